Background: an optimization exercise with open tools, aiming at small area, a short achievable clock period and few clock cycles. Do not read the settings as production practice.
Only simulation tests tie the RTL to the original design; equivalence was not proved.
Runs are listed by start time; runs that overlapped did not see each other's results, and the first one shown may already differ from the original design.
The series may have gaps, and a smaller design here may also do less where the tests do not look.
Power is estimated from default activity; no workload was simulated.

==> flow/config.mk <==
export PLATFORM = sky130hd
export DESIGN_NAME = timed_task_dispatcher_unit
export DESIGN_NICKNAME = timed_task_dispatcher_unit
export VERILOG_FILES = /design/flow/design.v
export SDC_FILE = /design/flow/constraint.sdc
export NUM_CORES = 4
export LEC_CHECK = 0
export CAP_MARGIN = 20
export CORE_MARGIN = 2
export CORE_UTILIZATION = 40
export SLEW_MARGIN = 20
==> flow/constraint.sdc <==
create_clock -name core_clock -period 10.0 [get_ports {i_clk}]
set_input_delay 2.0000 -clock core_clock [delete_from_list [all_inputs] [get_ports {i_clk}]]
set_output_delay 2.0000 -clock core_clock [all_outputs]
set_load 0.01 [all_outputs]
==> flow/run.sh <==
#!/bin/bash
# synth_recipe.tcl (not shown) runs the flow's synth.tcl, then flattens the netlist and writes it again
# the make line also repeats each setting of config.mk as NAME=value (left out here)
make -C /OpenROAD-flow-scripts/flow DESIGN_CONFIG=/design/flow/config.mk WORK_HOME=/design/flow/orfs CLKGATE_MAP_FILE= SYNTH_SCRIPT=/design/flow/synth_recipe.tcl finish
==> flow/design.v <==
package tdu_pkg;
    localparam int TASK_SLOTS_DEF = 16;
    localparam int TIME_W         = 32;
    localparam int DIVISOR_W      = 16;
    localparam int PADDR_W        = 3;
    localparam logic [7:0]  HPL_RESET = 8'd128;
    localparam logic [15:0] TP_RESET  = 16'd10;
    localparam logic REG_HPL = 1'b0;
    localparam logic REG_TP  = 1'b1;
    localparam logic REQ_ADD  = 1'b0;
    localparam logic REQ_TICK = 1'b1;
    typedef struct packed {
        logic              req_type;
        logic [7:0]        task_tag;
        logic [TIME_W-1:0] due_time;
        logic [7:0]        task_priority;
        logic              is_recurring;
        logic [TIME_W-1:0] repeat_interval;
        logic [TIME_W-1:0] current_time;
    } t_req;
    typedef struct packed {
        logic              accepted;
        logic              dispatch_valid;
        logic [7:0]        dispatched_tag;
        logic              last_of_run;
        logic [TIME_W-1:0] next_due;
        logic              queue_empty;
    } t_rsp;
endpackage
module tdu_div (
    input  logic                          i_clk,
    input  logic                          i_rst_n,
    input  logic                          i_start,
    input  logic [tdu_pkg::TIME_W-1:0]    i_dividend,
    input  logic [tdu_pkg::DIVISOR_W-1:0] i_divisor,
    output logic                          o_done,
    output logic [tdu_pkg::TIME_W-1:0]    o_quotient
);
    localparam int SW = $clog2(tdu_pkg::TIME_W);
    logic                 r_busy, n_busy;
    logic                 r_done, n_done;
    logic [SW-1:0]        r_cnt, n_cnt;
    logic [tdu_pkg::DIVISOR_W-1:0] r_rem, n_rem;
    logic [tdu_pkg::DIVISOR_W-1:0] r_dsr, n_dsr;
    logic [tdu_pkg::TIME_W-1:0]    r_quo, n_quo;
    logic [tdu_pkg::DIVISOR_W:0]   trial;
    always_comb begin
        n_busy = r_busy;
        n_done = 1'b0;
        n_cnt  = r_cnt;
        n_rem  = r_rem;
        n_dsr  = r_dsr;
        n_quo  = r_quo;
        trial  = {r_rem, r_quo[tdu_pkg::TIME_W-1]};
        if (i_start) begin
            n_busy = 1'b1;
            n_cnt  = '0;
            n_rem  = '0;
            n_dsr  = i_divisor;
            n_quo  = i_dividend;
        end else if (r_busy) begin
            if (trial >= {1'b0, r_dsr}) begin
                n_rem = tdu_pkg::DIVISOR_W'(trial - {1'b0, r_dsr});
                n_quo = {r_quo[tdu_pkg::TIME_W-2:0], 1'b1};
            end else begin
                n_rem = trial[tdu_pkg::DIVISOR_W-1:0];
                n_quo = {r_quo[tdu_pkg::TIME_W-2:0], 1'b0};
            end
            n_cnt = r_cnt + SW'(1);
            if (r_cnt == SW'(tdu_pkg::TIME_W - 1)) begin
                n_busy = 1'b0;
                n_done = 1'b1;
            end
        end
    end
    always_ff @(posedge i_clk) begin
        if (!i_rst_n) begin
            r_busy <= 1'b0;
            r_done <= 1'b0;
        end else begin
            r_busy <= n_busy;
            r_done <= n_done;
        end
        r_cnt <= n_cnt;
        r_rem <= n_rem;
        r_dsr <= n_dsr;
        r_quo <= n_quo;
    end
    assign o_done     = r_done;
    assign o_quotient = r_quo;
endmodule
module timed_task_dispatcher_unit #(
    parameter int TASK_SLOTS = tdu_pkg::TASK_SLOTS_DEF
) (
    input  logic                        i_clk,
    input  logic                        i_rst_n,
    input  logic                        i_in_valid,
    output logic                        o_in_ready,
    input  logic [113:0]                i_in_data,
    output logic                        o_out_valid,
    input  logic                        i_out_ready,
    output logic [43:0]                 o_out_data,
    input  logic                        psel,
    input  logic                        penable,
    input  logic                        pwrite,
    input  logic [tdu_pkg::PADDR_W-1:0] paddr,
    input  logic [31:0]                 pwdata,
    output logic [31:0]                 prdata,
    output logic                        pready
);
    localparam int IW = (TASK_SLOTS > 1) ? $clog2(TASK_SLOTS) : 1;
    localparam int CW = $clog2(TASK_SLOTS + 1);
    localparam logic [IW-1:0] LAST_IDX = IW'(TASK_SLOTS - 1);
    typedef struct packed {
        logic [7:0]        tag;
        logic [tdu_pkg::TIME_W-1:0] due;
        logic [7:0]        prio;
        logic              rep;
        logic [tdu_pkg::TIME_W-1:0] ivl;
    } t_info;
    typedef struct packed {
        t_info             info;
        logic [tdu_pkg::TIME_W-1:0] score;
    } t_slot;
    typedef enum logic [13:0] {
        S_IDLE     = 14'b00000000000001,
        S_ADD      = 14'b00000000000010,
        S_SCAN_RD  = 14'b00000000000100,
        S_SCAN_EV  = 14'b00000000001000,
        S_DIV      = 14'b00000000010000,
        S_SEL      = 14'b00000000100000,
        S_SEL_END  = 14'b00000001000000,
        S_GRAB     = 14'b00000010000000,
        S_COPY     = 14'b00000100000000,
        S_REST_RD  = 14'b00001000000000,
        S_REST_WR  = 14'b00010000000000,
        S_NEXT     = 14'b00100000000000,
        S_NEXT_END = 14'b01000000000000,
        S_LAST     = 14'b10000000000000
    } t_state;
    function automatic logic [IW-1:0] first_free(input logic [TASK_SLOTS-1:0] used);
        logic [IW-1:0] idx;
        idx = '0;
        for (int i = TASK_SLOTS - 1; i >= 0; i--) begin
            if (!used[i]) idx = IW'(i);
        end
        first_free = idx;
    endfunction
    logic [112:0] r_slot_mem [0:TASK_SLOTS-1];
    t_slot r_slot_q;
    logic [80:0]  r_pend_mem [0:TASK_SLOTS-1];
    t_info r_pend_q;
    logic          slot_we;
    logic [IW-1:0] slot_wa, slot_ra;
    t_slot         slot_wd;
    logic          pend_we;
    t_info         pend_wd;
    t_state                  r_state, n_state;
    logic [7:0]              r_hpl, n_hpl;
    logic [15:0]             r_tp, n_tp;
    logic [TASK_SLOTS-1:0]   r_used, n_used;
    logic [TASK_SLOTS-1:0]   r_picked, n_picked;
    logic [CW-1:0]           r_count, n_count;
    logic [tdu_pkg::TIME_W-1:0]       r_now, n_now;
    logic [tdu_pkg::DIVISOR_W-1:0]    r_div, n_div;
    logic [IW-1:0]           r_idx, n_idx;
    t_info                   r_ent, n_ent;
    logic [IW-1:0]           r_best, n_best;
    logic [tdu_pkg::TIME_W-1:0]       r_best_score, n_best_score;
    logic                    r_have, n_have;
    logic                    r_chk_vld, n_chk_vld;
    logic [IW-1:0]           r_chk_idx, n_chk_idx;
    logic [CW-1:0]           r_n, n_n;
    logic [IW-1:0]           r_k, n_k;
    logic [7:0]              r_last_tag, n_last_tag;
    logic                    r_disp, n_disp;
    logic [tdu_pkg::TIME_W-1:0]       r_nd, n_nd;
    logic [tdu_pkg::TIME_W-1:0]       r_nd_key, n_nd_key;
    logic                    r_any, n_any;
    logic                    r_acc, n_acc;
    logic                    r_out_valid, n_out_valid;
    tdu_pkg::t_rsp                    r_out, n_out;
    tdu_pkg::t_req                    in_req;
    logic                    out_free;
    logic                    full;
    logic [tdu_pkg::TIME_W-1:0]       elapsed;
    logic                    is_due;
    logic [9:0]              band;
    logic                    div_start, div_done;
    logic [tdu_pkg::TIME_W-1:0]       div_quo;
    logic [TASK_SLOTS-1:0]   best_mask;
    logic [TASK_SLOTS-1:0]   rest;
    logic [tdu_pkg::TIME_W-1:0]       cand_key;
    logic [IW-1:0]           free_idx;
    tdu_div u_div (
        .i_clk      (i_clk),
        .i_rst_n    (i_rst_n),
        .i_start    (div_start),
        .i_dividend (elapsed),
        .i_divisor  (r_div),
        .o_done     (div_done),
        .o_quotient (div_quo)
    );
    assign in_req    = i_in_data;
    assign out_free  = !r_out_valid || i_out_ready;
    assign full      = (r_count == CW'(TASK_SLOTS));
    assign elapsed   = r_now - r_slot_q.info.due;
    assign is_due    = r_used[r_idx] && !elapsed[tdu_pkg::TIME_W-1];
    assign div_start = (r_state == S_SCAN_EV) && is_due;
    assign band      = (r_ent.prio >= r_hpl) ? {r_ent.prio, 2'b00}
                                             : {1'b0, r_ent.prio, 1'b0};
    assign cand_key  = (r_slot_q.info.due - r_now) ^ {1'b1, {(tdu_pkg::TIME_W-1){1'b0}}};
    assign free_idx  = first_free(r_used);
    always_comb begin
        best_mask         = '0;
        best_mask[r_best] = 1'b1;
        rest              = r_picked & ~best_mask;
    end
    always_comb begin
        n_state      = r_state;
        n_hpl        = r_hpl;
        n_tp         = r_tp;
        n_used       = r_used;
        n_picked     = r_picked;
        n_count      = r_count;
        n_now        = r_now;
        n_div        = r_div;
        n_idx        = r_idx;
        n_ent        = r_ent;
        n_best       = r_best;
        n_best_score = r_best_score;
        n_have       = r_have;
        n_chk_vld    = 1'b0;
        n_chk_idx    = r_chk_idx;
        n_n          = r_n;
        n_k          = r_k;
        n_last_tag   = r_last_tag;
        n_disp       = r_disp;
        n_nd         = r_nd;
        n_nd_key     = r_nd_key;
        n_any        = r_any;
        n_acc        = r_acc;
        n_out_valid  = r_out_valid && !i_out_ready;
        n_out        = r_out;
        slot_we      = 1'b0;
        slot_wa      = free_idx;
        slot_wd      = '0;
        slot_ra      = r_idx;
        pend_we      = 1'b0;
        pend_wd      = r_slot_q.info;
        if (psel && penable && pwrite) begin
            case (paddr[2])
                tdu_pkg::REG_HPL: n_hpl = pwdata[7:0];
                tdu_pkg::REG_TP:  n_tp  = pwdata[15:0];
                default: ;
            endcase
        end
        if (r_chk_vld && (r_state == S_SEL || r_state == S_SEL_END)) begin
            if (r_picked[r_chk_idx] && (!r_have || r_slot_q.score > r_best_score)) begin
                n_have       = 1'b1;
                n_best       = r_chk_idx;
                n_best_score = r_slot_q.score;
            end
        end
        if (r_chk_vld && (r_state == S_NEXT || r_state == S_NEXT_END)) begin
            if (r_used[r_chk_idx] && (!r_any || cand_key < r_nd_key)) begin
                n_any    = 1'b1;
                n_nd_key = cand_key;
                n_nd     = r_slot_q.info.due;
            end
        end
        case (r_state)
            S_IDLE: begin
                if (i_in_valid) begin
                    if (in_req.req_type == tdu_pkg::REQ_ADD) begin
                        n_acc = !full;
                        if (!full) begin
                            slot_we        = 1'b1;
                            slot_wd.info   = {in_req.task_tag, in_req.due_time,
                                              in_req.task_priority,
                                              in_req.is_recurring,
                                              in_req.repeat_interval};
                            n_used[free_idx] = 1'b1;
                            n_count        = r_count + CW'(1);
                        end
                        n_state = S_ADD;
                    end else begin
                        n_now    = in_req.current_time;
                        n_div    = (r_tp == '0) ? tdu_pkg::DIVISOR_W'(1) : r_tp;
                        n_idx    = '0;
                        n_picked = '0;
                        n_n      = '0;
                        n_disp   = 1'b0;
                        n_state  = S_SCAN_RD;
                    end
                end
            end
            S_ADD: begin
                if (out_free) begin
                    n_out_valid        = 1'b1;
                    n_out              = '0;
                    n_out.accepted     = r_acc;
                    n_out.last_of_run  = 1'b1;
                    n_out.queue_empty  = (r_count == '0);
                    n_state            = S_IDLE;
                end
            end
            S_SCAN_RD: n_state = S_SCAN_EV;
            S_SCAN_EV, S_DIV: begin
                if (r_state == S_SCAN_EV) n_ent = r_slot_q.info;
                if (r_state == S_SCAN_EV && is_due) begin
                    n_picked[r_idx] = 1'b1;
                    n_state         = S_DIV;
                end else if (r_state == S_DIV && !div_done) begin
                    n_state = S_DIV;
                end else begin
                    if (r_state == S_DIV) begin
                        slot_we       = 1'b1;
                        slot_wa       = r_idx;
                        slot_wd.info  = r_ent;
                        slot_wd.score = {{(tdu_pkg::TIME_W-10){1'b0}}, band} + div_quo;
                    end
                    if (r_idx == LAST_IDX) begin
                        n_idx  = '0;
                        n_have = 1'b0;
                        n_any  = 1'b0;
                        n_state = (n_picked != '0) ? S_SEL : S_NEXT;
                    end else begin
                        n_idx   = r_idx + IW'(1);
                        n_state = S_SCAN_RD;
                    end
                end
            end
            S_SEL: begin
                n_chk_vld = 1'b1;
                n_chk_idx = r_idx;
                if (r_idx == LAST_IDX) begin
                    n_state = S_SEL_END;
                end else begin
                    n_idx = r_idx + IW'(1);
                end
            end
            S_SEL_END: n_state = S_GRAB;
            S_GRAB: begin
                slot_ra = r_best;
                n_state = S_COPY;
            end
            S_COPY: begin
                slot_ra = r_best;
                pend_we = 1'b1;
                if (rest != '0) begin
                    if (out_free) begin
                        n_out_valid          = 1'b1;
                        n_out                = '0;
                        n_out.dispatch_valid = 1'b1;
                        n_out.dispatched_tag = r_slot_q.info.tag;
                        n_picked             = rest;
                        n_used               = r_used & ~best_mask;
                        n_count              = r_count - CW'(1);
                        n_n                  = r_n + CW'(1);
                        n_idx                = '0;
                        n_have               = 1'b0;
                        n_state              = S_SEL;
                    end
                end else begin
                    n_picked   = rest;
                    n_used     = r_used & ~best_mask;
                    n_count    = r_count - CW'(1);
                    n_n        = r_n + CW'(1);
                    n_last_tag = r_slot_q.info.tag;
                    n_disp     = 1'b1;
                    n_k        = '0;
                    n_state    = S_REST_RD;
                end
            end
            S_REST_RD: n_state = S_REST_WR;
            S_REST_WR: begin
                if (r_pend_q.rep) begin
                    slot_we            = 1'b1;
                    slot_wd.info       = r_pend_q;
                    slot_wd.info.due   = r_pend_q.due + r_pend_q.ivl;
                    n_used[free_idx]   = 1'b1;
                    n_count            = r_count + CW'(1);
                end
                if (CW'(r_k) + CW'(1) == r_n) begin
                    n_idx   = '0;
                    n_any   = 1'b0;
                    n_state = S_NEXT;
                end else begin
                    n_k     = r_k + IW'(1);
                    n_state = S_REST_RD;
                end
            end
            S_NEXT: begin
                n_chk_vld = 1'b1;
                n_chk_idx = r_idx;
                if (r_idx == LAST_IDX) begin
                    n_state = S_NEXT_END;
                end else begin
                    n_idx = r_idx + IW'(1);
                end
            end
            S_NEXT_END: n_state = S_LAST;
            S_LAST: begin
                if (out_free) begin
                    n_out_valid          = 1'b1;
                    n_out                = '0;
                    n_out.dispatch_valid = r_disp;
                    n_out.dispatched_tag = r_disp ? r_last_tag : 8'd0;
                    n_out.last_of_run    = 1'b1;
                    n_out.next_due       = r_any ? r_nd
                                         : r_now + {{(tdu_pkg::TIME_W-tdu_pkg::DIVISOR_W){1'b0}}, r_div};
                    n_out.queue_empty    = !r_any;
                    n_state              = S_IDLE;
                end
            end
            default: n_state = S_IDLE;
        endcase
    end
    always_ff @(posedge i_clk) begin
        if (slot_we) r_slot_mem[slot_wa] <= slot_wd;
        r_slot_q <= r_slot_mem[slot_ra];
        if (pend_we) r_pend_mem[r_n[IW-1:0]] <= pend_wd;
        r_pend_q <= r_pend_mem[r_k];
    end
    always_ff @(posedge i_clk) begin
        if (!i_rst_n) begin
            r_state     <= S_IDLE;
            r_hpl       <= tdu_pkg::HPL_RESET;
            r_tp        <= tdu_pkg::TP_RESET;
            r_used      <= '0;
            r_picked    <= '0;
            r_count     <= '0;
            r_chk_vld   <= 1'b0;
            r_out_valid <= 1'b0;
        end else begin
            r_state     <= n_state;
            r_hpl       <= n_hpl;
            r_tp        <= n_tp;
            r_used      <= n_used;
            r_picked    <= n_picked;
            r_count     <= n_count;
            r_chk_vld   <= n_chk_vld;
            r_out_valid <= n_out_valid;
        end
        r_now        <= n_now;
        r_div        <= n_div;
        r_idx        <= n_idx;
        r_ent        <= n_ent;
        r_best       <= n_best;
        r_best_score <= n_best_score;
        r_have       <= n_have;
        r_chk_idx    <= n_chk_idx;
        r_n          <= n_n;
        r_k          <= n_k;
        r_last_tag   <= n_last_tag;
        r_disp       <= n_disp;
        r_nd         <= n_nd;
        r_nd_key     <= n_nd_key;
        r_any        <= n_any;
        r_acc        <= n_acc;
        r_out        <= n_out;
    end
    assign o_in_ready  = (r_state == S_IDLE);
    assign o_out_valid = r_out_valid;
    assign o_out_data  = r_out;
    assign pready      = 1'b1;
    assign prdata      = (paddr[2] == tdu_pkg::REG_TP) ? {16'd0, r_tp} : {24'd0, r_hpl};
endmodule
==> results.yml, run 1 <==
sta:
  max_freq_ghz: 0.134
  setup_violations: 0
  tightestPinTransition_ns: 1.14
  fin_tns_setup_ns: 0
  slew_headroom: 0.237
  final-max-slew-violation-count: 0
  fin_crit_sh: 0.746
  fin_crit_ns: 7.46
  final_hold_viol_count: 0
  rsz0062_at_grt: "false"
  fin_skew_ns: 0.0523
final_layout:
  fin_nets: 9377
  n_fill_cell: 31300
  drive_above_1_share: 0.139
  finalNonFillerCells: 14300
  area_growth_pct: 14.3
global_route:
  grt_use_total: 0.213
  first_global_vias: 80000
  grt_max_degree: 134
  antenna_found_initial: 33
  grt_pass1_wl_um: 584000
  grt_overflow: 0
min_path:
  whs_endpoint: "r_best_score[12]"
  whs_path_depth: 0
  hold_path_class: "flip-flop to flip-flop"
  min_from: "r_slot_q[12]"
clock_tree:
  path_clk_slew_ns: 0.06
  clkLatencyLatePin_ns: 0.94
  clockRootBuffer: "clkbuf_16"
  cts_tree: "built"
  hold_buffers: 0
  clock_path_buffers: 4
  cts_setup_buffers: 0
  clock-sinks: 3748
  h-tree-depth: 5
  cts_resized: 0
  cts_buffers: 378
worst_setup_path:
  critPathKind: "flip-flop to flip-flop"
  critical_path_required_ns: 10.55
  r2r_slack_ns: 2.54
  max_stage_delay_ns: 0.88
  cp_slowest_cell: "dfxtp_1"
  rr_startpoint: "r_slot_q[74]"
  cp.arrival_ns: 8.01
  path_buf_inv: 3
  path_common_cell: "a21o_1"
  crit_fanout: 37
  rr_endpoint: "r_nd_key[29]"
  path_cells: "buf_4 > inv_1 > ha_1 > nor2b_1 > o31a_1 > o41ai_1 > o21ai_0 > a31oi_1 > o31ai_1 > a21o_1 > a21oi_1 > xnor2_1 > ha_1 > a21o_1 > a21o_1 > a21o_1 > a21oi_1 > nor2b_1 > o21ai_0 > nand2b_1 > a221oi_1 > o311a_2 > buf_4"
  start_kind: "flip-flop"
  cp_top_family: "compound AO/OA/AOI/OAI gates"
  setup.worst_path.end_class: "flip-flop"
  ff2ff_path_depth: 23
routing:
  route.detailed.drc: 0
  wire_per_inst_um: 29.0
  drt_iter0_drc: 9431
  ant_nets: 0
  viasPerCell: 5.67
  routed_wirelength_um: 415000
  first_pass_iters: 10
  via_count: 81100
logic_synthesis:
  synth.avg_cell_area_sq_um: 17.2
  syn_inst: 8666
  synth_cell_type_count: 86
  async_reset_ff_frac: 0
  yosys_warnings: 2
  synthFlopType: "edfxtp_1"
  synth_edf_count: 3452
  yosysSeqAreaShare: 0.734
  syn_area_sq_um: 149000
  synth.ff_latch_count: 3748
die:
  start_util: 0.401
  coreArea_sq_um: 372000
  die_h_um: 615
  die_area_sq_um: 378000
  io_pins: 235
  dieWidth_um: 615
  rows: 224
placement:
  numPortBuffers: 199
  place_congestion: 0.922
  dpl.hpwl_um: 239000
  placed_cells: 13600
outcome:
  status: "finished clean"
power:
  p_per_area_nw_per_um2: 213
  power_leakage_nw: 59.8
  ir_drop_mv: 0.141
run:
  drv_cap: 0
## layer usage
| metal | vias to the layer above | GRT usage | wire length, um |
|---|---|---|---|
| li1 | 34900 | - | - |
| met1 | 42400 | 0.282 | 168000 |
| met2 | 3138 | 0.353 | 201000 |
| met3 | 611 | 0.0297 | 28100 |
| met4 | 2 | 0.0895 | 18700 |
| met5 | - | 0 | 13 |
## report_power, final
group	leakage, nW	total, mW	internal, mW	switching, mW
logic	18.8	3.55	1.15	2.40
clock network	6.21	14.4	8.38	6.00
registers	34.8	18.4	17.9	0.566
## placed cells by master, fill, tap and decap left out, drive strengths merged, types with 31 or more instances in the layout
master         count
edfxtp          3452
mux2i            927
clkbuf           502
o22ai            459
nor2             433
mux4             420
nand2            332
inv              299
dfxtp            296
ha               227
a21oi            211
clkdlybuf4s50    199
o21ai            184
buf              174
clkinv           137
xnor2            100
a21o              76
nand3             66
xor2              63
a222oi            60
nor3              54
nand4             42
bufinv            39
a31oi             38
and2              36
nor2b             32
nand2b            32
and3              31
## cell type report
| class | count | area (sq um) | share of cell area |
|---|---|---|---|
| Sequential cell | 3748 | 110000 | 0.642 |
| Multi-Input combinational cell | 4197 | 37300 | 0.218 |
| Tap cell | 4972 | 6220 | 0.0365 |
| Antenna cell | 18 | 45.0 | 0.000264 |
| Clock buffer | 499 | 10400 | 0.0611 |
| Inverter | 286 | 1080 | 0.00631 |
| Timing Repair Buffer | 376 | 3750 | 0.0220 |
| Clock inverter | 208 | 2270 | 0.0133 |
## worst max path at each step
| stage | startpoint | endpoint | slack [ns] | depth (start not counted) |
|---|---|---|---|---|
| after global placement | r_slot_q[74] | r_nd_key[31] | 2.52 | 23 |
| after global routing | r_slot_q[74] | r_nd[13] | 2.15 | 23 |
| after CTS | r_slot_q[74] | r_nd[18] | 2.60 | 23 |
| after detailed placement | r_slot_q[74] | r_nd[9] | 2.65 | 23 |
| after floorplan | i_in_valid | r_slot_mem[4][0] | 2.08 | 6 |
| final | r_slot_q[74] | r_nd_key[29] | 2.54 | 23 |
## kinds of logic (layout without fill, tap and decap cells)
kind of cell / count (synthesis) / count (layout) / synth area share
AOI/OAI and AO/OA: 1264 / 1264 / 0.0550
xor gates and xnor gates: 163 / 163 / 0.00956
adders and majority gates: 234 / 234 / 0.0200
buffers and inverters: 736 / 1369 / 0.0195
DFF: 3748 / 3748 / 0.734
muxes: 1360 / 1360 / 0.126
other: 2 / 35 / 0.0000503
and+or+nand+nor: 1159 / 1159 / 0.0354
## state kept, by name, indices dropped and copies added (netlist names), 5 cells and up
name          count
r_picked         16
r_state          14
r_tp             16
r_n               5
r_nd_key         32
r_count           5
u_div.r_cnt       5
r_slot_q        113
r_ent            81
u_div.r_dsr      16
u_div.r_quo      32
r_div            16
r_best_score     32
r_hpl             8
r_slot_mem     1808
r_used           16
r_pend_mem     1296
r_last_tag        8
r_now            32
r_nd             32
u_div.r_rem      16
r_out            44
r_pend_q         81
## per-stage QoR
stage	setup WS, ns	util	area, sq um	hold WS [ns]	total power [mW]
6_report	2.54	0.459	171000	0.442	36.4
5_1_grt	2.15	0.459	171000	0.453	37.4
4_1_cts	2.60	0.458	170000	0.435	36.5
3_5_place_dp	2.65	0.424	158000	0.427	22.2
3_3_place_gp	2.52	0.424	158000	0.420	22.2
2_1_floorplan	2.08	-	149000	0.408	20.6
## cells in the mapped netlist (42+ instances only)
cell,n,area share
dfxtp_1,296,0.040
nor2_1,433,0.011
inv_1,284,0.0071
mux4_2,420,0.063
buf_2,67,0.0022
mux2i_1,927,0.062
edfxtp_1,3452,0.69
nand4_1,42,0.0018
ha_1,227,0.019
o21ai_0,180,0.0060
buf_1,79,0.0020
nand2_1,332,0.0083
a222oi_1,60,0.0040
nand3_1,66,0.0022
clkbuf_1,286,0.0072
xor2_1,63,0.0037
a21oi_1,211,0.0071
a21o_1,76,0.0038
o22ai_1,459,0.019
nor3_1,54,0.0018
xnor2_1,100,0.0059
Testbench counts, summed over its fixed seeds: cycles 490,537.
==> run 2, diff against run 1 <==
==> flow/design.v (replaced) <==
package tdu_pkg;
    localparam int TASK_SLOTS_DEF = 16;
    localparam int TIME_W         = 32;
    localparam int DIVISOR_W      = 16;
    localparam int PADDR_W        = 3;
    localparam logic [7:0]  HPL_RESET = 8'd128;
    localparam logic [15:0] TP_RESET  = 16'd10;
    localparam logic REG_HPL = 1'b0;
    localparam logic REG_TP  = 1'b1;
    localparam logic REQ_ADD  = 1'b0;
    localparam logic REQ_TICK = 1'b1;
    typedef struct packed {
        logic              req_type;
        logic [7:0]        task_tag;
        logic [TIME_W-1:0] due_time;
        logic [7:0]        task_priority;
        logic              is_recurring;
        logic [TIME_W-1:0] repeat_interval;
        logic [TIME_W-1:0] current_time;
    } t_req;
    typedef struct packed {
        logic              accepted;
        logic              dispatch_valid;
        logic [7:0]        dispatched_tag;
        logic              last_of_run;
        logic [TIME_W-1:0] next_due;
        logic              queue_empty;
    } t_rsp;
endpackage
module tdu_cmp #(
    parameter int W = 32,
    parameter int S = 8
) (
    input  logic [W-1:0] i_a,
    input  logic [W-1:0] i_b,
    output logic         o_gt,
    output logic         o_eq
);
    localparam int NSG = (W + S - 1) / S;
    logic [NSG*S-1:0] a, b;
    logic [NSG-1:0]   sg, se;
    assign a = (NSG * S)'(i_a);
    assign b = (NSG * S)'(i_b);
    for (genvar k = 0; k < NSG; k++) begin : g_seg
        assign sg[k] = a[k*S +: S] > b[k*S +: S];
        assign se[k] = a[k*S +: S] == b[k*S +: S];
    end
    always_comb begin
        o_gt = 1'b0;
        o_eq = 1'b1;
        for (int k = NSG - 1; k >= 0; k--) begin
            o_gt = o_gt | (o_eq & sg[k]);
            o_eq = o_eq & se[k];
        end
    end
endmodule
module tdu_add #(
    parameter int W = 32
) (
    input  logic [W-1:0] i_a,
    input  logic [W-1:0] i_b,
    input  logic         i_ci,
    output logic [W-1:0] o_s,
    output logic         o_co
);
    localparam int WL = W / 2;
    localparam int WH = W - WL;
    logic [WL:0] lo;
    logic [WH:0] h0, h1;
    assign lo  = {1'b0, i_a[WL-1:0]} + {1'b0, i_b[WL-1:0]} + {{WL{1'b0}}, i_ci};
    assign h0  = {1'b0, i_a[W-1:WL]} + {1'b0, i_b[W-1:WL]};
    assign h1  = {1'b0, i_a[W-1:WL]} + {1'b0, i_b[W-1:WL]} + {{WH{1'b0}}, 1'b1};
    assign o_s  = {lo[WL] ? h1[WH-1:0] : h0[WH-1:0], lo[WL-1:0]};
    assign o_co = lo[WL] ? h1[WH] : h0[WH];
endmodule
module tdu_div #(
    parameter int RD = 2
) (
    input  logic [15:0]     i_rem,      
    input  logic [2*RD-1:0] i_bits,     
    input  logic [15:0]     i_dsr,      
    input  logic [17:0]     i_dsr3,     
    output logic [15:0]     o_rem,
    output logic [2*RD-1:0] o_qbits
);
    logic [15:0] r [RD+1];
    assign r[0] = i_rem;
    for (genvar k = 0; k < RD; k++) begin : g_dig
        logic [17:0] t, m1, m2, m3, s1, s2, s3;
        logic        c1, c2, c3;
        assign t  = {r[k], i_bits[2*(RD-1-k)+1], i_bits[2*(RD-1-k)]};
        assign m1 = {2'b00, i_dsr};
        assign m2 = {1'b0, i_dsr, 1'b0};
        assign m3 = i_dsr3;
        tdu_add #(.W(18)) u_s1 (.i_a(t), .i_b(~m1), .i_ci(1'b1), .o_s(s1), .o_co(c1));
        tdu_add #(.W(18)) u_s2 (.i_a(t), .i_b(~m2), .i_ci(1'b1), .o_s(s2), .o_co(c2));
        tdu_add #(.W(18)) u_s3 (.i_a(t), .i_b(~m3), .i_ci(1'b1), .o_s(s3), .o_co(c3));
        always_comb begin
            if (c3) begin
                o_qbits[2*(RD-1-k) +: 2] = 2'd3;
                r[k+1] = s3[15:0];
            end else if (c2) begin
                o_qbits[2*(RD-1-k) +: 2] = 2'd2;
                r[k+1] = s2[15:0];
            end else if (c1) begin
                o_qbits[2*(RD-1-k) +: 2] = 2'd1;
                r[k+1] = s1[15:0];
            end else begin
                o_qbits[2*(RD-1-k) +: 2] = 2'd0;
                r[k+1] = t[15:0];
            end
        end
    end
    assign o_rem = r[RD];
endmodule
module timed_task_dispatcher_unit #(
    parameter int TASK_SLOTS = tdu_pkg::TASK_SLOTS_DEF
) (
    input  logic                        i_clk,
    input  logic                        i_rst_n,
    input  logic                        i_in_valid,
    output logic                        o_in_ready,
    input  logic [113:0]                i_in_data,
    output logic                        o_out_valid,
    input  logic                        i_out_ready,
    output logic [43:0]                 o_out_data,
    input  logic                        psel,
    input  logic                        penable,
    input  logic                        pwrite,
    input  logic [tdu_pkg::PADDR_W-1:0] paddr,
    input  logic [31:0]                 pwdata,
    output logic [31:0]                 prdata,
    output logic                        pready
);
    localparam int NS = 16;           
    localparam int RD = 2;            
    localparam int G  = 2 * RD;       
    localparam int NB = 8;            
    localparam int NP = 32 / NB;      
    typedef enum logic [0:0] {S_IDLE, S_RUN} t_state;
    function automatic logic [NS-1:0] lowest(input logic [NS-1:0] m);
        logic [NS-1:0] r;
        logic          f;
        r = '0;
        f = 1'b0;
        for (int i = 0; i < NS; i++) begin
            if (m[i] && !f) begin
                r[i] = 1'b1;
                f    = 1'b1;
            end
        end
        lowest = r;
    endfunction
    function automatic logic [3:0] enc(input logic [NS-1:0] oh);
        logic [3:0] r;
        r = '0;
        for (int i = 0; i < NS; i++) if (oh[i]) r = r | 4'(i);
        enc = r;
    endfunction
    function automatic logic [5:0] bitlen32(input logic [31:0] x);
        logic [5:0] r;
        r = '0;
        for (int i = 0; i < 32; i++) if (x[i]) r = 6'(i + 1);
        bitlen32 = r;
    endfunction
    function automatic logic [4:0] popc(input logic [NS-1:0] x);
        logic [4:0] r;
        r = '0;
        for (int i = 0; i < NS; i++) r = r + 5'(x[i]);
        popc = r;
    endfunction
    t_state               st_q;
    logic [7:0]           hpl_q;
    logic [15:0]          tp_q;
    logic [NS-1:0]        v_q;
    logic [NS-1:0][3:0]   lid_q;
    logic [NS-1:0][7:0]   tag_q;
    logic [NS-1:0][31:0]  due_q;
    logic [NS-1:0][7:0]   pri_q;
    logic [NS-1:0]        rep_q;
    logic [NS-1:0][31:0]  ivl_q;
    logic [NS-1:0]        lu_q;        
    logic [31:0]          t_q;         
    logic [15:0]          d_q;         
    logic [17:0]          d3_q;        
    logic [4:0]           ld_q;        
    logic [NS-1:0]        disp_q;      
    logic [NS-1:0]        todo_q;      
    logic [NS-1:0]        l1_oh_q;     
    logic [4:0]           n_q;         
    logic                 first_q;     
    logic [NS-1:0]        done_q;      
    logic [4:0]           nrk_q;
    logic [NS-1:0][NS-1:0] beat_q;     
    logic [NS-1:0]        sent_q;      
    logic [NS-1:0][31:0]  score_q;
    logic [3:0]           m_q;         
    logic                 l1_v_q;
    logic [31:0]          l1_e_q;
    logic [9:0]           l1_band_q;
    logic [3:0]           l1_lid_q;
    logic [3:0]           l1_idx_q;
    logic [1:0]           dv_v_q;
    logic [1:0][3:0]      dv_cnt_q;
    logic [1:0][15:0]     dv_rem_q;
    logic [1:0][31:0]     dv_x_q;
    logic [1:0][9:0]      dv_band_q;
    logic [1:0][3:0]      dv_lid_q;
    logic [1:0][3:0]      dv_idx_q;
    logic                 a_v_q;
    logic [31:0]          a_q_q;
    logic [9:0]           a_band_q;
    logic [3:0]           a_lid_q;
    logic [3:0]           a_idx_q;
    logic [NS-1:0]        nd_c_q;
    logic [NS-1:0]        wr_q;
    logic [1:0]           nd_wait_q;   
    logic                 ra_v_q;      
    logic [NS-1:0]        ra_oh_q;
    logic [31:0]          ra_due_q;
    logic [2:0]           nd_pass_q;
    logic                 nd_v_q;
    logic                 out_v_q;
    logic [43:0]          out_q;
    logic                 pend_q;      
    logic                 pend_acc_q;
    logic                 out_free;
    logic [NS-1:0]        dm;          
    logic [NS-1:0]        wr;          
    logic [NS-1:0]        lid_clr;
    logic                 acc_in, add_fire, tick_fire;
    logic [NS-1:0]        p_free, l_free;
    logic [3:0]           l_free_idx;
    assign out_free   = !out_v_q || i_out_ready;
    assign add_fire   = (st_q == S_IDLE) && !pend_q && i_in_valid && !i_in_data[113];
    assign tick_fire  = (st_q == S_IDLE) && !pend_q && i_in_valid &&  i_in_data[113];
    assign acc_in     = !(&v_q);
    assign p_free     = lowest(~v_q);
    assign l_free     = lowest(~lu_q);
    assign l_free_idx = enc(l_free);
    logic [NS-1:0] gt31, eq31;
    logic [31:0]   cmp_t;           
    assign cmp_t = (st_q == S_IDLE) ? i_in_data[31:0] : t_q;
    for (genvar p = 0; p < NS; p++) begin : g_cmp
        tdu_cmp #(.W(31), .S(8)) u_cmp (.i_a(due_q[p][30:0]), .i_b(cmp_t[30:0]),
                                        .o_gt(gt31[p]), .o_eq(eq31[p]));
    end
    always_comb begin
        lid_clr = '0;
        for (int p = 0; p < NS; p++) begin
            dm[p]   = v_q[p] && (gt31[p] ^ due_q[p][31] ^ ~cmp_t[31]);
            wr[p]   = (due_q[p][31] == cmp_t[31]) ? ~due_q[p][31] : (~gt31[p] && ~eq31[p]);
            if (disp_q[p]) lid_clr[lid_q[p]] = 1'b1;
        end
    end
    logic [NS-1:0] rd_sel;
    logic [31:0]   rd_due, rd_ivl;
    logic [7:0]    rd_pri;
    logic [3:0]    rd_lid;
    logic          rd_rep;
    assign rd_sel = (todo_q != '0) ? l1_oh_q : lowest(nd_c_q);
    always_comb begin
        rd_due = '0; rd_ivl = '0; rd_pri = '0; rd_lid = '0; rd_rep = 1'b0;
        for (int p = 0; p < NS; p++) begin
            if (rd_sel[p]) begin
                rd_due = rd_due | due_q[p];
                rd_ivl = rd_ivl | ivl_q[p];
                rd_pri = rd_pri | pri_q[p];
                rd_lid = rd_lid | lid_q[p];
                rd_rep = rd_rep | rep_q[p];
            end
        end
    end
    logic        l1_fire;
    logic [9:0]  rd_band;
    assign rd_band = (rd_pri >= hpl_q) ? {rd_pri, 2'b00} : {1'b0, rd_pri, 1'b0};
    logic [5:0]  le, nq;
    logic [3:0]  cnt0;
    logic [15:0] rem0;
    always_comb begin
        le   = bitlen32(l1_e_q);
        nq   = le - {1'b0, ld_q} + 6'd1;
        cnt0 = (le < {1'b0, ld_q}) ? 4'd0 : 4'((nq + 6'(G - 1)) / 6'(G));
        rem0 = 16'(l1_e_q >> (6'(cnt0) * 6'(G)));
    end
    logic [1:0][15:0] dv_rem_n;
    logic [1:0][31:0] dv_xn, dv_res;
    logic [1:0]       dv_req, dv_gnt, dv_load, dv_free;
    for (genvar u = 0; u < 2; u++) begin : g_dv
        logic [G-1:0] qb;
        tdu_div #(.RD(RD)) u_div (
            .i_rem  (dv_rem_q[u]),
            .i_bits (dv_x_q[u][31 -: G]),
            .i_dsr  (d_q),
            .i_dsr3 (d3_q),
            .o_rem  (dv_rem_n[u]),
            .o_qbits(qb)
        );
        assign dv_xn[u]  = {dv_x_q[u][31-G:0], qb};
        assign dv_res[u] = (dv_cnt_q[u] == 4'd0) ? dv_x_q[u] : dv_xn[u];
        assign dv_req[u] = dv_v_q[u] && (dv_cnt_q[u] <= 4'd1);
    end
    logic l1_bypass;        
    assign dv_gnt[0] = dv_req[0];
    assign dv_gnt[1] = dv_req[1] && !dv_req[0];
    assign l1_bypass = l1_v_q && (cnt0 == 4'd0) && (dv_req == 2'b00);
    assign dv_free   = ~dv_v_q | dv_gnt;
    assign dv_load[0] = l1_v_q && (cnt0 != 4'd0) && dv_free[0];
    assign dv_load[1] = l1_v_q && (cnt0 != 4'd0) && !dv_free[0] && dv_free[1];
    logic [31:0] b_sum;
    logic        co_sc;
    tdu_add #(.W(32)) u_score (.i_a(a_q_q), .i_b({22'd0, a_band_q}), .i_ci(1'b0), .o_s(b_sum), .o_co(co_sc));
    logic [NS-1:0] gt;
    for (genvar p = 0; p < NS; p++) begin : g_rk
        logic rg, re;
        tdu_cmp #(.W(36), .S(9)) u_cmp (.i_a({score_q[p], ~lid_q[p]}), .i_b({b_sum, ~a_lid_q}),
                                        .o_gt(rg), .o_eq(re));
        assign gt[p] = done_q[p] && rg;
    end
    logic [NS-1:0] bsel;
    logic [7:0]    b_tag;
    logic          b_rep;
    logic          rank_ready, beat_last, beat_go;
    logic [31:0]   nd_val;
    logic          qe;
    logic [NS-1:0] unsent;
    assign unsent = disp_q & ~sent_q;
    always_comb begin
        b_tag = '0;
        b_rep = 1'b0;
        for (int j = 0; j < NS; j++) begin
            bsel[j] = unsent[j];
            for (int p = 0; p < NS; p++) begin
                if (p < j && unsent[p] &&  beat_q[p][j]) bsel[j] = 1'b0;
                if (p > j && unsent[p] && !beat_q[j][p]) bsel[j] = 1'b0;
            end
        end
        for (int p = 0; p < NS; p++) begin
            if (bsel[p]) begin
                b_tag = b_tag | tag_q[p];
                b_rep = b_rep | rep_q[p];
            end
        end
    end
    assign qe         = (v_q == '0);
    assign nd_val     = qe ? (t_q + {16'd0, d_q}) : rd_due;
    assign n_q        = popc(disp_q);
    assign rank_ready = (st_q == S_RUN) && ((n_q <= 5'd1) ? (todo_q == '0) : (nrk_q == n_q));
    assign beat_last  = (n_q == 5'd0) || ({1'b0, m_q} == n_q - 5'd1);
    assign beat_go    = rank_ready && out_free && (!beat_last || nd_v_q);
    logic [NS-1:0] nd_c_n;
    logic          nd_run;
    logic [NS-1:0] ndc, ndz, ndkb;
    assign nd_run = (st_q == S_RUN) && (todo_q == '0) && !nd_v_q && (nd_wait_q == 2'd0);
    always_comb begin
        ndkb = '0;
        if (nd_pass_q == 3'd0) begin
            ndc = v_q;
            ndz = ndc & ~wr_q;
            if (ndz != '0) ndc = ndz;
        end else begin
            ndc = nd_c_q;
        end
        for (int b = 0; b < NB; b++) begin
            for (int p = 0; p < NS; p++) begin
                case (nd_pass_q[1:0])
                    2'd0:    ndkb[p] = due_q[p][31 - b];
                    2'd1:    ndkb[p] = due_q[p][23 - b];
                    2'd2:    ndkb[p] = due_q[p][15 - b];
                    default: ndkb[p] = due_q[p][7 - b];
                endcase
            end
            ndz = ndc & ~ndkb;
            if (ndz != '0) ndc = ndz;
        end
        nd_c_n = ndc;
    end
    logic        push;
    logic [43:0] push_d;
    always_comb begin
        push   = 1'b0;
        push_d = '0;
        if (pend_q && out_free) begin
            push   = 1'b1;
            push_d = {pend_acc_q, 1'b0, 8'd0, 1'b1, 32'd0, 1'b0};
        end else if (add_fire && out_free) begin
            push   = 1'b1;
            push_d = {acc_in, 1'b0, 8'd0, 1'b1, 32'd0, 1'b0};
        end else if (beat_go) begin
            push   = 1'b1;
            if (n_q == 5'd0)    push_d = {1'b0, 1'b0, 8'd0, 1'b1, nd_val, qe};
            else if (beat_last) push_d = {1'b0, 1'b1, b_tag, 1'b1, nd_val, qe};
            else                push_d = {1'b0, 1'b1, b_tag, 1'b0, 32'd0, 1'b0};
        end
    end
    logic [31:0] due_wd;
    logic [31:0] rearm_due, l1_e;
    logic        co_rearm, co_el;
    tdu_add #(.W(32)) u_rearm (.i_a(rd_due), .i_b(rd_ivl), .i_ci(1'b0), .o_s(rearm_due), .o_co(co_rearm));
    tdu_add #(.W(32)) u_el    (.i_a(t_q), .i_b(~rd_due), .i_ci(1'b1), .o_s(l1_e), .o_co(co_el));
    assign due_wd  = (st_q == S_IDLE) ? i_in_data[104:73] : ra_due_q;
    assign l1_fire = (st_q == S_RUN) && (todo_q != '0) && (!l1_v_q || l1_bypass || (dv_load != 2'b00));
    always_ff @(posedge i_clk) begin
        if (!i_rst_n) begin
            st_q     <= S_IDLE;
            hpl_q    <= tdu_pkg::HPL_RESET;
            tp_q     <= tdu_pkg::TP_RESET;
            v_q      <= '0;
            lu_q     <= '0;
            out_v_q  <= 1'b0;
            pend_q   <= 1'b0;
            l1_v_q   <= 1'b0;
            dv_v_q   <= 1'b0;
            a_v_q    <= 1'b0;
            todo_q   <= '0;
            ra_v_q   <= 1'b0;
        end else begin
            if (psel && penable && pwrite) begin
                if (paddr[2]) tp_q  <= pwdata[15:0];
                else          hpl_q <= pwdata[7:0];
            end
            if (push)          out_v_q <= 1'b1;
            else if (out_free) out_v_q <= 1'b0;
            if (pend_q && out_free) pend_q <= 1'b0;
            case (st_q)
                S_IDLE: begin
                    if (add_fire) begin
                        if (acc_in) begin
                            v_q  <= v_q | p_free;
                            lu_q <= lu_q | l_free;
                        end
                        if (!out_free) begin
                            pend_q     <= 1'b1;
                            pend_acc_q <= acc_in;
                        end
                    end
                    if (tick_fire) begin
                        st_q   <= S_RUN;
                        todo_q <= dm;
                    end
                end
                S_RUN: begin
                    if (first_q) begin
                        v_q  <= v_q & ~(disp_q & ~rep_q);
                        lu_q <= lu_q & ~lid_clr;
                    end
                    if (l1_fire) todo_q <= todo_q & ~l1_oh_q;
                    if (beat_go) begin
                        if (n_q != 5'd0 && b_rep) lu_q <= lu_q | l_free;
                        if (beat_last) st_q <= S_IDLE;
                    end
                end
                default: st_q <= S_IDLE;
            endcase
            ra_v_q <= l1_fire && rd_rep;
            if (l1_fire)                   l1_v_q <= (n_q >= 5'd2);
            else if (l1_bypass || (dv_load != 2'b00)) l1_v_q <= 1'b0;
            for (int u = 0; u < 2; u++) begin
                if (dv_load[u])     dv_v_q[u] <= 1'b1;
                else if (dv_gnt[u]) dv_v_q[u] <= 1'b0;
            end
            a_v_q <= (dv_gnt != 2'b00) || l1_bypass;
        end
    end
    always_ff @(posedge i_clk) begin
        for (int p = 0; p < NS; p++)
            if ((add_fire && acc_in && p_free[p]) || (ra_v_q && ra_oh_q[p]))
                due_q[p] <= due_wd;
        if (add_fire && acc_in) begin
            for (int p = 0; p < NS; p++) begin
                if (p_free[p]) begin
                    tag_q[p] <= i_in_data[112:105];
                    pri_q[p] <= i_in_data[72:65];
                    rep_q[p] <= i_in_data[64];
                    ivl_q[p] <= i_in_data[63:32];
                    lid_q[p] <= l_free_idx;
                end
            end
        end
        if (st_q == S_RUN && beat_go && n_q != 5'd0 && b_rep) begin
            for (int p = 0; p < NS; p++)
                if (bsel[p]) lid_q[p] <= l_free_idx;
        end
        if (tick_fire) begin
            t_q  <= i_in_data[31:0];
            d_q  <= (tp_q == 16'd0) ? 16'd1 : tp_q;
            d3_q <= (tp_q == 16'd0) ? 18'd3 : ({2'b00, tp_q} + {1'b0, tp_q, 1'b0});
            ld_q <= (tp_q == 16'd0) ? 5'd1 : 5'(bitlen32({16'd0, tp_q}));
        end
        first_q <= tick_fire;
        if (tick_fire) begin
            disp_q    <= dm;
            l1_oh_q   <= lowest(dm);
            done_q    <= '0;
            nrk_q     <= '0;
            sent_q    <= '0;
            m_q       <= '0;
            nd_v_q    <= 1'b0;
            nd_pass_q <= '0;
            nd_wait_q <= (dm == '0) ? 2'd0 : 2'd2;
        end else if (l1_fire) begin
            l1_oh_q   <= lowest(todo_q & ~l1_oh_q);
        end
        if (l1_fire) begin
            l1_e_q    <= l1_e;
            l1_band_q <= rd_band;
            l1_lid_q  <= rd_lid;
            l1_idx_q  <= enc(l1_oh_q);
        end
        for (int u = 0; u < 2; u++) begin
            if (dv_load[u]) begin
                dv_cnt_q[u]  <= cnt0;
                dv_rem_q[u]  <= rem0;
                dv_x_q[u]    <= l1_e_q << (6'd32 - 6'(cnt0) * 6'(G));
                dv_band_q[u] <= l1_band_q;
                dv_lid_q[u]  <= l1_lid_q;
                dv_idx_q[u]  <= l1_idx_q;
            end else if (dv_v_q[u] && dv_cnt_q[u] != 4'd0) begin
                dv_cnt_q[u] <= dv_cnt_q[u] - 4'd1;
                dv_rem_q[u] <= dv_rem_n[u];
                dv_x_q[u]   <= dv_xn[u];
            end
        end
        if (dv_gnt[0]) begin
            a_q_q    <= dv_res[0];
            a_band_q <= dv_band_q[0];
            a_lid_q  <= dv_lid_q[0];
            a_idx_q  <= dv_idx_q[0];
        end else if (dv_gnt[1]) begin
            a_q_q    <= dv_res[1];
            a_band_q <= dv_band_q[1];
            a_lid_q  <= dv_lid_q[1];
            a_idx_q  <= dv_idx_q[1];
        end else begin
            a_q_q    <= '0;
            a_band_q <= l1_band_q;
            a_lid_q  <= l1_lid_q;
            a_idx_q  <= l1_idx_q;
        end
        if (a_v_q) begin
            for (int p = 0; p < NS; p++) begin
                if (4'(p) == a_idx_q) begin
                    score_q[p] <= b_sum;
                    done_q[p]  <= 1'b1;
                end
                for (int j = 0; j < NS; j++) begin
                    if (p < j && 4'(j) == a_idx_q && done_q[p]) beat_q[p][j] <= gt[p];
                    if (p < j && 4'(p) == a_idx_q && done_q[j]) beat_q[p][j] <= !gt[j];
                end
            end
            nrk_q <= nrk_q + 5'd1;
        end
        if (beat_go) sent_q <= sent_q | bsel;
        wr_q     <= wr;
        ra_oh_q  <= l1_oh_q;
        ra_due_q <= rearm_due;
        if (st_q == S_RUN && todo_q == '0 && nd_wait_q != 2'd0) nd_wait_q <= nd_wait_q - 2'd1;
        if (nd_run) begin
            nd_c_q    <= nd_c_n;
            nd_pass_q <= nd_pass_q + 3'd1;
            if (nd_pass_q == 3'(NP - 1)) nd_v_q <= 1'b1;
        end
        if (beat_go) m_q <= m_q + 4'd1;
        if (push)    out_q <= push_d;
    end
    assign o_in_ready  = (st_q == S_IDLE) && !pend_q;
    assign o_out_valid = out_v_q;
    assign o_out_data  = out_q;
    assign pready      = 1'b1;
    assign prdata      = paddr[2] ? {16'd0, tp_q} : {24'd0, hpl_q};
endmodule
--- a/flow/config.mk
+++ b/flow/config.mk
@@ -7,5 +7,6 @@
 export LEC_CHECK = 0
 export CAP_MARGIN = 20
 export CORE_MARGIN = 2
-export CORE_UTILIZATION = 40
-export SLEW_MARGIN = 20
+export CORE_UTILIZATION = 50
+export SETUP_SLACK_MARGIN = 1.0
+export SLEW_MARGIN = 30
==> run 2 against run 1 <==
Net effect:
- still clean on timing, DRC and antenna
- fmax is 16% lower
- count of clock-buffer cells in the layout down 106
- power shrank 18%
- clock power decreased by 22%
- die area fell by 20%
- global-route usage rose by 16 points
- combinational power up 71%
- non-clock buffer count up 437
==> results.yml, run 2 <==
global_route:
  grtUsageMet3: 0.0787
  first_global_vias: 116000
  antenna_found_initial: 38
  globalRouteMet2Util: 0.585
  grtUsageMet1: 0.500
  grt_pass1_wl_um: 826000
  grt_overflow: 0
  busiest_layer: "met2"
  grt_max_degree: 76
  grt_use_total: 0.377
sta:
  fin_tns_setup_ns: 0
  fin_crit_sh: 0.884
  final_hold_viol_count: 0
  fin_skew_ns: 0.0831
  rsz0062_at_grt: "true"
  setup_violations: 0
  fin_ws_ns: 1.16
  max_freq_ghz: 0.113
  final-max-slew-violation-count: 0
  slew_headroom: 0.218
  tightestPinTransition_ns: 1.17
  fin_crit_ns: 8.84
logic_synthesis:
  netlist.area_leader.share: 0.462
  synth_most_common_cell: "edfxtp_1"
  yosys_warnings: 5
  synth.area.top_cells: "edfxtp_1 (46%), ha_1 (13%), dfxtp_1 (3.7%), a21oi_1 (2.6%), nand2_1 (2.4%)"
  yosysSeqAreaShare: 0.499
  synth.avg_cell_area_sq_um: 11.4
  syn_inst: 13200
  synthFlopType: "edfxtp_1"
  syn_area_sq_um: 150000
  synth_edf_count: 2307
  synth_cell_type_count: 112
  synth.ff_latch_count: 2582
  async_reset_ff_frac: 0
  synthTopCellsByCount: "edfxtp_1 (2,307), ha_1 (1,503), nand2_1 (958), a21oi_1 (764), o21ai_0 (685)"
  yosysTopAreaCell: "edfxtp_1"
routing:
  viasPerCell: 6.63
  ant_nets: 0
  via_count: 119000
  routed_wirelength_um: 589000
  drt_iter0_drc: 16500
  first_pass_iters: 13
  route.detailed.drc: 0
  wire_per_inst_um: 32.8
final_layout:
  final_common_cell: "edfxtp_1"
  mostFrequentLayoutCells: "edfxtp_1 (2,307), ha_1 (1,499), nand2_1 (955)"
  drive_above_1_share: 0.106
  area_growth_pct: 14.0
  fin_nets: 15500
worst_setup_path:
  path_buf_inv: 10
  critical_path_required_ns: 10.72
  cp.arrival_ns: 9.56
  crit_fanout: 22
  max_stage_delay_ns: 0.63
  start_kind: "flip-flop"
  cp_top_family: "compound AO/OA/AOI/OAI gates"
  setup.worst_path.end_class: "flip-flop"
  critPathKind: "flip-flop to flip-flop"
  path_common_cell: "buf_4"
  cp_slowest_cell: "a222oi_1"
power:
  p_per_area_nw_per_um2: 174
  ir_drop_mv: 0.190
  power_leakage_nw: 64.5
die:
  coreArea_sq_um: 299000
  io_pins: 235
  die_area_sq_um: 304000
  rows: 201
  dieWidth_um: 552
  die_h_um: 552
  start_util: 0.501
clock_tree:
  cts_tree: "built"
  h-tree-depth: 5
  clockRootBuffer: "clkbuf_16"
  clock_path_buffers: 4
  clkLatencyLatePin_ns: 0.96
  hold_buffers: 0
  clock-sinks: 2582
  cts_buffers: 297
  path_clk_slew_ns: 0.07
placement:
  numPortBuffers: 199
  dpl.hpwl_um: 440000
  place_congestion: 1.04
  pre_cts_ws_ns: 0.801
outcome:
  status: "finished clean"
run:
  drv_cap: 0
min_path:
  hold_path_class: "flip-flop to flip-flop"
run 2: where the power goes:
part / internal (mW) / switching [mW]
combinational: 2.14 / 3.94
clock: 6.55 / 4.78
sequential: 12.1 / 0.190
run 2: path summary, 6_finish.rpt:
path,startpoint,endpoint,slack (ns),cells past startpoint
max reg2reg,nd_pass_q[0],nd_c_q[1],1.16,34
min reg2reg,l1_oh_q[11],ra_oh_q[11],0.44,0
min,l1_oh_q[11],ra_oh_q[11],0.44,0
max,nd_pass_q[0],nd_c_q[1],1.16,34
run 2: routing by layer:
metal	wire, um	share of wire
met3	58600	0.099
met4	35900	0.061
met2	261000	0.44
met5	123	0.00021
met1	234000	0.40
run 2: kinds of logic (layout without fill, tap and decap cells):
group / after synthesis / count (layout) / synth area share
AOI/OAI and AO/OA: 3634 / 3634 / 0.170
xor gates and xnor gates: 462 / 462 / 0.0270
adders and majority gates: 1546 / 1546 / 0.131
buffers and inverters: 1191 / 1982 / 0.0310
DFF: 2582 / 2582 / 0.499
muxes: 454 / 454 / 0.0320
other: 2 / 25 / 0.0000501
and+or+nand+nor: 3322 / 3322 / 0.110
run 2: repair_timing:
item,in CTS,in global routing
gates resized for setup,7,45
pin swaps,2,12
setup endpoints to repair,14,59
setup buffers,0,23
run 2: final cells by class:
type                            count  area (sq um)
Antenna cell                        8          20.0
Clock buffer                      393          8020
Clock inverter                    151          2080
Fill cell                       24800        128000
Inverter                          625          2360
Multi-Input combinational cell   9435         71800
Sequential cell                  2582         74800
Tap cell                         3958          4950
Timing Repair Buffer              813          6820
run 2: metrics by stage:
step           power [mW]  instance area [sq um]  cells   util  hold WS [ns]
5_1_grt              30.5                 171000  18000  0.571         0.458
6_report             29.7                 171000  18000  0.571         0.442
3_3_place_gp         18.2                 160000  17400  0.535         0.406
3_5_place_dp         18.3                 160000  17400  0.536         0.414
4_1_cts              29.5                 170000  17900  0.570         0.441
2_1_floorplan        15.8                 150000  13200      -         0.371
Testbench counts for the RTL of run 2, summed over its fixed seeds: cycles 26,156.
==> run 3, diff against run 2 <==
--- a/flow/config.mk
+++ b/flow/config.mk
@@ -7,6 +7,6 @@
 export LEC_CHECK = 0
 export CAP_MARGIN = 20
 export CORE_MARGIN = 2
-export CORE_UTILIZATION = 50
-export SETUP_SLACK_MARGIN = 1.0
+export CORE_UTILIZATION = 60
+export SETUP_SLACK_MARGIN = 2.0
 export SLEW_MARGIN = 30
==> run 3 against run 2 <==
Net effect:
- non-clock buffer count rose by 126
- sequential power barely moved
- clock skew rose by 0.098 ns
- synthesized cell count did not move
- global-route usage rose by 8.7 points
- critical path type unchanged
- largest cell class unchanged
- largest power group unchanged
==> results.yml, run 3 <==
final_layout:
  fin_nets: 15600
  final_util: 0.692
  mostFrequentLayoutCells: "edfxtp_1 (2,307), ha_1 (1,497), nand2_1 (943)"
  final_common_cell: "edfxtp_1"
  drive_above_1_share: 0.125
  area_growth_pct: 14.7
  final_area_sq_um: 172000
worst_setup_path:
  cp_slowest_cell: "a21oi_1"
  r2r_slack_ns: 1.82
  ff2ff_path_depth: 30
  path_depth: 30
  path_buf_inv: 11
  start_kind: "flip-flop"
  critPathKind: "flip-flop to flip-flop"
  critical_path_required_ns: 10.77
  max_stage_delay_ns: 0.78
  cp_top_family: "compound AO/OA/AOI/OAI gates"
  cp.arrival_ns: 8.95
  setup.worst_path.end_class: "flip-flop"
  crit_fanout: 57
global_route:
  grt_overflow: 0
  grt_use_total: 0.465
  grt_pass1_wl_um: 859000
  antenna_found_initial: 49
  first_global_vias: 122000
  grt_max_degree: 77
logic_synthesis:
  yosysTopAreaCell: "edfxtp_1"
  synth_cell_type_count: 112
  synth_edf_count: 2307
  async_reset_ff_frac: 0
  syn_area_sq_um: 150000
  syn_inst: 13200
  netlist.area_leader.share: 0.462
  synth.ff_latch_count: 2582
  synth.area.top_cells: "edfxtp_1 (46%), ha_1 (13%), dfxtp_1 (3.7%), a21oi_1 (2.6%), nand2_1 (2.4%)"
  synthTopCellsByCount: "edfxtp_1 (2,307), ha_1 (1,503), nand2_1 (958), a21oi_1 (764), o21ai_0 (685)"
  yosys_warnings: 5
  synth_most_common_cell: "edfxtp_1"
  synth.avg_cell_area_sq_um: 11.4
  synthFlopType: "edfxtp_1"
  yosysSeqAreaShare: 0.499
sta:
  holdWs_ns: 0.456
  final_hold_viol_count: 0
  fin_tns_setup_ns: 0
  slew_headroom: 0.200
  rsz0062_at_grt: "true"
  setup_violations: 0
  fin_crit_ns: 8.18
  fin_crit_sh: 0.818
  final-max-slew-violation-count: 0
  tightestPinTransition_ns: 1.17
  fin_skew_ns: 0.181
  max_freq_ghz: 0.122
clock_tree:
  clock_path_buffers: 4
  cts_buffers: 291
  clockRootBuffer: "clkbuf_16"
  clkLatencyLatePin_ns: 1.08
  path_clk_slew_ns: 0.06
  h-tree-depth: 5
  hold_buffers: 0
  cts_tree: "built"
  clock-sinks: 2582
routing:
  first_pass_iters: 14
  ant_nets: 0
  via_count: 126000
  wire_per_inst_um: 35.3
  route.detailed.drc: 0
  routed_wirelength_um: 616000
  drt_iter0_drc: 22800
  viasPerCell: 7.25
power:
  ir_drop_mv: 0.190
  pwr-share-clk: 0.360
  p_switching_mw: 9.05
  p_per_area_nw_per_um2: 172
  switching_share: 0.307
  power_leakage_nw: 65.1
  p_comb_frac: 0.225
  seqPwrFrac: 0.416
  intPower_mw: 20.4
  power_mw: 29.5
placement:
  dpl.hpwl_um: 432000
  numPortBuffers: 199
  placed_cell_area_sq_um: 159000
  place_congestion: 1.08
die:
  die_area_sq_um: 254000
  die_h_um: 504
  rows: 183
  io_pins: 235
  dieWidth_um: 504
  coreArea_sq_um: 248000
  start_util: 0.603
outcome:
  status: "finished clean"
run:
  drv_cap: 0
min_path:
  hold_path_class: "flip-flop to flip-flop"
  whs_path_depth: 0
-- run 3: changes by cell type in the layout (fill, tap and decap cells not counted), sizes merged --
cell	change
a22o	+1
nand2	+1
a21o	+1
diode	+15
bufinv	-11
clkbuf	-30
xnor2	+1
clkinv	+6
buf	+120
inv	-3
clkinvlp	+4
-- run 3: area by class of cell --
class / count / area (sq um)
antenna: 23 / 57.6
clock buffer: 357 / 7730
clock inverter: 147 / 1330
fill: 16900 / 76500
inverter: 625 / 2380
multi-input combinational: 9439 / 73100
sequential: 2582 / 74800
tap: 3330 / 4170
timing repair buffer: 939 / 8350
-- run 3: metal layers --
layer / GRT usage / part of all wire / wire [um] / up-vias
li1: - / - / - / 52300
met1: 0.574 / 0.34 / 209000 / 60900
met2: 0.704 / 0.43 / 267000 / 10600
met3: 0.132 / 0.14 / 83700 / 2610
met4: 0.328 / 0.092 / 56500 / 32
met5: 0.00131 / 0.00045 / 277 / -
-- run 3: path summary, 6_finish.rpt --
path / startpoint / end
worst max-delay path: nd_pass_q[1] / nd_c_q[1]
worst min-delay path: l1_oh_q[11] / ra_oh_q[11]
worst max register to register: nd_pass_q[1] / nd_c_q[1]
worst min register to register: l1_oh_q[11] / ra_oh_q[11]
-- run 3: through the flow --
stage	std cells	worst slack [ns]
6_report	17400	1.82
3_3_place_gp	16700	0.858
2_1_floorplan	13200	2.01
3_5_place_dp	16700	0.722
4_1_cts	17300	2.01
5_1_grt	17400	1.79
-- run 3: kinds of logic (layout without fill, tap and decap cells) --
| family | after synthesis | after routing | synth area share |
|---|---|---|---|
| other | 2 | 40 | 0.0000501 |
| multiplexers | 454 | 454 | 0.0320 |
| XOR/XNOR | 462 | 463 | 0.0270 |
| flip-flops | 2582 | 2582 | 0.499 |
| AND/OR/NAND/NOR | 3322 | 3323 | 0.110 |
| AO/OA/AOI/OAI | 3634 | 3636 | 0.170 |
| buffers and inverters | 1191 | 2068 | 0.0310 |
| adder cells (fa/ha/maj) | 1546 | 1546 | 0.131 |
-- run 3: power groups by stage --
stage	clock network, mW	registers (mW)	logic, mW
detailed placement	0	12.5	5.78
finish	10.6	12.3	6.62
floorplan	0	12.4	3.43
CTS	10.5	12.3	6.07
global placement	0	12.5	5.63
global route	10.9	12.3	6.87
-- run 3: repair_timing --
action,CTS,global route
gates resized for setup,183,249
cloned,3,10
setup buffers,90,94
endpoints found under the setup margin,82,83
pin swaps,59,116
-- run 3: worst reg2reg max path: cells and delay by family (launching register included) --
family                   cells  cell delay [ns]
AO/OA/AOI/OAI               11             3.48
flip-flops                   1             0.50
adder cells (fa/ha/maj)      1             0.20
AND/OR/NAND/NOR              7             1.67
buffers and inverters       11             2.13
==> run 4, diff against run 3 <==
--- a/flow/config.mk
+++ b/flow/config.mk
@@ -7,6 +7,6 @@
 export LEC_CHECK = 0
 export CAP_MARGIN = 20
 export CORE_MARGIN = 2
-export CORE_UTILIZATION = 60
-export SETUP_SLACK_MARGIN = 2.0
+export CORE_UTILIZATION = 50
+export SETUP_SLACK_MARGIN = 3.0
 export SLEW_MARGIN = 30
==> run 4 against run 3 <==
Net effect:
- clock power hardly changed
- register-to-register slack lost 0.26 ns
- sequential power about the same
- sequential share of layout area decreased by 1.4 points
- power is 2.7% higher
- final cell count is 5.4% higher
- flip-flop and latch count stayed put
- count of clock-buffer cells in the layout is 13 higher
- critical path type unchanged
- critical endpoint is now nd_c_q[11]
- largest cell class unchanged
- largest power group unchanged
==> results.yml, run 4 <==
global_route:
  grt_overflow: 0
  grt_max_degree: 76
  antenna_found_initial: 36
  grt_pass1_wl_um: 852000
  first_global_vias: 118000
  grt_use_total: 0.390
placement:
  numPortBuffers: 199
  placed_cell_area_sq_um: 160000
  dpl.hpwl_um: 443000
  place_congestion: 1.05
logic_synthesis:
  synth_edf_count: 2307
  yosysTopAreaCell: "edfxtp_1"
  netlist.area_leader.share: 0.462
  yosysSeqAreaShare: 0.499
  async_reset_ff_frac: 0
  synth.area.top_cells: "edfxtp_1 (46%), ha_1 (13%), dfxtp_1 (3.7%), a21oi_1 (2.6%), nand2_1 (2.4%)"
  synthFlopType: "edfxtp_1"
  syn_area_sq_um: 150000
  synth.ff_latch_count: 2582
  syn_inst: 13200
  yosys_warnings: 5
  synth_cell_type_count: 112
  synthTopCellsByCount: "edfxtp_1 (2,307), ha_1 (1,503), nand2_1 (958), a21oi_1 (764), o21ai_0 (685)"
  synth.avg_cell_area_sq_um: 11.4
  synth_most_common_cell: "edfxtp_1"
final_layout:
  mostFrequentLayoutCells: "edfxtp_1 (2,307), ha_1 (1,480), nand2_1 (913)"
  final_common_cell: "edfxtp_1"
  area_growth_pct: 18.5
  drive_above_1_share: 0.162
  fin_nets: 15900
  final_area_sq_um: 178000
die:
  die_h_um: 552
  die_area_sq_um: 304000
  io_pins: 235
  coreArea_sq_um: 299000
  rows: 201
  start_util: 0.501
  dieWidth_um: 552
clock_tree:
  cts_tree: "built"
  clkLatencyLatePin_ns: 0.96
  cts_buffers: 293
  h-tree-depth: 5
  clock_path_buffers: 4
  path_clk_slew_ns: 0.06
  hold_buffers: 0
  clockRootBuffer: "clkbuf_16"
  clock-sinks: 2582
worst_setup_path:
  cp_slowest_cell: "or4b_4"
  setup.worst_path.end_class: "flip-flop"
  path_common_cell: "buf_12"
  crit_fanout: 8
  cp.arrival_ns: 9.13
  critical_path_required_ns: 10.69
  max_stage_delay_ns: 0.68
  start_kind: "flip-flop"
  critPathKind: "flip-flop to flip-flop"
routing:
  drt_iter0_drc: 16900
  first_pass_iters: 14
  via_count: 122000
  wire_per_inst_um: 33.4
  routed_wirelength_um: 614000
  ant_nets: 0
  viasPerCell: 6.65
  route.detailed.drc: 0
sta:
  final-max-slew-violation-count: 0
  tightestPinTransition_ns: 1.23
  slew_headroom: 0.182
  fin_crit_sh: 0.844
  setup_violations: 0
  fin_crit_ns: 8.44
  final_hold_viol_count: 0
  fin_tns_setup_ns: 0
  max_freq_ghz: 0.118
  fin_skew_ns: 0.104
  rsz0062_at_grt: "true"
power:
  power_leakage_nw: 67.3
  ir_drop_mv: 0.176
  p_comb_frac: 0.237
  seqPwrFrac: 0.405
  switching_share: 0.309
  p_switching_mw: 9.36
  intPower_mw: 20.9
  power_mw: 30.3
  p_per_area_nw_per_um2: 171
  pwr-share-clk: 0.358
min_path:
  hold_path_class: "flip-flop to flip-flop"
outcome:
  status: "finished clean"
run:
  drv_cap: 0
==> run 4: logic make-up (layout without fill, tap and decap cells) <==
logic type | after synthesis | after routing | synth area share
and+or+nand+nor | 3322 | 3325 | 0.110
other | 2 | 35 | 0.0000501
buffers and inverters | 1191 | 2378 | 0.0310
adders and majority gates | 1546 | 1546 | 0.131
muxes | 454 | 454 | 0.0320
AOI/OAI and AO/OA | 3634 | 3642 | 0.170
DFF | 2582 | 2582 | 0.499
xor gates and xnor gates | 462 | 462 | 0.0270
==> run 4: layout make-up <==
class / instances / area, sq um
fill: 24100 / 121000
sequential: 2582 / 74800
multi-input combinational: 9446 / 74400
timing repair buffer: 1223 / 11400
clock buffer: 370 / 7960
tap: 3958 / 4950
inverter: 625 / 2450
clock inverter: 160 / 1570
antenna: 18 / 45.0
==> run 4: routing by layer <==
layer | up-vias | global-route usage | wire (um)
li1 | 53000 | - | -
met1 | 60900 | 0.505 | 235000
met5 | - | 0 | 184
met2 | 6914 | 0.609 | 274000
met3 | 1513 | 0.0875 | 63800
met4 | 28 | 0.215 | 41500
==> run 4: worst paths after layout <==
kind / startpoint / endpoint / slack [ns] / cells after the start
setup / recovery: nd_pass_q[1] / nd_c_q[11] / 1.56 / 32
hold / removal: l1_oh_q[5] / ra_oh_q[5] / 0.43 / 0
setup reg to reg: nd_pass_q[1] / nd_c_q[11] / 1.56 / 32
hold reg to reg: l1_oh_q[5] / ra_oh_q[5] / 0.43 / 0
==> run 4: worst max-delay path, delay by kind of cell, from the launching register on <==
kind            cells  cell delay (ns)
compound gates     14             3.33
fa+ha+maj           1             0.33
buf+inv             8             1.24
flops               1             0.43
simple gates        9             2.79
==> run 4: metrics by stage <==
| step | util | setup slack [ns] | cells | hold slack [ns] |
|---|---|---|---|---|
| 2_1_floorplan | - | 2.89 | 13200 | 0.371 |
| 3_3_place_gp | 0.534 | 0.826 | 17300 | 0.397 |
| 3_5_place_dp | 0.535 | 0.795 | 17300 | 0.418 |
| 4_1_cts | 0.584 | 1.90 | 18200 | 0.424 |
| 5_1_grt | 0.594 | 1.44 | 18400 | 0.441 |
| 6_report | 0.594 | 1.56 | 18400 | 0.431 |
==> run 4: what timing repair did <==
action,4_1_cts,5_1_grt
setup endpoints to repair,358,476
cloned,23,9
endpoints found under the hold margin,0,0
pin swaps,220,208
setup buffers,310,145
resized for setup,531,354
==> run 4: power groups by stage <==
stage | registers, mW | logic [mW] | clock network [mW]
after detailed placement | 12.5 | 5.86 | 0
after CTS | 12.2 | 6.58 | 10.9
after global placement | 12.5 | 5.77 | 0
after floorplan | 12.4 | 3.44 | 0
final | 12.3 | 7.19 | 10.8
after global routing | 12.3 | 7.54 | 11.3
==> run 5, diff against run 4 <==
--- a/flow/design.v
+++ b/flow/design.v
@@ -136,7 +136,6 @@
     localparam int RD = 2;            
     localparam int G  = 2 * RD;       
     localparam int NB = 8;            
-    localparam int NP = 32 / NB;      
     typedef enum logic [0:0] {S_IDLE, S_RUN} t_state;
     function automatic logic [NS-1:0] lowest(input logic [NS-1:0] m);
         logic [NS-1:0] r;
@@ -213,12 +212,7 @@
     logic [3:0]           a_lid_q;
     logic [3:0]           a_idx_q;
     logic [NS-1:0]        nd_c_q;
-    logic [NS-1:0]        wr_q;
-    logic [1:0]           nd_wait_q;   
-    logic                 ra_v_q;      
-    logic [NS-1:0]        ra_oh_q;
-    logic [31:0]          ra_due_q;
-    logic [2:0]           nd_pass_q;
+    logic [4:0]           nd_ph_q;     
     logic                 nd_v_q;
     logic                 out_v_q;
     logic [43:0]          out_q;
@@ -351,29 +345,20 @@
     logic [NS-1:0] nd_c_n;
     logic          nd_run;
     logic [NS-1:0] ndc, ndz, ndkb;
-    assign nd_run = (st_q == S_RUN) && (todo_q == '0) && !nd_v_q && (nd_wait_q == 2'd0);
+    assign nd_run = (st_q == S_RUN) && (todo_q == '0) && !nd_v_q;
+    logic [NS-1:0] nd_pf;
+    assign nd_pf = ((v_q & ~wr) != '0) ? (v_q & ~wr) : v_q;
     always_comb begin
-        ndkb = '0;
-        if (nd_pass_q == 3'd0) begin
-            ndc = v_q;
-            ndz = ndc & ~wr_q;
-            if (ndz != '0) ndc = ndz;
-        end else begin
-            ndc = nd_c_q;
-        end
+        ndc = nd_c_q;
+        ndz = '0;
         for (int b = 0; b < NB; b++) begin
-            for (int p = 0; p < NS; p++) begin
-                case (nd_pass_q[1:0])
-                    2'd0:    ndkb[p] = due_q[p][31 - b];
-                    2'd1:    ndkb[p] = due_q[p][23 - b];
-                    2'd2:    ndkb[p] = due_q[p][15 - b];
-                    default: ndkb[p] = due_q[p][7 - b];
-                endcase
-            end
+            for (int p = 0; p < NS; p++)
+                ndkb[p] = (nd_ph_q[1] & due_q[p][31 - b]) | (nd_ph_q[2] & due_q[p][23 - b]) |
+                          (nd_ph_q[3] & due_q[p][15 - b]) | (nd_ph_q[4] & due_q[p][7 - b]);
             ndz = ndc & ~ndkb;
             if (ndz != '0) ndc = ndz;
         end
-        nd_c_n = ndc;
+        nd_c_n = nd_ph_q[0] ? nd_pf : ndc;
     end
     logic        push;
     logic [43:0] push_d;
@@ -398,7 +383,7 @@
     logic        co_rearm, co_el;
     tdu_add #(.W(32)) u_rearm (.i_a(rd_due), .i_b(rd_ivl), .i_ci(1'b0), .o_s(rearm_due), .o_co(co_rearm));
     tdu_add #(.W(32)) u_el    (.i_a(t_q), .i_b(~rd_due), .i_ci(1'b1), .o_s(l1_e), .o_co(co_el));
-    assign due_wd  = (st_q == S_IDLE) ? i_in_data[104:73] : ra_due_q;
+    assign due_wd  = (st_q == S_IDLE) ? i_in_data[104:73] : rearm_due;
     assign l1_fire = (st_q == S_RUN) && (todo_q != '0) && (!l1_v_q || l1_bypass || (dv_load != 2'b00));
     always_ff @(posedge i_clk) begin
         if (!i_rst_n) begin
@@ -413,7 +398,6 @@
             dv_v_q   <= 1'b0;
             a_v_q    <= 1'b0;
             todo_q   <= '0;
-            ra_v_q   <= 1'b0;
         end else begin
             if (psel && penable && pwrite) begin
                 if (paddr[2]) tp_q  <= pwdata[15:0];
@@ -452,7 +436,6 @@
                 end
                 default: st_q <= S_IDLE;
             endcase
-            ra_v_q <= l1_fire && rd_rep;
             if (l1_fire)                   l1_v_q <= (n_q >= 5'd2);
             else if (l1_bypass || (dv_load != 2'b00)) l1_v_q <= 1'b0;
             for (int u = 0; u < 2; u++) begin
@@ -464,7 +447,7 @@
     end
     always_ff @(posedge i_clk) begin
         for (int p = 0; p < NS; p++)
-            if ((add_fire && acc_in && p_free[p]) || (ra_v_q && ra_oh_q[p]))
+            if ((add_fire && acc_in && p_free[p]) || (l1_fire && rd_rep && l1_oh_q[p]))
                 due_q[p] <= due_wd;
         if (add_fire && acc_in) begin
             for (int p = 0; p < NS; p++) begin
@@ -496,8 +479,7 @@
             sent_q    <= '0;
             m_q       <= '0;
             nd_v_q    <= 1'b0;
-            nd_pass_q <= '0;
-            nd_wait_q <= (dm == '0) ? 2'd0 : 2'd2;
+            nd_ph_q   <= 5'b00001;
         end else if (l1_fire) begin
             l1_oh_q   <= lowest(todo_q & ~l1_oh_q);
         end
@@ -551,14 +533,10 @@
             nrk_q <= nrk_q + 5'd1;
         end
         if (beat_go) sent_q <= sent_q | bsel;
-        wr_q     <= wr;
-        ra_oh_q  <= l1_oh_q;
-        ra_due_q <= rearm_due;
-        if (st_q == S_RUN && todo_q == '0 && nd_wait_q != 2'd0) nd_wait_q <= nd_wait_q - 2'd1;
         if (nd_run) begin
             nd_c_q    <= nd_c_n;
-            nd_pass_q <= nd_pass_q + 3'd1;
-            if (nd_pass_q == 3'(NP - 1)) nd_v_q <= 1'b1;
+            nd_ph_q   <= {nd_ph_q[3:0], 1'b0};
+            if (nd_ph_q[4]) nd_v_q <= 1'b1;
         end
         if (beat_go) m_q <= m_q + 4'd1;
         if (push)    out_q <= push_d;
--- a/flow/config.mk
+++ b/flow/config.mk
@@ -7,6 +7,6 @@
 export LEC_CHECK = 0
 export CAP_MARGIN = 20
 export CORE_MARGIN = 2
-export CORE_UTILIZATION = 50
-export SETUP_SLACK_MARGIN = 3.0
+export CORE_UTILIZATION = 55
+export SETUP_SLACK_MARGIN = 2.0
 export SLEW_MARGIN = 30
==> run 5 against run 4 <==
Net effect:
- synthesized area shrank 2.4%
- register-to-register slack gained 0.23 ns
- sequential share of layout area grew 1.3 points
- core utilization grew 4.5 points
- die area shrank 11%
- synthesized cell count shrank 2.8%
- combinational power shrank 17%
- critical endpoint is now nd_c_q[15]
==> results.yml, run 5 <==
outcome:
  status: "finished clean"
power:
  power_leakage_nw: 65.0
  power_mw: 28.6
  ir_drop_mv: 0.214
  p_per_area_nw_per_um2: 169
die:
  start_util: 0.553
  die_area_sq_um: 270000
  rows: 189
  io_pins: 235
  die_h_um: 520
  dieWidth_um: 520
  coreArea_sq_um: 265000
global_route:
  antenna_found_initial: 34
  first_global_vias: 114000
  grt_overflow: 0
  grt_pass1_wl_um: 805000
  grt_max_degree: 77
  grt_use_total: 0.410
placement:
  numPortBuffers: 199
  dpl.hpwl_um: 417000
  placed_cell_area_sq_um: 155000
  place_congestion: 1.06
clock_tree:
  clock-sinks: 2517
  h-tree-depth: 5
  clkLatencyLatePin_ns: 0.95
  clock_path_buffers: 4
  cts_buffers: 282
  clockRootBuffer: "clkbuf_16"
  cts_tree: "built"
  path_clk_slew_ns: 0.06
final_layout:
  area_growth_pct: 15.5
  drive_above_1_share: 0.118
  n_fill_cell: 20400
  fin_nets: 15200
  mostFrequentLayoutCells: "edfxtp_1 (2,306), ha_1 (1,489), nand2_1 (922)"
  ff_latch_area_sq_um: 73500
  final_common_cell: "edfxtp_1"
  final_area_sq_um: 169000
  multi_input_area_sq_um: 70900
logic_synthesis:
  async_reset_ff_frac: 0
  synth_most_common_cell: "edfxtp_1"
  syn_inst: 12800
  synthTopCellsByCount: "edfxtp_1 (2,306), ha_1 (1,497), nand2_1 (935), a21oi_1 (700), o21ai_0 (630)"
  synthFlopType: "edfxtp_1"
  synth.ff_latch_count: 2517
  yosysSeqAreaShare: 0.502
  synth_edf_count: 2306
  synth.avg_cell_area_sq_um: 11.4
  yosys_warnings: 5
  synth.area.top_cells: "edfxtp_1 (47%), ha_1 (13%), dfxtp_1 (2.9%), nand2_1 (2.4%), a21oi_1 (2.4%)"
  yosysTopAreaCell: "edfxtp_1"
  syn_area_sq_um: 146000
  netlist.area_leader.share: 0.473
  synth_cell_type_count: 94
sta:
  fin_tns_setup_ns: 0
  fin_crit_sh: 0.821
  setup_violations: 0
  slew_headroom: 0.198
  rsz0062_at_grt: "true"
  max_freq_ghz: 0.122
  tightestPinTransition_ns: 1.18
  fin_skew_ns: 0.0769
  final-max-slew-violation-count: 0
  fin_crit_ns: 8.21
  final_hold_viol_count: 0
worst_setup_path:
  path_buf_inv: 10
  max_stage_delay_ns: 0.60
  path_common_cell: "buf_4"
  r2r_slack_ns: 1.79
  critical_path_required_ns: 10.74
  cp_top_family: "simple AND/OR/NAND/NOR gates"
  cp_slowest_cell: "or4_4"
  setup.worst_path.end_class: "flip-flop"
  critPathKind: "flip-flop to flip-flop"
  start_kind: "flip-flop"
  cp.arrival_ns: 8.95
  crit_fanout: 10
routing:
  via_count: 119000
  wire_per_inst_um: 33.6
  route.detailed.drc: 0
  drt_iter0_drc: 17500
  first_pass_iters: 13
  viasPerCell: 6.88
  ant_nets: 0
  routed_wirelength_um: 580000
run:
  drv_cap: 0
min_path:
  hold_path_class: "flip-flop to flip-flop"
## run 5: cell count changes in the layout (fill, tap and decap cells not counted), moves of 52 or more
cell / previous run / this run
a22oi_1: 200 / 351
o21ai_1: 90 / 31
a222oi_1: 273 / 173
a221oi_1: 109 / 161
buf_4: 796 / 550
dfxtp_1: 256 / 204
buf_6: 117 / 42
## run 5: path summary, 6_finish.rpt
path | from | endpoint | cells after the start
setup / recovery | nd_ph_q[4] | nd_c_q[15] | 34
hold / removal | done_q[13] | done_q[13] | 1
setup reg to reg | nd_ph_q[4] | nd_c_q[15] | 34
hold reg to reg | done_q[13] | done_q[13] | 1
## run 5: layout make-up
type                            count  area share
Multi-Input combinational cell   9184       0.419
Sequential cell                  2517       0.435
Inverter                          594      0.0133
Timing Repair inverter              1   0.0000444
Antenna cell                       15    0.000222
Timing Repair Buffer              901      0.0511
Clock buffer                      340      0.0447
Clock inverter                    163      0.0107
Tap cell                         3533      0.0261
## run 5: where the power goes
| part | total (mW) | internal, mW | switching, mW | leakage (nW) |
|---|---|---|---|---|
| sequential | 11.9 | 11.7 | 0.191 | 22.9 |
| combinational | 6.00 | 2.17 | 3.83 | 37.6 |
| clock | 10.7 | 6.15 | 4.51 | 4.55 |
## run 5: cell families (layout without fill, tap and decap cells)
| group | after synthesis | in the layout | synth area share |
|---|---|---|---|
| other cells | 2 | 32 | 0.0000513 |
| simple gates | 3231 | 3233 | 0.109 |
| fa+ha+maj | 1548 | 1548 | 0.134 |
| flops | 2517 | 2517 | 0.502 |
| compound gates | 3529 | 3530 | 0.168 |
| xor+xnor | 459 | 459 | 0.0275 |
| buf+inv | 1141 | 1999 | 0.0304 |
| mux | 396 | 397 | 0.0284 |
## run 5: per-stage QoR
| step | util | hold WS, ns | instances | setup slack, ns |
|---|---|---|---|---|
| floorplan | - | 0.443 | 12800 | 2.00 |
| global placement | 0.586 | 0.435 | 16500 | 0.639 |
| detailed placement | 0.587 | 0.445 | 16500 | 0.508 |
| CTS | 0.629 | 0.458 | 17100 | 1.86 |
| global route | 0.638 | 0.497 | 17200 | 1.58 |
| finish | 0.638 | 0.461 | 17200 | 1.79 |
## run 5: metal layers
metal,wire length [um],global-route usage,vias up
li1,-,-,50900
met1,216000,0.529,58500
met2,254000,0.626,7494
met3,64800,0.0971,1741
met4,44300,0.252,26
met5,172,0,-
## run 5: what timing repair did
action / in CTS / in global routing
setup buffers: 74 / 105
gates resized for setup: 173 / 266
hold buffers: 0 / 0
gates cloned: 11 / 22
pin swaps: 53 / 116
endpoints found under the setup margin: 393 / 967
Testbench counts for the RTL of run 5, summed over its fixed seeds: cycles 25,982.
==> run 6, diff against run 5 <==
--- a/flow/design.v
+++ b/flow/design.v
@@ -212,7 +212,8 @@
     logic [3:0]           a_lid_q;
     logic [3:0]           a_idx_q;
     logic [NS-1:0]        nd_c_q;
-    logic [4:0]           nd_ph_q;     
+    logic [5:0]           nd_ph_q;     
+    logic [NS-1:0]        nd_win_q;    
     logic                 nd_v_q;
     logic                 out_v_q;
     logic [43:0]          out_q;
@@ -252,7 +253,7 @@
     logic [7:0]    rd_pri;
     logic [3:0]    rd_lid;
     logic          rd_rep;
-    assign rd_sel = (todo_q != '0) ? l1_oh_q : lowest(nd_c_q);
+    assign rd_sel = l1_oh_q | nd_win_q;      
     always_comb begin
         rd_due = '0; rd_ivl = '0; rd_pri = '0; rd_lid = '0; rd_rep = 1'b0;
         for (int p = 0; p < NS; p++) begin
@@ -479,7 +480,8 @@
             sent_q    <= '0;
             m_q       <= '0;
             nd_v_q    <= 1'b0;
-            nd_ph_q   <= 5'b00001;
+            nd_ph_q   <= 6'b000001;
+            nd_win_q  <= '0;
         end else if (l1_fire) begin
             l1_oh_q   <= lowest(todo_q & ~l1_oh_q);
         end
@@ -534,9 +536,12 @@
         end
         if (beat_go) sent_q <= sent_q | bsel;
         if (nd_run) begin
-            nd_c_q    <= nd_c_n;
-            nd_ph_q   <= {nd_ph_q[3:0], 1'b0};
-            if (nd_ph_q[4]) nd_v_q <= 1'b1;
+            if (!nd_ph_q[5]) nd_c_q <= nd_c_n;
+            nd_ph_q   <= {nd_ph_q[4:0], 1'b0};
+            if (nd_ph_q[5]) begin
+                nd_win_q <= lowest(nd_c_q);
+                nd_v_q   <= 1'b1;
+            end
         end
         if (beat_go) m_q <= m_q + 4'd1;
         if (push)    out_q <= push_d;
==> run 6 against run 5 <==
Net effect:
- flip-flop and latch count is 17 higher
- via count is 3.1% higher
- synthesized cell count is 2.3% higher
- first-iteration DRC count up 8.6%
- sequential power about the same
- clock power fell by 4%
- sequential share of layout area increased by 0.76 points
- final cell count up 0.48%
- global-route usage grew 3.6 points
- highest routed layer unchanged
- still clean on timing, DRC and antenna
- core utilization fell by 1.5 points
- non-clock buffer count fell by 208
- largest power group unchanged
- register-to-register slack improved by 0.25 ns
==> results.yml, run 6 <==
final_layout:
  final_util: 0.623
  final_common_cell: "edfxtp_1"
  ff_latch_area_sq_um: 73800
  drive_above_1_share: 0.0954
  finalNonFillerCells: 17300
  area_growth_pct: 12.7
  fin_nets: 15200
  mostFrequentLayoutCells: "edfxtp_1 (2,307), ha_1 (1,497), nand2_1 (825)"
  multi_input_area_sq_um: 71500
  final_area_sq_um: 167000
  n_fill_cell: 20800
die:
  die_h_um: 523
  start_util: 0.553
  io_pins: 235
  coreArea_sq_um: 268000
  rows: 190
  die_area_sq_um: 273000
  dieWidth_um: 523
outcome:
  status: "finished clean"
global_route:
  grt_overflow: 0
  grt_pass1_wl_um: 866000
  grt_use_total: 0.446
  antenna_found_initial: 47
  grt_max_degree: 73
  first_global_vias: 116000
power:
  ir_drop_mv: 0.187
  power_leakage_nw: 62.7
  power_mw: 26.5
  p_per_area_nw_per_um2: 159
logic_synthesis:
  synth_edf_count: 2307
  syn_inst: 13100
  async_reset_ff_frac: 0
  yosysTopAreaCell: "edfxtp_1"
  yosysSeqAreaShare: 0.498
  synthTopCellsByCount: "edfxtp_1 (2,307), ha_1 (1,497), nand2_1 (835), o21ai_0 (700), a21oi_1 (691)"
  synth.ff_latch_count: 2534
  netlist.area_leader.share: 0.468
  synth.area.top_cells: "edfxtp_1 (47%), ha_1 (13%), dfxtp_1 (3.1%), a22o_1 (2.4%), o21ai_0 (2.4%)"
  yosys_warnings: 5
  synthFlopType: "edfxtp_1"
  syn_area_sq_um: 148000
  synth_most_common_cell: "edfxtp_1"
  synth_cell_type_count: 98
  synth.avg_cell_area_sq_um: 11.3
sta:
  fin_ws_ns: 2.04
  holdWs_ns: 0.464
  final-max-slew-violation-count: 0
  final_hold_viol_count: 0
  max_freq_ghz: 0.126
  fin_tns_setup_ns: 0
  setup_violations: 0
  tightestPinTransition_ns: 1.20
  fin_crit_ns: 7.96
  fin_skew_ns: 0.108
  rsz0062_at_grt: "true"
  slew_headroom: 0.200
  fin_crit_sh: 0.796
clock_tree:
  clockRootBuffer: "clkbuf_16"
  hold_buffers: 0
  clkLatencyLatePin_ns: 0.99
  cts_tree: "built"
  h-tree-depth: 5
  clock_path_buffers: 4
  cts_buffers: 278
  path_clk_slew_ns: 0.07
  clock-sinks: 2534
placement:
  place_congestion: 1.13
  placed_cell_area_sq_um: 156000
  numPortBuffers: 199
  dpl.hpwl_um: 450000
  pre_cts_ws_ns: 1.05
  placed_cells: 16700
routing:
  viasPerCell: 7.06
  via_count: 122000
  wire_per_inst_um: 36.0
  first_pass_iters: 8
  routed_wirelength_um: 625000
  ant_nets: 0
  drt_iter0_drc: 19000
  route.detailed.drc: 0
worst_setup_path:
  start_kind: "flip-flop"
  setup.worst_path.end_class: "flip-flop"
  cp.arrival_ns: 8.78
  critPathKind: "flip-flop to flip-flop"
  critical_path_required_ns: 10.81
  crit_fanout: 38
min_path:
  hold_path_class: "flip-flop to flip-flop"
run:
  drv_cap: 0
run 6: cell types whose count changed after synthesis, sizes merged, moves of 38 or more:
cell and delta:
nand2 -101, a22o +216, a221o -139, a222oi -149, a221oi +112, a22oi +84
o21ai +49, a21o -38, nor2 +84
run 6: timing repair:
action,in CTS,in global routing
gates resized for setup,43,135
cloned,0,4
pin swaps,4,34
endpoints found under the setup margin,90,645
setup buffers,32,47
endpoints found under the hold margin,0,0
run 6: final cells by class:
class / instances / share of cell area
multi-input cells: 9412 / 0.428
diodes: 29 / 0.000435
repair buffers: 693 / 0.0356
clock inverters: 143 / 0.00829
flip-flops and latches: 2534 / 0.442
well taps: 3552 / 0.0266
inverters: 609 / 0.0139
clock buffers: 358 / 0.0448
run 6: final timing paths:
check                           depth (start not counted)           to  slack (ns)      from
worst max-delay path                                   18  l1_oh_q[15]        2.04      st_q
worst min-delay path                                    2     hpl_q[2]        0.46  hpl_q[2]
worst max register to register                         18  l1_oh_q[15]        2.04      st_q
worst min register to register                          2     hpl_q[2]        0.46  hpl_q[2]
run 6: worst max-delay path, stage by stage, from the launching register on:
cell and delay (ns):
dfxtp_4 0.79, buf_4 0.61, mux2i_4 0.80, ha_1 0.25, and4_1 0.34, nand4_1 0.16, nor3_1 0.86, nor3_1 0.35
a31oi_1 0.62, xnor2_1 0.14, and2_1 0.39, nor3_1 0.35, nand2b_1 0.17, or3_1 0.38, or4_1 0.45, or3_1 0.37
or3_1 0.36, nor2_1 0.15, a32o_1 0.18
run 6: layer usage:
metal / global-route usage / routed length (um) / up-vias
met5: 0.00139 / 504 / -
met4: 0.326 / 59100 / 40
met3: 0.147 / 81700 / 2426
met2: 0.649 / 260000 / 9093
met1: 0.555 / 223000 / 59600
li1: - / - / 51300
run 6: logic make-up (layout without fill, tap and decap cells):
logic type	Yosys count	after routing	synth area share
multiplexers	374	374	0.0262
AND/OR/NAND/NOR	3302	3303	0.112
buffers and inverters	1183	1803	0.0311
other	2	46	0.0000507
flip-flops	2534	2534	0.498
AO/OA/AOI/OAI	3720	3720	0.173
adder cells (fa/ha/maj)	1552	1552	0.133
XOR/XNOR	446	446	0.0264
run 6: power by group:
group / internal, mW / leakage [nW] / switching, mW / total [mW]
sequential: 11.7 / 22.9 / 0.196 / 11.9
combinational: 1.46 / 35.5 / 2.88 / 4.33
clock: 5.73 / 4.32 / 4.54 / 10.3
total: 18.9 / 62.7 / 7.61 / 26.5
Testbench counts for the RTL of run 6, summed over its fixed seeds: cycles 26,332.
==> run 7, diff against run 6 <==
--- a/flow/design.v
+++ b/flow/design.v
@@ -212,8 +212,7 @@
     logic [3:0]           a_lid_q;
     logic [3:0]           a_idx_q;
     logic [NS-1:0]        nd_c_q;
-    logic [5:0]           nd_ph_q;     
-    logic [NS-1:0]        nd_win_q;    
+    logic [4:0]           nd_ph_q;     
     logic                 nd_v_q;
     logic                 out_v_q;
     logic [43:0]          out_q;
@@ -253,7 +252,7 @@
     logic [7:0]    rd_pri;
     logic [3:0]    rd_lid;
     logic          rd_rep;
-    assign rd_sel = l1_oh_q | nd_win_q;      
+    assign rd_sel = (todo_q != '0) ? l1_oh_q : lowest(nd_c_q);
     always_comb begin
         rd_due = '0; rd_ivl = '0; rd_pri = '0; rd_lid = '0; rd_rep = 1'b0;
         for (int p = 0; p < NS; p++) begin
@@ -480,8 +479,7 @@
             sent_q    <= '0;
             m_q       <= '0;
             nd_v_q    <= 1'b0;
-            nd_ph_q   <= 6'b000001;
-            nd_win_q  <= '0;
+            nd_ph_q   <= 5'b00001;
         end else if (l1_fire) begin
             l1_oh_q   <= lowest(todo_q & ~l1_oh_q);
         end
@@ -536,12 +534,9 @@
         end
         if (beat_go) sent_q <= sent_q | bsel;
         if (nd_run) begin
-            if (!nd_ph_q[5]) nd_c_q <= nd_c_n;
-            nd_ph_q   <= {nd_ph_q[4:0], 1'b0};
-            if (nd_ph_q[5]) begin
-                nd_win_q <= lowest(nd_c_q);
-                nd_v_q   <= 1'b1;
-            end
+            nd_c_q    <= nd_c_n;
+            nd_ph_q   <= {nd_ph_q[3:0], 1'b0};
+            if (nd_ph_q[4]) nd_v_q <= 1'b1;
         end
         if (beat_go) m_q <= m_q + 4'd1;
         if (push)    out_q <= push_d;
--- a/flow/config.mk
+++ b/flow/config.mk
@@ -7,6 +7,7 @@
 export LEC_CHECK = 0
 export CAP_MARGIN = 20
 export CORE_MARGIN = 2
-export CORE_UTILIZATION = 55
+export CORE_UTILIZATION = 60
+export CTS_BUF_LIST = sky130_fd_sc_hd__clkbuf_8
 export SETUP_SLACK_MARGIN = 2.0
 export SLEW_MARGIN = 30
==> run 7 against run 6 <==
Net effect:
- critical endpoint is now due_q[287]
- clock power shrank 13%
- non-clock buffer count up 149
- largest power group unchanged
- sequential power barely moved
- final cell count is 1.3% lower
- fmax fell by 5.6%
- die area fell by 9.3%
- flip-flop and latch count shrank 17
- via count shrank 1.4%
- synthesized area decreased by 1.2%
- global-route usage fell by 0.29 points
==> results.yml, run 7 <==
outcome:
  status: "finished clean"
global_route:
  first_global_vias: 116000
  grt_max_degree: 84
  antenna_found_initial: 42
  grt_overflow: 0
  grt_pass1_wl_um: 798000
  grt_use_total: 0.443
final_layout:
  fin_nets: 15300
  final_common_cell: "edfxtp_1"
  mostFrequentLayoutCells: "edfxtp_1 (2,306), ha_1 (1,488), nand2_1 (930)"
  finalNonFillerCells: 17100
  area_growth_pct: 13.6
  drive_above_1_share: 0.120
worst_setup_path:
  endpoint: "due_q[287]"
  rr_startpoint: "todo_q[11]"
  r2r_slack_ns: 1.56
  cp_slowest_cell: "a221oi_2"
  critical_path_required_ns: 10.79
  start_kind: "flip-flop"
  crit_start: "todo_q[11]"
  setup.worst_path.end_class: "flip-flop"
  cp.arrival_ns: 9.23
  critPathKind: "flip-flop to flip-flop"
  rr_endpoint: "due_q[287]"
  crit_fanout: 25
  path_common_cell: "a221o_1"
  ff2ff_path_depth: 29
  max_stage_delay_ns: 0.77
logic_synthesis:
  synthFlopType: "edfxtp_1"
  yosysSeqAreaShare: 0.502
  netlist.area_leader.share: 0.473
  synth.ff_latch_count: 2517
  yosysTopAreaCell: "edfxtp_1"
  syn_inst: 12800
  synth.avg_cell_area_sq_um: 11.4
  yosys_warnings: 5
  synth_edf_count: 2306
  syn_area_sq_um: 146000
  async_reset_ff_frac: 0
  synth.area.top_cells: "edfxtp_1 (47%), ha_1 (13%), dfxtp_1 (2.9%), nand2_1 (2.4%), a21oi_1 (2.4%)"
  synthTopCellsByCount: "edfxtp_1 (2,306), ha_1 (1,497), nand2_1 (935), a21oi_1 (700), o21ai_0 (630)"
  synth_cell_type_count: 94
  synth_most_common_cell: "edfxtp_1"
power:
  ir_drop_mv: 0.168
  p_per_area_nw_per_um2: 161
  pwr-share-clk: 0.335
  intPower_mw: 18.5
  power_leakage_nw: 64.4
  p_comb_frac: 0.221
  seqPwrFrac: 0.444
  switching_share: 0.312
  p_switching_mw: 8.37
placement:
  pre_cts_ws_ns: 0.696
  placed_cells: 16200
  place_congestion: 1.10
  dpl.hpwl_um: 411000
  numPortBuffers: 199
sta:
  rsz0062_at_grt: "true"
  max_freq_ghz: 0.118
  fin_crit_sh: 0.844
  slew_headroom: 0.164
  tightestPinTransition_ns: 1.25
  final-max-slew-violation-count: 0
  fin_skew_ns: 0.185
  final_hold_viol_count: 0
  fin_crit_ns: 8.44
  fin_tns_setup_ns: 0
  fin_ws_ns: 1.56
  setup_violations: 0
die:
  die_area_sq_um: 248000
  start_util: 0.602
  rows: 181
  dieWidth_um: 498
  coreArea_sq_um: 243000
  io_pins: 235
  die_h_um: 498
routing:
  drt_iter0_drc: 19200
  via_count: 121000
  routed_wirelength_um: 571000
  route.detailed.drc: 0
  wire_per_inst_um: 33.4
  first_pass_iters: 15
  viasPerCell: 7.06
  ant_nets: 0
clock_tree:
  cts_buffers: 423
  h-tree-depth: 5
  clock-sinks: 2517
  cts_tree: "built"
  hold_buffers: 0
  path_clk_slew_ns: 0.06
  clock_path_buffers: 4
  clockRootBuffer: "clkbuf_8"
  clkLatencyLatePin_ns: 1.25
min_path:
  hold_path_class: "flip-flop to flip-flop"
run:
  drv_cap: 0
[run 7: cell count changes after synthesis, sizes merged, moves of 38 or more]
cell / before / now
a22o: 403 / 187
a222oi: 24 / 173
a221o: 11 / 150
a221oi: 295 / 183
nand2: 836 / 937
a22oi: 442 / 358
nor2: 614 / 530
o21ai: 706 / 657
a21o: 238 / 276
[run 7: cells by family (layout without fill, tap and decap cells)]
kind of cell,after synthesis,after routing,synth area share
AOI/OAI and AO/OA,3529,3529,0.168
and+or+nand+nor,3231,3233,0.109
DFF,2517,2517,0.502
adders and majority gates,1548,1548,0.134
buffers and inverters,1141,2180,0.0304
xor gates and xnor gates,459,459,0.0275
muxes,396,397,0.0284
other,2,35,0.0000513
[run 7: worst min path at each step]
stage / startpoint / end / slack (ns) / depth (start not counted)
after global routing: l1_lid_q[2] / dv_lid_q[2] / 0.47 / 0
after floorplan: hpl_q[5] / hpl_q[5] / 0.44 / 2
after detailed placement: hpl_q[4] / hpl_q[4] / 0.46 / 2
final: l1_lid_q[1] / dv_lid_q[5] / 0.46 / 0
after global placement: hpl_q[4] / hpl_q[4] / 0.46 / 2
after CTS: l1_lid_q[1] / dv_lid_q[5] / 0.46 / 0
[run 7: power by group through the flow]
stage	combinational (mW)	clock (mW)	sequential, mW
6_report	5.93	8.98	11.9
5_1_grt	6.18	9.43	11.9
4_1_cts	5.34	8.98	11.9
3_5_place_dp	5.13	0	12.1
3_3_place_gp	4.99	0	12.1
2_1_floorplan	3.05	0	12.0
[run 7: cell type report]
| class | instances | area [sq um] |
|---|---|---|
| fill | 17600 | 76700 |
| inverter | 594 | 2260 |
| sequential | 2517 | 73500 |
| multi-input combinational | 9183 | 70800 |
| clock buffer | 451 | 6210 |
| clock inverter | 293 | 1770 |
| antenna | 18 | 45.0 |
| timing repair buffer | 842 | 7730 |
| tap | 3202 | 4010 |
[run 7: layer usage]
layer,global-route usage,share of wire
met5,0,0.00033
met4,0.295,0.082
met2,0.663,0.43
met3,0.142,0.13
met1,0.551,0.35
[run 7: what timing repair did]
| action | in CTS | in global routing |
|---|---|---|
| pin swaps | 43 | 80 |
| gates cloned | 6 | 11 |
| setup buffers | 57 | 102 |
| gates resized for setup | 148 | 233 |
| endpoints found under the setup margin | 507 | 910 |
[run 7: worst max-delay path: cells and delay by family (launching register included)]
| kind | cells | cell delay [ns] |
|---|---|---|
| simple gates | 9 | 2.15 |
| buf+inv | 6 | 1.40 |
| compound gates | 11 | 2.98 |
| mux | 1 | 0.39 |
| xor+xnor | 1 | 0.27 |
| fa+ha+maj | 1 | 0.51 |
| flops | 1 | 0.37 |
[run 7: per-stage QoR]
| stage | area, sq um | utilization | power (mW) | hold slack [ns] |
|---|---|---|---|---|
| floorplan | 146000 | - | 15.1 | 0.443 |
| global placement | 154000 | 0.636 | 17.1 | 0.455 |
| detailed placement | 155000 | 0.637 | 17.3 | 0.462 |
| CTS | 164000 | 0.675 | 26.2 | 0.464 |
| global route | 166000 | 0.684 | 27.5 | 0.468 |
| finish | 166000 | 0.684 | 26.8 | 0.464 |
Testbench counts for the RTL of run 7, summed over its fixed seeds: cycles 25,982.
==> run 8, diff against run 7 <==
--- a/flow/design.v
+++ b/flow/design.v
@@ -212,7 +212,8 @@
     logic [3:0]           a_lid_q;
     logic [3:0]           a_idx_q;
     logic [NS-1:0]        nd_c_q;
-    logic [4:0]           nd_ph_q;     
+    logic [5:0]           nd_ph_q;     
+    logic [NS-1:0]        nd_win_q;    
     logic                 nd_v_q;
     logic                 out_v_q;
     logic [43:0]          out_q;
@@ -252,7 +253,7 @@
     logic [7:0]    rd_pri;
     logic [3:0]    rd_lid;
     logic          rd_rep;
-    assign rd_sel = (todo_q != '0) ? l1_oh_q : lowest(nd_c_q);
+    assign rd_sel = l1_oh_q | nd_win_q;      
     always_comb begin
         rd_due = '0; rd_ivl = '0; rd_pri = '0; rd_lid = '0; rd_rep = 1'b0;
         for (int p = 0; p < NS; p++) begin
@@ -479,7 +480,8 @@
             sent_q    <= '0;
             m_q       <= '0;
             nd_v_q    <= 1'b0;
-            nd_ph_q   <= 5'b00001;
+            nd_ph_q   <= 6'b000001;
+            nd_win_q  <= '0;
         end else if (l1_fire) begin
             l1_oh_q   <= lowest(todo_q & ~l1_oh_q);
         end
@@ -534,9 +536,12 @@
         end
         if (beat_go) sent_q <= sent_q | bsel;
         if (nd_run) begin
-            nd_c_q    <= nd_c_n;
-            nd_ph_q   <= {nd_ph_q[3:0], 1'b0};
-            if (nd_ph_q[4]) nd_v_q <= 1'b1;
+            if (!nd_ph_q[5]) nd_c_q <= nd_c_n;
+            nd_ph_q   <= {nd_ph_q[4:0], 1'b0};
+            if (nd_ph_q[5]) begin
+                nd_win_q <= lowest(nd_c_q);
+                nd_v_q   <= 1'b1;
+            end
         end
         if (beat_go) m_q <= m_q + 4'd1;
         if (push)    out_q <= push_d;
--- a/flow/config.mk
+++ b/flow/config.mk
@@ -7,7 +7,8 @@
 export LEC_CHECK = 0
 export CAP_MARGIN = 20
 export CORE_MARGIN = 2
-export CORE_UTILIZATION = 60
-export CTS_BUF_LIST = sky130_fd_sc_hd__clkbuf_8
+export CORE_UTILIZATION = 55
+export CTS_CLUSTER_DIAMETER = 150
+export CTS_CLUSTER_SIZE = 22
 export SETUP_SLACK_MARGIN = 2.0
 export SLEW_MARGIN = 30
==> run 8 against run 7 <==
Net effect:
- still clean
- count of clock-buffer cells in the layout down 267
- synthesized cell count increased by 2.3%
- critical path depth down 11
- register-to-register slack gained 0.41 ns
- non-clock buffer count decreased by 149
- largest cell class unchanged
- largest power group unchanged
==> results.yml, run 8 <==
logic_synthesis:
  yosysSeqAreaShare: 0.498
  synth_most_common_cell: "edfxtp_1"
  synth_comb_area_leader: "compound AO/OA/AOI/OAI gates"
  synth_edf_count: 2307
  synthTopCellsByCount: "edfxtp_1 (2,307), ha_1 (1,497), nand2_1 (835), o21ai_0 (700), a21oi_1 (691)"
  synth-xor-area-share: 0.0264
  yosys.area_share.simple: 0.112
  async_reset_ff_frac: 0
  synth_cell_type_count: 98
  synth.area.top_cells: "edfxtp_1 (47%), ha_1 (13%), dfxtp_1 (3.1%), a22o_1 (2.4%), o21ai_0 (2.4%)"
  synth.avg_cell_area_sq_um: 11.3
  synth.ff_latch_count: 2534
  syn_area_sq_um: 148000
  synth_compound_area_frac: 0.173
  synth-adder-area-share: 0.133
  synthMuxAreaShare: 0.0262
  netlist.area_leader.share: 0.468
  yosys_warnings: 5
  synthFlopType: "edfxtp_1"
  syn_inst: 13100
  yosysTopAreaCell: "edfxtp_1"
global_route:
  grt_pass1_wl_um: 856000
  antenna_found_initial: 51
  grt_use_total: 0.442
  grt_max_degree: 73
  first_global_vias: 114000
  grt_overflow: 0
worst_setup_path:
  critical_path_required_ns: 10.72
  crit_fanout: 41
  cp_top_family: "simple AND/OR/NAND/NOR gates"
  r2r_slack_ns: 1.97
  cp.arrival_ns: 8.74
  start_kind: "flip-flop"
  cp_slowest_cell: "dfxtp_4"
  path_buf_inv: 1
  critPathKind: "flip-flop to flip-flop"
  crit_start: "st_q"
  endpoint: "l1_oh_q[15]"
  rr_endpoint: "l1_oh_q[15]"
  path_cells: "buf_4 > mux2i_4 > ha_1 > and4_1 > nand4_1 > nor3_1 > nor3_1 > a31oi_2 > xnor2_1 > and2_1 > nor3_1 > nand2b_1 > or3_1 > or4_1 > or3_1 > or3_1 > nor2_1 > a32o_1"
  max_stage_delay_ns: 0.96
  path_depth: 18
  rr_startpoint: "st_q"
  setup.worst_path.end_class: "flip-flop"
  ff2ff_path_depth: 18
routing:
  first_pass_iters: 13
  routed_wirelength_um: 618000
  wire_per_inst_um: 36.3
  route.detailed.drc: 0
  drt_iter0_drc: 19300
  viasPerCell: 7.11
  via_count: 121000
  ant_nets: 0
sta:
  final_hold_viol_count: 0
  tightestPinTransition_ns: 1.25
  max_freq_ghz: 0.125
  slew_headroom: 0.168
  final-max-slew-violation-count: 0
  setup_violations: 0
  fin_tns_setup_ns: 0
  fin_crit_ns: 8.03
  rsz0062_at_grt: "true"
  holdWs_ns: 0.459
  fin_crit_sh: 0.803
  fin_skew_ns: 0.134
final_layout:
  finalNonFillerCells: 17000
  fin_nets: 15100
  final_area_sq_um: 162000
  area_growth_pct: 9.45
  mostFrequentLayoutCells: "edfxtp_1 (2,307), ha_1 (1,497), nand2_1 (824)"
  final_common_cell: "edfxtp_1"
  n_fill_cell: 21400
  final_util: 0.605
  drive_above_1_share: 0.0792
outcome:
  status: "finished clean"
clock_tree:
  cts_tree: "built"
  path_clk_slew_ns: 0.10
  clockRootBuffer: "clkbuf_16"
  clock-sinks: 2534
  cts_buffers: 134
  clock_path_buffers: 3
  h-tree-depth: 4
  clkLatencyLatePin_ns: 0.92
die:
  coreArea_sq_um: 268000
  die_h_um: 523
  dieWidth_um: 523
  start_util: 0.553
  die_area_sq_um: 273000
  io_pins: 235
  rows: 190
min_path:
  hold_path_class: "flip-flop to flip-flop"
power:
  p_per_area_nw_per_um2: 138
  power_leakage_nw: 60.3
  ir_drop_mv: 0.206
placement:
  dpl.hpwl_um: 450000
  place_congestion: 1.13
  placed_cells: 16700
  placed_cell_area_sq_um: 156000
  numPortBuffers: 199
run:
  drv_cap: 0
[run 8: cell types whose count changed after synthesis, sizes merged, moves of 38 or more]
cell | before | now
nor2 | 530 | 614
a21o | 276 | 238
a221oi | 183 | 295
a22o | 187 | 403
nand2 | 937 | 836
a222oi | 173 | 24
a22oi | 358 | 442
o21ai | 657 | 706
a221o | 150 | 11
[run 8: metrics by stage]
step | power [mW] | setup slack [ns]
finish | 22.4 | 1.97
global route | 23.0 | 1.91
CTS | 22.1 | 1.99
detailed placement | 16.1 | 1.05
global placement | 16.0 | 1.08
floorplan | 14.4 | 2.02
[run 8: where the power goes]
group	internal (mW)	switching, mW
Sequential	11.7	0.201
Clock	2.59	3.68
Combinational	1.45	2.86
[run 8: worst min path at each step]
stage / slack, ns / from / cells past startpoint / to
after floorplan: 0.42 / nd_win_q[11] / 2 / nd_win_q[11]
after global placement: 0.45 / hpl_q[2] / 2 / hpl_q[2]
after detailed placement: 0.46 / hpl_q[4] / 2 / hpl_q[4]
after CTS: 0.46 / l1_band_q[1] / 0 / dv_band_q[1]
after global routing: 0.48 / l1_band_q[1] / 0 / dv_band_q[1]
final: 0.46 / l1_band_q[1] / 0 / dv_band_q[1]
[run 8: repair_timing]
action | 4_1_cts | 5_1_grt
setup buffers | 27 | 54
pin swaps | 4 | 39
setup endpoints to repair | 88 | 650
resized for setup | 42 | 135
cloned | 0 | 3
hold buffers | 0 | 0
[run 8: cell type report]
type / instances / area (sq um) / area share
multi-input cells: 9412 / 71400 / 0.441
repair buffers: 693 / 5940 / 0.0366
inverters: 609 / 2320 / 0.0143
well taps: 3552 / 4440 / 0.0274
clock inverters: 20 / 465 / 0.00287
clock buffers: 184 / 3570 / 0.0220
flip-flops and latches: 2534 / 73800 / 0.455
diodes: 40 / 100 / 0.000617
[run 8: layer usage]
metal  global-route usage  vias up  wire length [um]
met5                    0        -               183
met4                0.319       22             57100
met3                0.141     2289             77300
met2                0.645     8735            259000
met1                0.554    59300            224000
li1                     -    50800                 -
[run 8: cell families after synthesis]
logic type	Yosys count
compound gates	3720
simple gates	3302
flops	2534
fa+ha+maj	1552
buf+inv	1183
xor+xnor	446
mux	374
other cells	2
Testbench counts for the RTL of run 8, summed over its fixed seeds: cycles 26,332.
==> run 9, diff against run 8 <==
--- a/flow/config.mk
+++ b/flow/config.mk
@@ -8,7 +8,7 @@
 export CAP_MARGIN = 20
 export CORE_MARGIN = 2
 export CORE_UTILIZATION = 55
-export CTS_CLUSTER_DIAMETER = 150
-export CTS_CLUSTER_SIZE = 22
+export CTS_CLUSTER_DIAMETER = 125
+export CTS_CLUSTER_SIZE = 19
 export SETUP_SLACK_MARGIN = 2.0
 export SLEW_MARGIN = 30
==> run 9 against run 8 <==
Net effect:
- register-to-register slack improved by 0.17 ns
- still clean on timing, DRC and antenna
- setup slack improved by 0.16 ns
- largest power group unchanged
- via count about the same
==> results.yml, run 9 <==
die:
  dieWidth_um: 523
  rows: 190
  start_util: 0.553
  die_area_sq_um: 273000
  io_pins: 235
  coreArea_sq_um: 268000
  die_h_um: 523
run:
  drv_cap: 0
clock_tree:
  cts_buffers: 153
  clkLatencyLatePin_ns: 0.95
  clockRootBuffer: "clkbuf_16"
  path_clk_slew_ns: 0.10
  clock_path_buffers: 3
  h-tree-depth: 4
  hold_buffers: 0
  cts_tree: "built"
  clock-sinks: 2534
routing:
  first_pass_iters: 14
  wire_per_inst_um: 36.3
  route.detailed.drc: 0
  ant_nets: 0
  via_count: 121000
  drt_iter0_drc: 19000
  viasPerCell: 7.11
  routed_wirelength_um: 620000
sta:
  setup_violations: 0
  max_freq_ghz: 0.127
  tightestPinTransition_ns: 1.29
  final_hold_viol_count: 0
  fin_crit_sh: 0.787
  slew_headroom: 0.133
  final-max-slew-violation-count: 0
  fin_tns_setup_ns: 0
  fin_skew_ns: 0.123
  rsz0062_at_grt: "true"
  fin_crit_ns: 7.87
outcome:
  status: "finished clean"
global_route:
  antenna_found_initial: 46
  grt_overflow: 0
  first_global_vias: 114000
  grt_max_degree: 73
  busiest_layer: "met2"
  grtUsageMet1: 0.557
  globalRouteMet2Util: 0.650
  grtUsageMet3: 0.135
  grt_pass1_wl_um: 857000
  grt_use_total: 0.442
final_layout:
  mostFrequentLayoutCells: "edfxtp_1 (2,307), ha_1 (1,497), nand2_1 (825)"
  fin_nets: 15100
  final_common_cell: "edfxtp_1"
  final_util: 0.607
  drive_above_1_share: 0.0805
  area_growth_pct: 9.74
logic_synthesis:
  syn_area_sq_um: 148000
  yosysSeqAreaShare: 0.498
  synth.area.top_cells: "edfxtp_1 (47%), ha_1 (13%), dfxtp_1 (3.1%), a22o_1 (2.4%), o21ai_0 (2.4%)"
  synth.ff_latch_count: 2534
  synthFlopType: "edfxtp_1"
  synth_most_common_cell: "edfxtp_1"
  synthTopCellsByCount: "edfxtp_1 (2,307), ha_1 (1,497), nand2_1 (835), o21ai_0 (700), a21oi_1 (691)"
  syn_inst: 13100
  yosys_warnings: 5
  yosysTopAreaCell: "edfxtp_1"
  async_reset_ff_frac: 0
  synth.avg_cell_area_sq_um: 11.3
  netlist.area_leader.share: 0.468
  synth_edf_count: 2307
  synth_cell_type_count: 98
worst_setup_path:
  r2r_slack_ns: 2.14
  cp.arrival_ns: 8.63
  cp_slowest_cell: "mux2i_4"
  crit_start: "i_in_data[11]"
  rr_endpoint: "nd_c_q[4]"
  endpoint: "l1_oh_q[15]"
  critical_path_required_ns: 10.76
  crit_fanout: 7
  rr_startpoint: "st_q"
  path_cells: "clkdlybuf4s50_1 > mux2i_4 > buf_4 > ha_1 > o21ai_0 > nand2b_1 > a21oi_1 > nor2b_1 > o21ai_0 > nand2b_1 > a211oi_1 > a21oi_1 > a31oi_2 > xnor2_1 > and2_1 > nor3_1 > nand2b_1 > or3_1 > or4_1 > or3_1 > or3_1 > nor2_1 > a32o_1"
  critPathKind: "input port to flip-flop"
  start_kind: "input port"
  ff2ff_path_depth: 19
  max_stage_delay_ns: 0.59
  setup.worst_path.end_class: "flip-flop"
power:
  power_leakage_nw: 60.5
  p_per_area_nw_per_um2: 141
  ir_drop_mv: 0.243
min_path:
  hold_path_class: "flip-flop to flip-flop"
placement:
  place_congestion: 1.13
  numPortBuffers: 199
  dpl.hpwl_um: 450000
## run 9: cell count changes in the layout (fill, tap and decap cells not counted), moves of 4 or more
| cell | delta |
|---|---|
| clkbuf_16 | +18 |
| diode_2 | -15 |
| clkbuf_1 | +8 |
| o21ai_1 | +5 |
| a21oi_2 | -4 |
| o21ai_0 | -4 |
## run 9: stage by stage
step                std cells  power, mW  setup WS, ns  hold WS [ns]  cell area (sq um)
finish                  17100       22.9          2.13         0.466             163000
global route            17000       23.4          1.83         0.487             162000
CTS                     17000       22.6          1.88         0.469             161000
detailed placement      16700       16.1          1.05         0.458             156000
global placement        16700       16.0          1.08         0.454             156000
floorplan               13100       14.4          2.02         0.417             148000
## run 9: area by class of cell
cell class	count	area, sq um
fill	21300	105000
sequential	2534	73800
multi-input combinational	9412	71400
timing repair buffer	695	5930
tap	3552	4440
clock buffer	209	4040
inverter	609	2320
clock inverter	22	520
antenna	25	62.6
## run 9: worst min-delay path by stage
stage                      start  cells after the start      endpoint  slack, ns
detailed placement      hpl_q[4]                      2      hpl_q[4]       0.46
global route            hpl_q[4]                      2      hpl_q[4]       0.49
floorplan           nd_win_q[11]                      2  nd_win_q[11]       0.42
CTS                     hpl_q[4]                      2      hpl_q[4]       0.47
global placement        hpl_q[2]                      2      hpl_q[2]       0.45
finish                  hpl_q[3]                      2      hpl_q[3]       0.47
## run 9: critical path, delay by kind of cell
kind,cells,cell delay [ns]
and+or+nand+nor,11,2.85
AOI/OAI and AO/OA,7,1.76
buffers and inverters,2,0.89
muxes,1,0.59
adders and majority gates,1,0.37
xor gates and xnor gates,1,0.12
## run 9: kinds of logic (layout without fill, tap and decap cells)
group / count (synthesis) / after routing / share of synthesized area
flip-flops: 2534 / 2534 / 0.498
multiplexers: 374 / 374 / 0.0262
other: 2 / 42 / 0.0000507
XOR/XNOR: 446 / 446 / 0.0264
buffers and inverters: 1183 / 1535 / 0.0311
adder cells (fa/ha/maj): 1552 / 1552 / 0.133
AND/OR/NAND/NOR: 3302 / 3303 / 0.112
AO/OA/AOI/OAI: 3720 / 3720 / 0.173
## run 9: timing repair
item,in CTS,in global routing
gates resized for setup,40,128
gates cloned,0,2
setup buffers,24,59
endpoints found under the setup margin,86,571
pin swaps,3,35
## run 9: layer usage
| layer | routed length [um] | vias up |
|---|---|---|
| met2 | 262000 | 8947 |
| met3 | 76900 | 2190 |
| met4 | 55600 | 38 |
| met5 | 267 | - |
| li1 | - | 50800 |
| met1 | 225000 | 59200 |
## run 9: where the power goes
part / switching [mW] / internal, mW
sequential: 0.200 / 11.7
combinational: 2.85 / 1.45
clock: 3.79 / 2.93
==> run 10, diff against run 9 <==
--- a/flow/config.mk
+++ b/flow/config.mk
@@ -10,5 +10,5 @@
 export CORE_UTILIZATION = 55
 export CTS_CLUSTER_DIAMETER = 125
 export CTS_CLUSTER_SIZE = 19
-export SETUP_SLACK_MARGIN = 2.0
+export SETUP_SLACK_MARGIN = 2.3
 export SLEW_MARGIN = 30
==> run 10 against run 9 <==
Net effect:
- critical path type is now flip-flop to flip-flop
- non-clock buffer count rose by 51
- final cell count rose by 0.39%
- combinational power rose by 3%
- highest routed layer unchanged
- still clean on timing, DRC and antenna
- core utilization rose by 0.31 points
- design area rose by 0.51%
- count of clock-buffer cells in the layout rose by 14
- setup slack improved by 0.11 ns
- die area did not move
- routed wire length rose by 1.2%
==> results.yml, run 10 <==
sta:
  fin_ws_ns: 2.24
  fin_crit_ns: 7.76
  final_hold_viol_count: 0
  max_freq_ghz: 0.129
  slew_headroom: 0.218
  fin_skew_ns: 0.116
  setup_violations: 0
  tightestPinTransition_ns: 1.16
  rsz0062_at_grt: "true"
  fin_tns_setup_ns: 0
  final-max-slew-violation-count: 0
  fin_crit_sh: 0.776
routing:
  drt_iter0_drc: 18700
  ant_nets: 0
  routed_wirelength_um: 627000
  first_pass_iters: 12
  wire_per_inst_um: 36.6
  viasPerCell: 7.09
  via_count: 121000
  route.detailed.drc: 0
clock_tree:
  cts_buffers: 161
  clock-sinks: 2534
  h-tree-depth: 4
  cts_tree: "built"
  clockRootBuffer: "clkbuf_16"
  clkLatencyLatePin_ns: 0.95
  clock_path_buffers: 4
  hold_buffers: 0
  path_clk_slew_ns: 0.09
global_route:
  grt_pass1_wl_um: 861000
  grt_max_degree: 76
  grt_overflow: 0
  first_global_vias: 114000
  grt_use_total: 0.445
  antenna_found_initial: 45
logic_synthesis:
  synth_cell_type_count: 98
  synth.avg_cell_area_sq_um: 11.3
  synth.ff_latch_count: 2534
  syn_area_sq_um: 148000
  synth_edf_count: 2307
  synth_most_common_cell: "edfxtp_1"
  synthTopCellsByCount: "edfxtp_1 (2,307), ha_1 (1,497), nand2_1 (835), o21ai_0 (700), a21oi_1 (691)"
  async_reset_ff_frac: 0
  synth.area.top_cells: "edfxtp_1 (47%), ha_1 (13%), dfxtp_1 (3.1%), a22o_1 (2.4%), o21ai_0 (2.4%)"
  netlist.area_leader.share: 0.468
  yosysSeqAreaShare: 0.498
  yosysTopAreaCell: "edfxtp_1"
  syn_inst: 13100
  yosys_warnings: 5
  synthFlopType: "edfxtp_1"
final_layout:
  drive_above_1_share: 0.0890
  mostFrequentLayoutCells: "edfxtp_1 (2,307), ha_1 (1,493), nand2_1 (822)"
  fin_nets: 15200
  area_growth_pct: 10.3
  final_common_cell: "edfxtp_1"
placement:
  numPortBuffers: 199
  dpl.hpwl_um: 456000
  pre_cts_ws_ns: 1.14
  place_congestion: 1.11
power:
  power_leakage_nw: 60.9
  p_per_area_nw_per_um2: 141
  ir_drop_mv: 0.162
worst_setup_path:
  max_stage_delay_ns: 0.68
  path_common_cell: "buf_4"
  start_kind: "flip-flop"
  setup.worst_path.end_class: "flip-flop"
  cp.arrival_ns: 8.39
  critPathKind: "flip-flop to flip-flop"
  crit_fanout: 16
  cp_slowest_cell: "a222oi_1"
  critical_path_required_ns: 10.63
die:
  start_util: 0.553
  rows: 190
  coreArea_sq_um: 268000
  die_area_sq_um: 273000
  die_h_um: 523
  dieWidth_um: 523
  io_pins: 235
run:
  drv_cap: 0
min_path:
  hold_path_class: "flip-flop to flip-flop"
outcome:
  status: "finished clean"
[run 10: metrics by stage]
stage	std cells	util	hold slack, ns	power [mW]	area, sq um
6_report	17100	0.610	0.466	23.0	163000
3_3_place_gp	16700	0.582	0.436	16.0	156000
5_1_grt	17100	0.610	0.474	23.5	163000
3_5_place_dp	16700	0.583	0.442	16.0	156000
4_1_cts	17000	0.603	0.461	22.6	162000
2_1_floorplan	13100	-	0.417	14.4	148000
[run 10: repair_timing]
action	4_1_cts	5_1_grt
pin swaps	24	52
gates resized for setup	98	202
cloned	2	11
setup endpoints to repair	413	640
endpoints found under the hold margin	0	0
setup buffers	66	86
[run 10: final timing paths]
check                           startpoint         to  slack (ns)  cells past startpoint
worst max-delay path            nd_ph_q[3]  nd_c_q[8]        2.24                     30
worst min register to register   done_q[7]  done_q[7]        0.47                      1
worst min-delay path             done_q[7]  done_q[7]        0.47                      1
worst max register to register  nd_ph_q[3]  nd_c_q[8]        2.24                     30
[run 10: power by group]
part | switching (mW) | internal, mW
Sequential | 0.198 | 11.7
Clock | 3.69 | 3.02
Combinational | 2.92 | 1.51
[run 10: cells by family (layout without fill, tap and decap cells)]
family                     count (synthesis)  count (layout)  synth area share
AOI/OAI and AO/OA                       3720            3721             0.173
and+or+nand+nor                         3302            3304             0.112
DFF                                     2534            2534             0.498
adders and majority gates               1552            1552             0.133
buffers and inverters                   1183            1591            0.0311
xor gates and xnor gates                 446             446            0.0264
muxes                                    374             374            0.0262
other                                      2              50         0.0000507
[run 10: worst max-delay path, delay by kind of cell, from the launching register on]
kind                   cells  cell delay (ns)
AO/OA/AOI/OAI             11             3.22
AND/OR/NAND/NOR           10             2.27
buffers and inverters      9             1.55
flip-flops                 1             0.44
[run 10: final cells by class]
class / count / area, sq um
Antenna cell: 33 / 82.6
Clock buffer: 223 / 4290
Clock inverter: 12 / 145
Fill cell: 21300 / 105000
Inverter: 609 / 2330
Multi-Input combinational cell: 9414 / 71800
Sequential cell: 2534 / 73800
Tap cell: 3552 / 4440
Timing Repair Buffer: 746 / 6410
Timing Repair inverter: 1 / 5.00
[run 10: per-layer routing]
| layer | GRT usage | routed length, um | part of all wire |
|---|---|---|---|
| met3 | 0.131 | 78000 | 0.12 |
| met5 | 0 | 229 | 0.00037 |
| met1 | 0.560 | 226000 | 0.36 |
| met2 | 0.658 | 267000 | 0.43 |
| met4 | 0.314 | 55400 | 0.088 |
==> run 11, diff against run 10 <==
--- a/flow/config.mk
+++ b/flow/config.mk
@@ -7,8 +7,8 @@
 export LEC_CHECK = 0
 export CAP_MARGIN = 20
 export CORE_MARGIN = 2
-export CORE_UTILIZATION = 55
+export CORE_UTILIZATION = 58
 export CTS_CLUSTER_DIAMETER = 125
 export CTS_CLUSTER_SIZE = 19
-export SETUP_SLACK_MARGIN = 2.3
+export SETUP_SLACK_MARGIN = 2.0
 export SLEW_MARGIN = 30
==> run 11 against run 10 <==
Net effect:
- power is 0.17% lower
- core utilization is 3.2 points higher
- synthesized cell count stayed put
- count of clock-buffer cells in the layout is 2 lower
- critical path type is now input port to flip-flop
- final cell count is 1.1% lower
- first-iteration DRC count is 11% higher
- setup slack worse by 0.26 ns
- die area is 5.1% lower
- routed wire length is 0.26% higher
- clock power hardly changed
==> results.yml, run 11 <==
final_layout:
  fin_nets: 15100
  area_growth_pct: 9.94
  final_common_cell: "edfxtp_1"
  mostFrequentLayoutCells: "edfxtp_1 (2,307), ha_1 (1,494), nand2_1 (820)"
  drive_above_1_share: 0.0833
logic_synthesis:
  yosysSeqAreaShare: 0.498
  synthFlopType: "edfxtp_1"
  syn_inst: 13100
  netlist.area_leader.share: 0.468
  synth.ff_latch_count: 2534
  synth_most_common_cell: "edfxtp_1"
  synth.area.top_cells: "edfxtp_1 (47%), ha_1 (13%), dfxtp_1 (3.1%), a22o_1 (2.4%), o21ai_0 (2.4%)"
  synthTopCellsByCount: "edfxtp_1 (2,307), ha_1 (1,497), nand2_1 (835), o21ai_0 (700), a21oi_1 (691)"
  yosysTopAreaCell: "edfxtp_1"
  synth.avg_cell_area_sq_um: 11.3
  synth_edf_count: 2307
  yosys_warnings: 5
  syn_area_sq_um: 148000
  synth_cell_type_count: 98
  async_reset_ff_frac: 0
sta:
  fin_crit_ns: 8.02
  final_hold_viol_count: 0
  fin_skew_ns: 0.130
  final-max-slew-violation-count: 0
  max_freq_ghz: 0.125
  setup_violations: 0
  tightestPinTransition_ns: 1.26
  rsz0062_at_grt: "true"
  fin_tns_setup_ns: 0
  fin_crit_sh: 0.802
  holdWs_ns: 0.483
  slew_headroom: 0.152
global_route:
  grt_pass1_wl_um: 862000
  grt_max_degree: 80
  grt_use_total: 0.470
  grt_overflow: 0
  first_global_vias: 116000
  antenna_found_initial: 53
placement:
  place_congestion: 1.11
  dpl.hpwl_um: 451000
  numPortBuffers: 199
routing:
  viasPerCell: 7.25
  first_pass_iters: 15
  routed_wirelength_um: 628000
  route.detailed.drc: 0
  via_count: 123000
  wire_per_inst_um: 37.1
  drt_iter0_drc: 20600
  ant_nets: 0
clock_tree:
  path_clk_slew_ns: 0.09
  cts_tree: "built"
  clock-sinks: 2534
  h-tree-depth: 4
  cts_buffers: 153
  clkLatencyLatePin_ns: 0.95
  clockRootBuffer: "clkbuf_16"
  hold_buffers: 0
  clock_path_buffers: 3
worst_setup_path:
  cp_top_family: "simple AND/OR/NAND/NOR gates"
  max_stage_delay_ns: 0.77
  crit_fanout: 15
  critical_path_required_ns: 10.72
  start_kind: "input port"
  path_cells: "clkdlybuf4s50_1 > mux2i_1 > buf_4 > ha_1 > and4_1 > nand4_1 > nor3_1 > nor3_1 > a31oi_1 > xnor2_1 > and2_1 > nor3_1 > nand2b_1 > or3_1 > or4_1 > or3_1 > or3_1 > nor2_1 > a32o_1"
  r2r_slack_ns: 2.06
  path_buf_inv: 2
  cp.arrival_ns: 8.74
  setup.worst_path.end_class: "flip-flop"
  cp_slowest_cell: "nor3_1"
  critPathKind: "input port to flip-flop"
die:
  die_h_um: 509
  io_pins: 235
  dieWidth_um: 509
  rows: 185
  die_area_sq_um: 259000
  start_util: 0.583
  coreArea_sq_um: 254000
power:
  ir_drop_mv: 0.164
  p_per_area_nw_per_um2: 141
  power_leakage_nw: 60.8
min_path:
  hold_path_class: "flip-flop to flip-flop"
outcome:
  status: "finished clean"
run:
  drv_cap: 0
run 11: cell types whose count changed in the layout (fill, tap and decap cells not counted), sizes merged, moves of 2 or more:
cell | before | now
clkinv | 6 | 21
or2 | 31 | 33
buf | 543 | 526
bufbuf | 0 | 2
inv | 605 | 599
diode | 33 | 31
run 11: stage by stage:
step	std cells	setup slack [ns]	utilization	power [mW]	instance area (sq um)
after floorplan	13100	2.02	-	14.4	148000
after global placement	16500	1.20	0.614	16.0	156000
after detailed placement	16500	1.32	0.615	16.1	156000
after CTS	16800	1.95	0.635	22.6	161000
after global routing	16900	1.88	0.641	23.4	163000
final	16900	1.98	0.641	23.0	163000
run 11: cell families after synthesis:
logic type | synth area share
flip-flops | 0.498
AO/OA/AOI/OAI | 0.173
adder cells (fa/ha/maj) | 0.133
buffers and inverters | 0.0311
AND/OR/NAND/NOR | 0.112
XOR/XNOR | 0.0264
other | 0.0000507
multiplexers | 0.0262
run 11: cell type report:
cell class | count | area, sq um
clock inverter | 21 | 515
sequential | 2534 | 73800
timing repair buffer | 732 | 6410
antenna | 31 | 77.6
fill | 19100 | 91100
multi-input combinational | 9417 | 71400
tap | 3366 | 4210
clock buffer | 221 | 4080
inverter | 609 | 2330
run 11: power by group:
| part | internal (mW) | leakage (nW) | switching (mW) | total (mW) |
|---|---|---|---|---|
| clock | 2.92 | 2.17 | 3.79 | 6.71 |
| combinational | 1.48 | 35.8 | 2.90 | 4.39 |
| sequential | 11.7 | 22.9 | 0.194 | 11.9 |
| total | 16.1 | 60.8 | 6.89 | 23.0 |
run 11: final timing paths:
kind         cells after the start          start           to
max reg2reg                     28     l1_oh_q[6]   due_q[282]
min reg2reg                      2       hpl_q[6]     hpl_q[6]
max                             19  i_in_data[25]  l1_oh_q[15]
min                              2       hpl_q[6]     hpl_q[6]
run 11: routing by layer:
layer / vias to the layer above / routed length (um) / track usage
met4: 40 / 64200 / 0.378
met3: 2568 / 83900 / 0.153
met5: - / 411 / 0.00347
met2: 9925 / 263000 / 0.683
met1: 59300 / 217000 / 0.574
li1: 51000 / - / -
run 11: what timing repair did:
action	CTS	global route
gates cloned	3	9
gates resized for setup	46	135
setup buffers	45	82
setup endpoints to repair	149	809
pin swaps	8	37
run 11: tightest hold or removal path, cell delays in order, from the launching register on:
cell and delay [ns]:
dfxtp_1 0.32, nand2_1 0.05, a21boi_0 0.07
==> run 12, diff against run 11 <==
--- a/flow/config.mk
+++ b/flow/config.mk
@@ -7,8 +7,8 @@
 export LEC_CHECK = 0
 export CAP_MARGIN = 20
 export CORE_MARGIN = 2
-export CORE_UTILIZATION = 58
+export CORE_UTILIZATION = 55
 export CTS_CLUSTER_DIAMETER = 125
 export CTS_CLUSTER_SIZE = 19
-export SETUP_SLACK_MARGIN = 2.0
+export SETUP_SLACK_MARGIN = 2.5
 export SLEW_MARGIN = 30
==> run 12 against run 11 <==
Net effect:
- worst hold slack worse by 0.0094 ns
- register-to-register slack better by 0.09 ns
- flip-flop and latch count unchanged
- still clean
- highest routed layer unchanged
- critical path type is now flip-flop to flip-flop
- critical path depth up 8
==> results.yml, run 12 <==
worst_setup_path:
  setup.worst_path.end_class: "flip-flop"
  critical_path_required_ns: 10.72
  critPathKind: "flip-flop to flip-flop"
  crit_fanout: 24
  start_kind: "flip-flop"
  cp.arrival_ns: 8.56
routing:
  route.detailed.drc: 0
  drt_iter0_drc: 20100
  first_pass_iters: 10
  wire_per_inst_um: 37.4
  ant_nets: 0
  viasPerCell: 7.16
  routed_wirelength_um: 645000
  via_count: 124000
logic_synthesis:
  synth_cell_type_count: 98
  synth.area.top_cells: "edfxtp_1 (47%), ha_1 (13%), dfxtp_1 (3.1%), a22o_1 (2.4%), o21ai_0 (2.4%)"
  syn_inst: 13100
  synth.ff_latch_count: 2534
  yosys_warnings: 5
  syn_area_sq_um: 148000
  synth_edf_count: 2307
  synth.avg_cell_area_sq_um: 11.3
  yosysTopAreaCell: "edfxtp_1"
  async_reset_ff_frac: 0
  synth_most_common_cell: "edfxtp_1"
  yosysSeqAreaShare: 0.498
  synthTopCellsByCount: "edfxtp_1 (2,307), ha_1 (1,497), nand2_1 (835), o21ai_0 (700), a21oi_1 (691)"
  netlist.area_leader.share: 0.468
  synthFlopType: "edfxtp_1"
final_layout:
  area_growth_pct: 11.5
  final_common_cell: "edfxtp_1"
  final_util: 0.616
  drive_above_1_share: 0.101
  fin_nets: 15300
  final_area_sq_um: 165000
  mostFrequentLayoutCells: "edfxtp_1 (2,307), ha_1 (1,493), nand2_1 (817)"
clock_tree:
  hold_buffers: 0
  h-tree-depth: 4
  clock-sinks: 2534
  cts_buffers: 157
  clkLatencyLatePin_ns: 0.96
  path_clk_slew_ns: 0.09
  cts_tree: "built"
  clockRootBuffer: "clkbuf_16"
  clock_path_buffers: 4
global_route:
  grt_max_degree: 81
  first_global_vias: 116000
  antenna_found_initial: 60
  grt_overflow: 0
  grt_pass1_wl_um: 882000
  grt_use_total: 0.458
die:
  dieWidth_um: 523
  rows: 190
  die_area_sq_um: 273000
  coreArea_sq_um: 268000
  start_util: 0.553
  die_h_um: 523
  io_pins: 235
sta:
  fin_skew_ns: 0.113
  tightestPinTransition_ns: 1.28
  final_hold_viol_count: 0
  fin_crit_ns: 7.85
  fin_tns_setup_ns: 0
  setup_violations: 0
  slew_headroom: 0.142
  fin_ws_ns: 2.15
  max_freq_ghz: 0.127
  fin_crit_sh: 0.785
  final-max-slew-violation-count: 0
  rsz0062_at_grt: "true"
power:
  power_leakage_nw: 61.6
  ir_drop_mv: 0.177
  power_mw: 23.3
  p_per_area_nw_per_um2: 141
outcome:
  status: "finished clean"
placement:
  dpl.hpwl_um: 468000
  numPortBuffers: 199
  place_congestion: 1.11
  pre_cts_ws_ns: 1.18
  placed_cell_area_sq_um: 157000
run:
  drv_cap: 0
min_path:
  hold_path_class: "flip-flop to flip-flop"
run 12: cell count changes in the layout (fill, tap and decap cells not counted), sizes merged:
cell and change:
or4 -1, bufbuf +2, a21o +1, inv -3
diode +11, xor2 -1, or2 -1, buf +131
clkinvlp +8, clkbuf -5, clkinv -9, nand2 -1
run 12: cell families (layout without fill, tap and decap cells):
logic type	count (synthesis)	after routing	share of synthesized area
xor gates and xnor gates	446	446	0.0264
muxes	374	374	0.0262
buffers and inverters	1183	1707	0.0311
adders and majority gates	1552	1552	0.133
and+or+nand+nor	3302	3304	0.112
other	2	59	0.0000507
AOI/OAI and AO/OA	3720	3721	0.173
DFF	2534	2534	0.498
run 12: power breakdown:
group	total (mW)	switching (mW)	internal, mW
Sequential	11.9	0.190	11.7
Combinational	4.74	3.09	1.65
Clock	6.70	3.72	2.98
run 12: timing repair:
item / 4_1_cts / 5_1_grt
setup buffers: 129 / 104
hold endpoints to repair: 0 / 0
setup endpoints to repair: 231 / 788
resized for setup: 181 / 222
pin swaps: 53 / 99
gates cloned: 10 / 8
run 12: critical path: stages (launching register included):
cell and delay, ns:
edfxtp_1 0.48, buf_4 0.20, buf_4 0.17, bufbuf_16 0.33
a22oi_1 0.81, nand2_1 0.49, o221ai_2 0.42, buf_4 0.17
or4_4 0.13, buf_2 0.21, nand2_1 0.24, o2111ai_4 0.18
o2111ai_2 0.16, or4_4 0.63, buf_12 0.18, a2111o_1 0.51
buf_6 0.18, nor3_4 0.14, nor4_4 0.08, o211ai_1 0.17
nor4_4 0.08, buf_4 0.17, o21a_4 0.24, o211a_4 0.26
a2111oi_4 0.38, nand4_4 0.21, buf_12 0.21, o211ai_1 0.18
run 12: final timing paths:
path / startpoint / to / slack, ns / depth (start not counted)
worst max-delay path: nd_ph_q[1] / nd_c_q[0] / 2.15 / 27
worst min-delay path: hpl_q[4] / hpl_q[4] / 0.47 / 2
worst max register to register: nd_ph_q[1] / nd_c_q[0] / 2.15 / 27
worst min register to register: hpl_q[4] / hpl_q[4] / 0.47 / 2
run 12: area by class of cell:
cell class	count	area (sq um)
clock buffer	213	4210
antenna	42	105
timing repair inverter	1	5.00
multi-input combinational	9414	72300
timing repair buffer	868	7640
fill	20800	103000
tap	3552	4440
clock inverter	16	208
sequential	2534	73800
inverter	609	2350
run 12: layer usage:
| metal | vias to the layer above | wire length [um] | global-route usage |
|---|---|---|---|
| li1 | 51300 | - | - |
| met4 | 22 | 60900 | 0.340 |
| met3 | 2367 | 81900 | 0.130 |
| met5 | - | 153 | 0 |
| met1 | 60400 | 230000 | 0.576 |
| met2 | 9497 | 272000 | 0.674 |
run 12: metrics by stage:
step / instances / hold WS (ns)
global route: 17200 / 0.496
detailed placement: 16700 / 0.463
floorplan: 13100 / 0.417
finish: 17200 / 0.474
CTS: 17100 / 0.474
global placement: 16700 / 0.455
==> run 13, diff against run 12 <==
--- a/flow/config.mk
+++ b/flow/config.mk
@@ -10,5 +10,5 @@
 export CORE_UTILIZATION = 55
 export CTS_CLUSTER_DIAMETER = 125
 export CTS_CLUSTER_SIZE = 19
-export SETUP_SLACK_MARGIN = 2.5
+export SETUP_SLACK_MARGIN = 2.7
 export SLEW_MARGIN = 30
==> run 13 against run 12 <==
Net effect:
- largest cell class unchanged
- clock power increased by 2%
- critical path type unchanged
- setup slack improved by 0.22 ns
- die area unchanged
- via count shrank 0.24%
- clock skew fell by 0.011 ns
- still clean
- first-iteration DRC count is 5.9% lower
- combinational power rose by 1%
- largest power group unchanged
==> results.yml, run 13 <==
global_route:
  grt_use_total: 0.446
  grt_overflow: 0
  antenna_found_initial: 48
  grt_pass1_wl_um: 864000
  grt_max_degree: 80
  first_global_vias: 116000
worst_setup_path:
  max_stage_delay_ns: 0.55
  cp_slowest_cell: "or4_4"
  path_buf_inv: 8
  cp.arrival_ns: 8.34
  crit_fanout: 39
  critical_path_required_ns: 10.71
  crit_start: "nd_ph_q[1]"
  setup.worst_path.end_class: "flip-flop"
  critPathKind: "flip-flop to flip-flop"
  r2r_slack_ns: 2.37
  cp_top_family: "compound AO/OA/AOI/OAI gates"
  start_kind: "flip-flop"
  rr_startpoint: "nd_ph_q[1]"
  path_common_cell: "buf_6"
clock_tree:
  hold_buffers: 0
  cts_buffers: 161
  h-tree-depth: 4
  clockRootBuffer: "clkbuf_16"
  clock-sinks: 2534
  path_clk_slew_ns: 0.09
  clock_path_buffers: 4
  clkLatencyLatePin_ns: 0.97
  cts_tree: "built"
logic_synthesis:
  netlist.area_leader.share: 0.468
  yosys_warnings: 5
  synth_edf_count: 2307
  syn_inst: 13100
  synthTopCellsByCount: "edfxtp_1 (2,307), ha_1 (1,497), nand2_1 (835), o21ai_0 (700), a21oi_1 (691)"
  async_reset_ff_frac: 0
  yosysTopAreaCell: "edfxtp_1"
  synthFlopType: "edfxtp_1"
  synth_cell_type_count: 98
  synth_most_common_cell: "edfxtp_1"
  synth.ff_latch_count: 2534
  synth.avg_cell_area_sq_um: 11.3
  synth.area.top_cells: "edfxtp_1 (47%), ha_1 (13%), dfxtp_1 (3.1%), a22o_1 (2.4%), o21ai_0 (2.4%)"
  syn_area_sq_um: 148000
  yosysSeqAreaShare: 0.498
power:
  p_per_area_nw_per_um2: 141
  ir_drop_mv: 0.154
  power_leakage_nw: 62.1
min_path:
  min_from: "done_q[15]"
  hold_path_class: "flip-flop to flip-flop"
final_layout:
  mostFrequentLayoutCells: "edfxtp_1 (2,307), ha_1 (1,484), nand2_1 (808)"
  area_growth_pct: 12.3
  drive_above_1_share: 0.112
  final_common_cell: "edfxtp_1"
  fin_nets: 15300
sta:
  fin_ws_ns: 2.37
  fin_crit_ns: 7.63
  max_freq_ghz: 0.131
  fin_crit_sh: 0.763
  setup_violations: 0
  fin_skew_ns: 0.101
  tightestPinTransition_ns: 1.27
  fin_tns_setup_ns: 0
  final-max-slew-violation-count: 0
  final_hold_viol_count: 0
  rsz0062_at_grt: "true"
  slew_headroom: 0.151
run:
  drv_cap: 0
routing:
  route.detailed.drc: 0
  ant_nets: 0
  routed_wirelength_um: 631000
  wire_per_inst_um: 36.5
  first_pass_iters: 10
  via_count: 123000
  drt_iter0_drc: 18900
  viasPerCell: 7.13
placement:
  pre_cts_ws_ns: 1.14
  numPortBuffers: 199
  place_congestion: 1.14
  dpl.hpwl_um: 452000
outcome:
  status: "finished clean"
die:
  start_util: 0.553
  io_pins: 235
  coreArea_sq_um: 268000
  die_h_um: 523
  rows: 190
  die_area_sq_um: 273000
  dieWidth_um: 523
[run 13: cell counts after synthesis]
Identical to the previous run, type by type.
[run 13: logic make-up after synthesis]
family                     Yosys count  share of synthesized area
AOI/OAI and AO/OA                 3720                      0.173
xor gates and xnor gates           446                     0.0264
adders and majority gates         1552                      0.133
buffers and inverters             1183                     0.0311
DFF                               2534                      0.498
muxes                              374                     0.0262
other                                2                  0.0000507
and+or+nand+nor                   3302                      0.112
[run 13: layout make-up]
type	instances	area, sq um
sequential	2534	73800
fill	20900	102000
clock inverter	11	154
timing repair inverter	1	5.00
antenna	39	97.6
tap	3552	4440
timing repair buffer	895	8060
multi-input combinational	9418	73100
clock buffer	235	4390
inverter	609	2330
[run 13: metal layers]
| metal | global-route usage | up-vias | part of all wire |
|---|---|---|---|
| met2 | 0.650 | 9175 | 0.42 |
| met1 | 0.555 | 60300 | 0.36 |
| li1 | - | 51400 | - |
| met3 | 0.140 | 2373 | 0.13 |
| met4 | 0.330 | 36 | 0.096 |
| met5 | 0.000347 | - | 0.00042 |
[run 13: worst paths after layout]
kind | to | cells after the start
hold / removal | done_q[15] | 1
hold reg to reg | done_q[15] | 1
setup reg to reg | nd_c_q[11] | 29
setup / recovery | nd_c_q[11] | 29
[run 13: timing repair]
item | CTS | global route
hold endpoints to repair | 0 | 0
setup buffers | 134 | 147
pin swaps | 67 | 162
resized for setup | 287 | 352
gates cloned | 11 | 14
setup endpoints to repair | 704 | 924
[run 13: where the power goes]
part           internal [mW]  total, mW  switching [mW]
clock network           3.09       6.81            3.71
registers               11.7       11.9           0.186
logic                   1.72       4.81            3.09
[run 13: per-stage QoR]
stage | total power [mW] | utilization | cells | instance area, sq um | hold slack (ns)
after floorplan | 14.4 | - | 13100 | 148000 | 0.417
after global placement | 16.0 | 0.583 | 16700 | 156000 | 0.434
after detailed placement | 16.0 | 0.583 | 16700 | 156000 | 0.444
after CTS | 23.0 | 0.610 | 17100 | 163000 | 0.464
after global routing | 24.0 | 0.621 | 17300 | 166000 | 0.482
final | 23.5 | 0.621 | 17300 | 166000 | 0.467

-- re-timing with driven ports --
No port has a modelled driver above. Below, the same layouts with a new extraction and two added sets of constraints. Step 1: set_driving_cell puts a clkbuf_16 on i_clk and a buf_2 on each other input, an assumption about the parent block. Step 2 adds t to the input delays and takes it off the output delays; t is the mean of the earliest and latest rising clock arrival at the registers after step 1. Input paths then give back, and output paths get back, about the clock's delay inside the block. a / b / c = ideal ports / drivers / drivers and shift; a / b = the first two.
| run | t, ns | setup WS [ns] | latest minus earliest clock arrival (ns) | worst slew at a driven data input, ns | cell pins on the clock port's net |
|---|---|---|---|---|---|
| run 1 | 1.028 | 2.538 / 2.538 / 2.538 | 0.073 / 0.073 | 0.23 | 1 |
| run 2 | 1.031 | 1.165 / 1.165 / 1.165 | 0.086 / 0.086 | 0.21 | 1 |
| run 3 | 1.105 | 1.822 / 1.822 / 1.822 | 0.198 / 0.198 | 0.25 | 1 |
| run 4 | 1.008 | 1.560 / 1.560 / 1.560 | 0.108 / 0.108 | 0.18 | 1 |
| run 5 | 1.016 | 1.790 / 1.790 / 1.060 | 0.079 / 0.079 | 0.22 | 1 |
| run 6 | 1.044 | 2.036 / 2.036 / 1.091 | 0.110 / 0.110 | 0.52 | 1 |
| run 7 | 1.248 | 1.560 / 1.560 / 0.887 | 0.213 / 0.213 | 0.18 | 1 |
| run 8 | 0.970 | 1.972 / 1.972 / 1.179 | 0.135 / 0.135 | 0.30 | 1 |
| run 9 | 1.002 | 2.132 / 2.138 / 1.216 | 0.123 / 0.122 | 0.42 | 1 |
| run 10 | 1.001 | 2.243 / 2.243 / 1.484 | 0.116 / 0.116 | 0.31 | 1 |
| run 11 | 0.986 | 1.978 / 2.056 / 1.076 | 0.143 / 0.143 | 0.23 | 1 |
| run 12 | 1.009 | 2.153 / 2.153 / 1.342 | 0.120 / 0.120 | 0.35 | 1 |
| run 13 | 1.018 | 2.372 / 2.372 / 1.559 | 0.114 / 0.113 | 0.21 | 1 |
After both steps every run listed still meets setup and hold. The setup slack of run 6, which loses most, moves by 0.000 ns with the drivers and by -0.945 ns with both steps.
